From an optimization exercise on the open Yosys and OpenROAD flow, aimed at small area; shortcuts taken in it are not production practice.
RTL that was checked went through simulation tests only; none was proved equivalent to the original.
Runs are listed by start time; runs that overlapped did not see each other's results, and the first one shown may already differ from the original design.
The series may have gaps, and a smaller design here may also do less where the tests do not look.
No functional check of the RTL was part of runs 7, 14 and 15.
Power is estimated from default activity; no workload was simulated.

==> design.v <==
package fp_pkg;
    localparam int unsigned FP_WIDTH   = 32;
    localparam int unsigned EXP_WIDTH  = 8;
    localparam int unsigned MAN_WIDTH  = 23;
    localparam int unsigned SIG_WIDTH  = MAN_WIDTH + 1;    
    localparam int unsigned RND_WIDTH  = SIG_WIDTH + 1;    
    localparam int unsigned PROD_WIDTH = 2 * SIG_WIDTH;
    localparam int unsigned EXPI_WIDTH = 10;               
    localparam int unsigned BIAS       = 127;
    localparam logic [FP_WIDTH-1:0] QNAN = 32'h7FC0_0000;
    typedef enum logic [1:0] {
        FP_ZERO,
        FP_NORM,
        FP_INF,
        FP_NAN
    } fp_class_e;
    typedef enum logic [2:0] {
        S_IDLE,
        S_UNPACK,
        S_MULT,
        S_NORM,
        S_PACK
    } state_e;
    typedef struct packed {
        logic                 sign;
        logic [EXP_WIDTH-1:0] exp;
        logic [SIG_WIDTH-1:0] man;
        fp_class_e            cls;
    } fp_unpacked_t;
endpackage
import fp_pkg::*;
module fp_classify
(
    input  logic [FP_WIDTH-1:0] op,
    output fp_pkg::fp_unpacked_t unp
);
    logic [EXP_WIDTH-1:0] exp_c;
    logic [MAN_WIDTH-1:0] frac_c;
    assign exp_c  = op[FP_WIDTH-2 -: EXP_WIDTH];
    assign frac_c = op[MAN_WIDTH-1:0];
    always_comb begin
        unp.sign = op[FP_WIDTH-1];
        unp.exp  = exp_c;
        unp.man  = {1'b1, frac_c};
        unp.cls  = FP_NORM;
        if (exp_c == '0) begin
            unp.cls = FP_ZERO;
            unp.man = '0;
        end else if (&exp_c) begin
            unp.cls = (frac_c != '0) ? FP_NAN : FP_INF;
        end
    end
endmodule
import fp_pkg::*;
module fp_mult_unit
(
    input  logic                clk,
    input  logic                rst_n,
    input  logic                clk_en,
    input  logic                start,
    input  logic [FP_WIDTH-1:0] dataa,
    input  logic [FP_WIDTH-1:0] datab,
    output logic [FP_WIDTH-1:0] result,
    output logic                done,
    output logic                busy
);
    localparam logic [4:0] C_LAST = 5'd23;
    localparam logic [4:0] C_PACK = 5'd26;
    logic                 busy_q, done_q;
    logic [4:0]           cnt_q;
    logic [MAN_WIDTH-1:0] mc_q;         
    logic [MAN_WIDTH-1:0] mp_q;         
    logic [SIG_WIDTH-1:0] acc_q;        
    logic                 g_q, r_q, st_q;   
    logic [8:0]           e_q;          
    logic                 s_q;          
    logic                 nan_q;
    logic [7:0] ea, eb;
    logic       a_z, b_z, a_ff, b_ff, a_fnz, b_fnz, nan_c;
    assign ea    = dataa[30:23];
    assign eb    = datab[30:23];
    assign a_z   = ~|ea;
    assign b_z   = ~|eb;
    assign a_ff  = &ea;
    assign b_ff  = &eb;
    assign a_fnz = |dataa[22:0];
    assign b_fnz = |datab[22:0];
    assign nan_c = (a_ff & a_fnz) | (b_ff & b_fnz) | (a_ff & b_z) | (a_z & b_ff);
    logic [8:0] esum;
    logic [8:0] ec;
    assign ec[0] = 1'b1;
    genvar k;
    generate
        for (k = 0; k < 8; k++) begin : g_eadd
            assign esum[k]  = ea[k] ^ eb[k] ^ ec[k];
            assign ec[k+1]  = (ea[k] & eb[k]) | (ec[k] & (ea[k] ^ eb[k]));
        end
    endgenerate
    assign esum[8] = ec[8];
    logic [8:0] eload;
    always_comb begin
        if (a_ff | b_ff)     eload = 9'h180;    
        else if (a_z | b_z)  eload = 9'h000;    
        else                 eload = esum;
    end
    logic accept, run, mul, last, norm, pack;
    assign accept = clk_en & start & (~busy_q | done_q);
    assign run    = clk_en & busy_q & ~done_q;
    assign mul    = (cnt_q <= C_LAST);
    assign last   = (cnt_q == C_LAST);
    assign norm   = (cnt_q[4:1] == 4'b1100) & acc_q[SIG_WIDTH-1];    
    assign pack   = (cnt_q == C_PACK);
    logic                 b_bit;
    logic                 p23, rbl, rnd, cin;
    logic [SIG_WIDTH-1:0] addend;
    logic [SIG_WIDTH:0]   t;
    logic [SIG_WIDTH:0]   c;
    assign b_bit  = last | mp_q[cnt_q];
    assign addend = (mul & b_bit) ? {1'b1, mc_q} : '0;
    assign p23    = acc_q[0] ^ mc_q[0];
    assign rbl    = g_q & (p23 | r_q | st_q);
    assign rnd    = g_q & ~r_q & (st_q | acc_q[0]);
    assign cin    = last ? rbl : (~mul & rnd);
    assign c[0] = cin;
    generate
        for (k = 0; k < SIG_WIDTH; k++) begin : g_add
            assign t[k]   = acc_q[k] ^ addend[k] ^ c[k];
            assign c[k+1] = (acc_q[k] & addend[k]) | (c[k] & (acc_q[k] ^ addend[k]));
        end
    endgenerate
    assign t[SIG_WIDTH] = c[SIG_WIDTH];
    logic step;         
    assign step = mul | norm;
    logic ovf, unf, clr;
    assign ovf = e_q[8] & (e_q[7] | (&e_q[6:0]));
    assign unf = ~e_q[8] & (~e_q[7] | ~|e_q[6:0]);
    assign clr = nan_q | ovf | unf;
    always_ff @(posedge clk or negedge rst_n) begin
        if (!rst_n) begin
            busy_q <= 1'b0;
            done_q <= 1'b0;
        end else if (clk_en) begin
            if (accept)      busy_q <= 1'b1;
            else if (done_q) busy_q <= 1'b0;
            done_q <= ~accept & run & pack;
        end
    end
    always_ff @(posedge clk) begin
        if (accept) begin
            cnt_q <= '0;
            mc_q  <= datab[22:0];
            mp_q  <= dataa[22:0];
            acc_q <= '0;
            g_q   <= 1'b0;
            r_q   <= 1'b0;
            st_q  <= 1'b0;
            e_q   <= eload;
            s_q   <= (dataa[31] ^ datab[31]) & ~nan_c;
            nan_q <= nan_c;
        end else if (run) begin
            cnt_q <= cnt_q + 5'd1;
            if (step) begin
                acc_q <= t[SIG_WIDTH:1];
                g_q   <= t[0];
                r_q   <= g_q;
                st_q  <= st_q | r_q;
            end else if (pack & clr) begin
                acc_q <= {2'b00, nan_q, 21'd0};
                g_q   <= 1'b0;
            end
            if (norm) e_q <= e_q + 9'd1;
        end
    end
    assign result = {s_q, (ovf | nan_q) ? 8'hFF : unf ? 8'h00 : {~e_q[7], e_q[6:0]},
                     acc_q[21:0], g_q};
    assign done   = done_q;
    assign busy   = busy_q;
endmodule
==> run.sh <==
#!/bin/bash
# synth_recipe.tcl (not shown) runs the flow's synth.tcl, then flattens the netlist and writes it again
# the make line also repeats each setting of config.mk as NAME=value (left out here)
make -C /OpenROAD-flow-scripts/flow DESIGN_CONFIG=/design/flow/config.mk WORK_HOME=/design/flow/orfs CLKGATE_MAP_FILE= SYNTH_SCRIPT=/design/flow/synth_recipe.tcl finish
==> config.mk <==
export PLATFORM = sky130hd
export DESIGN_NAME = fp_mult_unit
export DESIGN_NICKNAME = fp_mult_unit
export VERILOG_FILES = /design/flow/design.v
export SDC_FILE = /design/flow/constraint.sdc
export NUM_CORES = 4
export LEC_CHECK = 0
export ABC_AREA = 1
export CAP_MARGIN = 20
export CORE_MARGIN = 2
export CORE_UTILIZATION = 40
export PLACE_DENSITY = 0.6
export SLEW_MARGIN = 20
==> constraint.sdc <==
create_clock -name core_clock -period 12.0 [get_ports {clk}]
set_input_delay 2.4000 -clock core_clock [delete_from_list [all_inputs] [get_ports {clk}]]
set_output_delay 2.4000 -clock core_clock [all_outputs]
set_load 0.01 [all_outputs]
==> results of run 1 <==
## state kept, by name, summed over array words and instances, names as in the netlist, 5 cells and up
register  count
cnt_q         5
acc_q        24
mc_q         23
mp_q         23
e_q           9
## layer usage
layer	wire length [um]	vias to the layer above	track usage, %
met5	0	-	0
met4	214	0	6.82
met3	576	13	3.11
met2	5660	98	28.6
met1	4930	1956	19.5
li1	-	2182	-
## per-stage QoR
step	setup slack (ns)	utilization [%]	hold WS, ns
floorplan	1.40	-	0.451
global route	0.0165	49.5	0.516
global placement	0.820	47.3	0.462
CTS	0.639	49.5	0.481
detailed placement	0.706	47.3	0.472
finish	0.578	49.5	0.484
## logic make-up after synthesis
kind of cell	share of synthesized area, %
and+or+nand+nor	22.4
buffers and inverters	15.3
DFF	42.8
AOI/OAI and AO/OA	6.84
adders and majority gates	12.2
xor gates and xnor gates	0.468
## cell type report
cell class              count  share of cell area [%]
repair buffers            106                    15.4
well taps                 180                    3.31
multi-input cells         391                    34.6
clock buffers               9                    3.31
flip-flops and latches     91                    35.3
clock inverters             7                    1.12
inverters                 128                    7.05
## report_power, final
group / switching (W) / total [W] / leakage [nW] / internal, W
Sequential: 0.0000546 / 0.000472 / 0.809 / 0.000417
Clock: 0.000125 / 0.000288 / 0.144 / 0.000163
Combinational: 0.000542 / 0.000942 / 2.17 / 0.000400
Total: 0.000722 / 0.00170 / 3.13 / 0.000981
## worst max-delay path, delay by kind of cell, from the launching register on
family | cells | cell delay (ns)
buffers and inverters | 5 | 0.45
adder cells (fa/ha/maj) | 24 | 9.37
AO/OA/AOI/OAI | 1 | 0.11
flip-flops | 1 | 0.60
AND/OR/NAND/NOR | 12 | 0.76
## cells in the final DEF, fill, tap and decap left out, types with 4 or more instances in the layout
master           netlist  final
nor2_1                62     62
nand2_1              124    124
buf_4                 25      5
dfxtp_1               32     32
ha_1                   5      5
clkbuf_16              0      9
fa_1                  31     31
nand3_1               44     44
o22ai_1                5      5
edfxtp_1              57     57
nand2_2               22     22
inv_2                  7      7
inv_1                121    121
nor4_1                 4      4
clkdlybuf4s50_1        0    101
a21oi_1               36     36
nand4_1               12     12
o21ai_0               24     24
## path summary, 6_finish.rpt
check | startpoint | end | slack [ns] | cells past startpoint
hold / removal | st_q | st_q | 0.48 | 2
setup / recovery | cnt_q[0] | acc_q[22] | 0.58 | 42
min in group asynchronous | rst_n | done_q | 2.22 | 1
setup reg to reg | cnt_q[0] | acc_q[22] | 0.58 | 42
hold reg to reg | st_q | st_q | 0.48 | 2
max in group asynchronous | rst_n | busy_q | 9.66 | 1
==> results.py, run 1 <==
metrics = {
    "logic_synthesis": {
        "synth_commonest_cells": "nand2_1, inv_1, nor2_1",
        "synth.area.top_cells": "edfxtp_1, dfxtp_1, fa_1",
        "yosysWarnings": 1,
        "syn_avg_cell_area_um2": 8.55,
        "syn_inst": 657,
        "ys_seq_elements": 91,
        "synthDistinctLibCells": 37,
        "synth_ff_type": "edfxtp_1",
        "synth_top_area_share_pct": 30.5,
        "synth_edf_count": 57,
        "async_flop_share_pct": 2.20,
        "synth_most_common_cell": "nand2_1",
        "yosysSeqAreaShare_pct": 42.8,
        "synth_nets": 761,
        "netlist_area_mm2": 0.00562,
        "yosysTopAreaCell": "edfxtp_1",
    },
    "timing": {
        "fmax_mhz": 87.6,
        "worstMarginPinSlew_ns": 0.877,
        "slew_headroom_pct": 41.3,
        "hold_viol_final": 0,
        "period_share_pct": 95.2,
        "slew_viol_final": 0,
        "fin_worst_skew_ns": 0.00618,
        "rsz0062_at_grt": "no",
        "finalSetupTns_ns": 0,
        "period_needed_ns": 11.42,
        "setup_violations": 0,
    },
    "clock_network": {
        "clk_pin_slew_ns": 0.07,
        "cts_resized": 0,
        "clockBufferDepth": 2,
        "postCtsSetupBuffers": 0,
        "htreeDepth": 3,
        "cts_buffers": 9,
        "clkLatencyLatePin_ns": 0.35,
        "postCtsHoldBufs": 0,
        "cts_sinks": 91,
        "root_buffer": "clkbuf_16",
        "cts_tree": "built",
    },
    "cells_and_area": {
        "multi_input_comb_area_mm2": 0.00235,
        "fin_area_mm2": 0.00681,
        "area_growth_pct": 21.3,
        "diodes": 0,
        "n_fill_cell": 1337,
        "final_cells": 912,
        "drive_gt1_share_pct": 8.06,
        "ff_latch_area_mm2": 0.00240,
        "fin_nets": 831,
    },
    "drt": {
        "dr_total_vias": 4249,
        "drc": 0,
        "wl_per_cell_um": 12.5,
        "wl_um": 11400,
        "ant_nets": 0,
        "via_per_inst": 4.66,
        "drtIter0Drc": 208,
        "dr.pass1.iters": 4,
    },
    "power_and_ir_drop": {
        "p_leak_nw": 3.13,
        "total_power_w": 0.00170,
        "power_per_cell_area_mw_per_mm2": 250,
        "ir_drop_uv": 175,
    },
    "outcome": {
        "status": "timing/DRC/antenna clean",
    },
    "die": {
        "core_area_mm2": 0.0138,
        "die-area_mm2": 0.0150,
        "initial_utilization_pct": 40.8,
        "fp-row-count": 43,
        "die_y_um": 123,
        "dieWidth_um": 123,
        "io-pin-count": 102,
    },
    "global_routing": {
        "grt_usage_pct": 16.3,
        "grt_max_degree": 53,
        "grt-ovfl-total": 0,
        "grt_pass1_wl_um": 18900,
        "grt_pass1_vias": 4103,
        "antenna_found_initial": 0,
    },
    "worst_setup_path": {
        "slowest_stage": "dfxtp_1",
        "crit_arrival_ns": 11.66,
        "crit_type": "register to register",
        "cpPeakStageDelay_ns": 0.60,
        "critPathLaunchType": "register",
        "endpoint_kind": "register",
        "cp.required_ns": 12.24,
        "cpMostUsedCell": "fa_1",
        "critPathMaxFanout": 15,
    },
    "place": {
        "placed_area_mm2": 0.00651,
        "dp_hpwl_um": 8570,
        "portBuffers": 101,
        "place.gp.congestion": 0.853,
        "dp.cells": 896,
    },
    "worst_hold_path": {
        "min_path_type": "register to register",
    },
    "run": {
        "cap_violations": 0,
    },
}
==> run 2: changes to the inputs <==
--- a/design.v
+++ b/design.v
@@ -71,7 +71,8 @@
     logic [MAN_WIDTH-1:0] mc_q;         
     logic [MAN_WIDTH-1:0] mp_q;         
     logic [SIG_WIDTH-1:0] acc_q;        
-    logic                 g_q, r_q, st_q;   
+    logic                 stx_q;        
+    logic                 g_q, r_q, st_q;
     logic [8:0]           e_q;          
     logic                 s_q;          
     logic                 nan_q;
@@ -86,24 +87,28 @@
     assign a_fnz = |dataa[22:0];
     assign b_fnz = |datab[22:0];
     assign nan_c = (a_ff & a_fnz) | (b_ff & b_fnz) | (a_ff & b_z) | (a_z & b_ff);
+    logic       accept;
+    logic [7:0] xa, xb;
     logic [8:0] esum;
     logic [8:0] ec;
+    assign xa    = accept ? ea : e_q[7:0];
+    assign xb    = accept ? eb : 8'd0;
     assign ec[0] = 1'b1;
     genvar k;
     generate
         for (k = 0; k < 8; k++) begin : g_eadd
-            assign esum[k]  = ea[k] ^ eb[k] ^ ec[k];
-            assign ec[k+1]  = (ea[k] & eb[k]) | (ec[k] & (ea[k] ^ eb[k]));
+            assign esum[k]  = xa[k] ^ xb[k] ^ ec[k];
+            assign ec[k+1]  = (xa[k] & xb[k]) | (ec[k] & (xa[k] ^ xb[k]));
         end
     endgenerate
-    assign esum[8] = ec[8];
+    assign esum[8] = (e_q[8] & ~accept) ^ ec[8];
     logic [8:0] eload;
     always_comb begin
-        if (a_ff | b_ff)     eload = 9'h180;    
-        else if (a_z | b_z)  eload = 9'h000;    
-        else                 eload = esum;
+        if (accept & (a_ff | b_ff))     eload = 9'h180;    
+        else if (accept & (a_z | b_z))  eload = 9'h000;    
+        else                            eload = esum;
     end
-    logic accept, run, mul, last, norm, pack;
+    logic run, mul, last, norm, pack;
     assign accept = clk_en & start & (~busy_q | done_q);
     assign run    = clk_en & busy_q & ~done_q;
     assign mul    = (cnt_q <= C_LAST);
@@ -115,7 +120,10 @@
     logic [SIG_WIDTH-1:0] addend;
     logic [SIG_WIDTH:0]   t;
     logic [SIG_WIDTH:0]   c;
-    assign b_bit  = last | mp_q[cnt_q];
+    assign g_q    = mp_q[MAN_WIDTH-1];
+    assign r_q    = mp_q[MAN_WIDTH-2];
+    assign st_q   = stx_q | (|mp_q[MAN_WIDTH-3:0]);
+    assign b_bit  = last | mp_q[0];
     assign addend = (mul & b_bit) ? {1'b1, mc_q} : '0;
     assign p23    = acc_q[0] ^ mc_q[0];
     assign rbl    = g_q & (p23 | r_q | st_q);
@@ -146,29 +154,26 @@
         end
     end
     always_ff @(posedge clk) begin
+        if (accept) e_q <= eload;
         if (accept) begin
             cnt_q <= '0;
             mc_q  <= datab[22:0];
             mp_q  <= dataa[22:0];
             acc_q <= '0;
-            g_q   <= 1'b0;
-            r_q   <= 1'b0;
-            st_q  <= 1'b0;
-            e_q   <= eload;
+            stx_q <= 1'b0;
             s_q   <= (dataa[31] ^ datab[31]) & ~nan_c;
             nan_q <= nan_c;
         end else if (run) begin
             cnt_q <= cnt_q + 5'd1;
             if (step) begin
                 acc_q <= t[SIG_WIDTH:1];
-                g_q   <= t[0];
-                r_q   <= g_q;
-                st_q  <= st_q | r_q;
+                mp_q  <= {t[0], mp_q[MAN_WIDTH-1:1]};
+                if (~mul | last) stx_q <= stx_q | mp_q[0];
             end else if (pack & clr) begin
                 acc_q <= {2'b00, nan_q, 21'd0};
-                g_q   <= 1'b0;
+                mp_q[MAN_WIDTH-1] <= 1'b0;
             end
-            if (norm) e_q <= e_q + 9'd1;
+            if (norm) e_q <= eload;
         end
     end
     assign result = {s_q, (ovf | nan_q) ? 8'hFF : unf ? 8'h00 : {~e_q[7], e_q[6:0]},
==> flow/run.sh (new file) <==
#!/bin/bash
# Standard ORFS layout; port buffers use the smallest buffer cell.
set -euo pipefail
export BUFFER_PORTS_ARGS="-buffer_cell sky130_fd_sc_hd__buf_1"
bash standard.sh finish > make_finish.log 2>&1
==> standard.sh (new file) <==
#!/bin/bash
# synth_recipe.tcl (not shown) runs the flow's synth.tcl, then flattens the netlist and writes it again
# the make line also repeats each setting of config.mk as NAME=value (left out here)
make -C /OpenROAD-flow-scripts/flow DESIGN_CONFIG=/design/flow/config.mk WORK_HOME=/design/flow/orfs CLKGATE_MAP_FILE= SYNTH_SCRIPT=/design/flow/synth_recipe.tcl "${@:-finish}"
--- a/config.mk
+++ b/config.mk
@@ -9,5 +9,6 @@
 export CAP_MARGIN = 20
 export CORE_MARGIN = 2
 export CORE_UTILIZATION = 40
+export CTS_BUF_LIST = sky130_fd_sc_hd__clkbuf_8
 export PLACE_DENSITY = 0.6
 export SLEW_MARGIN = 20
removed: run.sh
==> run 2 against run 1 <==
Effect of this change:
- total power shrank 30%
- die area decreased by 12%
- routed wire length decreased by 8.1%
- critical path type unchanged
- highest routed layer unchanged
==> results.py, run 2 <==
metrics = {
    "logic_synthesis": {
        "synth_top_area_share_pct": 29.2,
        "synth_commonest_cells": "nand2_1, inv_1, edfxtp_1",
        "ys_seq_elements": 89,
        "synth_nets": 653,
        "synth_most_common_cell": "nand2_1",
        "synthDistinctLibCells": 37,
        "synth_edf_count": 48,
        "async_flop_share_pct": 2.25,
        "yosysWarnings": 1,
        "synth_ff_type": "edfxtp_1",
        "syn_avg_cell_area_um2": 8.97,
        "yosysTopAreaCell": "edfxtp_1",
        "netlist_area_mm2": 0.00494,
        "synth.area.top_cells": "edfxtp_1, dfxtp_1, nand2_1",
        "yosysSeqAreaShare_pct": 46.0,
        "syn_inst": 551,
    },
    "drt": {
        "ant_nets": 0,
        "dr.pass1.iters": 4,
        "met3_length_um": 471,
        "wl_met2_um": 5150,
        "wl_um": 10500,
        "drtIter0Drc": 176,
        "dr_total_vias": 3763,
        "drc": 0,
        "wl_met1_um": 4760,
        "via_per_inst": 4.84,
        "routed.top_layer": "met4",
        "wl_per_cell_um": 13.5,
    },
    "global_routing": {
        "grt_usage_pct": 16.5,
        "grt_pass1_wl_um": 17200,
        "grt-ovfl-total": 0,
        "antenna_found_initial": 0,
        "grt_max_degree": 51,
        "grt_pass1_vias": 3695,
    },
    "die": {
        "dieWidth_um": 115,
        "fp-row-count": 40,
        "core_area_mm2": 0.0120,
        "die-area_mm2": 0.0133,
        "initial_utilization_pct": 41.1,
        "io-pin-count": 102,
        "die_y_um": 115,
    },
    "cells_and_area": {
        "mostFrequentLayoutCells": "nand2_1, buf_1, inv_1",
        "fin_area_mm2": 0.00541,
        "largest_register_ffs": 24,
        "fin_nets": 727,
        "n_fill_cell": 1214,
        "area_growth_pct": 9.60,
        "largest_register": "acc_q",
        "final_cells": 777,
        "drive_gt1_share_pct": 5.24,
        "reg_top3": "acc_q (24), mc_q (23), mp_q (23)",
        "final_common_cell": "nand2_1",
        "diodes": 0,
    },
    "worst_hold_path": {
        "hold_end": "stx_q",
        "worstHoldPathCells": 2,
        "min_path_type": "register to register",
        "hp-start": "stx_q",
    },
    "clock_network": {
        "root_buffer": "clkbuf_8",
        "htreeDepth": 3,
        "postCtsSetupBuffers": 0,
        "clkLatencyLatePin_ns": 0.36,
        "cts_sinks": 89,
        "clk_pin_slew_ns": 0.09,
        "clockBufferDepth": 2,
        "cts_tree": "built",
        "postCtsHoldBufs": 0,
        "cts_resized": 0,
        "cts_buffers": 9,
    },
    "run": {
        "cap_violations": 0,
    },
    "worst_setup_path": {
        "critPathTopFamily": "adder cells",
        "cpPeakStageDelay_ns": 0.50,
        "slowest_stage": "fa_1",
        "critPathMaxFanout": 4,
        "reg2reg_from": "cnt_q[0]",
        "crit_type": "register to register",
        "crit_arrival_ns": 11.68,
        "worstRegToRegCells": 33,
        "endpoint_kind": "register",
        "r2r_end": "acc_q[22]",
        "r2r_setup_slack_ns": 0.57,
        "critPathLaunchType": "register",
        "crit_buf_inv": 3,
        "cp.required_ns": 12.25,
        "cpMostUsedCell": "fa_1",
    },
    "place": {
        "placed_area_mm2": 0.00526,
        "place.gp.congestion": 0.802,
        "dp_hpwl_um": 7900,
        "portBuffers": 101,
        "dp.cells": 761,
        "dpl_worst_slack_ns": 0.448,
    },
    "timing": {
        "setup_violations": 0,
        "rsz0062_at_grt": "no",
        "worstMarginPinSlew_ns": 0.906,
        "slew_headroom_pct": 39.5,
        "hold_viol_final": 0,
        "fmax_mhz": 87.5,
        "period_needed_ns": 11.43,
        "finalWorstSetupSlack_ns": 0.570,
        "slew_viol_final": 0,
        "fin_worst_skew_ns": 0.00780,
        "period_share_pct": 95.3,
        "finalSetupTns_ns": 0,
    },
    "power_and_ir_drop": {
        "ir_drop_uv": 84.4,
        "p_leak_nw": 2.13,
        "total_power_w": 0.00119,
        "power_per_cell_area_mw_per_mm2": 219,
    },
    "outcome": {
        "status": "timing/DRC/antenna clean",
    },
}
-- run 2: cell count changes after synthesis, sizes merged, moves of 10 or more --
cell   delta
nand2    +22
inv      -68
nand3    -15
buf      -10
o21ai    +10
nor2     -24
a21oi    -29
-- run 2: kinds of logic after synthesis --
family	after synthesis	share of synthesized area (%)
compound gates	60	6.97
xor+xnor	3	0.532
fa+ha+maj	34	13.3
buf+inv	101	10.2
flops	89	46.0
simple gates	264	23.0
-- run 2: tightest hold or removal path, delay by kind of cell, from the launching register on --
kind | cells | cell delay, ns
buffers and inverters | 1 | 0.05
AOI/OAI and AO/OA | 1 | 0.05
DFF | 1 | 0.32
-- run 2: metrics by stage --
| stage | utilization, % | hold slack (ns) |
|---|---|---|
| 3_5_place_dp | 43.8 | 0.446 |
| 5_1_grt | 45.1 | 0.501 |
| 4_1_cts | 45.1 | 0.458 |
| 3_3_place_gp | 43.8 | 0.440 |
| 2_1_floorplan | - | 0.430 |
| 6_report | 45.1 | 0.461 |
-- run 2: worst max path at each step --
| stage | from | end | slack, ns | cells after the start |
|---|---|---|---|---|
| after floorplan | cnt_q[1] | acc_q[22] | 0.92 | 34 |
| after global placement | cnt_q[1] | acc_q[22] | 0.59 | 33 |
| after detailed placement | cnt_q[1] | acc_q[22] | 0.45 | 33 |
| after CTS | cnt_q[1] | acc_q[22] | 0.37 | 33 |
| after global routing | cnt_q[0] | acc_q[22] | 0.02 | 33 |
| final | cnt_q[0] | acc_q[22] | 0.57 | 33 |
-- run 2: area by class of cell --
class	instances	area [um2]	area share, %
inverter	60	228	4.21
clock inverter	7	33.8	0.624
multi-input combinational	361	2170	40.1
sequential	89	2270	42.0
clock buffer	9	124	2.29
tap	147	184	3.40
timing repair buffer	104	402	7.42
-- run 2: where the power goes --
part	switching, W	total (W)	leakage [nW]	internal, W
clock	0.000103	0.000175	0.0926	0.0000720
sequential	0.0000765	0.000523	0.800	0.000447
combinational	0.000302	0.000489	1.23	0.000188
-- run 2: per-layer routing --
layer,track usage [%],up-vias
li1,-,1913
met1,21.2,1748
met2,28.3,91
met3,3.43,11
met4,4.74,0
met5,0,-
==> run 3: changes to the inputs <==
==> flow/run.sh (replaced) <==
#!/bin/bash
# Standard ORFS layout with two changes:
#  - synthesis maps logic with an area-only ABC script (flow/abc_area.script):
#    no timing-driven buffering or upsizing; the resizer repairs later steps;
#  - port buffers use the smallest buffer cell.
# Registers, power grid, taps and constraints are the standard flow's.
set -euo pipefail
W=$PWD
cat > "$W/my_synth.tcl" <<EOT
proc abc {args} {
  set i [lsearch -exact \$args -script]
  if {\$i >= 0} { lset args [expr {\$i + 1}] $W/flow/abc_area.script }
  yosys abc {*}\$args
}
source $W/synth_recipe.tcl
EOT
export BUFFER_PORTS_ARGS="-buffer_cell sky130_fd_sc_hd__buf_1"
bash standard.sh SYNTH_SCRIPT="$W/my_synth.tcl" finish > make_finish.log 2>&1
==> flow/abc_area.script (new file) <==
strash
dc2
dch -f
amap
topo
==> run 3 against run 2 <==
Effect of this change:
- still clean
- via count is 9.2% lower
- core utilization is 2.2 points higher
- worst hold slack better by 0.0016 ns
- final cell count is 17% lower
- routed wire length is 2.3% lower
- synthesized cell count is 26% lower
- sequential power hardly changed
- synthesized area is 8.2% lower
- sequential cell count stayed put
- clock skew is 0.0095 ns higher
- clock power is 21% higher
- non-clock buffer count is 1 higher
- largest cell class unchanged
- highest routed layer unchanged
==> results.py, run 3 <==
metrics = {
    "outcome": {
        "status": "timing/DRC/antenna clean",
    },
    "clock_network": {
        "htreeDepth": 3,
        "clockBufferDepth": 2,
        "clk_pin_slew_ns": 0.09,
        "clkLatencyLatePin_ns": 0.37,
        "cts_tree": "built",
        "root_buffer": "clkbuf_8",
        "cts_buffers": 9,
        "cts_sinks": 89,
    },
    "power_and_ir_drop": {
        "p_leak_nw": 1.69,
        "ir_drop_uv": 84.9,
        "power_per_cell_area_mw_per_mm2": 236,
    },
    "logic_synthesis": {
        "synthDistinctLibCells": 34,
        "netlist_area_mm2": 0.00453,
        "synth_nets": 507,
        "yosysWarnings": 1,
        "syn_inst": 405,
        "synth_ff_type": "edfxtp_1",
        "syn_avg_cell_area_um2": 11.2,
        "synth.area.top_cells": "edfxtp_1, dfxtp_1, fa_1",
        "ys_seq_elements": 89,
        "async_flop_share_pct": 2.25,
        "synth_most_common_cell": "clkinv_1",
        "synth_commonest_cells": "clkinv_1, edfxtp_1, o22ai_1",
        "synth_top_area_share_pct": 31.8,
        "synth_edf_count": 48,
        "yosysSeqAreaShare_pct": 50.1,
        "yosysTopAreaCell": "edfxtp_1",
    },
    "drt": {
        "dr_total_vias": 3415,
        "ant_nets": 0,
        "wl_per_cell_um": 15.9,
        "dr.pass1.iters": 4,
        "wl_met2_um": 4740,
        "met3_length_um": 569,
        "via_per_inst": 5.32,
        "wl_met1_um": 4700,
        "drc": 0,
        "drtIter0Drc": 219,
        "wl_um": 10200,
        "routed.top_layer": "met4",
    },
    "worst_setup_path": {
        "critPathLaunchType": "register",
        "cpPeakStageDelay_ns": 0.51,
        "critPathMaxFanout": 3,
        "slowest_stage": "fa_1",
        "cp.required_ns": 12.23,
        "endpoint_kind": "register",
        "cpMostUsedCell": "fa_1",
        "crit_type": "register to register",
        "crit_arrival_ns": 11.67,
    },
    "cells_and_area": {
        "area_growth_pct": 13.9,
        "diodes": 0,
        "ff_latch_area_mm2": 0.00227,
        "fin_nets": 599,
        "n_fill_cell": 1056,
        "final_common_cell": "buf_1",
        "drive_gt1_share_pct": 5.38,
        "reg_top3": "acc_q (24), mc_q (23), mp_q (23)",
        "largest_register": "acc_q",
        "multi_input_comb_area_mm2": 0.00190,
        "mostFrequentLayoutCells": "buf_1, clkinv_1, edfxtp_1",
        "largest_register_ffs": 24,
    },
    "global_routing": {
        "grt_pass1_vias": 3345,
        "grt_max_degree": 69,
        "grt_usage_pct": 16.9,
        "grt_pass1_wl_um": 16300,
        "antenna_found_initial": 0,
        "grt-ovfl-total": 0,
    },
    "place": {
        "dp_hpwl_um": 7580,
        "place.gp.congestion": 0.839,
        "portBuffers": 101,
    },
    "die": {
        "dieWidth_um": 110,
        "die-area_mm2": 0.0122,
        "core_area_mm2": 0.0109,
        "fp-row-count": 38,
        "io-pin-count": 102,
        "die_y_um": 110,
        "initial_utilization_pct": 41.5,
    },
    "timing": {
        "rsz0062_at_grt": "no",
        "whs_ns": 0.463,
        "period_share_pct": 95.3,
        "slew_headroom_pct": 37.2,
        "hold_viol_final": 0,
        "worstMarginPinSlew_ns": 0.940,
        "fmax_mhz": 87.4,
        "finalSetupTns_ns": 0,
        "fin_worst_skew_ns": 0.0173,
        "slew_viol_final": 0,
        "setup_violations": 0,
        "period_needed_ns": 11.44,
    },
    "worst_hold_path": {
        "min_path_type": "register to register",
    },
    "run": {
        "cap_violations": 0,
    },
}
## run 3: cell count changes in the layout (fill, tap and decap cells not counted), sizes merged, moves of 5 or more
| cell | previous run | this run |
|---|---|---|
| clkinv | 3 | 54 |
| nor3 | 3 | 8 |
| o22ai | 12 | 40 |
| nor2 | 40 | 12 |
| nand3 | 31 | 3 |
| nor4 | 11 | 20 |
| nand2b | 1 | 20 |
| a22o | 1 | 21 |
| inv | 63 | 6 |
| o21ai | 36 | 21 |
| nand2 | 169 | 25 |
## run 3: worst paths after layout
kind,start,end,slack (ns),cells after the start
worst max-delay path,cnt_q[0],acc_q[22],0.56,34
worst min-delay path,stx_q,stx_q,0.46,2
worst max register to register,cnt_q[0],acc_q[22],0.56,34
worst min register to register,stx_q,stx_q,0.46,2
max in group asynchronous,rst_n,done_q,10.08,1
min in group asynchronous,rst_n,busy_q,1.80,1
## run 3: worst max-delay path, delay by kind of cell (launching register included)
family / cells / cell delay [ns]
adders and majority gates: 25 / 9.93
and+or+nand+nor: 4 / 0.62
buffers and inverters: 3 / 0.22
AOI/OAI and AO/OA: 2 / 0.14
DFF: 1 / 0.37
## run 3: per-layer routing
metal | track usage (%) | up-vias
li1 | - | 1646
met1 | 22.9 | 1641
met2 | 26.3 | 112
met3 | 3.02 | 16
met4 | 7.92 | 0
met5 | 0 | -
## run 3: repair_timing
action	4_1_cts	5_1_grt
hold endpoints to repair	0	0
setup endpoints to repair	0	3
setup buffers	0	1
gates resized for setup	0	9
hold buffers	0	0
## run 3: final cells by class
| cell class | count | area share (%) |
|---|---|---|
| Timing Repair Buffer | 105 | 7.92 |
| Multi-Input combinational cell | 237 | 36.8 |
| Clock buffer | 9 | 2.40 |
| Tap cell | 140 | 3.39 |
| Sequential cell | 89 | 44.0 |
| Inverter | 55 | 4.00 |
| Clock inverter | 7 | 1.48 |
## run 3: power breakdown
group | internal [W] | switching (W) | total (W)
registers | 0.000452 | 0.0000706 | 0.000522
logic | 0.000198 | 0.000287 | 0.000485
clock network | 0.0000981 | 0.000113 | 0.000211
total | 0.000748 | 0.000470 | 0.00122
## run 3: through the flow
stage               utilization [%]  cell area, um2  total power, W  std cells  setup WS [ns]
detailed placement             45.1            4930         0.00100        625          0.247
CTS                            46.9            5130         0.00122        641          0.205
finish                         47.2            5160         0.00122        642          0.561
floorplan                         -            4530        0.000901        405          0.297
global route                   47.2            5160         0.00132        642         0.0139
global placement               45.1            4930        0.000990        625          0.457
## run 3: logic make-up after synthesis
family | Yosys count | synth area share, %
flops | 89 | 50.1
simple gates | 104 | 12.2
buf+inv | 79 | 8.53
fa+ha+maj | 34 | 14.5
compound gates | 99 | 14.6
==> run 4: changes to the inputs <==
--- a/flow/run.sh
+++ b/flow/run.sh
@@ -15,4 +15,5 @@
 source $W/synth_recipe.tcl
 EOT
 export BUFFER_PORTS_ARGS="-buffer_cell sky130_fd_sc_hd__buf_1"
+export CTS_ARGS="-sink_clustering_enable -repair_clock_nets -buf_list sky130_fd_sc_hd__clkbuf_8 -sink_clustering_size 24 -dont_use_dummy_load"
 bash standard.sh SYNTH_SCRIPT="$W/my_synth.tcl" finish > make_finish.log 2>&1
==> run 4 against run 3 <==
Effect of this change:
- largest cell class unchanged
- non-clock buffer count unchanged
- still clean on timing, DRC and antenna
- register-to-register slack worse by 0.03 ns
- critical path depth unchanged
- clock skew up 0.015 ns
==> results.py, run 4 <==
metrics = {
    "outcome": {
        "status": "timing/DRC/antenna clean",
    },
    "cells_and_area": {
        "mostFrequentLayoutCells": "buf_1, clkinv_1, edfxtp_1",
        "drive_gt1_share_pct": 3.84,
        "reg_top3": "acc_q (24), mc_q (23), mp_q (23)",
        "final_cells": 635,
        "largest_register_ffs": 24,
        "area_growth_pct": 12.2,
        "diodes": 0,
        "largest_register": "acc_q",
        "fin_nets": 599,
        "final_common_cell": "buf_1",
        "n_fill_cell": 1062,
        "final_util_pct": 46.5,
    },
    "timing": {
        "hold_viol_final": 0,
        "period_needed_ns": 11.47,
        "fmax_mhz": 87.2,
        "slew_viol_final": 0,
        "worstMarginPinSlew_ns": 0.927,
        "period_share_pct": 95.6,
        "whs_ns": 0.457,
        "setup_violations": 0,
        "slew_headroom_pct": 38.0,
        "finalWorstSetupSlack_ns": 0.530,
        "fin_worst_skew_ns": 0.0320,
    },
    "worst_setup_path": {
        "critPathMaxFanout": 3,
        "critPathLaunchType": "register",
        "cpMostUsedCell": "fa_1",
        "r2r_setup_slack_ns": 0.53,
        "cpPeakStageDelay_ns": 0.51,
        "crit_type": "register to register",
        "endpoint_kind": "register",
        "slowest_stage": "fa_1",
        "crit_arrival_ns": 11.69,
        "cp.required_ns": 12.22,
    },
    "drt": {
        "wl_um": 10200,
        "dr_total_vias": 3419,
        "wl_per_cell_um": 16.0,
        "drc": 0,
        "ant_nets": 0,
        "dr.pass1.iters": 7,
        "drtIter0Drc": 215,
        "via_per_inst": 5.38,
    },
    "worst_hold_path": {
        "min_path_type": "register to register",
    },
    "clock_network": {
        "cts_buffers": 9,
        "cts_tree": "built",
        "clkLatencyLatePin_ns": 0.37,
        "htreeDepth": 3,
        "clk_pin_slew_ns": 0.08,
        "cts_sinks": 89,
        "clockBufferDepth": 2,
        "root_buffer": "clkbuf_8",
    },
    "global_routing": {
        "grt_pass1_vias": 3337,
        "grt-ovfl-total": 0,
        "grt_max_degree": 69,
        "antenna_found_initial": 0,
        "grt_usage_pct": 16.8,
        "grt_pass1_wl_um": 16300,
    },
    "logic_synthesis": {
        "synth_most_common_cell": "clkinv_1",
        "async_flop_share_pct": 2.25,
        "netlist_area_mm2": 0.00453,
        "synthSimpleGateAreaFrac_pct": 12.2,
        "ys_seq_elements": 89,
        "synth_ff_type": "edfxtp_1",
        "synth_nets": 507,
        "synth_top_area_share_pct": 31.8,
        "syn_inst": 405,
        "synth_fa_ha_area_share_pct": 14.5,
        "synth-xor-area-share_pct": 0,
        "synth_edf_count": 48,
        "synth_commonest_cells": "clkinv_1, edfxtp_1, o22ai_1",
        "yosysTopAreaCell": "edfxtp_1",
        "synth-compound-area-share_pct": 14.6,
        "synth.area.top_cells": "edfxtp_1, dfxtp_1, fa_1",
        "synth_comb_area_leader": "compound AO/OA/AOI/OAI gates",
        "synthDistinctLibCells": 34,
        "syn_avg_cell_area_um2": 11.2,
        "yosysWarnings": 1,
        "muxShareOfSynthArea_pct": 0,
        "yosysSeqAreaShare_pct": 50.1,
    },
    "die": {
        "io-pin-count": 102,
        "die_y_um": 110,
        "dieWidth_um": 110,
        "fp-row-count": 38,
        "core_area_mm2": 0.0109,
        "initial_utilization_pct": 41.5,
        "die-area_mm2": 0.0122,
    },
    "place": {
        "dpl_worst_slack_ns": 0.247,
        "dp_hpwl_um": 7580,
        "place.gp.congestion": 0.839,
        "portBuffers": 101,
        "dp.cells": 625,
    },
    "power_and_ir_drop": {
        "power_per_cell_area_mw_per_mm2": 229,
        "ir_drop_uv": 81.7,
        "p_leak_nw": 1.65,
        "total_power_w": 0.00117,
    },
    "run": {
        "cap_violations": 0,
    },
}
## run 4: cell counts after synthesis
Identical to the previous run, type by type.
## run 4: logic make-up after synthesis
group | after synthesis
AOI/OAI and AO/OA | 99
adders and majority gates | 34
buffers and inverters | 79
DFF | 89
and+or+nand+nor | 104
## run 4: per-layer routing
metal  global-route usage [%]  up-vias  part of all wire [%]
li1                         -     1635                     -
met1                     22.9     1635                    45
met2                     26.3      134                    47
met3                     3.18       15                   5.8
met4                     7.42        0                   1.8
met5                        0        -                     0
## run 4: per-stage QoR
step                setup TNS [ns]  cell area (um2)
detailed placement               0             4930
global route              -0.00605             5090
CTS                              0             5050
finish                           0             5090
floorplan                        0             4530
global placement                 0             4930
## run 4: what timing repair did
action                                  CTS  global route
hold endpoints to repair                  0             0
endpoints found under the setup margin    0             3
setup buffers                             0             1
hold buffers                              0             0
gates resized for setup                   0             7
## run 4: critical path, delay by kind of cell (launching register included)
| kind | cells | cell delay (ns) |
|---|---|---|
| buffers and inverters | 3 | 0.22 |
| AO/OA/AOI/OAI | 2 | 0.14 |
| AND/OR/NAND/NOR | 4 | 0.62 |
| flip-flops | 1 | 0.39 |
| adder cells (fa/ha/maj) | 25 | 9.96 |
## run 4: cell type report
| class | instances | area, um2 | area share (%) |
|---|---|---|---|
| Sequential cell | 89 | 2270 | 44.7 |
| Timing Repair Buffer | 105 | 409 | 8.04 |
| Clock buffer | 9 | 124 | 2.43 |
| Tap cell | 140 | 175 | 3.44 |
| Inverter | 55 | 206 | 4.06 |
| Multi-Input combinational cell | 237 | 1900 | 37.3 |
## run 4: report_power, final
part,total (W),switching (W),internal [W],leakage (nW)
registers,0.000521,0.0000695,0.000452,0.800
clock network,0.000160,0.0000930,0.0000672,0.0647
logic,0.000484,0.000286,0.000198,0.789
total,0.00117,0.000448,0.000717,1.65
## run 4: final timing paths
check                      startpoint   endpoint  cells after the start
max                          cnt_q[0]  acc_q[22]                     34
min reg2reg                     stx_q      stx_q                      2
min in group asynchronous       rst_n     busy_q                      1
max reg2reg                  cnt_q[0]  acc_q[22]                     34
max in group asynchronous       rst_n     done_q                      1
min                             stx_q      stx_q                      2
==> run 5: changes to the inputs <==
--- a/flow/run.sh
+++ b/flow/run.sh
@@ -15,5 +15,5 @@
 source $W/synth_recipe.tcl
 EOT
 export BUFFER_PORTS_ARGS="-buffer_cell sky130_fd_sc_hd__buf_1"
-export CTS_ARGS="-sink_clustering_enable -repair_clock_nets -buf_list sky130_fd_sc_hd__clkbuf_8 -sink_clustering_size 24 -dont_use_dummy_load"
+export CTS_ARGS="-sink_clustering_enable -repair_clock_nets -buf_list sky130_fd_sc_hd__clkbuf_8 -dont_use_dummy_load"
 bash standard.sh SYNTH_SCRIPT="$W/my_synth.tcl" finish > make_finish.log 2>&1
--- a/config.mk
+++ b/config.mk
@@ -8,7 +8,7 @@
 export ABC_AREA = 1
 export CAP_MARGIN = 20
 export CORE_MARGIN = 2
-export CORE_UTILIZATION = 40
+export CORE_UTILIZATION = 60
 export CTS_BUF_LIST = sky130_fd_sc_hd__clkbuf_8
-export PLACE_DENSITY = 0.6
+export PLACE_DENSITY = 0.75
 export SLEW_MARGIN = 20
==> run 5 against run 4 <==
Effect of this change:
- final cell count shrank 6.5%
- clock power is essentially flat
- worst hold slack gained 0.0056 ns
- worst setup slack gained 0.063 ns
- via count shrank 0.58%
- die area shrank 32%
- combinational power shrank 4%
- sequential cell count is the same
- total power shrank 1.7%
- sequential power is essentially flat
- global-route usage grew 6.0 points
- fmax grew 0.55%
==> results.py, run 5 <==
metrics = {
    "logic_synthesis": {
        "yosysTopAreaCell": "edfxtp_1",
        "synth.area.top_cells": "edfxtp_1, dfxtp_1, fa_1",
        "synth_nets": 507,
        "synth_edf_count": 48,
        "synth_most_common_cell": "clkinv_1",
        "async_flop_share_pct": 2.25,
        "netlist_area_mm2": 0.00453,
        "yosysWarnings": 1,
        "synthDistinctLibCells": 34,
        "yosysSeqAreaShare_pct": 50.1,
        "ys_seq_elements": 89,
        "syn_inst": 405,
        "synth_ff_type": "edfxtp_1",
        "syn_avg_cell_area_um2": 11.2,
        "synth_commonest_cells": "clkinv_1, edfxtp_1, o22ai_1",
        "synth_top_area_share_pct": 31.8,
    },
    "place": {
        "dpl_worst_slack_ns": 0.321,
        "place.gp.congestion": 0.903,
        "dp.cells": 584,
        "dp_hpwl_um": 6850,
        "placed_area_mm2": 0.00488,
        "portBuffers": 101,
    },
    "cells_and_area": {
        "final_common_cell": "buf_1",
        "largest_register_ffs": 24,
        "final_cells": 594,
        "diodes": 0,
        "largest_register": "acc_q",
        "fin_nets": 599,
        "reg_top3": "acc_q (24), mc_q (23), mp_q (23)",
        "n_fill_cell": 599,
        "fin_area_mm2": 0.00503,
        "mostFrequentLayoutCells": "buf_1, clkinv_1, edfxtp_1",
        "ff_latch_area_mm2": 0.00227,
        "drive_gt1_share_pct": 3.64,
        "area_growth_pct": 11.0,
        "multi_input_comb_area_mm2": 0.00189,
    },
    "clock_network": {
        "postCtsHoldBufs": 0,
        "cts_buffers": 9,
        "cts_sinks": 89,
        "clkLatencyLatePin_ns": 0.35,
        "root_buffer": "clkbuf_8",
        "clk_pin_slew_ns": 0.07,
        "clockBufferDepth": 2,
        "htreeDepth": 3,
        "cts_tree": "built",
    },
    "drt": {
        "wl_um": 9040,
        "dr_total_vias": 3399,
        "ant_nets": 0,
        "drc": 0,
        "drtIter0Drc": 168,
        "via_per_inst": 5.72,
        "wl_per_cell_um": 15.2,
        "dr.pass1.iters": 4,
    },
    "worst_setup_path": {
        "crit_type": "register to register",
        "crit_arrival_ns": 11.61,
        "worst-path-stages": 34,
        "critPathLaunchType": "register",
        "crit_buf_inv": 3,
        "endpoint_kind": "register",
        "cpPeakStageDelay_ns": 0.51,
        "critPathMaxFanout": 3,
        "critPathTopFamily": "adder cells",
        "cpMostUsedCell": "fa_1",
        "cp.required_ns": 12.21,
        "slowest_stage": "fa_1",
        "worstRegToRegCells": 34,
    },
    "global_routing": {
        "grt-ovfl-total": 0,
        "antenna_found_initial": 0,
        "grt_max_degree": 50,
        "grt_pass1_vias": 3238,
        "grt_pass1_wl_um": 15000,
        "grt_usage_pct": 22.8,
    },
    "die": {
        "dieWidth_um": 90.9,
        "die-area_mm2": 0.00827,
        "core_area_mm2": 0.00729,
        "fp-row-count": 31,
        "initial_utilization_pct": 62.2,
        "io-pin-count": 102,
        "die_y_um": 90.9,
    },
    "timing": {
        "fin_worst_skew_ns": 0.0216,
        "period_needed_ns": 11.41,
        "slew_viol_final": 0,
        "hold_viol_final": 0,
        "slew_headroom_pct": 40.6,
        "finalWorstSetupSlack_ns": 0.593,
        "worstMarginPinSlew_ns": 0.889,
        "fmax_mhz": 87.7,
        "period_share_pct": 95.1,
        "setup_violations": 0,
    },
    "power_and_ir_drop": {
        "power_per_cell_area_mw_per_mm2": 228,
        "ir_drop_uv": 97.6,
        "p_leak_nw": 1.65,
    },
    "worst_hold_path": {
        "worstHoldPathCells": 2,
        "min_path_type": "register to register",
    },
    "run": {
        "cap_violations": 0,
    },
    "outcome": {
        "status": "timing/DRC/antenna clean",
    },
}
run 5: path summary, 6_finish.rpt:
check,start,to,slack (ns)
max,cnt_q[0],acc_q[22],0.59
min,stx_q,stx_q,0.46
max reg2reg,cnt_q[0],acc_q[22],0.59
min reg2reg,stx_q,stx_q,0.46
max in group asynchronous,rst_n,done_q,10.03
min in group asynchronous,rst_n,busy_q,1.83
run 5: what timing repair did:
item / 4_1_cts / 5_1_grt
gates resized for setup: 0 / 5
setup endpoints to repair: 0 / 3
setup buffers: 0 / 1
run 5: kinds of logic (layout without fill, tap and decap cells):
group / count (synthesis) / after routing / synth area share (%)
DFF: 89 / 89 / 50.1
buffers and inverters: 79 / 169 / 8.53
adders and majority gates: 34 / 34 / 14.5
and+or+nand+nor: 104 / 104 / 12.2
AOI/OAI and AO/OA: 99 / 99 / 14.6
run 5: where the power goes:
| group | switching (W) | internal (W) | total (W) | leakage (nW) |
|---|---|---|---|---|
| Sequential | 0.0000697 | 0.000452 | 0.000521 | 0.800 |
| Clock | 0.0000903 | 0.0000673 | 0.000158 | 0.0647 |
| Combinational | 0.000271 | 0.000196 | 0.000467 | 0.783 |
run 5: layout make-up:
| type | instances | area share, % |
|---|---|---|
| sequential | 89 | 45.2 |
| multi-input combinational | 237 | 37.6 |
| timing repair buffer | 105 | 8.13 |
| inverter | 55 | 4.10 |
| clock buffer | 9 | 2.46 |
| tap | 99 | 2.46 |
run 5: worst register-to-register path: cells and delay by family, from the launching register on:
family                     cells  cell delay (ns)
adders and majority gates     25             9.90
and+or+nand+nor                4             0.64
DFF                            1             0.36
buffers and inverters          3             0.22
AOI/OAI and AO/OA              2             0.14
run 5: stage by stage:
step	total power, W	TNS [ns]	hold slack (ns)	utilization, %
final	0.00115	0	0.463	69.0
after global routing	0.00125	-0.0110	0.510	69.0
after CTS	0.00115	0	0.467	68.6
after detailed placement	0.000994	0	0.448	66.9
after global placement	0.000978	0	0.447	66.9
after floorplan	0.000901	0	0.425	-
run 5: routing by layer:
metal	vias to the layer above	wire length, um	GRT usage, %	part of all wire, %
li1	1646	-	-	-
met1	1616	3960	31.4	44
met2	121	4440	36.4	49
met3	16	481	4.76	5.3
met4	0	151	7.70	1.7
met5	-	0	0	0
==> run 6: changes to the inputs <==
--- a/config.mk
+++ b/config.mk
@@ -8,7 +8,7 @@
 export ABC_AREA = 1
 export CAP_MARGIN = 20
 export CORE_MARGIN = 2
-export CORE_UTILIZATION = 60
+export CORE_UTILIZATION = 40
 export CTS_BUF_LIST = sky130_fd_sc_hd__clkbuf_8
-export PLACE_DENSITY = 0.75
+export PLACE_DENSITY = 0.6
 export SLEW_MARGIN = 20
==> run 6 against run 5 <==
Effect of this change:
- still clean on timing, DRC and antenna
- total power increased by 1.7%
- combinational power increased by 4%
- worst hold slack got worse by 0.0056 ns
- die area increased by 48%
- critical endpoint unchanged
- largest cell class unchanged
- largest power group unchanged
==> results.py, run 6 <==
metrics = {
    "outcome": {
        "status": "timing/DRC/antenna clean",
    },
    "die": {
        "die-area_mm2": 0.0122,
        "core_area_mm2": 0.0109,
        "initial_utilization_pct": 41.5,
        "die_y_um": 110,
        "io-pin-count": 102,
        "fp-row-count": 38,
        "dieWidth_um": 110,
    },
    "cells_and_area": {
        "reg_top3": "acc_q (24), mc_q (23), mp_q (23)",
        "diodes": 0,
        "final_common_cell": "buf_1",
        "mostFrequentLayoutCells": "buf_1, clkinv_1, edfxtp_1",
        "drive_gt1_share_pct": 3.84,
        "largest_register_ffs": 24,
        "largest_register": "acc_q",
        "area_growth_pct": 12.2,
        "final_cells": 635,
        "fin_nets": 599,
    },
    "global_routing": {
        "grt_pass1_vias": 3337,
        "use_met2_pct": 26.3,
        "grt-busiest-layer": "met2",
        "grt_usage_pct": 16.8,
        "use_met1_pct": 22.9,
        "grt-ovfl-total": 0,
        "antenna_found_initial": 0,
        "grt_max_degree": 69,
        "grt_pass1_wl_um": 16300,
        "grt_use_met3_pct": 3.18,
    },
    "worst_setup_path": {
        "cp.required_ns": 12.22,
        "endpoint_kind": "register",
        "critPathMaxFanout": 3,
        "critPathLaunchType": "register",
        "critPathTopFamily": "adder cells",
        "cpMostUsedCell": "fa_1",
        "worst-path-stages": 34,
        "slowest_stage": "fa_1",
        "crit_arrival_ns": 11.69,
        "cpPeakStageDelay_ns": 0.51,
        "crit_type": "register to register",
        "worstRegToRegCells": 34,
        "crit_buf_inv": 3,
    },
    "timing": {
        "fmax_mhz": 87.2,
        "period_needed_ns": 11.47,
        "hold_viol_final": 0,
        "finalSetupTns_ns": 0,
        "period_share_pct": 95.6,
        "fin_worst_skew_ns": 0.0320,
        "worstMarginPinSlew_ns": 0.927,
        "setup_violations": 0,
        "finalWorstSetupSlack_ns": 0.530,
        "whs_ns": 0.457,
        "slew_viol_final": 0,
        "slew_headroom_pct": 38.0,
    },
    "logic_synthesis": {
        "synth_comb_area_leader": "compound AO/OA/AOI/OAI gates",
        "ys_seq_elements": 89,
        "synth_most_common_cell": "clkinv_1",
        "netlist_area_mm2": 0.00453,
        "yosysSeqAreaShare_pct": 50.1,
        "synth_top_area_share_pct": 31.8,
        "synth_commonest_cells": "clkinv_1, edfxtp_1, o22ai_1",
        "yosysTopAreaCell": "edfxtp_1",
        "muxShareOfSynthArea_pct": 0,
        "syn_avg_cell_area_um2": 11.2,
        "synth.area.top_cells": "edfxtp_1, dfxtp_1, fa_1",
        "syn_inst": 405,
        "synth-xor-area-share_pct": 0,
        "synthDistinctLibCells": 34,
        "synth-compound-area-share_pct": 14.6,
        "synth_fa_ha_area_share_pct": 14.5,
        "synthSimpleGateAreaFrac_pct": 12.2,
        "yosysWarnings": 1,
        "synth_edf_count": 48,
        "async_flop_share_pct": 2.25,
        "synth_nets": 507,
        "synth_ff_type": "edfxtp_1",
    },
    "place": {
        "dp_hpwl_um": 7580,
        "place.gp.congestion": 0.839,
        "dp.cells": 625,
        "dpl_worst_slack_ns": 0.247,
        "portBuffers": 101,
    },
    "power_and_ir_drop": {
        "seqPwrFrac_pct": 44.7,
        "internal-power_w": 0.000717,
        "p_sw_share_pct": 38.5,
        "p_sw_w": 0.000448,
        "power_per_cell_area_mw_per_mm2": 229,
        "p_leak_nw": 1.65,
        "p_comb_share_pct": 41.5,
        "ir_drop_uv": 81.7,
        "p_clk_share_pct": 13.7,
    },
    "drt": {
        "via_per_inst": 5.38,
        "ant_nets": 0,
        "drc": 0,
        "drtIter0Drc": 215,
        "dr.pass1.iters": 7,
        "wl_um": 10200,
        "dr_total_vias": 3419,
        "wl_per_cell_um": 16.0,
    },
    "clock_network": {
        "cts_buffers": 9,
        "cts_sinks": 89,
        "clkLatencyLatePin_ns": 0.37,
        "cts_tree": "built",
        "clk_pin_slew_ns": 0.08,
        "root_buffer": "clkbuf_8",
        "clockBufferDepth": 2,
        "htreeDepth": 3,
    },
    "worst_hold_path": {
        "worstHoldPathCells": 2,
        "min_path_type": "register to register",
    },
    "run": {
        "cap_violations": 0,
    },
}
-- run 6: worst min-delay path, cell delays in order (launching register included) --
cell     delay, ns
dfxtp_1       0.33
nand2_1       0.04
o21ai_0       0.05
-- run 6: power by group through the flow --
| stage | combinational, W | clock [W] | sequential, W |
|---|---|---|---|
| 6_report | 0.000484 | 0.000160 | 0.000521 |
| 5_1_grt | 0.000552 | 0.000178 | 0.000535 |
| 4_1_cts | 0.000482 | 0.000166 | 0.000520 |
| 3_5_place_dp | 0.000479 | 0 | 0.000525 |
| 3_3_place_gp | 0.000468 | 0 | 0.000522 |
| 2_1_floorplan | 0.000395 | 0 | 0.000507 |
-- run 6: cell type report --
type | count | area [um2]
inverters | 55 | 206
fillers | 1062 | 5850
flip-flops and latches | 89 | 2270
repair buffers | 105 | 409
well taps | 140 | 175
clock buffers | 9 | 124
multi-input cells | 237 | 1900
-- run 6: repair_timing --
action | CTS | global route
hold buffers | 0 | 0
gates resized for setup | 0 | 7
hold endpoints to repair | 0 | 0
setup endpoints to repair | 0 | 3
setup buffers | 0 | 1
-- run 6: cell families (layout without fill, tap and decap cells) --
family	count (synthesis)	in the layout
AND/OR/NAND/NOR	104	104
AO/OA/AOI/OAI	99	99
flip-flops	89	89
buffers and inverters	79	169
adder cells (fa/ha/maj)	34	34
-- run 6: path summary, 6_finish.rpt --
| kind | from | endpoint | slack [ns] |
|---|---|---|---|
| min in group asynchronous | rst_n | busy_q | 1.81 |
| worst min register to register | stx_q | stx_q | 0.46 |
| worst max-delay path | cnt_q[0] | acc_q[22] | 0.53 |
| worst max register to register | cnt_q[0] | acc_q[22] | 0.53 |
| worst min-delay path | stx_q | stx_q | 0.46 |
| max in group asynchronous | rst_n | done_q | 10.06 |
-- run 6: through the flow --
step / power [W] / cell area [um2] / util [%]
finish: 0.00117 / 5090 / 46.5
global route: 0.00127 / 5090 / 46.5
CTS: 0.00117 / 5050 / 46.2
detailed placement: 0.00100 / 4930 / 45.1
global placement: 0.000990 / 4930 / 45.1
floorplan: 0.000901 / 4530 / -
-- run 6: per-layer routing --
| layer | vias up | wire length [um] | part of all wire, % |
|---|---|---|---|
| met5 | - | 0 | 0 |
| met4 | 0 | 187 | 1.8 |
| met3 | 15 | 590 | 5.8 |
| met2 | 134 | 4770 | 47 |
| met1 | 1635 | 4610 | 45 |
| li1 | 1635 | - | - |
==> run 7: changes to the inputs <==
--- a/design.v
+++ b/design.v
@@ -66,7 +66,8 @@
 );
     localparam logic [4:0] C_LAST = 5'd23;
     localparam logic [4:0] C_PACK = 5'd26;
-    logic                 busy_q, done_q;
+    localparam logic [4:0] C_DONE = 5'd27;
+    logic                 busy_q, done_q;    
     logic [4:0]           cnt_q;
     logic [MAN_WIDTH-1:0] mc_q;         
     logic [MAN_WIDTH-1:0] mp_q;         
@@ -110,6 +111,7 @@
     end
     logic run, mul, last, norm, pack;
     assign accept = clk_en & start & (~busy_q | done_q);
+    assign done_q = busy_q & (cnt_q == C_DONE);
     assign run    = clk_en & busy_q & ~done_q;
     assign mul    = (cnt_q <= C_LAST);
     assign last   = (cnt_q == C_LAST);
@@ -122,7 +124,7 @@
     logic [SIG_WIDTH:0]   c;
     assign g_q    = mp_q[MAN_WIDTH-1];
     assign r_q    = mp_q[MAN_WIDTH-2];
-    assign st_q   = stx_q | (|mp_q[MAN_WIDTH-3:0]);
+    assign st_q   = stx_q;
     assign b_bit  = last | mp_q[0];
     assign addend = (mul & b_bit) ? {1'b1, mc_q} : '0;
     assign p23    = acc_q[0] ^ mc_q[0];
@@ -146,11 +148,9 @@
     always_ff @(posedge clk or negedge rst_n) begin
         if (!rst_n) begin
             busy_q <= 1'b0;
-            done_q <= 1'b0;
         end else if (clk_en) begin
             if (accept)      busy_q <= 1'b1;
             else if (done_q) busy_q <= 1'b0;
-            done_q <= ~accept & run & pack;
         end
     end
     always_ff @(posedge clk) begin
@@ -160,7 +160,6 @@
             mc_q  <= datab[22:0];
             mp_q  <= dataa[22:0];
             acc_q <= '0;
-            stx_q <= 1'b0;
             s_q   <= (dataa[31] ^ datab[31]) & ~nan_c;
             nan_q <= nan_c;
         end else if (run) begin
@@ -168,7 +167,7 @@
             if (step) begin
                 acc_q <= t[SIG_WIDTH:1];
                 mp_q  <= {t[0], mp_q[MAN_WIDTH-1:1]};
-                if (~mul | last) stx_q <= stx_q | mp_q[0];
+                stx_q <= (cnt_q[4:1] != 4'd0) & (stx_q | r_q);
             end else if (pack & clr) begin
                 acc_q <= {2'b00, nan_q, 21'd0};
                 mp_q[MAN_WIDTH-1] <= 1'b0;
==> flow/abc_area.script (replaced) <==
strash
dc2
dch -f
amap
strash
dc2
dch -f
amap
topo
--- a/config.mk
+++ b/config.mk
@@ -8,7 +8,7 @@
 export ABC_AREA = 1
 export CAP_MARGIN = 20
 export CORE_MARGIN = 2
-export CORE_UTILIZATION = 40
+export CORE_UTILIZATION = 60
 export CTS_BUF_LIST = sky130_fd_sc_hd__clkbuf_8
-export PLACE_DENSITY = 0.6
+export PLACE_DENSITY = 0.75
 export SLEW_MARGIN = 20
==> run 7 against run 6 <==
Effect of this change:
- still clean on timing, DRC and antenna
- via count down 3.2%
- combinational power down 3%
- global-route usage up 6.0 points
- fmax down 0.32%
- clock power about the same
- clock-buffer cell count unchanged
- die area down 33%
- synthesized cell count down 0.99%
- largest power group unchanged
- highest routed layer unchanged
==> results.py, run 7 <==
metrics = {
    "outcome": {
        "status": "timing/DRC/antenna clean",
    },
    "cells_and_area": {
        "reg_top3": "acc_q (24), mc_q (23), mp_q (23)",
        "fin_nets": 594,
        "mostFrequentLayoutCells": "buf_1, clkinv_1, edfxtp_1",
        "diodes": 0,
        "multi_input_comb_area_mm2": 0.00184,
        "largest_register_ffs": 24,
        "area_growth_pct": 10.6,
        "largest_register": "acc_q",
        "ff_latch_area_mm2": 0.00226,
        "drive_gt1_share_pct": 2.86,
        "n_fill_cell": 580,
        "final_common_cell": "buf_1",
    },
    "worst_setup_path": {
        "cpPeakStageDelay_ns": 0.50,
        "critPathMaxFanout": 5,
        "crit_buf_inv": 3,
        "crit_type": "register to register",
        "endpoint_kind": "register",
        "slowest_stage": "fa_1",
        "cpMostUsedCell": "fa_1",
        "critPathLaunchType": "register",
        "crit_arrival_ns": 11.71,
        "cp.required_ns": 12.20,
        "critPathTopFamily": "adder cells",
    },
    "logic_synthesis": {
        "synth_commonest_cells": "clkinv_1, edfxtp_1, dfxtp_1",
        "ys_seq_elements": 88,
        "syn_inst": 401,
        "yosysSeqAreaShare_pct": 50.5,
        "netlist_area_mm2": 0.00447,
        "synth_most_common_cell": "clkinv_1",
        "synthDistinctLibCells": 32,
        "async_flop_share_pct": 1.14,
        "syn_avg_cell_area_um2": 11.1,
        "synth_nets": 503,
        "yosysTopAreaCell": "edfxtp_1",
        "yosysWarnings": 1,
        "synth_top_area_share_pct": 32.9,
        "synth_edf_count": 49,
        "synth_ff_type": "edfxtp_1",
        "synth.area.top_cells": "edfxtp_1, dfxtp_1, fa_1",
    },
    "clock_network": {
        "root_buffer": "clkbuf_8",
        "htreeDepth": 3,
        "postCtsSetupBuffers": 0,
        "clkLatencyLatePin_ns": 0.35,
        "cts_buffers": 9,
        "cts_tree": "built",
        "cts_sinks": 88,
        "clk_pin_slew_ns": 0.07,
        "clockBufferDepth": 2,
    },
    "power_and_ir_drop": {
        "p_leak_nw": 1.60,
        "ir_drop_uv": 101,
        "power_per_cell_area_mw_per_mm2": 227,
        "total_power_w": 0.00112,
    },
    "drt": {
        "drc": 0,
        "dr.pass1.iters": 5,
        "via_per_inst": 5.62,
        "drtIter0Drc": 142,
        "wl_per_cell_um": 15.1,
        "dr_total_vias": 3310,
        "ant_nets": 0,
        "wl_um": 8910,
    },
    "place": {
        "place.gp.congestion": 0.849,
        "portBuffers": 101,
        "dp_hpwl_um": 6630,
        "dpl_worst_slack_ns": 0.423,
    },
    "global_routing": {
        "antenna_found_initial": 0,
        "grt-ovfl-total": 0,
        "grt_pass1_wl_um": 14600,
        "grt_usage_pct": 22.8,
        "grt_pass1_vias": 3159,
        "grt_max_degree": 72,
    },
    "die": {
        "fp-row-count": 31,
        "die-area_mm2": 0.00815,
        "die_y_um": 90.3,
        "dieWidth_um": 90.3,
        "initial_utilization_pct": 61.9,
        "io-pin-count": 102,
        "core_area_mm2": 0.00721,
    },
    "timing": {
        "fmax_mhz": 86.9,
        "worstMarginPinSlew_ns": 0.946,
        "finalWorstSetupSlack_ns": 0.493,
        "period_needed_ns": 11.51,
        "hold_viol_final": 0,
        "setup_violations": 0,
        "slew_viol_final": 0,
        "fin_worst_skew_ns": 0.0223,
        "period_share_pct": 95.9,
        "finalSetupTns_ns": 0,
        "slew_headroom_pct": 36.8,
    },
    "worst_hold_path": {
        "min_path_type": "register to register",
    },
    "run": {
        "cap_violations": 0,
    },
}
## run 7: area by class of cell
class	count	share of cell area (%)
Clock buffer	9	2.51
Inverter	53	4.03
Multi-Input combinational cell	236	37.2
Sequential cell	88	45.7
Tap cell	99	2.51
Timing Repair Buffer	104	8.13
## run 7: power breakdown
group	leakage (nW)	switching, W	internal, W
clock	0.0647	0.0000899	0.0000673
combinational	0.755	0.000279	0.000192
sequential	0.780	0.0000562	0.000437
total	1.60	0.000425	0.000697
## run 7: metrics by stage
step | area (um2) | utilization, % | hold slack [ns] | instances
after global placement | 4810 | 66.7 | 0.477 | 580
after global routing | 4940 | 68.5 | 0.527 | 589
after floorplan | 4470 | - | 0.457 | 401
after CTS | 4940 | 68.4 | 0.508 | 589
final | 4940 | 68.5 | 0.501 | 589
after detailed placement | 4810 | 66.7 | 0.480 | 580
## run 7: worst paths after layout
| check | end | slack [ns] | depth (start not counted) | start |
|---|---|---|---|---|
| worst max-delay path | acc_q[22] | 0.49 | 33 | cnt_q[1] |
| worst min-delay path | acc_q[6] | 0.50 | 2 | acc_q[6] |
| worst max register to register | acc_q[22] | 0.49 | 33 | cnt_q[1] |
| worst min register to register | acc_q[6] | 0.50 | 2 | acc_q[6] |
| max in group asynchronous | busy_q | 10.10 | 1 | rst_n |
| min in group asynchronous | busy_q | 1.80 | 1 | rst_n |
## run 7: per-layer routing
metal,vias up,track usage [%],wire [um]
met1,1578,31.2,4020
met3,14,4.84,473
met4,0,7.18,128
li1,1607,-,-
met5,-,0,0
met2,111,37.0,4290
## run 7: logic make-up (layout without fill, tap and decap cells)
group                    count (synthesis)  in the layout  share of synthesized area (%)
AND/OR/NAND/NOR                        109            109                           12.2
AO/OA/AOI/OAI                           93             93                           14.1
flip-flops                              88             88                           50.5
buffers and inverters                   77            166                           8.48
adder cells (fa/ha/maj)                 34             34                           14.7
## run 7: tightest hold or removal path, stage by stage (launching register included)
cell	delay [ns]
dfxtp_1	0.31
clkinv_1	0.07
o22ai_1	0.07
## run 7: timing repair
action | 4_1_cts | 5_1_grt
hold buffers | 0 | 0
endpoints found under the setup margin | 0 | 1
resized for setup | 0 | 1
==> run 8: changes to the inputs <==
--- a/design.v
+++ b/design.v
@@ -64,9 +64,9 @@
     output logic                done,
     output logic                busy
 );
-    localparam logic [4:0] C_LAST = 5'd23;
-    localparam logic [4:0] C_PACK = 5'd26;
-    localparam logic [4:0] C_DONE = 5'd27;
+    localparam logic [4:0] C_LOAD = 5'd8;
+    localparam logic [4:0] C_PACK = 5'd2;
+    localparam logic [4:0] C_DONE = 5'd3;
     logic                 busy_q, done_q;    
     logic [4:0]           cnt_q;
     logic [MAN_WIDTH-1:0] mc_q;         
@@ -113,9 +113,9 @@
     assign accept = clk_en & start & (~busy_q | done_q);
     assign done_q = busy_q & (cnt_q == C_DONE);
     assign run    = clk_en & busy_q & ~done_q;
-    assign mul    = (cnt_q <= C_LAST);
-    assign last   = (cnt_q == C_LAST);
-    assign norm   = (cnt_q[4:1] == 4'b1100) & acc_q[SIG_WIDTH-1];    
+    assign mul    = cnt_q[4] | cnt_q[3];                           
+    assign last   = &cnt_q;
+    assign norm   = (cnt_q[4:1] == 4'b0000) & acc_q[SIG_WIDTH-1];    
     assign pack   = (cnt_q == C_PACK);
     logic                 b_bit;
     logic                 p23, rbl, rnd, cin;
@@ -156,7 +156,7 @@
     always_ff @(posedge clk) begin
         if (accept) e_q <= eload;
         if (accept) begin
-            cnt_q <= '0;
+            cnt_q <= C_LOAD;
             mc_q  <= datab[22:0];
             mp_q  <= dataa[22:0];
             acc_q <= '0;
@@ -167,7 +167,7 @@
             if (step) begin
                 acc_q <= t[SIG_WIDTH:1];
                 mp_q  <= {t[0], mp_q[MAN_WIDTH-1:1]};
-                stx_q <= (cnt_q[4:1] != 4'd0) & (stx_q | r_q);
+                stx_q <= (cnt_q[4:1] != 4'b0100) & (stx_q | r_q);
             end else if (pack & clr) begin
                 acc_q <= {2'b00, nan_q, 21'd0};
                 mp_q[MAN_WIDTH-1] <= 1'b0;
==> flow/abc_area.script (replaced) <==
strash
dc2
dch -f
map -a
strash
dch -f
amap
topo
==> run 8 against run 7 <==
Effect of this change:
- still clean
- combinational power up 5.9%
- sequential cell count is the same
- die area down 0.22%
- first-iteration DRC count is 2.1% lower
- critical path depth unchanged
- fmax is 0.19% higher
- synthesized area is 0.22% lower
- sequential power grew 1%
- clock skew down 0.0040 ns
- largest power group unchanged
==> results.py, run 8 <==
metrics = {
    "outcome": {
        "status": "timing/DRC/antenna clean",
    },
    "logic_synthesis": {
        "synthDistinctLibCells": 32,
        "syn_avg_cell_area_um2": 11.4,
        "synth_edf_count": 49,
        "async_flop_share_pct": 1.14,
        "yosysSeqAreaShare_pct": 50.6,
        "synth_commonest_cells": "clkinv_1, edfxtp_1, dfxtp_1",
        "synth.area.top_cells": "edfxtp_1, dfxtp_1, fa_1",
        "ys_seq_elements": 88,
        "synth_ff_type": "edfxtp_1",
        "synth_top_area_share_pct": 33.0,
        "netlist_area_mm2": 0.00446,
        "yosysWarnings": 1,
        "synth_nets": 494,
        "syn_inst": 391,
        "yosysTopAreaCell": "edfxtp_1",
    },
    "drt": {
        "drc": 0,
        "wl_per_cell_um": 15.4,
        "wl_um": 8890,
        "via_per_inst": 5.69,
        "drtIter0Drc": 139,
        "dr_total_vias": 3293,
        "ant_nets": 0,
        "dr.pass1.iters": 4,
    },
    "timing": {
        "finalSetupTns_ns": 0,
        "setup_violations": 0,
        "slew_viol_final": 0,
        "rsz0062_at_grt": "no",
        "period_needed_ns": 11.49,
        "worstMarginPinSlew_ns": 0.916,
        "period_share_pct": 95.7,
        "fin_worst_skew_ns": 0.0183,
        "hold_viol_final": 0,
        "fmax_mhz": 87.1,
        "finalWorstSetupSlack_ns": 0.515,
        "slew_headroom_pct": 38.8,
    },
    "worst_setup_path": {
        "crit_type": "register to register",
        "critPathMaxFanout": 3,
        "slowest_stage": "fa_1",
        "cp.required_ns": 12.20,
        "crit_arrival_ns": 11.69,
        "cpMostUsedCell": "fa_1",
        "critPathLaunchType": "register",
        "endpoint_kind": "register",
        "cpPeakStageDelay_ns": 0.50,
    },
    "die": {
        "initial_utilization_pct": 61.8,
        "die_y_um": 90.2,
        "core_area_mm2": 0.00721,
        "io-pin-count": 102,
        "fp-row-count": 31,
        "dieWidth_um": 90.2,
        "die-area_mm2": 0.00814,
    },
    "clock_network": {
        "cts_buffers": 9,
        "cts_tree": "built",
        "htreeDepth": 3,
        "clk_pin_slew_ns": 0.07,
        "cts_sinks": 88,
        "root_buffer": "clkbuf_8",
        "clkLatencyLatePin_ns": 0.35,
        "postCtsSetupBuffers": 0,
        "clockBufferDepth": 2,
    },
    "cells_and_area": {
        "ff_latch_area_mm2": 0.00226,
        "fin_area_mm2": 0.00495,
        "fin_nets": 585,
        "drive_gt1_share_pct": 3.54,
        "largest_register_ffs": 24,
        "final_common_cell": "buf_1",
        "reg_top3": "acc_q (24), mc_q (23), mp_q (23)",
        "mostFrequentLayoutCells": "buf_1, clkinv_1, edfxtp_1",
        "largest_register": "acc_q",
        "n_fill_cell": 581,
        "diodes": 0,
        "final_util_pct": 68.6,
        "multi_input_comb_area_mm2": 0.00185,
        "area_growth_pct": 10.9,
    },
    "place": {
        "placed_area_mm2": 0.00481,
        "portBuffers": 101,
        "dpl_worst_slack_ns": 0.368,
        "dp_hpwl_um": 6600,
        "place.gp.congestion": 0.874,
    },
    "worst_hold_path": {
        "min_path_type": "register to register",
    },
    "power_and_ir_drop": {
        "p_leak_nw": 1.50,
        "power_per_cell_area_mw_per_mm2": 234,
        "ir_drop_uv": 131,
        "total_power_w": 0.00116,
    },
    "global_routing": {
        "antenna_found_initial": 0,
        "grt_max_degree": 65,
        "grt-ovfl-total": 0,
        "grt_usage_pct": 22.6,
        "grt_pass1_vias": 3174,
        "grt_pass1_wl_um": 14500,
    },
    "run": {
        "cap_violations": 0,
    },
}
run 8: cell count changes after synthesis, sizes merged, moves of 2 or more:
cell / previous run / this run
a22o: 20 / 0
a211oi: 3 / 1
nand2: 29 / 18
a21oi: 6 / 12
o22a: 0 / 22
clkinv: 53 / 49
o21ai: 16 / 13
nand3: 6 / 3
o211ai: 3 / 1
nand4: 5 / 7
nor4: 11 / 13
run 8: kinds of logic after synthesis:
kind of cell    count (synthesis)  synth area share [%]
compound gates                 96                  14.5
flops                          88                  50.6
fa+ha+maj                      35                  15.0
buf+inv                        73                  8.17
simple gates                   99                  11.7
run 8: critical path: cells and delay by family, from the launching register on:
kind	cells	cell delay [ns]
buf+inv	3	0.26
simple gates	2	0.35
compound gates	2	0.15
flops	1	0.35
fa+ha+maj	26	10.25
run 8: through the flow:
stage,instances,hold slack (ns)
floorplan,391,0.458
global placement,570,0.478
detailed placement,570,0.494
CTS,579,0.502
global route,579,0.526
finish,579,0.498
run 8: power by group:
group	switching, W	leakage [nW]	total (W)	internal (W)
Clock	0.0000887	0.0647	0.000156	0.0000672
Sequential	0.0000559	0.781	0.000500	0.000444
Combinational	0.000295	0.657	0.000499	0.000204
run 8: layout make-up:
| cell class | count | share of cell area, % |
|---|---|---|
| clock buffer | 9 | 2.50 |
| tap | 99 | 2.50 |
| timing repair buffer | 104 | 8.12 |
| multi-input combinational | 230 | 37.5 |
| inverter | 49 | 3.72 |
| sequential | 88 | 45.7 |
run 8: repair_timing:
action                     CTS  global route
hold buffers                 0             0
setup endpoints to repair    0             3
resized for setup            0             4
run 8: final timing paths:
kind	slack, ns	depth (start not counted)	end	start
worst max register to register	0.51	33	acc_q[22]	cnt_q[0]
worst max-delay path	0.51	33	acc_q[22]	cnt_q[0]
min in group asynchronous	1.81	1	busy_q	rst_n
worst min register to register	0.50	2	acc_q[7]	acc_q[7]
max in group asynchronous	10.09	1	busy_q	rst_n
worst min-delay path	0.50	2	acc_q[7]	acc_q[7]
run 8: layer usage:
layer  up-vias  global-route usage [%]  routed length, um
met3        18                    4.44                555
met4         0                    10.6                180
met2       129                    35.8               4360
met1      1555                    30.2               3800
li1       1591                       -                  -
met5         -                       0                  0
==> run 9: changes to the inputs <==
--- a/design.v
+++ b/design.v
@@ -144,7 +144,7 @@
     logic ovf, unf, clr;
     assign ovf = e_q[8] & (e_q[7] | (&e_q[6:0]));
     assign unf = ~e_q[8] & (~e_q[7] | ~|e_q[6:0]);
-    assign clr = nan_q | ovf | unf;
+    assign clr = ovf | unf;           
     always_ff @(posedge clk or negedge rst_n) begin
         if (!rst_n) begin
             busy_q <= 1'b0;
@@ -175,7 +175,7 @@
             if (norm) e_q <= eload;
         end
     end
-    assign result = {s_q, (ovf | nan_q) ? 8'hFF : unf ? 8'h00 : {~e_q[7], e_q[6:0]},
+    assign result = {s_q, ovf ? 8'hFF : unf ? 8'h00 : {~e_q[7], e_q[6:0]},
                      acc_q[21:0], g_q};
     assign done   = done_q;
     assign busy   = busy_q;
--- a/config.mk
+++ b/config.mk
@@ -6,9 +6,9 @@
 export NUM_CORES = 4
 export LEC_CHECK = 0
 export ABC_AREA = 1
-export CAP_MARGIN = 20
+export CAP_MARGIN = 0
 export CORE_MARGIN = 2
 export CORE_UTILIZATION = 60
 export CTS_BUF_LIST = sky130_fd_sc_hd__clkbuf_8
 export PLACE_DENSITY = 0.75
-export SLEW_MARGIN = 20
+export SLEW_MARGIN = 0
==> run 9 against run 8 <==
Effect of this change:
- sequential power hardly changed
- register-to-register slack barely moved
- fmax barely moved
- sequential cell count unchanged
- total power rose by 0.29%
- synthesized cell count did not move
- critical path depth is the same
- synthesized area about the same
- die area about the same
- final cell count is 0.17% lower
==> results.py, run 9 <==
metrics = {
    "timing": {
        "period_needed_ns": 11.48,
        "whs_ns": 0.475,
        "hold_viol_final": 0,
        "fmax_mhz": 87.1,
        "worstMarginPinSlew_ns": 0.948,
        "fin_worst_skew_ns": 0.0249,
        "slew_viol_final": 0,
        "rsz0062_at_grt": "no",
        "slew_headroom_pct": 36.6,
        "period_share_pct": 95.7,
        "setup_violations": 0,
        "finalSetupTns_ns": 0,
    },
    "worst_setup_path": {
        "slowest_stage": "fa_1",
        "cp.required_ns": 12.19,
        "cpMostUsedCell": "fa_1",
        "cpPeakStageDelay_ns": 0.50,
        "crit_type": "register to register",
        "crit_arrival_ns": 11.67,
        "endpoint_kind": "register",
        "critPathLaunchType": "register",
        "critPathMaxFanout": 3,
    },
    "cells_and_area": {
        "fin_nets": 584,
        "drive_gt1_share_pct": 3.76,
        "largest_register_ffs": 24,
        "n_fill_cell": 596,
        "multi_input_comb_area_mm2": 0.00185,
        "ff_latch_area_mm2": 0.00226,
        "final_cells": 578,
        "reg_top3": "acc_q (24), mc_q (23), mp_q (23)",
        "largest_register": "acc_q",
        "area_growth_pct": 10.9,
        "mostFrequentLayoutCells": "buf_1, clkinv_1, edfxtp_1",
        "diodes": 0,
        "final_common_cell": "buf_1",
    },
    "logic_synthesis": {
        "synth_comb_area_leader": "adder cells",
        "yosysWarnings": 1,
        "synth_edf_count": 49,
        "synth_ff_type": "edfxtp_1",
        "synth_commonest_cells": "clkinv_1, edfxtp_1, dfxtp_1",
        "synth-xor-area-share_pct": 0,
        "synthSimpleGateAreaFrac_pct": 11.7,
        "synth_fa_ha_area_share_pct": 15.1,
        "yosysSeqAreaShare_pct": 50.7,
        "muxShareOfSynthArea_pct": 0,
        "syn_inst": 391,
        "syn_avg_cell_area_um2": 11.4,
        "synth_nets": 494,
        "yosysTopAreaCell": "edfxtp_1",
        "synth_top_area_share_pct": 33.0,
        "async_flop_share_pct": 1.14,
        "ys_seq_elements": 88,
        "synth.area.top_cells": "edfxtp_1, dfxtp_1, fa_1",
        "netlist_area_mm2": 0.00445,
        "synthDistinctLibCells": 32,
        "synth-compound-area-share_pct": 14.3,
    },
    "place": {
        "dp_hpwl_um": 6490,
        "dp.cells": 569,
        "place.gp.congestion": 0.877,
        "portBuffers": 101,
    },
    "drt": {
        "ant_nets": 0,
        "dr_total_vias": 3288,
        "wl_um": 8830,
        "via_per_inst": 5.69,
        "drtIter0Drc": 148,
        "wl_per_cell_um": 15.3,
        "dr.pass1.iters": 5,
        "drc": 0,
    },
    "clock_network": {
        "htreeDepth": 3,
        "root_buffer": "clkbuf_8",
        "clockBufferDepth": 2,
        "clkLatencyLatePin_ns": 0.35,
        "cts_tree": "built",
        "cts_resized": 0,
        "postCtsHoldBufs": 0,
        "cts_buffers": 9,
        "clk_pin_slew_ns": 0.08,
        "cts_sinks": 88,
        "postCtsSetupBuffers": 0,
    },
    "global_routing": {
        "grt-ovfl-total": 0,
        "grt_usage_pct": 22.9,
        "grt_pass1_vias": 3180,
        "grt_pass1_wl_um": 14700,
        "grt_max_degree": 45,
        "antenna_found_initial": 0,
    },
    "die": {
        "initial_utilization_pct": 61.7,
        "die_y_um": 90.2,
        "dieWidth_um": 90.2,
        "io-pin-count": 102,
        "die-area_mm2": 0.00813,
        "fp-row-count": 31,
        "core_area_mm2": 0.00721,
    },
    "power_and_ir_drop": {
        "p_leak_nw": 1.50,
        "total_power_w": 0.00116,
        "ir_drop_uv": 103,
        "power_per_cell_area_mw_per_mm2": 235,
    },
    "worst_hold_path": {
        "min_path_type": "register to register",
    },
    "outcome": {
        "status": "timing/DRC/antenna clean",
    },
    "run": {
        "cap_violations": 0,
    },
}
-- run 9: final timing paths --
kind / start / end / slack, ns / cells after the start
setup / recovery: cnt_q[0] / acc_q[22] / 0.52 / 33
hold / removal: e_q[7] / e_q[7] / 0.47 / 2
setup reg to reg: cnt_q[0] / acc_q[22] / 0.52 / 33
hold reg to reg: e_q[7] / e_q[7] / 0.47 / 2
max in group asynchronous: rst_n / busy_q / 10.10 / 1
min in group asynchronous: rst_n / busy_q / 1.80 / 1
-- run 9: final cells by class --
type | count | share of cell area, %
clock buffers | 9 | 2.51
multi-input cells | 229 | 37.4
flip-flops and latches | 88 | 45.7
repair buffers | 104 | 8.13
well taps | 99 | 2.51
inverters | 49 | 3.72
-- run 9: cell families (layout without fill, tap and decap cells) --
group                    count (synthesis)  count (layout)
adder cells (fa/ha/maj)                 35              35
buffers and inverters                   74             162
AO/OA/AOI/OAI                           94              94
AND/OR/NAND/NOR                        100             100
flip-flops                              88              88
-- run 9: report_power, final --
| group | internal (W) | switching [W] |
|---|---|---|
| registers | 0.000444 | 0.0000586 |
| clock network | 0.0000673 | 0.0000897 |
| logic | 0.000205 | 0.000294 |
| total | 0.000716 | 0.000443 |
-- run 9: metrics by stage --
stage / utilization (%) / worst slack (ns) / instance area, um2
6_report: 68.5 / 0.520 / 4940
5_1_grt: 68.5 / 0.0470 / 4940
4_1_cts: 68.3 / 0.272 / 4930
3_5_place_dp: 66.6 / 0.278 / 4800
3_3_place_gp: 66.6 / 0.491 / 4800
2_1_floorplan: - / 0.299 / 4450
-- run 9: critical path, delay by kind of cell (launching register included) --
family,cells,cell delay (ns)
adders and majority gates,26,10.19
and+or+nand+nor,2,0.35
buffers and inverters,3,0.26
DFF,1,0.36
AOI/OAI and AO/OA,2,0.16
-- run 9: per-layer routing --
metal | global-route usage (%) | routed length [um] | up-vias
li1 | - | - | 1583
met1 | 31.3 | 3710 | 1565
met2 | 37.1 | 4480 | 134
met3 | 3.94 | 555 | 6
met4 | 8.72 | 82 | 0
met5 | 0 | 0 | -
==> run 10: changes to the inputs <==
--- a/config.mk
+++ b/config.mk
@@ -6,9 +6,9 @@
 export NUM_CORES = 4
 export LEC_CHECK = 0
 export ABC_AREA = 1
-export CAP_MARGIN = 0
+export CAP_MARGIN = 20
 export CORE_MARGIN = 2
 export CORE_UTILIZATION = 60
 export CTS_BUF_LIST = sky130_fd_sc_hd__clkbuf_8
 export PLACE_DENSITY = 0.75
-export SLEW_MARGIN = 0
+export SLEW_MARGIN = 20
==> run 10 against run 9 <==
Effect of this change:
- still clean
- sequential cell count unchanged
- total power unchanged
- clock-buffer cell count unchanged
- design area unchanged
- combinational power about the same
- worst setup slack unchanged
==> results.py, run 10 <==
metrics = {
    "outcome": {
        "status": "timing/DRC/antenna clean",
    },
    "worst_setup_path": {
        "cp.required_ns": 12.19,
        "cpMostUsedCell": "fa_1",
        "slowest_stage": "fa_1",
        "critPathMaxFanout": 3,
        "critPathLaunchType": "register",
        "worstRegToRegCells": 33,
        "startpoint": "cnt_q[0]",
        "cpPeakStageDelay_ns": 0.50,
        "crit_type": "register to register",
        "endpoint_kind": "register",
        "reg2reg_from": "cnt_q[0]",
        "crit_arrival_ns": 11.67,
    },
    "power_and_ir_drop": {
        "power_per_cell_area_mw_per_mm2": 235,
        "p_leak_nw": 1.50,
        "ir_drop_uv": 103,
    },
    "logic_synthesis": {
        "synth_top_area_share_pct": 33.0,
        "netlist_area_mm2": 0.00445,
        "ys_seq_elements": 88,
        "synth.area.top_cells": "edfxtp_1, dfxtp_1, fa_1",
        "yosysTopAreaCell": "edfxtp_1",
        "async_flop_share_pct": 1.14,
        "synthDistinctLibCells": 32,
        "synth_commonest_cells": "clkinv_1, edfxtp_1, dfxtp_1",
        "synth_edf_count": 49,
        "synth_ff_type": "edfxtp_1",
        "syn_avg_cell_area_um2": 11.4,
        "syn_inst": 391,
        "yosysSeqAreaShare_pct": 50.7,
        "synth_nets": 494,
        "yosysWarnings": 1,
    },
    "cells_and_area": {
        "diodes": 0,
        "reg_top3": "acc_q (24), mc_q (23), mp_q (23)",
        "largest_register_ffs": 24,
        "fin_area_mm2": 0.00494,
        "final_cells": 578,
        "area_growth_pct": 10.9,
        "fin_nets": 584,
        "drive_gt1_share_pct": 3.76,
        "mostFrequentLayoutCells": "buf_1, clkinv_1, edfxtp_1",
        "largest_register": "acc_q",
        "final_common_cell": "buf_1",
    },
    "worst_hold_path": {
        "hp-start": "e_q[7]",
        "min_path_type": "register to register",
        "worstHoldPathCells": 2,
    },
    "clock_network": {
        "clockBufferDepth": 2,
        "cts_sinks": 88,
        "htreeDepth": 3,
        "cts_tree": "built",
        "clk_pin_slew_ns": 0.08,
        "postCtsHoldBufs": 0,
        "root_buffer": "clkbuf_8",
        "cts_buffers": 9,
        "clkLatencyLatePin_ns": 0.35,
    },
    "drt": {
        "wl_um": 8830,
        "dr_total_vias": 3288,
        "drc": 0,
        "dr.pass1.iters": 5,
        "ant_nets": 0,
        "via_per_inst": 5.69,
        "drtIter0Drc": 148,
        "wl_per_cell_um": 15.3,
    },
    "timing": {
        "whs_ns": 0.475,
        "fmax_mhz": 87.1,
        "finalWorstSetupSlack_ns": 0.520,
        "setup_violations": 0,
        "fin_worst_skew_ns": 0.0249,
        "hold_viol_final": 0,
        "worstMarginPinSlew_ns": 0.948,
        "period_share_pct": 95.7,
        "period_needed_ns": 11.48,
        "slew_headroom_pct": 36.6,
        "finalSetupTns_ns": 0,
        "slew_viol_final": 0,
        "rsz0062_at_grt": "no",
    },
    "global_routing": {
        "antenna_found_initial": 0,
        "grt_pass1_vias": 3180,
        "grt_usage_pct": 22.9,
        "grt_max_degree": 45,
        "grt_pass1_wl_um": 14700,
        "grt-ovfl-total": 0,
    },
    "place": {
        "place.gp.congestion": 0.877,
        "dp.cells": 569,
        "dp_hpwl_um": 6490,
        "placed_area_mm2": 0.00480,
        "portBuffers": 101,
        "dpl_worst_slack_ns": 0.278,
    },
    "die": {
        "fp-row-count": 31,
        "io-pin-count": 102,
        "die_y_um": 90.2,
        "dieWidth_um": 90.2,
        "initial_utilization_pct": 61.7,
        "core_area_mm2": 0.00721,
        "die-area_mm2": 0.00813,
    },
    "run": {
        "cap_violations": 0,
    },
}
==> run 10: timing repair <==
item / in CTS / in global routing
gates resized for setup: 0 / 5
endpoints found under the setup margin: 0 / 2
setup buffers: 0 / 0
==> run 10: layer usage <==
metal | vias up | global-route usage [%] | routed length (um)
li1 | 1583 | - | -
met1 | 1565 | 31.3 | 3710
met2 | 134 | 37.1 | 4480
met3 | 6 | 3.94 | 555
met4 | 0 | 8.72 | 82
met5 | - | 0 | 0
==> run 10: final cells by class <==
class / instances / area, um2
clock buffer: 9 / 124
fill: 596 / 2270
inverter: 49 / 184
multi-input combinational: 229 / 1850
sequential: 88 / 2260
tap: 99 / 124
timing repair buffer: 104 / 402
==> run 10: cell families (layout without fill, tap and decap cells) <==
kind of cell               Yosys count  count (layout)  synth area share [%]
and+or+nand+nor                    100             100                  11.7
AOI/OAI and AO/OA                   94              94                  14.3
DFF                                 88              88                  50.7
buffers and inverters               74             162                  8.26
adders and majority gates           35              35                  15.1
==> run 10: stage by stage <==
step,utilization [%],power [W]
6_report,68.5,0.00116
5_1_grt,68.5,0.00126
4_1_cts,68.3,0.00117
3_5_place_dp,66.6,0.00101
3_3_place_gp,66.6,0.000987
2_1_floorplan,-,0.000907
==> run 10: final timing paths <==
kind                       slack [ns]   endpoint
setup reg to reg                 0.52  acc_q[22]
hold / removal                   0.47     e_q[7]
max in group asynchronous       10.10     busy_q
hold reg to reg                  0.47     e_q[7]
min in group asynchronous        1.80     busy_q
setup / recovery                 0.52  acc_q[22]
==> run 10: worst max-delay path, delay by kind of cell (launching register included) <==
kind	cells	cell delay, ns
AOI/OAI and AO/OA	2	0.16
buffers and inverters	3	0.26
adders and majority gates	26	10.19
and+or+nand+nor	2	0.35
DFF	1	0.36
==> run 10: where the power goes <==
part	leakage [nW]	switching, W	internal (W)
sequential	0.781	0.0000586	0.000444
combinational	0.657	0.000294	0.000205
clock	0.0647	0.0000897	0.0000673
==> run 11: changes to the inputs <==
--- a/config.mk
+++ b/config.mk
@@ -8,7 +8,7 @@
 export ABC_AREA = 1
 export CAP_MARGIN = 20
 export CORE_MARGIN = 2
-export CORE_UTILIZATION = 60
+export CORE_UTILIZATION = 80
 export CTS_BUF_LIST = sky130_fd_sc_hd__clkbuf_8
-export PLACE_DENSITY = 0.75
+export PLACE_DENSITY = 0.9
 export SLEW_MARGIN = 20
==> run 11 against run 10 <==
Effect of this change:
- combinational power rose by 8.2%
- final cell count decreased by 4.8%
- die area is 24% lower
- sequential cell count did not move
- global-route usage rose by 13 points
- fmax fell by 0.30%
- routed wire length grew 20%
- synthesized area unchanged
- synthesized cell count stayed put
- via count grew 9.5%
- design area decreased by 0.63%
==> results.py, run 11 <==
metrics = {
    "logic_synthesis": {
        "synth_ff_type": "edfxtp_1",
        "syn_avg_cell_area_um2": 11.4,
        "yosysSeqAreaShare_pct": 50.7,
        "netlist_area_mm2": 0.00445,
        "synth_edf_count": 49,
        "synth_nets": 494,
        "syn_inst": 391,
        "ys_seq_elements": 88,
        "yosysWarnings": 1,
        "synth_commonest_cells": "clkinv_1, edfxtp_1, dfxtp_1",
        "synth_top_area_share_pct": 33.0,
        "synthDistinctLibCells": 32,
        "yosysTopAreaCell": "edfxtp_1",
        "synth.area.top_cells": "edfxtp_1, dfxtp_1, fa_1",
        "async_flop_share_pct": 1.14,
    },
    "worst_setup_path": {
        "crit_buf_inv": 3,
        "slowest_stage": "fa_1",
        "critPathMaxFanout": 3,
        "critPathLaunchType": "register",
        "crit_type": "register to register",
        "reg2reg_from": "cnt_q[0]",
        "crit_arrival_ns": 11.71,
        "cpPeakStageDelay_ns": 0.53,
        "cp.required_ns": 12.19,
        "startpoint": "cnt_q[0]",
        "critPathTopFamily": "adder cells",
        "endpoint_kind": "register",
        "cpMostUsedCell": "fa_1",
    },
    "clock_network": {
        "cts_sinks": 88,
        "clockBufferDepth": 2,
        "postCtsSetupBuffers": 0,
        "htreeDepth": 3,
        "cts_resized": 0,
        "clk_pin_slew_ns": 0.07,
        "clkLatencyLatePin_ns": 0.37,
        "cts_tree": "built",
        "cts_buffers": 9,
        "root_buffer": "clkbuf_8",
        "postCtsHoldBufs": 0,
    },
    "die": {
        "io-pin-count": 102,
        "die-area_mm2": 0.00618,
        "initial_utilization_pct": 81.9,
        "core_area_mm2": 0.00544,
        "die_y_um": 78.6,
        "fp-row-count": 27,
        "dieWidth_um": 78.6,
    },
    "global_routing": {
        "antenna_found_initial": 0,
        "grt_max_degree": 74,
        "grt-ovfl-total": 0,
        "grt_pass1_vias": 3585,
        "grt_usage_pct": 36.1,
        "grt_pass1_wl_um": 16800,
    },
    "run": {
        "cap_violations": 0,
    },
    "cells_and_area": {
        "drive_gt1_share_pct": 4.60,
        "diodes": 0,
        "final_util_pct": 90.3,
        "largest_register_ffs": 24,
        "final_common_cell": "buf_1",
        "mostFrequentLayoutCells": "buf_1, edfxtp_1, clkinv_1",
        "fin_nets": 583,
        "area_growth_pct": 10.2,
        "final_cells": 550,
        "reg_top3": "acc_q (24), mc_q (23), mp_q (23)",
        "largest_register": "acc_q",
    },
    "power_and_ir_drop": {
        "seqPwrFrac_pct": 42.1,
        "p_clk_share_pct": 13.2,
        "internal-power_w": 0.000724,
        "ir_drop_uv": 158,
        "p_leak_nw": 1.50,
        "total_power_w": 0.00121,
        "p_sw_share_pct": 40.1,
        "p_sw_w": 0.000485,
        "power_per_cell_area_mw_per_mm2": 246,
        "p_comb_share_pct": 44.7,
    },
    "timing": {
        "rsz0062_at_grt": "no",
        "slew_viol_final": 0,
        "hold_viol_final": 0,
        "period_needed_ns": 11.51,
        "fmax_mhz": 86.8,
        "period_share_pct": 96.0,
        "worstMarginPinSlew_ns": 0.977,
        "fin_worst_skew_ns": 0.0283,
        "finalSetupTns_ns": 0,
        "setup_violations": 0,
        "slew_headroom_pct": 34.4,
    },
    "drt": {
        "drtIter0Drc": 447,
        "wl_per_cell_um": 19.2,
        "ant_nets": 0,
        "dr.pass1.iters": 7,
        "wl_um": 10600,
        "drc": 0,
        "via_per_inst": 6.55,
        "dr_total_vias": 3602,
    },
    "place": {
        "dp.cells": 541,
        "place.gp.congestion": 0.892,
        "dp_hpwl_um": 7290,
        "portBuffers": 101,
    },
    "worst_hold_path": {
        "hp-start": "e_q[7]",
        "min_path_type": "register to register",
    },
    "outcome": {
        "status": "timing/DRC/antenna clean",
    },
}
[run 11: cell count changes in the layout (fill, tap and decap cells not counted)]
| cell | before | now |
|---|---|---|
| clkinv_1 | 49 | 48 |
| fa_1 | 30 | 26 |
| buf_4 | 3 | 2 |
| fa_2 | 1 | 5 |
| inv_2 | 0 | 1 |
[run 11: kinds of logic after synthesis]
group,share of synthesized area (%)
and+or+nand+nor,11.7
buffers and inverters,8.26
adders and majority gates,15.1
DFF,50.7
AOI/OAI and AO/OA,14.3
[run 11: stage by stage]
step | worst slack (ns) | hold slack (ns) | instance area [um2]
after floorplan | 0.299 | 0.441 | 4450
after global placement | 0.529 | 0.467 | 4760
after detailed placement | 0.171 | 0.465 | 4760
after CTS | 0.0882 | 0.474 | 4890
after global routing | 0.0133 | 0.516 | 4910
final | 0.485 | 0.478 | 4910
[run 11: final cells by class]
class,count,area [um2]
tap,72,90.1
timing repair buffer,103,394
sequential,88,2260
inverter,49,184
fill,248,529
multi-input combinational,229,1860
clock buffer,9,124
[run 11: power by group through the flow]
stage	combinational [W]	sequential, W	clock [W]
after floorplan	0.000416	0.000491	0
after global placement	0.000476	0.000505	0
after detailed placement	0.000515	0.000510	0
after CTS	0.000526	0.000507	0.000157
after global routing	0.000601	0.000517	0.000169
final	0.000540	0.000509	0.000159
[run 11: worst reg2reg max path: cells and delay by family, from the launching register on]
family          cells  cell delay (ns)
compound gates      2             0.19
fa+ha+maj          26            10.12
buf+inv             3             0.28
flops               1             0.36
simple gates        2             0.45
[run 11: path summary, 6_finish.rpt]
path / to / cells past startpoint / slack, ns
setup / recovery: acc_q[22] / 33 / 0.49
hold / removal: e_q[7] / 2 / 0.48
setup reg to reg: acc_q[22] / 33 / 0.49
hold reg to reg: e_q[7] / 2 / 0.48
max in group asynchronous: busy_q / 1 / 10.13
min in group asynchronous: busy_q / 1 / 1.77
[run 11: metal layers]
metal  GRT usage [%]  vias to the layer above  part of all wire (%)
li1                -                     1579                     -
met1            44.5                     1696                    36
met2            62.2                      269                    51
met3            7.36                       58                   9.4
met4            15.1                        0                   3.9
met5               0                        -                     0
==> run 12: changes to the inputs <==
--- a/design.v
+++ b/design.v
@@ -65,8 +65,9 @@
     output logic                busy
 );
     localparam logic [4:0] C_LOAD = 5'd8;
-    localparam logic [4:0] C_PACK = 5'd2;
-    localparam logic [4:0] C_DONE = 5'd3;
+    localparam logic [4:0] C_PACK = 5'd4;
+    localparam logic [4:0] C_DONE = 5'd5;
+    localparam int unsigned EB = 16;      
     logic                 busy_q, done_q;    
     logic [4:0]           cnt_q;
     logic [MAN_WIDTH-1:0] mc_q;         
@@ -89,56 +90,63 @@
     assign b_fnz = |datab[22:0];
     assign nan_c = (a_ff & a_fnz) | (b_ff & b_fnz) | (a_ff & b_z) | (a_z & b_ff);
     logic       accept;
-    logic [7:0] xa, xb;
-    logic [8:0] esum;
-    logic [8:0] ec;
-    assign xa    = accept ? ea : e_q[7:0];
-    assign xb    = accept ? eb : 8'd0;
-    assign ec[0] = 1'b1;
-    genvar k;
-    generate
-        for (k = 0; k < 8; k++) begin : g_eadd
-            assign esum[k]  = xa[k] ^ xb[k] ^ ec[k];
-            assign ec[k+1]  = (xa[k] & xb[k]) | (ec[k] & (xa[k] ^ xb[k]));
-        end
-    endgenerate
-    assign esum[8] = (e_q[8] & ~accept) ^ ec[8];
+    logic [8:0] esum;         
     logic [8:0] eload;
     always_comb begin
         if (accept & (a_ff | b_ff))     eload = 9'h180;    
         else if (accept & (a_z | b_z))  eload = 9'h000;    
         else                            eload = esum;
     end
-    logic run, mul, last, norm, pack;
+    logic run, mul, last, top, einc, norm, pack, emode;
     assign accept = clk_en & start & (~busy_q | done_q);
     assign done_q = busy_q & (cnt_q == C_DONE);
     assign run    = clk_en & busy_q & ~done_q;
     assign mul    = cnt_q[4] | cnt_q[3];                           
     assign last   = &cnt_q;
-    assign norm   = (cnt_q[4:1] == 4'b0000) & acc_q[SIG_WIDTH-1];    
+    assign top    = (cnt_q[4:2] == 3'b000) & acc_q[SIG_WIDTH-1];
+    assign einc   = top & ~cnt_q[0];                                
+    assign norm   = top & cnt_q[0];                                 
+    assign emode  = accept | einc;
     assign pack   = (cnt_q == C_PACK);
     logic                 b_bit;
     logic                 p23, rbl, rnd, cin;
-    logic [SIG_WIDTH-1:0] addend;
+    logic [SIG_WIDTH-1:0] addend, opa;
     logic [SIG_WIDTH:0]   t;
     logic [SIG_WIDTH:0]   c;
     assign g_q    = mp_q[MAN_WIDTH-1];
     assign r_q    = mp_q[MAN_WIDTH-2];
     assign st_q   = stx_q;
     assign b_bit  = last | mp_q[0];
-    assign addend = (mul & b_bit) ? {1'b1, mc_q} : '0;
+    always_comb begin
+        opa    = acc_q;
+        addend = (mul & b_bit) ? {1'b1, mc_q} : '0;
+        if (accept) begin
+            opa[EB +: 8]    = ea;
+            addend[EB +: 8] = eb;
+        end else if (einc) begin
+            opa[EB +: 8]    = e_q[7:0];
+        end
+    end
     assign p23    = acc_q[0] ^ mc_q[0];
     assign rbl    = g_q & (p23 | r_q | st_q);
     assign rnd    = g_q & ~r_q & (st_q | acc_q[0]);
     assign cin    = last ? rbl : (~mul & rnd);
     assign c[0] = cin;
+    genvar k;
     generate
         for (k = 0; k < SIG_WIDTH; k++) begin : g_add
-            assign t[k]   = acc_q[k] ^ addend[k] ^ c[k];
-            assign c[k+1] = (acc_q[k] & addend[k]) | (c[k] & (acc_q[k] ^ addend[k]));
+            logic ck;     
+            if (k == EB) begin : g_ci
+                assign ck = c[k] | emode;
+            end else begin : g_cn
+                assign ck = c[k];
+            end
+            assign t[k]   = opa[k] ^ addend[k] ^ ck;
+            assign c[k+1] = (opa[k] & addend[k]) | (ck & (opa[k] ^ addend[k]));
         end
     endgenerate
     assign t[SIG_WIDTH] = c[SIG_WIDTH];
+    assign esum = {(e_q[8] & ~accept) ^ t[SIG_WIDTH], t[EB +: 8]};
     logic step;         
     assign step = mul | norm;
     logic ovf, unf, clr;
@@ -172,7 +180,7 @@
                 acc_q <= {2'b00, nan_q, 21'd0};
                 mp_q[MAN_WIDTH-1] <= 1'b0;
             end
-            if (norm) e_q <= eload;
+            if (einc) e_q <= eload;
         end
     end
     assign result = {s_q, ovf ? 8'hFF : unf ? 8'h00 : {~e_q[7], e_q[6:0]},
==> flow/abc_area.script (replaced) <==
strash
dc2
dch -f
amap
strash
dc2
dch -f
amap
topo
--- a/config.mk
+++ b/config.mk
@@ -8,7 +8,7 @@
 export ABC_AREA = 1
 export CAP_MARGIN = 20
 export CORE_MARGIN = 2
-export CORE_UTILIZATION = 80
+export CORE_UTILIZATION = 60
 export CTS_BUF_LIST = sky130_fd_sc_hd__clkbuf_8
-export PLACE_DENSITY = 0.9
+export PLACE_DENSITY = 0.75
 export SLEW_MARGIN = 20
==> run 12 against run 11 <==
Effect of this change:
- register-to-register slack improved by 0.59 ns
- first-iteration DRC count decreased by 59%
- sequential share of layout area about the same
- non-clock buffer count increased by 2
- design area decreased by 0.13%
- global-route usage decreased by 12 points
==> results.py, run 12 <==
metrics = {
    "global_routing": {
        "grt_pass1_vias": 3187,
        "use_met1_pct": 37.0,
        "antenna_found_initial": 0,
        "use_met2_pct": 35.0,
        "grt-ovfl-total": 0,
        "grt_use_met3_pct": 6.54,
        "grt_usage_pct": 24.3,
        "grt_max_degree": 42,
        "grt-busiest-layer": "met1",
        "grt_pass1_wl_um": 15500,
    },
    "cells_and_area": {
        "n_fill_cell": 581,
        "reg_top3": "acc_q (24), mc_q (23), mp_q (23)",
        "largest_register_ffs": 24,
        "final_common_cell": "buf_1",
        "largest_register": "acc_q",
        "fin_area_mm2": 0.00490,
        "area_growth_pct": 11.0,
        "drive_gt1_share_pct": 2.86,
        "fin_nets": 587,
        "diodes": 0,
        "mostFrequentLayoutCells": "buf_1, clkinv_1, edfxtp_1",
    },
    "timing": {
        "rsz0062_at_grt": "no",
        "slew_headroom_pct": 31.1,
        "fin_worst_skew_ns": 0.0220,
        "hold_viol_final": 0,
        "fmax_mhz": 91.5,
        "setup_violations": 0,
        "finalSetupTns_ns": 0,
        "slew_viol_final": 0,
        "period_needed_ns": 10.92,
        "worstMarginPinSlew_ns": 1.03,
        "period_share_pct": 91.0,
    },
    "logic_synthesis": {
        "ys_seq_elements": 88,
        "synth_commonest_cells": "clkinv_1, edfxtp_1, dfxtp_1",
        "synth-compound-area-share_pct": 17.5,
        "synthDistinctLibCells": 35,
        "syn_inst": 400,
        "yosysTopAreaCell": "edfxtp_1",
        "synth_nets": 496,
        "synth-xor-area-share_pct": 0,
        "syn_avg_cell_area_um2": 11.0,
        "synthSimpleGateAreaFrac_pct": 10.4,
        "yosysSeqAreaShare_pct": 51.1,
        "netlist_area_mm2": 0.00442,
        "synth_top_area_share_pct": 33.3,
        "yosysWarnings": 1,
        "synth.area.top_cells": "edfxtp_1, dfxtp_1, fa_1",
        "synth_most_common_cell": "clkinv_1",
        "synth_comb_area_leader": "compound AO/OA/AOI/OAI gates",
        "muxShareOfSynthArea_pct": 0,
        "async_flop_share_pct": 1.14,
        "synth_fa_ha_area_share_pct": 12.0,
        "synth_ff_type": "edfxtp_1",
        "synth_edf_count": 49,
    },
    "drt": {
        "dr.pass1.iters": 5,
        "wl_per_cell_um": 16.0,
        "drtIter0Drc": 184,
        "ant_nets": 0,
        "drc": 0,
        "dr_total_vias": 3343,
        "wl_um": 9390,
        "via_per_inst": 5.69,
    },
    "worst_hold_path": {
        "min_path_type": "register to register",
    },
    "power_and_ir_drop": {
        "total_power_w": 0.00118,
        "power_per_cell_area_mw_per_mm2": 241,
        "ir_drop_uv": 90.9,
        "p_leak_nw": 1.64,
    },
    "die": {
        "initial_utilization_pct": 61.6,
        "die-area_mm2": 0.00807,
        "die_y_um": 89.8,
        "dieWidth_um": 89.8,
        "fp-row-count": 31,
        "io-pin-count": 102,
        "core_area_mm2": 0.00718,
    },
    "place": {
        "placed_area_mm2": 0.00478,
        "place.gp.congestion": 0.867,
        "dp_hpwl_um": 7030,
        "portBuffers": 101,
    },
    "worst_setup_path": {
        "endpoint_kind": "register",
        "critPathMaxFanout": 18,
        "crit_type": "register to register",
        "critPathLaunchType": "register",
        "cpMostUsedCell": "fa_1",
        "crit_arrival_ns": 11.17,
        "slowest_stage": "fa_1",
        "cpPeakStageDelay_ns": 0.44,
        "cp.required_ns": 12.24,
    },
    "clock_network": {
        "cts_buffers": 9,
        "postCtsHoldBufs": 0,
        "cts_sinks": 88,
        "cts_resized": 0,
        "htreeDepth": 3,
        "clkLatencyLatePin_ns": 0.36,
        "postCtsSetupBuffers": 0,
        "root_buffer": "clkbuf_8",
        "clockBufferDepth": 2,
        "clk_pin_slew_ns": 0.07,
        "cts_tree": "built",
    },
    "run": {
        "cap_violations": 0,
    },
    "outcome": {
        "status": "timing/DRC/antenna clean",
    },
}
==> run 12: changes by cell type after synthesis, sizes merged, moves of 5 or more <==
cell,before,now
a22o,0,27
a22oi,1,8
fa,31,24
o22a,22,1
nand3,4,10
nand2b,21,16
o21ai,12,19
clkinv,49,58
==> run 12: final timing paths <==
kind                       cells after the start       from   endpoint  slack [ns]
max                                           36   cnt_q[0]     e_q[7]        1.08
max reg2reg                                   36   cnt_q[0]     e_q[7]        1.08
min reg2reg                                    2  acc_q[22]  acc_q[22]        0.46
min                                            2  acc_q[22]  acc_q[22]        0.46
max in group asynchronous                      1      rst_n     busy_q       10.12
min in group asynchronous                      1      rst_n     busy_q        1.79
==> run 12: cell type report <==
class	instances	area, um2	share of cell area, %
clock buffer	9	124	2.53
inverter	58	218	4.44
multi-input combinational	229	1770	36.1
sequential	88	2260	46.0
tap	99	124	2.53
timing repair buffer	105	409	8.34
==> run 12: critical path, delay by kind of cell (launching register included) <==
kind                       cells  cell delay [ns]
AOI/OAI and AO/OA              3             0.33
adders and majority gates     26             9.26
buffers and inverters          4             0.41
DFF                            1             0.39
and+or+nand+nor                3             0.44
==> run 12: power breakdown <==
group          switching [W]  internal, W
Sequential         0.0000616     0.000442
Clock              0.0000922    0.0000673
Combinational       0.000314     0.000204
==> run 12: metal layers <==
metal | vias up | wire length [um] | part of all wire [%]
met5 | - | 0 | 0
met4 | 0 | 143 | 1.5
met3 | 13 | 537 | 5.7
met2 | 115 | 4210 | 45
met1 | 1587 | 4500 | 48
li1 | 1628 | - | -
==> run 12: logic make-up (layout without fill, tap and decap cells) <==
kind of cell               count (synthesis)  in the layout
buffers and inverters                     83            172
adders and majority gates                 28             28
DFF                                       88             88
and+or+nand+nor                           88             88
AOI/OAI and AO/OA                        113            113
==> run 12: stage by stage <==
stage                     setup WS [ns]  hold WS (ns)  util [%]  cells
after floorplan                    1.23         0.438         -    400
after global placement             1.21         0.448      66.6    579
after detailed placement           1.02         0.451      66.6    579
after CTS                          1.00         0.463      68.3    588
after global routing              0.470         0.495      68.3    588
final                              1.08         0.465      68.3    588
==> run 13: changes to the inputs <==
--- a/design.v
+++ b/design.v
@@ -141,8 +141,7 @@
             end else begin : g_cn
                 assign ck = c[k];
             end
-            assign t[k]   = opa[k] ^ addend[k] ^ ck;
-            assign c[k+1] = (opa[k] & addend[k]) | (ck & (opa[k] ^ addend[k]));
+            assign {c[k+1], t[k]} = {1'b0, opa[k]} + {1'b0, addend[k]} + {1'b0, ck};
         end
     endgenerate
     assign t[SIG_WIDTH] = c[SIG_WIDTH];
==> flow/abc_area.script (replaced) <==
strash
dc2
dch -f
map -a
mfs
strash
dch -f
amap
topo
==> run 13 against run 12 <==
Effect of this change:
- design area decreased by 0.77%
- final cell count decreased by 1.2%
- register-to-register slack got worse by 0.56 ns
- worst hold slack improved by 0.015 ns
- global-route usage decreased by 0.21 points
- total power decreased by 8.6%
- core utilization decreased by 0.52 points
- routed wire length decreased by 1.0%
- critical path type unchanged
- highest routed layer unchanged
==> results.py, run 13 <==
metrics = {
    "logic_synthesis": {
        "synth_ff_type": "edfxtp_1",
        "yosysTopAreaCell": "edfxtp_1",
        "synth_nets": 488,
        "ys_seq_elements": 88,
        "synthDistinctLibCells": 33,
        "synth.area.top_cells": "edfxtp_1, dfxtp_1, fa_1",
        "syn_inst": 392,
        "yosysSeqAreaShare_pct": 51.6,
        "synth_top_area_share_pct": 33.6,
        "async_flop_share_pct": 1.14,
        "synth_commonest_cells": "clkinv_1, edfxtp_1, o22ai_1",
        "synth_edf_count": 49,
        "syn_avg_cell_area_um2": 11.2,
        "netlist_area_mm2": 0.00438,
        "yosysWarnings": 1,
        "synth_most_common_cell": "clkinv_1",
    },
    "cells_and_area": {
        "final_util_pct": 67.8,
        "n_fill_cell": 615,
        "fin_nets": 580,
        "multi_input_comb_area_mm2": 0.00175,
        "largest_register_ffs": 24,
        "final_common_cell": "buf_1",
        "area_growth_pct": 11.1,
        "diodes": 0,
        "ff_latch_area_mm2": 0.00226,
        "largest_register": "acc_q",
        "reg_top3": "acc_q (24), mc_q (23), mp_q (23)",
        "mostFrequentLayoutCells": "buf_1, clkinv_1, edfxtp_1",
        "drive_gt1_share_pct": 3.73,
    },
    "drt": {
        "wl_met1_um": 4300,
        "dr_total_vias": 3387,
        "wl_per_cell_um": 16.0,
        "drc": 0,
        "ant_nets": 0,
        "wl_met2_um": 4180,
        "drtIter0Drc": 259,
        "met3_length_um": 713,
        "via_per_inst": 5.83,
        "wl_um": 9290,
        "dr.pass1.iters": 5,
        "routed.top_layer": "met4",
    },
    "timing": {
        "rsz0062_at_grt": "no",
        "fmax_mhz": 87.1,
        "slew_viol_final": 0,
        "slew_headroom_pct": 31.6,
        "worstMarginPinSlew_ns": 1.02,
        "period_share_pct": 95.7,
        "period_needed_ns": 11.49,
        "setup_violations": 0,
        "fin_worst_skew_ns": 0.0243,
        "hold_viol_final": 0,
        "finalSetupTns_ns": 0,
    },
    "clock_network": {
        "cts_sinks": 88,
        "root_buffer": "clkbuf_8",
        "cts_tree": "built",
        "htreeDepth": 3,
        "postCtsSetupBuffers": 0,
        "clockBufferDepth": 2,
        "clkLatencyLatePin_ns": 0.35,
        "clk_pin_slew_ns": 0.08,
        "cts_buffers": 9,
    },
    "die": {
        "die_y_um": 89.4,
        "fp-row-count": 31,
        "initial_utilization_pct": 61.0,
        "die-area_mm2": 0.00800,
        "core_area_mm2": 0.00718,
        "dieWidth_um": 89.4,
        "io-pin-count": 102,
    },
    "run": {
        "cap_violations": 0,
    },
    "global_routing": {
        "grt_max_degree": 50,
        "grt_usage_pct": 24.1,
        "grt_pass1_wl_um": 14500,
        "grt_pass1_vias": 3039,
        "grt-ovfl-total": 0,
        "antenna_found_initial": 0,
    },
    "place": {
        "place.gp.congestion": 0.901,
        "dp_hpwl_um": 6830,
        "portBuffers": 101,
    },
    "worst_setup_path": {
        "critPathMaxFanout": 4,
        "worstRegToRegCells": 38,
        "critPathLaunchType": "register",
        "r2r_end": "e_q[7]",
        "crit_type": "register to register",
        "endpoint_kind": "register",
        "r2r_setup_slack_ns": 0.51,
        "reg2reg_from": "cnt_q[0]",
        "cp.required_ns": 12.24,
        "cpMostUsedCell": "fa_1",
        "crit_arrival_ns": 11.72,
        "slowest_stage": "fa_1",
        "cpPeakStageDelay_ns": 0.46,
    },
    "worst_hold_path": {
        "hp-start": "acc_q[22]",
        "hold_end": "acc_q[22]",
        "min_path_type": "register to register",
        "worstHoldPathCells": 2,
    },
    "power_and_ir_drop": {
        "power_per_cell_area_mw_per_mm2": 222,
        "ir_drop_uv": 99.0,
        "p_leak_nw": 1.56,
        "total_power_w": 0.00108,
    },
    "outcome": {
        "status": "timing/DRC/antenna clean",
    },
}
[run 13: cell families (layout without fill, tap and decap cells)]
logic type                 Yosys count  count (layout)  share of synthesized area (%)
AOI/OAI and AO/OA                  111             111                           17.1
DFF                                 88              88                           51.6
buffers and inverters               77             167                           8.66
adders and majority gates           28              28                           12.1
and+or+nand+nor                     88              88                           10.6
[run 13: final cells by class]
cell class	count	area share, %
flip-flops and latches	88	46.4
multi-input cells	227	35.9
repair buffers	106	8.56
inverters	52	4.01
clock buffers	9	2.55
well taps	99	2.55
[run 13: per-stage QoR]
step | cell area, um2 | setup WS [ns] | instances | hold slack [ns]
global placement | 4730 | 0.450 | 572 | 0.455
CTS | 4860 | 0.303 | 581 | 0.474
global route | 4870 | 0.0138 | 581 | 0.507
detailed placement | 4730 | 0.326 | 572 | 0.463
floorplan | 4380 | 0.647 | 392 | 0.438
finish | 4870 | 0.513 | 581 | 0.480
[run 13: metal layers]
metal	vias up	track usage (%)
met2	150	35.0
li1	1612	-
met3	9	6.19
met4	0	5.43
met5	-	0
met1	1616	36.7
[run 13: report_power, final]
| group | total, W | internal, W | leakage [nW] | switching, W |
|---|---|---|---|---|
| registers | 0.000474 | 0.000422 | 0.785 | 0.0000526 |
| logic | 0.000448 | 0.000177 | 0.706 | 0.000271 |
| clock network | 0.000156 | 0.0000672 | 0.0647 | 0.0000891 |
| total | 0.00108 | 0.000666 | 1.56 | 0.000413 |
[run 13: timing repair]
action / 4_1_cts / 5_1_grt
resized for setup: 0 / 3
endpoints found under the setup margin: 0 / 3
hold buffers: 0 / 0
[run 13: worst max path at each step]
stage | start | endpoint | slack [ns] | cells past startpoint
after detailed placement | cnt_q[0] | e_q[7] | 0.33 | 38
final | cnt_q[0] | e_q[7] | 0.51 | 38
after global routing | cnt_q[0] | e_q[7] | 0.01 | 38
after CTS | cnt_q[0] | e_q[7] | 0.30 | 38
after global placement | cnt_q[0] | e_q[7] | 0.45 | 38
after floorplan | cnt_q[0] | e_q[7] | 0.65 | 37
[run 13: critical path, delay by kind of cell, from the launching register on]
family                     cells  cell delay, ns
adders and majority gates     26            9.58
and+or+nand+nor                5            0.81
buffers and inverters          5            0.37
DFF                            1            0.35
AOI/OAI and AO/OA              2            0.25
==> run 14: changes to the inputs <==
--- a/design.v
+++ b/design.v
@@ -167,7 +167,7 @@
             mc_q  <= datab[22:0];
             mp_q  <= dataa[22:0];
             acc_q <= '0;
-            s_q   <= (dataa[31] ^ datab[31]) & ~nan_c;
+            s_q   <= dataa[31] ^ datab[31];
             nan_q <= nan_c;
         end else if (run) begin
             cnt_q <= cnt_q + 5'd1;
@@ -176,14 +176,14 @@
                 mp_q  <= {t[0], mp_q[MAN_WIDTH-1:1]};
                 stx_q <= (cnt_q[4:1] != 4'b0100) & (stx_q | r_q);
             end else if (pack & clr) begin
-                acc_q <= {2'b00, nan_q, 21'd0};
+                acc_q <= '0;
                 mp_q[MAN_WIDTH-1] <= 1'b0;
             end
             if (einc) e_q <= eload;
         end
     end
-    assign result = {s_q, ovf ? 8'hFF : unf ? 8'h00 : {~e_q[7], e_q[6:0]},
-                     acc_q[21:0], g_q};
+    assign result = {s_q & ~nan_q, ovf ? 8'hFF : unf ? 8'h00 : {~e_q[7], e_q[6:0]},
+                     acc_q[21] | nan_q, acc_q[20:0], g_q};
     assign done   = done_q;
     assign busy   = busy_q;
 endmodule
==> run 14 against run 13 <==
Effect of this change:
- register-to-register slack gained 0.08 ns
- critical path depth shrank 1
- synthesized cell count shrank 1.0%
- total power grew 7.8%
- via count shrank 2.1%
- largest power group is now combinational cells
- highest routed layer unchanged
==> results.py, run 14 <==
metrics = {
    "outcome": {
        "status": "timing/DRC/antenna clean",
    },
    "drt": {
        "drtIter0Drc": 253,
        "via_per_inst": 5.75,
        "wl_per_cell_um": 15.8,
        "dr_total_vias": 3316,
        "ant_nets": 0,
        "drc": 0,
        "dr.pass1.iters": 4,
        "wl_um": 9140,
    },
    "timing": {
        "finalSetupTns_ns": 0,
        "period_needed_ns": 11.41,
        "whs_ns": 0.476,
        "slew_viol_final": 0,
        "period_share_pct": 95.0,
        "setup_violations": 0,
        "fmax_mhz": 87.7,
        "fin_worst_skew_ns": 0.0247,
        "worstMarginPinSlew_ns": 0.953,
        "hold_viol_final": 0,
        "rsz0062_at_grt": "no",
        "slew_headroom_pct": 36.3,
    },
    "cells_and_area": {
        "final_common_cell": "buf_1",
        "reg_top3": "acc_q (24), mc_q (23), mp_q (23)",
        "fin_nets": 576,
        "diodes": 0,
        "n_fill_cell": 605,
        "largest_register": "acc_q",
        "area_growth_pct": 12.0,
        "drive_gt1_share_pct": 5.44,
        "mostFrequentLayoutCells": "buf_1, clkinv_1, edfxtp_1",
        "largest_register_ffs": 24,
    },
    "logic_synthesis": {
        "ys_seq_elements": 88,
        "syn_inst": 388,
        "yosysWarnings": 1,
        "synth_most_common_cell": "clkinv_1",
        "netlist_area_mm2": 0.00435,
        "synthDistinctLibCells": 35,
        "syn_avg_cell_area_um2": 11.2,
        "yosysSeqAreaShare_pct": 51.9,
        "synth_ff_type": "edfxtp_1",
        "synth.area.top_cells": "edfxtp_1, dfxtp_1, fa_1",
        "synth_commonest_cells": "clkinv_1, edfxtp_1, o22ai_1",
        "synth_edf_count": 49,
        "async_flop_share_pct": 1.14,
        "synth_nets": 484,
        "synth_top_area_share_pct": 33.8,
        "yosysTopAreaCell": "edfxtp_1",
    },
    "worst_setup_path": {
        "critPathLaunchType": "register",
        "critPathTopFamily": "adder cells",
        "crit_buf_inv": 5,
        "crit_arrival_ns": 11.63,
        "cp.required_ns": 12.22,
        "cpPeakStageDelay_ns": 0.44,
        "critPathMaxFanout": 4,
        "cpMostUsedCell": "fa_1",
        "slowest_stage": "fa_1",
        "crit_type": "register to register",
        "endpoint_kind": "register",
    },
    "die": {
        "die-area_mm2": 0.00795,
        "initial_utilization_pct": 61.0,
        "dieWidth_um": 89.2,
        "io-pin-count": 102,
        "core_area_mm2": 0.00714,
        "fp-row-count": 31,
        "die_y_um": 89.2,
    },
    "power_and_ir_drop": {
        "ir_drop_uv": 88.6,
        "power_per_cell_area_mw_per_mm2": 239,
        "p_leak_nw": 1.53,
    },
    "place": {
        "dp_hpwl_um": 6720,
        "portBuffers": 101,
        "place.gp.congestion": 0.910,
    },
    "clock_network": {
        "cts_sinks": 88,
        "htreeDepth": 3,
        "cts_tree": "built",
        "clkLatencyLatePin_ns": 0.36,
        "postCtsHoldBufs": 0,
        "clk_pin_slew_ns": 0.08,
        "root_buffer": "clkbuf_8",
        "cts_buffers": 9,
        "clockBufferDepth": 2,
    },
    "global_routing": {
        "grt-ovfl-total": 0,
        "antenna_found_initial": 0,
        "grt_usage_pct": 23.9,
        "grt_max_degree": 54,
        "grt_pass1_wl_um": 14400,
        "grt_pass1_vias": 3031,
    },
    "run": {
        "cap_violations": 0,
    },
    "worst_hold_path": {
        "min_path_type": "register to register",
    },
}
run 14: cell count changes after synthesis, sizes merged, moves of 3 or more:
cell and change:
o22a -3, a21oi +4, o21ai -4, nor4 -3
nand4 -3
run 14: stage by stage:
stage          area [um2]  utilization (%)  cells  total power (W)  setup WS, ns
2_1_floorplan        4350                -    388         0.000886         0.371
3_3_place_gp         4710             66.1    568         0.000986         0.215
3_5_place_dp         4710             66.1    568          0.00100       0.00629
4_1_cts              4840             67.9    577          0.00116        0.0398
5_1_grt              4870             68.3    577          0.00126        0.0663
6_report             4870             68.3    577          0.00116         0.594
run 14: layout make-up:
class / instances / area, um2 / share of cell area [%]
clock buffers: 9 / 124 / 2.54
inverters: 50 / 188 / 3.85
multi-input cells: 227 / 1780 / 36.4
flip-flops and latches: 88 / 2260 / 46.4
well taps: 99 / 124 / 2.54
repair buffers: 104 / 402 / 8.24
run 14: kinds of logic (layout without fill, tap and decap cells):
logic type	count (synthesis)	count (layout)	share of synthesized area (%)
simple gates	88	88	10.5
compound gates	111	111	17.2
fa+ha+maj	28	28	12.2
buf+inv	73	163	8.20
flops	88	88	51.9
run 14: timing repair:
item	4_1_cts	5_1_grt
gates resized for setup	1	12
setup buffers	0	0
setup endpoints to repair	1	4
gates cloned	0	0
pin swaps	0	2
endpoints found under the hold margin	0	0
run 14: tightest hold or removal path: stages (launching register included):
cell and delay (ns):
dfxtp_1 0.31, clkinv_1 0.06, o22ai_1 0.07
run 14: worst paths after layout:
| path | from | slack [ns] | cells after the start | to |
|---|---|---|---|---|
| max | cnt_q[1] | 0.59 | 37 | e_q[8] |
| min | acc_q[22] | 0.48 | 2 | acc_q[22] |
| max reg2reg | cnt_q[1] | 0.59 | 37 | e_q[8] |
| min reg2reg | acc_q[22] | 0.48 | 2 | acc_q[22] |
| max in group asynchronous | rst_n | 10.11 | 1 | busy_q |
| min in group asynchronous | rst_n | 1.79 | 1 | busy_q |
run 14: layer usage:
metal | up-vias | part of all wire [%] | track usage, %
li1 | 1602 | - | -
met1 | 1585 | 46 | 34.8
met2 | 119 | 46 | 36.6
met3 | 10 | 6.7 | 4.62
met4 | 0 | 1.4 | 7.33
met5 | - | 0 | 0
run 14: report_power, final:
group / switching, W / internal [W] / leakage, nW / total [W]
clock network: 0.0000917 / 0.0000673 / 0.0647 / 0.000159
registers: 0.0000562 / 0.000441 / 0.778 / 0.000497
logic: 0.000304 / 0.000203 / 0.683 / 0.000507
total: 0.000452 / 0.000711 / 1.53 / 0.00116
==> run 15: changes to the inputs <==
--- a/design.v
+++ b/design.v
@@ -167,7 +167,7 @@
             mc_q  <= datab[22:0];
             mp_q  <= dataa[22:0];
             acc_q <= '0;
-            s_q   <= dataa[31] ^ datab[31];
+            s_q   <= (dataa[31] ^ datab[31]) & ~nan_c;
             nan_q <= nan_c;
         end else if (run) begin
             cnt_q <= cnt_q + 5'd1;
@@ -182,7 +182,7 @@
             if (einc) e_q <= eload;
         end
     end
-    assign result = {s_q & ~nan_q, ovf ? 8'hFF : unf ? 8'h00 : {~e_q[7], e_q[6:0]},
+    assign result = {s_q, ovf ? 8'hFF : unf ? 8'h00 : {~e_q[7], e_q[6:0]},
                      acc_q[21] | nan_q, acc_q[20:0], g_q};
     assign done   = done_q;
     assign busy   = busy_q;
==> flow/abc_area.script (replaced) <==
strash
dc2
dch -f
amap
strash
dc2
dch -f
amap
topo
==> run 15 against run 14 <==
Effect of this change:
- global-route usage decreased by 0.066 points
- total power decreased by 0.53%
- critical path depth increased by 1
- non-clock buffer count unchanged
- worst hold slack improved by 0.0015 ns
- clock-buffer cell count unchanged
- die area increased by 0.22%
- clock power about the same
- clock skew decreased by 0.0050 ns
- critical path type unchanged
- largest cell class unchanged
- largest power group unchanged
==> results.py, run 15 <==
metrics = {
    "global_routing": {
        "grt_pass1_vias": 2968,
        "grt_pass1_wl_um": 14200,
        "grt-ovfl-total": 0,
        "grt_usage_pct": 23.8,
        "antenna_found_initial": 0,
        "grt_max_degree": 74,
    },
    "timing": {
        "period_share_pct": 95.5,
        "slew_headroom_pct": 24.3,
        "fmax_mhz": 87.3,
        "setup_violations": 0,
        "fin_worst_skew_ns": 0.0197,
        "finalSetupTns_ns": 0,
        "slew_viol_final": 0,
        "period_needed_ns": 11.46,
        "worstMarginPinSlew_ns": 1.12,
        "hold_viol_final": 0,
        "finalWorstSetupSlack_ns": 0.543,
    },
    "cells_and_area": {
        "diodes": 0,
        "mostFrequentLayoutCells": "buf_1, clkinv_1, edfxtp_1",
        "final_common_cell": "buf_1",
        "reg_top3": "acc_q (24), mc_q (23), mp_q (23)",
        "fin_nets": 573,
        "n_fill_cell": 581,
        "area_growth_pct": 11.7,
        "drive_gt1_share_pct": 4.63,
        "largest_register_ffs": 24,
        "largest_register": "acc_q",
    },
    "die": {
        "die-area_mm2": 0.00797,
        "io-pin-count": 102,
        "initial_utilization_pct": 61.1,
        "die_y_um": 89.3,
        "core_area_mm2": 0.00714,
        "fp-row-count": 31,
        "dieWidth_um": 89.3,
    },
    "drt": {
        "dr_total_vias": 3290,
        "dr.pass1.iters": 4,
        "drtIter0Drc": 218,
        "via_per_inst": 5.73,
        "ant_nets": 0,
        "drc": 0,
        "wl_per_cell_um": 16.1,
        "wl_um": 9240,
    },
    "logic_synthesis": {
        "synth.area.top_cells": "edfxtp_1, dfxtp_1, fa_1",
        "netlist_area_mm2": 0.00436,
        "yosysWarnings": 1,
        "synth_ff_type": "edfxtp_1",
        "async_flop_share_pct": 1.14,
        "synthDistinctLibCells": 37,
        "synth_edf_count": 49,
        "syn_inst": 386,
        "yosysSeqAreaShare_pct": 51.8,
        "synth_top_area_share_pct": 33.7,
        "synth_nets": 482,
        "ys_seq_elements": 88,
        "syn_avg_cell_area_um2": 11.3,
        "synth_commonest_cells": "clkinv_1, edfxtp_1, dfxtp_1",
        "yosysTopAreaCell": "edfxtp_1",
    },
    "clock_network": {
        "cts_buffers": 9,
        "clockBufferDepth": 2,
        "root_buffer": "clkbuf_8",
        "cts_tree": "built",
        "clk_pin_slew_ns": 0.07,
        "clkLatencyLatePin_ns": 0.35,
        "cts_sinks": 88,
        "htreeDepth": 3,
        "postCtsSetupBuffers": 0,
    },
    "worst_setup_path": {
        "critPathLaunchType": "register",
        "crit_arrival_ns": 11.69,
        "cpMostUsedCell": "fa_1",
        "critPathMaxFanout": 4,
        "slowest_stage": "fa_1",
        "cpPeakStageDelay_ns": 0.44,
        "crit_type": "register to register",
        "cp.required_ns": 12.23,
        "endpoint_kind": "register",
    },
    "power_and_ir_drop": {
        "power_per_cell_area_mw_per_mm2": 237,
        "ir_drop_uv": 93.9,
        "total_power_w": 0.00116,
        "p_leak_nw": 1.61,
    },
    "place": {
        "place.gp.congestion": 0.855,
        "dp_hpwl_um": 6870,
        "dpl_worst_slack_ns": 0.109,
        "portBuffers": 101,
    },
    "worst_hold_path": {
        "min_path_type": "register to register",
    },
    "run": {
        "cap_violations": 0,
    },
    "outcome": {
        "status": "timing/DRC/antenna clean",
    },
}
-- run 15: changes by cell type after synthesis, moves of 2 or more --
cell,delta
a22o_1,+21
o22a_1,-21
nor2_1,-3
nand3_1,-3
or2_0,-2
o21ai_0,+4
a21oi_1,-5
o221ai_1,+2
o22ai_1,-8
nand2_1,+4
a22oi_1,+6
o21a_1,+2
-- run 15: final timing paths --
check / end / slack (ns) / depth (start not counted) / from
worst min register to register: acc_q[22] / 0.48 / 2 / acc_q[22]
worst max register to register: e_q[7] / 0.54 / 38 / cnt_q[0]
max in group asynchronous: busy_q / 10.12 / 1 / rst_n
worst max-delay path: e_q[7] / 0.54 / 38 / cnt_q[0]
worst min-delay path: acc_q[22] / 0.48 / 2 / acc_q[22]
min in group asynchronous: busy_q / 1.79 / 1 / rst_n
-- run 15: timing repair --
action                     4_1_cts  5_1_grt
setup endpoints to repair        0        4
hold buffers                     0        0
gates resized for setup          0        9
-- run 15: cell families after synthesis --
logic type	count (synthesis)	share of synthesized area (%)
simple gates	85	10.1
flops	88	51.8
compound gates	112	17.7
buf+inv	73	8.26
fa+ha+maj	28	12.2
-- run 15: per-layer routing --
layer	global-route usage, %	part of all wire [%]
met3	5.91	8.0
met5	0	0
met2	33.9	45
met1	36.7	46
met4	6.38	0.62
-- run 15: final cells by class --
class / count / area, um2 / area share, %
multi-input combinational: 225 / 1780 / 36.6
sequential: 88 / 2260 / 46.3
timing repair buffer: 104 / 402 / 8.25
inverter: 49 / 184 / 3.78
clock buffer: 9 / 124 / 2.54
tap: 99 / 124 / 2.54
-- run 15: per-stage QoR --
stage / instances / hold WS (ns) / cell area [um2] / util (%)
finish: 574 / 0.478 / 4870 / 68.3
global route: 574 / 0.499 / 4870 / 68.3
CTS: 574 / 0.480 / 4840 / 67.9
detailed placement: 565 / 0.467 / 4720 / 66.1
global placement: 565 / 0.453 / 4720 / 66.1
floorplan: 386 / 0.438 / 4360 / -
-- run 15: critical path: cells and delay by family (launching register included) --
family                   cells  cell delay (ns)
AO/OA/AOI/OAI                3             0.27
buffers and inverters        5             0.36
flip-flops                   1             0.35
adder cells (fa/ha/maj)     26             9.55
AND/OR/NAND/NOR              4             0.77
-- run 15: where the power goes --
part / leakage, nW / internal, W / switching (W)
combinational: 0.764 / 0.000199 / 0.000303
sequential: 0.778 / 0.000440 / 0.0000571
clock: 0.0647 / 0.0000673 / 0.0000902
total: 1.61 / 0.000707 / 0.000450
==> run 16: changes to the inputs <==
--- a/design.v
+++ b/design.v
@@ -176,14 +176,14 @@
                 mp_q  <= {t[0], mp_q[MAN_WIDTH-1:1]};
                 stx_q <= (cnt_q[4:1] != 4'b0100) & (stx_q | r_q);
             end else if (pack & clr) begin
-                acc_q <= '0;
+                acc_q <= {2'b00, nan_q, 21'd0};
                 mp_q[MAN_WIDTH-1] <= 1'b0;
             end
             if (einc) e_q <= eload;
         end
     end
     assign result = {s_q, ovf ? 8'hFF : unf ? 8'h00 : {~e_q[7], e_q[6:0]},
-                     acc_q[21] | nan_q, acc_q[20:0], g_q};
+                     acc_q[21:0], g_q};
     assign done   = done_q;
     assign busy   = busy_q;
 endmodule
==> flow/abc_area.script (replaced) <==
strash
dc2
dch -f
map -a
mfs
strash
dch -f
amap
topo
--- a/config.mk
+++ b/config.mk
@@ -10,5 +10,6 @@
 export CORE_MARGIN = 2
 export CORE_UTILIZATION = 60
 export CTS_BUF_LIST = sky130_fd_sc_hd__clkbuf_8
+export GPL_TIMING_DRIVEN = 0
 export PLACE_DENSITY = 0.75
 export SLEW_MARGIN = 20
==> run 16 against run 15 <==
Effect of this change:
- still clean
- first-iteration DRC count shrank 4.6%
- critical path depth is the same
- sequential share of layout area shrank 1.7 points
- clock-buffer cell count is the same
- non-clock buffer count grew 23
- register-to-register slack gained 0.02 ns
- die area grew 0.38%
- routed wire length grew 1.2%
- worst setup slack gained 0.023 ns
- largest power group unchanged
==> results.py, run 16 <==
metrics = {
    "outcome": {
        "status": "timing/DRC/antenna clean",
    },
    "logic_synthesis": {
        "synth_top_area_share_pct": 33.6,
        "synth_most_common_cell": "clkinv_1",
        "yosysSeqAreaShare_pct": 51.6,
        "synth_edf_count": 49,
        "synth-xor-area-share_pct": 0,
        "synth_fa_ha_area_share_pct": 12.1,
        "synth_nets": 488,
        "synthSimpleGateAreaFrac_pct": 10.6,
        "yosysWarnings": 1,
        "synth_comb_area_leader": "compound AO/OA/AOI/OAI gates",
        "syn_avg_cell_area_um2": 11.2,
        "synth-compound-area-share_pct": 17.1,
        "ys_seq_elements": 88,
        "netlist_area_mm2": 0.00438,
        "synth.area.top_cells": "edfxtp_1, dfxtp_1, fa_1",
        "yosysTopAreaCell": "edfxtp_1",
        "synth_ff_type": "edfxtp_1",
        "async_flop_share_pct": 1.14,
        "syn_inst": 392,
        "synthDistinctLibCells": 33,
        "muxShareOfSynthArea_pct": 0,
        "synth_commonest_cells": "clkinv_1, edfxtp_1, o22ai_1",
    },
    "cells_and_area": {
        "largest_register_ffs": 24,
        "final_cells": 602,
        "n_fill_cell": 575,
        "diodes": 0,
        "fin_area_mm2": 0.00506,
        "reg_top3": "acc_q (24), mc_q (23), mp_q (23)",
        "drive_gt1_share_pct": 8.75,
        "largest_register": "acc_q",
        "final_util_pct": 70.5,
        "area_growth_pct": 15.6,
        "mostFrequentLayoutCells": "buf_1, clkinv_1, edfxtp_1",
        "fin_nets": 601,
        "final_common_cell": "buf_1",
    },
    "timing": {
        "slew_viol_final": 0,
        "hold_viol_final": 0,
        "rsz0062_at_grt": "no",
        "slew_headroom_pct": 30.4,
        "period_share_pct": 95.3,
        "fin_worst_skew_ns": 0.0190,
        "period_needed_ns": 11.43,
        "fmax_mhz": 87.5,
        "finalSetupTns_ns": 0,
        "setup_violations": 0,
        "finalWorstSetupSlack_ns": 0.565,
        "worstMarginPinSlew_ns": 1.03,
    },
    "power_and_ir_drop": {
        "ir_drop_uv": 80.2,
        "seqPwrFrac_pct": 42.0,
        "p_comb_share_pct": 44.0,
        "p_sw_share_pct": 37.7,
        "internal-power_w": 0.000704,
        "p_sw_w": 0.000426,
        "p_clk_share_pct": 14.0,
        "p_leak_nw": 1.67,
        "power_per_cell_area_mw_per_mm2": 223,
    },
    "global_routing": {
        "grt_usage_pct": 25.3,
        "grt_pass1_vias": 3210,
        "antenna_found_initial": 0,
        "grt_max_degree": 43,
        "grt-ovfl-total": 0,
        "grt_pass1_wl_um": 15300,
    },
    "clock_network": {
        "postCtsSetupBuffers": 0,
        "postCtsHoldBufs": 0,
        "cts_sinks": 88,
        "clkLatencyLatePin_ns": 0.35,
        "cts_resized": 0,
        "cts_buffers": 9,
        "clockBufferDepth": 2,
        "htreeDepth": 3,
        "cts_tree": "built",
        "root_buffer": "clkbuf_8",
        "clk_pin_slew_ns": 0.08,
    },
    "drt": {
        "dr_total_vias": 3405,
        "ant_nets": 0,
        "drc": 0,
        "wl_um": 9340,
        "dr.pass1.iters": 4,
        "drtIter0Drc": 208,
        "via_per_inst": 5.66,
        "wl_per_cell_um": 15.5,
    },
    "place": {
        "dp.cells": 593,
        "dpl_worst_slack_ns": 0.123,
        "dp_hpwl_um": 6940,
        "portBuffers": 101,
        "placed_area_mm2": 0.00491,
        "place.gp.congestion": 0.835,
    },
    "worst_setup_path": {
        "cpPeakStageDelay_ns": 0.46,
        "crit_type": "register to register",
        "critPathMaxFanout": 4,
        "slowest_stage": "fa_1",
        "cp.required_ns": 12.23,
        "endpoint_kind": "register",
        "crit_arrival_ns": 11.67,
        "critPathLaunchType": "register",
        "cpMostUsedCell": "fa_1",
    },
    "die": {
        "die_y_um": 89.4,
        "initial_utilization_pct": 61.0,
        "io-pin-count": 102,
        "core_area_mm2": 0.00718,
        "fp-row-count": 31,
        "dieWidth_um": 89.4,
        "die-area_mm2": 0.00800,
    },
    "run": {
        "cap_violations": 0,
    },
    "worst_hold_path": {
        "min_path_type": "register to register",
    },
}
run 16: logic make-up after synthesis:
family / count (synthesis)
AO/OA/AOI/OAI: 111
adder cells (fa/ha/maj): 28
buffers and inverters: 77
flip-flops: 88
AND/OR/NAND/NOR: 88
run 16: per-layer routing:
metal | up-vias | routed length, um | GRT usage (%)
met4 | 0 | 104 | 7.06
li1 | 1659 | - | -
met3 | 10 | 607 | 4.89
met2 | 112 | 4260 | 38.0
met5 | - | 0 | 0
met1 | 1624 | 4370 | 37.9
run 16: area by class of cell:
class,count,area [um2],share of cell area (%)
Sequential cell,88,2260,44.6
Multi-Input combinational cell,227,1780,35.1
Timing Repair Buffer,102,399,7.89
Inverter,52,196,3.88
Buffer,25,184,3.64
Clock buffer,9,124,2.45
Tap cell,99,124,2.45
run 16: worst max-delay path, delay by kind of cell (launching register included):
family	cells	cell delay (ns)
fa+ha+maj	26	9.56
flops	1	0.36
buf+inv	5	0.37
simple gates	5	0.76
compound gates	2	0.26
run 16: metrics by stage:
| step | hold WS [ns] | power (W) |
|---|---|---|
| 6_report | 0.461 | 0.00113 |
| 4_1_cts | 0.463 | 0.00113 |
| 2_1_floorplan | 0.438 | 0.000824 |
| 3_5_place_dp | 0.452 | 0.000973 |
| 3_3_place_gp | 0.447 | 0.000953 |
| 5_1_grt | 0.505 | 0.00122 |
run 16: path summary, 6_finish.rpt:
check	slack [ns]	endpoint	start	cells past startpoint
worst max register to register	0.57	e_q[7]	cnt_q[0]	38
worst max-delay path	0.57	e_q[7]	cnt_q[0]	38
max in group asynchronous	10.10	busy_q	rst_n	1
worst min-delay path	0.46	acc_q[22]	acc_q[22]	2
min in group asynchronous	1.80	busy_q	rst_n	1
worst min register to register	0.46	acc_q[22]	acc_q[22]	2
run 16: power by group through the flow:
stage	logic (W)	clock network (W)	registers [W]
2_1_floorplan	0.000358	0	0.000466
3_3_place_gp	0.000477	0	0.000476
3_5_place_dp	0.000493	0	0.000480
4_1_cts	0.000495	0.000161	0.000474
5_1_grt	0.000561	0.000170	0.000487
6_report	0.000497	0.000159	0.000474
==> run 17: changes to the inputs <==
--- a/flow/run.sh
+++ b/flow/run.sh
@@ -16,4 +16,4 @@
 EOT
 export BUFFER_PORTS_ARGS="-buffer_cell sky130_fd_sc_hd__buf_1"
 export CTS_ARGS="-sink_clustering_enable -repair_clock_nets -buf_list sky130_fd_sc_hd__clkbuf_8 -dont_use_dummy_load"
-bash standard.sh SYNTH_SCRIPT="$W/my_synth.tcl" finish > make_finish.log 2>&1
+bash standard.sh SYNTH_SCRIPT="$W/my_synth.tcl" SYNTH_INSBUF=0 finish > make_finish.log 2>&1
==> run 17 against run 16 <==
Effect of this change:
- design area shrank 3.6%
- fmax shrank 0.78%
- first-iteration DRC count shrank 1.9%
- clock-buffer cell count is the same
- synthesized cell count shrank 6.1%
- combinational power shrank 9.3%
- critical path depth is the same
- final cell count shrank 4.5%
- register-to-register slack lost 0.09 ns
- clock power is essentially flat
- non-clock buffer count shrank 24
- highest routed layer unchanged
==> results.py, run 17 <==
metrics = {
    "logic_synthesis": {
        "syn_avg_cell_area_um2": 11.4,
        "synth_nets": 464,
        "synth_most_common_cell": "clkinv_1",
        "synth_ff_type": "edfxtp_1",
        "synth_edf_count": 49,
        "synth.area.top_cells": "edfxtp_1, dfxtp_1, fa_1",
        "yosysWarnings": 1,
        "ys_seq_elements": 88,
        "syn_inst": 368,
        "synth_commonest_cells": "clkinv_1, edfxtp_1, o22ai_1",
        "async_flop_share_pct": 1.14,
        "yosysSeqAreaShare_pct": 53.8,
        "synthDistinctLibCells": 32,
        "netlist_area_mm2": 0.00420,
        "yosysTopAreaCell": "edfxtp_1",
        "synth_top_area_share_pct": 35.1,
    },
    "clock_network": {
        "root_buffer": "clkbuf_8",
        "cts_tree": "built",
        "cts_resized": 0,
        "postCtsHoldBufs": 0,
        "cts_buffers": 9,
        "clkLatencyLatePin_ns": 0.35,
        "cts_sinks": 88,
        "clockBufferDepth": 2,
        "clk_pin_slew_ns": 0.08,
        "postCtsSetupBuffers": 0,
        "htreeDepth": 3,
    },
    "worst_setup_path": {
        "crit_arrival_ns": 11.75,
        "critPathLaunchType": "register",
        "endpoint_kind": "register",
        "cpMostUsedCell": "fa_1",
        "cpPeakStageDelay_ns": 0.47,
        "cp.required_ns": 12.22,
        "critPathMaxFanout": 4,
        "crit_type": "register to register",
        "slowest_stage": "fa_1",
    },
    "cells_and_area": {
        "area_growth_pct": 16.2,
        "largest_register_ffs": 24,
        "fin_nets": 577,
        "reg_top3": "acc_q (24), mc_q (23), mp_q (23)",
        "n_fill_cell": 521,
        "diodes": 0,
        "drive_gt1_share_pct": 4.59,
        "largest_register": "acc_q",
        "mostFrequentLayoutCells": "buf_1, clkinv_1, edfxtp_1",
        "final_common_cell": "buf_1",
    },
    "die": {
        "io-pin-count": 102,
        "core_area_mm2": 0.00679,
        "fp-row-count": 30,
        "initial_utilization_pct": 61.8,
        "die_y_um": 87.6,
        "dieWidth_um": 87.6,
        "die-area_mm2": 0.00768,
    },
    "timing": {
        "slew_headroom_pct": 32.4,
        "period_needed_ns": 11.52,
        "fmax_mhz": 86.8,
        "fin_worst_skew_ns": 0.0236,
        "setup_violations": 0,
        "finalSetupTns_ns": 0,
        "hold_viol_final": 0,
        "whs_ns": 0.482,
        "worstMarginPinSlew_ns": 1.01,
        "period_share_pct": 96.0,
        "slew_viol_final": 0,
    },
    "drt": {
        "dr.pass1.iters": 5,
        "wl_per_cell_um": 16.3,
        "wl_um": 9380,
        "drc": 0,
        "dr_total_vias": 3339,
        "ant_nets": 0,
        "drtIter0Drc": 204,
        "via_per_inst": 5.81,
    },
    "power_and_ir_drop": {
        "power_per_cell_area_mw_per_mm2": 222,
        "p_leak_nw": 1.54,
        "total_power_w": 0.00108,
        "ir_drop_uv": 111,
    },
    "worst_hold_path": {
        "min_path_type": "register to register",
    },
    "global_routing": {
        "antenna_found_initial": 0,
        "grt-ovfl-total": 0,
        "grt_usage_pct": 25.5,
        "grt_pass1_wl_um": 14900,
        "grt_pass1_vias": 3141,
        "grt_max_degree": 54,
    },
    "run": {
        "cap_violations": 0,
    },
    "place": {
        "place.gp.congestion": 0.870,
        "portBuffers": 101,
        "dp_hpwl_um": 6930,
    },
    "outcome": {
        "status": "timing/DRC/antenna clean",
    },
}
-- run 17: cells by family after synthesis --
group                    share of synthesized area [%]
AO/OA/AOI/OAI                                     17.8
AND/OR/NAND/NOR                                   11.0
flip-flops                                        53.8
buffers and inverters                             4.74
adder cells (fa/ha/maj)                           12.6
-- run 17: path summary, 6_finish.rpt --
kind	startpoint	end	slack (ns)	cells past startpoint
worst max-delay path	cnt_q[0]	e_q[7]	0.48	38
worst min-delay path	acc_q[17]	acc_q[17]	0.48	2
worst max register to register	cnt_q[0]	e_q[7]	0.48	38
worst min register to register	acc_q[17]	acc_q[17]	0.48	2
max in group asynchronous	rst_n	busy_q	10.11	1
min in group asynchronous	rst_n	busy_q	1.79	1
-- run 17: area by class of cell --
class,count,area (um2),share of cell area [%]
plain buffers,1,3.75,0.0770
multi-input cells,227,1780,36.4
flip-flops and latches,88,2260,46.3
clock buffers,9,124,2.54
well taps,96,120,2.46
inverters,52,196,4.03
repair buffers,102,399,8.18
-- run 17: metrics by stage --
step	cells	setup WS [ns]	util [%]	instance area, um2
finish	575	0.475	71.8	4880
global route	575	-0.0158	71.8	4880
CTS	575	0.0904	71.4	4850
detailed placement	566	0.135	69.5	4720
global placement	565	-0.168	69.1	4700
floorplan	368	0.647	-	4200
-- run 17: report_power, final --
group          leakage (nW)  internal [W]  switching [W]  total, W
Clock                0.0647     0.0000673      0.0000910  0.000158
Combinational         0.694      0.000178       0.000273  0.000451
Sequential            0.785      0.000422      0.0000523  0.000474
Total                  1.54      0.000667       0.000416   0.00108
-- run 17: metal layers --
metal	vias up	track usage (%)	wire [um]
met3	11	4.05	575
met4	0	7.55	95
met1	1591	36.5	4250
met5	-	0	0
li1	1612	-	-
met2	125	40.6	4460
-- run 17: worst max-delay path, delay by kind of cell, from the launching register on --
| kind | cells | cell delay [ns] |
|---|---|---|
| flops | 1 | 0.36 |
| buf+inv | 5 | 0.37 |
| compound gates | 2 | 0.28 |
| simple gates | 5 | 0.86 |
| fa+ha+maj | 26 | 9.55 |
==> run 18: changes to the inputs <==
--- a/config.mk
+++ b/config.mk
@@ -10,6 +10,5 @@
 export CORE_MARGIN = 2
 export CORE_UTILIZATION = 60
 export CTS_BUF_LIST = sky130_fd_sc_hd__clkbuf_8
-export GPL_TIMING_DRIVEN = 0
 export PLACE_DENSITY = 0.75
 export SLEW_MARGIN = 20
==> run 18 against run 17 <==
Effect of this change:
- still clean on timing, DRC and antenna
- combinational power hardly changed
- non-clock buffer count grew 2
- highest routed layer unchanged
- sequential cell count stayed put
- fmax barely moved
- routed wire length is 2.3% lower
- via count grew 0.36%
- critical endpoint unchanged
==> results.py, run 18 <==
metrics = {
    "worst_setup_path": {
        "crit_arrival_ns": 11.76,
        "critPathLaunchType": "register",
        "endpoint_kind": "register",
        "cpPeakStageDelay_ns": 0.47,
        "crit_type": "register to register",
        "critPathMaxFanout": 4,
        "cpMostUsedCell": "fa_1",
        "cp.required_ns": 12.23,
        "critPathTopFamily": "adder cells",
        "crit_buf_inv": 5,
        "slowest_stage": "fa_1",
    },
    "timing": {
        "fin_worst_skew_ns": 0.0250,
        "worstMarginPinSlew_ns": 1.07,
        "hold_viol_final": 0,
        "fmax_mhz": 86.7,
        "finalSetupTns_ns": 0,
        "setup_violations": 0,
        "slew_viol_final": 0,
        "rsz0062_at_grt": "no",
        "period_needed_ns": 11.53,
        "period_share_pct": 96.1,
        "slew_headroom_pct": 28.2,
    },
    "cells_and_area": {
        "ff_latch_area_mm2": 0.00226,
        "final_common_cell": "buf_1",
        "drive_gt1_share_pct": 3.95,
        "fin_nets": 579,
        "area_growth_pct": 15.9,
        "mostFrequentLayoutCells": "buf_1, clkinv_1, edfxtp_1",
        "reg_top3": "acc_q (24), mc_q (23), mp_q (23)",
        "multi_input_comb_area_mm2": 0.00176,
        "n_fill_cell": 529,
        "diodes": 0,
        "largest_register": "acc_q",
        "largest_register_ffs": 24,
        "final_util_pct": 71.6,
    },
    "logic_synthesis": {
        "synth_commonest_cells": "clkinv_1, edfxtp_1, o22ai_1",
        "synth_edf_count": 49,
        "synth_ff_type": "edfxtp_1",
        "synth_comb_area_leader": "compound AO/OA/AOI/OAI gates",
        "yosysWarnings": 1,
        "yosysTopAreaCell": "edfxtp_1",
        "synth_top_area_share_pct": 35.1,
        "synth_most_common_cell": "clkinv_1",
        "synthSimpleGateAreaFrac_pct": 11.0,
        "ys_seq_elements": 88,
        "synthDistinctLibCells": 32,
        "syn_avg_cell_area_um2": 11.4,
        "synth_nets": 464,
        "synth-xor-area-share_pct": 0,
        "muxShareOfSynthArea_pct": 0,
        "yosysSeqAreaShare_pct": 53.8,
        "synth-compound-area-share_pct": 17.8,
        "synth.area.top_cells": "edfxtp_1, dfxtp_1, fa_1",
        "syn_inst": 368,
        "async_flop_share_pct": 1.14,
        "netlist_area_mm2": 0.00420,
        "synth_fa_ha_area_share_pct": 12.6,
    },
    "drt": {
        "wl_per_cell_um": 15.9,
        "dr_total_vias": 3351,
        "drc": 0,
        "wl_um": 9160,
        "via_per_inst": 5.81,
        "dr.pass1.iters": 5,
        "ant_nets": 0,
        "drtIter0Drc": 194,
    },
    "die": {
        "die-area_mm2": 0.00768,
        "initial_utilization_pct": 61.8,
        "die_y_um": 87.6,
        "fp-row-count": 30,
        "core_area_mm2": 0.00679,
        "dieWidth_um": 87.6,
        "io-pin-count": 102,
    },
    "place": {
        "dp_hpwl_um": 6790,
        "portBuffers": 101,
        "place.gp.congestion": 0.899,
    },
    "global_routing": {
        "antenna_found_initial": 0,
        "grt_usage_pct": 25.2,
        "grt_pass1_wl_um": 14800,
        "grt_max_degree": 49,
        "grt_pass1_vias": 3176,
        "grt-ovfl-total": 0,
    },
    "outcome": {
        "status": "timing/DRC/antenna clean",
    },
    "clock_network": {
        "clk_pin_slew_ns": 0.09,
        "cts_buffers": 9,
        "root_buffer": "clkbuf_8",
        "cts_tree": "built",
        "htreeDepth": 3,
        "cts_sinks": 88,
        "postCtsHoldBufs": 0,
        "clkLatencyLatePin_ns": 0.36,
        "clockBufferDepth": 2,
    },
    "power_and_ir_drop": {
        "p_leak_nw": 1.55,
        "ir_drop_uv": 101,
        "power_per_cell_area_mw_per_mm2": 222,
    },
    "worst_hold_path": {
        "min_path_type": "register to register",
    },
    "run": {
        "cap_violations": 0,
    },
}
## run 18: kinds of logic after synthesis
group                    after synthesis
adder cells (fa/ha/maj)               28
buffers and inverters                 53
AO/OA/AOI/OAI                        111
flip-flops                            88
AND/OR/NAND/NOR                       88
## run 18: metal layers
metal  GRT usage [%]  up-vias  share of wire (%)
li1                -     1619                  -
met5               0        -                  0
met4            8.67        0                1.7
met2            39.2      133                 46
met1            35.7     1585                 45
met3            4.90       14                6.7
## run 18: final timing paths
kind,start,to,cells after the start,slack (ns)
worst max-delay path,cnt_q[0],e_q[7],38,0.47
worst min-delay path,acc_q[22],acc_q[22],2,0.48
worst max register to register,cnt_q[0],e_q[7],38,0.47
worst min register to register,acc_q[22],acc_q[22],2,0.48
max in group asynchronous,rst_n,busy_q,1,10.10
min in group asynchronous,rst_n,busy_q,1,1.80
## run 18: cell type report
cell class / instances / area share (%)
tap: 96 / 2.47
multi-input combinational: 227 / 36.1
sequential: 88 / 46.4
timing repair buffer: 105 / 8.41
inverter: 52 / 4.01
clock buffer: 9 / 2.55
## run 18: timing repair
item                                    in CTS  in global routing
setup buffers                                0                  0
endpoints found under the setup margin       0                  4
gates resized for setup                      0                  5
## run 18: stage by stage
| step | std cells | hold WS [ns] | total power [W] | setup WS [ns] | area (um2) |
|---|---|---|---|---|---|
| after floorplan | 368 | 0.438 | 0.000781 | 0.647 | 4200 |
| after global routing | 577 | 0.496 | 0.00116 | 0.0254 | 4860 |
| after CTS | 577 | 0.474 | 0.00108 | 0.229 | 4850 |
| final | 577 | 0.479 | 0.00108 | 0.468 | 4860 |
| after detailed placement | 568 | 0.457 | 0.000925 | 0.273 | 4720 |
| after global placement | 568 | 0.454 | 0.000908 | 0.447 | 4720 |
## run 18: power by group
group,internal [W],leakage [nW],switching (W)
sequential,0.000422,0.785,0.0000514
combinational,0.000176,0.702,0.000273
clock,0.0000672,0.0647,0.0000902
## run 18: worst reg2reg max path: cells and delay by family (launching register included)
family / cells / cell delay, ns
compound gates: 2 / 0.26
fa+ha+maj: 26 / 9.62
simple gates: 5 / 0.82
buf+inv: 5 / 0.37
flops: 1 / 0.35

## re-timing with driven ports
No port has a modelled driver above. Below, the same layouts with a new extraction and two added sets of constraints.
Step 1: set_driving_cell puts a clkbuf_16 on clk and a buf_2 on each other input, an assumption about the parent block.
Step 2 moves the port delays by t, midway between the first and last clock arrival at a register: inputs arrive t later, outputs are due t later. That takes back most of the time a late clock gives input paths.
Three values: no drivers, after step 1, after step 2; two values: the first two.
run	t (ns)	slack for setup (ns)	hold WS [ns]	worst setup path at the end
run 1	0.389	0.578 / 0.578 / 0.578	0.484 / 0.484 / 0.484	register to register
run 2	0.385	0.570 / 0.570 / 0.570	0.461 / 0.461 / 0.461	register to register
run 3	0.398	0.561 / 0.561 / 0.561	0.463 / 0.463 / 0.463	register to register
run 4	0.387	0.530 / 0.530 / 0.530	0.457 / 0.457 / 0.457	register to register
run 5	0.371	0.593 / 0.593 / 0.593	0.463 / 0.463 / 0.463	register to register
run 6	0.387	0.530 / 0.530 / 0.530	0.457 / 0.457 / 0.457	register to register
run 7	0.369	0.493 / 0.493 / 0.493	0.501 / 0.501 / 0.501	register to register
run 8	0.369	0.515 / 0.515 / 0.515	0.498 / 0.498 / 0.498	register to register
run 9	0.372	0.520 / 0.520 / 0.520	0.475 / 0.475 / 0.475	register to register
run 10	0.372	0.520 / 0.520 / 0.520	0.475 / 0.475 / 0.475	register to register
run 11	0.386	0.485 / 0.485 / 0.485	0.478 / 0.478 / 0.478	register to register
run 12	0.378	1.075 / 1.075 / 1.075	0.465 / 0.465 / 0.465	register to register
run 13	0.367	0.513 / 0.513 / 0.513	0.480 / 0.480 / 0.480	register to register
run 14	0.374	0.594 / 0.594 / 0.594	0.476 / 0.476 / 0.476	register to register
run 15	0.370	0.543 / 0.543 / 0.543	0.478 / 0.478 / 0.478	register to register
run 16	0.370	0.565 / 0.565 / 0.565	0.461 / 0.461 / 0.461	register to register
run 17	0.369	0.475 / 0.475 / 0.475	0.482 / 0.482 / 0.482	register to register
run 18	0.373	0.468 / 0.468 / 0.468	0.479 / 0.479 / 0.479	register to register
After both steps every run listed still meets setup and hold.
